This is an optimization exercise on Yosys and OpenROAD, whose aim is a short achievable clock period and few clock cycles per item, not a production implementation.
RTL that was checked went through simulation tests only; none was proved equivalent to the original.
Order is by start time. A run may have started before the one above it ended, and the first run may already hold edits.
Not every run is shown, and edits may drop behaviour that the tests do not exercise.
Only the layout flow was run in runs 2 and 3; the RTL was not checked for function there.

$ cat flow/run.sh
#!/bin/bash
# synth_recipe.tcl (not shown) runs the flow's synth.tcl, then flattens the netlist and writes it again
# the make line also repeats each setting of config.mk as NAME=value (left out here)
make -C /OpenROAD-flow-scripts/flow DESIGN_CONFIG=/design/flow/config.mk WORK_HOME=/design/flow/orfs CLKGATE_MAP_FILE= SYNTH_SCRIPT=/design/flow/synth_recipe.tcl finish
$ cat flow/config.mk
export PLATFORM = sky130hd
export DESIGN_NAME = e_mdu
export DESIGN_NICKNAME = e_mdu
export VERILOG_FILES = /design/flow/design.v
export SDC_FILE = /design/flow/constraint.sdc
export NUM_CORES = 4
export LEC_CHECK = 0
export CAP_MARGIN = 20
export CORE_MARGIN = 2
export CORE_UTILIZATION = 40
export SLEW_MARGIN = 20
$ cat flow/constraint.sdc
create_clock -name core_clock -period 75.0 [get_ports {clk}]
set_input_delay 15.0000 -clock core_clock [delete_from_list [all_inputs] [get_ports {clk}]]
set_output_delay 15.0000 -clock core_clock [all_outputs]
set_load 0.01 [all_outputs]
$ cat flow/design.v
package mdu_pkg;
  typedef enum logic [2:0] {
    MDU_NONE  = 3'd0,
    MDU_MULT  = 3'd1,
    MDU_MULTU = 3'd2,
    MDU_DIV   = 3'd3,
    MDU_DIVU  = 3'd4,
    MDU_MTHI  = 3'd5,
    MDU_MTLO  = 3'd6,
    MDU_RSVD  = 3'd7
  } mdu_op_e;
  localparam int unsigned MDU_MULT_CYCLES_DEF = 5;
  localparam int unsigned MDU_DIV_CYCLES_DEF  = 10;
  function automatic logic mdu_is_long(input mdu_op_e op);
    mdu_is_long = (op == MDU_MULT) || (op == MDU_MULTU) ||
                  (op == MDU_DIV)  || (op == MDU_DIVU);
  endfunction
endpackage
import mdu_pkg::*;
module e_mdu
#(
  parameter int unsigned MULT_CYCLES = MDU_MULT_CYCLES_DEF,
  parameter int unsigned DIV_CYCLES  = MDU_DIV_CYCLES_DEF
) (
  input  logic        clk,
  input  logic        reset,
  input  logic        start,
  input  logic [2:0]  mdu_op,
  input  logic [31:0] rs_data,
  input  logic [31:0] rt_data,
  output logic        busy,
  output logic [31:0] HI,
  output logic [31:0] LO
);
  localparam int unsigned MAX_CYCLES = (MULT_CYCLES > DIV_CYCLES) ? MULT_CYCLES : DIV_CYCLES;
  localparam int unsigned CNT_W      = $clog2(MAX_CYCLES + 1);
  localparam logic [CNT_W-1:0] MULT_N = MULT_CYCLES;
  localparam logic [CNT_W-1:0] DIV_N  = DIV_CYCLES;
  localparam logic [CNT_W-1:0] ONE_N  = 1;
  function automatic logic [63:0] mul64(input logic is_signed,
                                        input logic [31:0] a,
                                        input logic [31:0] b);
    logic [63:0] ae;
    logic [63:0] be;
    ae = is_signed ? {{32{a[31]}}, a} : {32'd0, a};
    be = is_signed ? {{32{b[31]}}, b} : {32'd0, b};
    mul64 = ae * be;
  endfunction
  function automatic logic [63:0] div64(input logic is_signed,
                                        input logic [31:0] a,
                                        input logic [31:0] b);
    logic [31:0] ua;
    logic [31:0] ub;
    logic [31:0] q_mag;
    logic [31:0] r_mag;
    logic [31:0] q;
    logic [31:0] r;
    ua    = (is_signed && a[31]) ? (~a + 32'd1) : a;
    ub    = (is_signed && b[31]) ? (~b + 32'd1) : b;
    q_mag = ua / ub;
    r_mag = ua % ub;
    q     = (is_signed && (a[31] ^ b[31])) ? (~q_mag + 32'd1) : q_mag;
    r     = (is_signed && a[31])           ? (~r_mag + 32'd1) : r_mag;
    if (b == 32'd0) begin
      div64 = 64'd0;
    end else begin
      div64 = {r, q};
    end
  endfunction
  logic [2:0]        op_in;
  logic [CNT_W-1:0] cnt_q, cnt_d;
  logic             busy_q, busy_d;
  logic [2:0]        op_q, op_d;
  logic [31:0]      rs_q, rs_d;
  logic [31:0]      rt_q, rt_d;
  logic [31:0]      hi_q, hi_d;
  logic [31:0]      lo_q, lo_d;
  logic [63:0]      prod;
  logic [63:0]      dres;
  assign op_in = mdu_op;
  always_comb begin
    prod = mul64(op_q == MDU_MULT, rs_q, rt_q);
    dres = div64(op_q == MDU_DIV, rs_q, rt_q);
  end
  always_comb begin
    cnt_d = cnt_q;
    op_d  = op_q;
    rs_d  = rs_q;
    rt_d  = rt_q;
    hi_d  = hi_q;
    lo_d  = lo_q;
    if (busy_q) begin
      cnt_d = cnt_q - ONE_N;
      if (cnt_q == ONE_N) begin
        unique case (op_q)
          MDU_MULT, MDU_MULTU: begin
            hi_d = prod[63:32];
            lo_d = prod[31:0];
          end
          MDU_DIV, MDU_DIVU: begin
            if (rt_q != 32'd0) begin
              hi_d = dres[63:32];
              lo_d = dres[31:0];
            end
          end
          default: ;
        endcase
        op_d = MDU_NONE;
      end
    end else if (start) begin
      unique case (op_in)
        MDU_MULT, MDU_MULTU: begin
          cnt_d = MULT_N;
          op_d  = op_in;
          rs_d  = rs_data;
          rt_d  = rt_data;
        end
        MDU_DIV, MDU_DIVU: begin
          cnt_d = DIV_N;
          op_d  = op_in;
          rs_d  = rs_data;
          rt_d  = rt_data;
        end
        MDU_MTHI: hi_d = rs_data;
        MDU_MTLO: lo_d = rs_data;
        default: ;
      endcase
    end
    busy_d = (cnt_d != '0);
  end
  always_ff @(posedge clk) begin
    if (reset) begin
      cnt_q  <= '0;
      busy_q <= 1'b0;
      op_q   <= MDU_NONE;
      rs_q   <= '0;
      rt_q   <= '0;
      hi_q   <= '0;
      lo_q   <= '0;
    end else begin
      cnt_q  <= cnt_d;
      busy_q <= busy_d;
      op_q   <= op_d;
      rs_q   <= rs_d;
      rt_q   <= rt_d;
      hi_q   <= hi_d;
      lo_q   <= lo_d;
    end
  end
  assign busy = busy_q;
  assign HI   = hi_q;
  assign LO   = lo_q;
endmodule
==> metrics.cfg, run 1 <==
[status]
run_status = finished clean

[drt]
vias = 89135
viasPerCell = 5.99
remaining_drc_errors = 0
final_antenna_net_count = 0
drt_wl_total_um = 423000
routedWlPerCell_um = 28.4
first_pass_iters = 6
first_iter_violations = 9704

[setup_path]
slowest_stage = a211oi_1
worstPathRequired_ns = 75.41
path_max_fanout = 22
crit_top_cell = buf_4
crit_type = reg2reg
startpoint_type = flop
critPathMaxStageDelay_ns = 0.62
r2r-start = rt_q[0]
reg2reg_depth = 358
worstSetupEndpointType = flop
cp.arrival_ns = 72.77
worstReg2RegEnd = lo_q[22]
reg2reg_slack_ns = 2.64

[floorplan]
pin_count = 135
die-height_um = 474
dieArea_sq_um = 225000
rows = 172
core_sq_um = 220000
start_util_pct = 40.2
floorplan.die.width_um = 474

[synth]
synthesis.area_sq_um = 88400
synthArstFlopShare_pct = 0
netlist.area_leader.share_pct = 32.6
synth_edf_count = 0
syn_avg_cell_area_sq_um = 7.98
yosysWarnings = 1
yosys-top-cells-area = fa_1 (33%), ha_1 (12%), nand2_1 (6.5%)
synth_cells = 11083
synth.largest_area_cell = fa_1
yosysUniqueCellTypes = 122
synthFlopType = dfxtp_1
ys_ff_latch = 136
yosysSeqAreaShare_pct = 3.08

[worst_hold_path]
min_to = lo_q[3]
hold_start = lo_q[3]
worstHoldPathType = reg2reg
hold-path-cell-count = 2

[final_layout]
final_nets = 14232
final_common_cell = inv_1
mostFrequentLayoutCells = inv_1 (1531), nand2_1 (1525), fa_1 (1441)
fillers = 21785
layout-drive-gt1-share_pct = 15.3
synthToLayoutAreaGrowth_pct = 17.0

[timing]
fmax_ghz = 0.0138
fin_crit_sh_pct = 96.5
setup_viol = 0
final_max_slew_viol_count = 0
rsz0062_at_grt = true
clock_skew_ns = 0.0158
relSlewSlack_pct = 15.0
period_needed_ns = 72.36
final_hold_viol_count = 0
layout_setup_ws_ns = 2.64
worst_pin_slew_ns = 1.27

[global_route]
grt_pass1_vias = 90619
grt_max_degree = 80
antenna_found_initial = 27
gr-total-overflow = 0
grtUsageTotal_pct = 37.3
grt_first_pass_wirelength_um = 618000

[clock_tree]
holdBufCountCts = 0
cts_root_buf = clkbuf_16
cts-buffers-inserted = 17
cts-htree-levels = 4
cts_tree = built
clk_latency_ns = 0.48
clock_path_buffers = 2
cts_sinks = 136
clk_pin_slew_ns = 0.07

[placed_design]
place.detailed.hpwl_um = 339000
io_buffer_count = 134
dp_slack_ns = -3.77
gp_congestion = 1.10

[run]
drv_cap = 0

synthesized netlist by cell type (all sizes together) (134+ instances only):
cell type,count
a21o,199
a21oi,692
and2,390
buf,140
clkbuf,377
dfxtp,136
fa,1442
ha,832
inv,1538
nand2,1543
nand3,183
nor2,740
nor3,213
o21a,134
o21ai,400
xnor2,364
xor2,223
state kept, by name, indices dropped and copies added (netlist names):
name    count
op_q        3
rt_q       32
lo_q       32
rs_q       32
hi_q       32
cnt_q       4
busy_q      1
critical path: cells and delay by family, from the launching register on:
kind,cells,cell delay (ns)
AOI/OAI and AO/OA,143,28.28
DFF,1,0.36
buffers and inverters,60,9.83
and+or+nand+nor,116,22.15
xor gates and xnor gates,4,1.35
muxes,2,0.53
adders and majority gates,33,9.48
stage by stage:
step	utilization (%)	std cells	TNS [ns]	hold WS, ns	instance area, sq um
after floorplan	-	11083	0	0.476	88600
after global placement	45.6	14735	-108.73	0.445	100000
after detailed placement	45.6	14736	-177.64	0.448	100000
after CTS	46.0	14781	0	0.457	101000
after global routing	47.1	14869	-18.71	0.484	103000
final	47.1	14874	0	0.456	103000
per-layer routing:
metal / global-route usage, % / share of wire, % / vias up
li1: - / - / 38502
met1: 47.7 / 39 / 44278
met2: 56.6 / 43 / 4973
met3: 8.23 / 10 / 1364
met4: 24.4 / 8.1 / 18
met5: 0 / 0.024 / -
layout make-up:
type | count | area (sq um) | share of cell area, %
clock inverter | 13 | 168 | 0.162
timing repair buffer | 1303 | 10500 | 10.1
tap | 2958 | 3700 | 3.58
sequential | 136 | 2790 | 2.70
clock buffer | 19 | 443 | 0.428
inverter | 1539 | 5780 | 5.59
multi-input combinational | 8891 | 80100 | 77.4
antenna | 15 | 37.5 | 0.0363
worst max path at each step:
stage,from,end,slack (ns)
after global placement,rt_q[8],lo_q[29],-2.78
after CTS,rt_q[0],hi_q[24],0.02
final,rt_q[0],lo_q[22],2.64
after floorplan,rt_q[0],hi_q[24],0.08
after detailed placement,rt_q[8],lo_q[29],-3.77
after global routing,rt_q[0],hi_q[30],-0.65
kinds of logic after synthesis:
family	after synthesis	synth area share (%)
simple gates	3592	19.0
compound gates	2360	17.8
fa+ha+maj	2274	44.4
buf+inv	2056	8.89
xor+xnor	587	5.83
flops	136	3.08
mux	78	0.942
timing repair:
| item | in CTS | in global routing |
|---|---|---|
| resized for setup | 61 | 389 |
| setup endpoints to repair | 64 | 64 |
| cloned | 1 | 2 |
| setup buffers | 12 | 76 |
| pin swaps | 7 | 89 |
Testbench counts, summed over its fixed seeds: cycles 56,075, items 8,000.
Power of run 1 is left out: the tool's default activity adds up to more than one toggle a clock period on the data nets, which glitch-free logic cannot reach.
## Run 2: large edit since run 1, in outline
flow/design.v: 153 -> 2053 lines; modules unchanged: 0
  e_mdu: edited, 134 -> 182 lines
  mdu_mul_csa: new, 1855 lines, shown in part
  code outside the modules changed too, not shown
==> module e_mdu as of run 2 <==
module e_mdu
#(
  parameter int unsigned MULT_CYCLES = MDU_MULT_CYCLES_DEF,
  parameter int unsigned DIV_CYCLES  = MDU_DIV_CYCLES_DEF
) (
  input  logic        clk,
  input  logic        reset,
  input  logic        start,
  input  logic [2:0]  mdu_op,
  input  logic [31:0] rs_data,
  input  logic [31:0] rt_data,
  output logic        busy,
  output logic [31:0] HI,
  output logic [31:0] LO
);
  localparam int K  = MDU_DIV_K;                  
  localparam int M  = (32 + K - 1) / K;       
  localparam int AW = M * K;                  
  localparam logic [2:0] M_N = M;
  logic        busy_q;
  logic [2:0]  cnt_q;
  logic [64:0] x_q, y_q;
  logic        cin_q;
  logic [31:0] r_q, d_q, q_q;
  logic [AW-1:0] a_q;
  logic        negq_q, negr_q;
  logic [64:0] sum;
  assign sum = x_q + y_q + {64'd0, cin_q};
  assign HI   = sum[64:33];
  assign LO   = sum[31:0];
  assign busy = busy_q;
  logic [32:0] lo_sum;
  assign lo_sum = {1'b0, x_q[31:0]} + {1'b0, y_q[31:0]} + {32'd0, cin_q};
  logic acc;
  logic is_mul, is_div, sgn_mul, sgn_div;
  assign acc     = start & ~busy_q;
  assign is_mul  = (mdu_op == MDU_MULT) | (mdu_op == MDU_MULTU);
  assign is_div  = (mdu_op == MDU_DIV)  | (mdu_op == MDU_DIVU);
  assign sgn_mul = (mdu_op == MDU_MULT);
  assign sgn_div = (mdu_op == MDU_DIV);
  logic [63:0] mx, my;
  mdu_mul_csa u_mul (.a(rs_data), .b(rt_data), .sgn(sgn_mul), .x(mx), .y(my));
  logic [31:0] ua, ub;
  logic        negq, negr, bz, fast, qm;
  assign ua   = (sgn_div & rs_data[31]) ? (~rs_data + 32'd1) : rs_data;
  assign ub   = (sgn_div & rt_data[31]) ? (~rt_data + 32'd1) : rt_data;
  assign negq = sgn_div & (rs_data[31] ^ rt_data[31]);
  assign negr = sgn_div & rs_data[31];
  assign bz   = (rt_data == 32'd0);
  assign fast = ({1'b0, ua[31:1]} < ub);    
  assign qm   = (ua >= ub);
  logic [M-1:0] fits;
  logic [2:0]   n_cyc;
  logic [31:0]  r_init;
  logic [AW-1:0] a_init;
  logic [AW-1:0] ua_w;
  assign ua_w = ua;
  always_comb begin
    fits = '0;
    for (int m = 1; m < M; m++) fits[m] = ((ua >> (m * K)) < ub);
    fits[0] = 1'b0;
    n_cyc  = M_N;
    r_init = 32'd0;
    a_init = ua_w;
    for (int m = M - 1; m >= 1; m--) begin
      if (fits[m]) begin
        n_cyc  = m;
        r_init = ua >> (m * K);
        a_init = ua_w << (AW - m * K);
      end
    end
  end
  logic [31:0]   r_n, q_n;
  logic [AW-1:0] a_n;
  logic [32:0] rr, df;
  always_comb begin
    rr  = 33'd0;
    df  = 33'd0;
    r_n = r_q;
    q_n = q_q;
    a_n = a_q;
    for (int s = 0; s < K; s++) begin
      rr  = {r_n, a_n[AW-1]};
      a_n = {a_n[AW-2:0], 1'b0};
      df  = rr - {1'b0, d_q};
      if (!df[32]) begin
        r_n = df[31:0];
        q_n = {q_n[30:0], 1'b1};
      end else begin
        r_n = rr[31:0];
        q_n = {q_n[30:0], 1'b0};
      end
    end
  end
  logic        busy_d;
  logic [2:0]  cnt_d;
  logic [64:0] x_d, y_d;
  logic        cin_d;
  logic [31:0] r_d, d_d, q_d;
  logic [AW-1:0] a_d;
  logic        negq_d, negr_d;
  always_comb begin
    busy_d = busy_q;
    cnt_d  = cnt_q;
    x_d    = x_q;
    y_d    = y_q;
    cin_d  = cin_q;
    r_d    = r_q;
    d_d    = d_q;
    q_d    = q_q;
    a_d    = a_q;
    negq_d = negq_q;
    negr_d = negr_q;
    if (busy_q) begin
      r_d   = r_n;
      q_d   = q_n;
      a_d   = a_n;
      cnt_d = cnt_q - 3'd1;
      if (cnt_q == 3'd1) begin
        busy_d = 1'b0;
        x_d    = {r_n ^ {32{negr_q}}, negr_q, q_n ^ {32{negq_q}}};
        y_d    = {32'd0, negr_q, 32'd0};
        cin_d  = negq_q;
      end
    end else if (start) begin
      if (is_mul) begin
        x_d   = {mx[63:32], 1'b1, mx[31:0]};
        y_d   = {my[63:32], 1'b0, my[31:0]};
        cin_d = 1'b0;
      end else if (is_div && !bz) begin
        if (fast) begin
          x_d   = {rs_data, qm & ~negq, (qm ? (negq ? 32'hFFFF_FFFF : 32'd1) : 32'd0)};
          y_d   = {(qm ? (negq ? rt_data : ~rt_data) : 32'd0), qm & ~negq, 32'd0};
          cin_d = 1'b0;
        end else begin
          busy_d = 1'b1;
          cnt_d  = n_cyc;
          r_d    = r_init;
          a_d    = a_init;
          q_d    = 32'd0;
          d_d    = ub;
          negq_d = negq;
          negr_d = negr;
        end
      end else if (mdu_op == MDU_MTHI) begin
        x_d[64:32] = {rs_data, 1'b0};
        y_d[64:32] = 33'd0;
      end else if (mdu_op == MDU_MTLO) begin
        if (x_q[32] ^ y_q[32]) begin
          x_d[32] = lo_sum[32];
          y_d[32] = lo_sum[32];
        end
        x_d[31:0] = rs_data;
        y_d[31:0] = 32'd0;
        cin_d     = 1'b0;
      end
    end
  end
  always_ff @(posedge clk) begin
    if (reset) begin
      busy_q <= 1'b0;
      cnt_q  <= 3'd0;
      x_q    <= 65'd0;
      y_q    <= 65'd0;
      cin_q  <= 1'b0;
    end else begin
      busy_q <= busy_d;
      cnt_q  <= cnt_d;
      x_q    <= x_d;
      y_q    <= y_d;
      cin_q  <= cin_d;
    end
  end
  always_ff @(posedge clk) begin
    r_q    <= r_d;
    d_q    <= d_d;
    q_q    <= q_d;
    a_q    <= a_d;
    negq_q <= negq_d;
    negr_q <= negr_d;
  end
endmodule
==> module mdu_mul_csa as of run 2, first 53 of 1855 lines <==
module mdu_mul_csa (
  input  logic [31:0] a,
  input  logic [31:0] b,
  input  logic        sgn,
  output logic [63:0] x,
  output logic [63:0] y
);
  logic [33:0] ae;    
  logic [34:0] be;    
  assign ae = {{2{sgn & a[31]}}, a};
  assign be = {{2{sgn & b[31]}}, b, 1'b0};
  logic one0, two0, neg0;
  logic [33:0] pp0;
  assign one0 = be[1] ^ be[0];
  assign two0 = (be[2] & ~be[1] & ~be[0]) | (~be[2] & be[1] & be[0]);
  assign neg0 = be[2];
  assign pp0 = (({34{one0}} & ae) | ({34{two0}} & {ae[32:0], 1'b0})) ^ {34{neg0}};
  logic pps0;
  assign pps0 = ~pp0[33];
  logic one1, two1, neg1;
  logic [33:0] pp1;
  assign one1 = be[3] ^ be[2];
  assign two1 = (be[4] & ~be[3] & ~be[2]) | (~be[4] & be[3] & be[2]);
  assign neg1 = be[4];
  assign pp1 = (({34{one1}} & ae) | ({34{two1}} & {ae[32:0], 1'b0})) ^ {34{neg1}};
  logic pps1;
  assign pps1 = ~pp1[33];
  logic one2, two2, neg2;
  logic [33:0] pp2;
  assign one2 = be[5] ^ be[4];
  assign two2 = (be[6] & ~be[5] & ~be[4]) | (~be[6] & be[5] & be[4]);
  assign neg2 = be[6];
  assign pp2 = (({34{one2}} & ae) | ({34{two2}} & {ae[32:0], 1'b0})) ^ {34{neg2}};
  logic pps2;
  assign pps2 = ~pp2[33];
  logic one3, two3, neg3;
  logic [33:0] pp3;
  assign one3 = be[7] ^ be[6];
  assign two3 = (be[8] & ~be[7] & ~be[6]) | (~be[8] & be[7] & be[6]);
  assign neg3 = be[8];
  assign pp3 = (({34{one3}} & ae) | ({34{two3}} & {ae[32:0], 1'b0})) ^ {34{neg3}};
  logic pps3;
  assign pps3 = ~pp3[33];
  logic one4, two4, neg4;
  logic [33:0] pp4;
  assign one4 = be[9] ^ be[8];
  assign two4 = (be[10] & ~be[9] & ~be[8]) | (~be[10] & be[9] & be[8]);
  assign neg4 = be[10];
  assign pp4 = (({34{one4}} & ae) | ({34{two4}} & {ae[32:0], 1'b0})) ^ {34{neg4}};
  logic pps4;
  assign pps4 = ~pp4[33];
  logic one5, two5, neg5;
  logic [33:0] pp5;
==> run 2 against run 1 <==
  * Flip-flop and latch count is 120 higher
  * Area after synthesis is 35% lower
  * First-iteration DRC count is 30% lower
  * Clock skew is 0.015 ns higher
  * Via count is 37% lower
==> metrics.cfg, run 2 <==
[timing]
setup_viol = 0
fin_crit_sh_pct = 47.4
final_hold_viol_count = 0
setup_tns_ns = 0
fmax_ghz = 0.0281
relSlewSlack_pct = 14.2
worst_pin_slew_ns = 1.28
layout_setup_ws_ns = 39.47
period_needed_ns = 35.53
rsz0062_at_grt = false
clock_skew_ns = 0.0309
final_max_slew_viol_count = 0

[global_route]
antenna_found_initial = 11
grtUsageMet2_pct = 50.7
met1_usage_pct = 43.1
grt_busiest_layer = met2
met3_usage_pct = 7.00
grt_pass1_vias = 54584
grtUsageTotal_pct = 33.6
grt_first_pass_wirelength_um = 369000
gr-total-overflow = 0
grt_max_degree = 85

[worst_hold_path]
worstHoldPathType = reg2reg

[synth]
synthArstFlopShare_pct = 0
synthTopCellsByCount = xnor2_1 (787), inv_1 (675), a22oi_1 (512), ha_1 (509), fa_1 (473)
ys_ff_latch = 256
synth_cells = 7110
synthFlopType = dfxtp_1
yosysWarnings = 1
synthesis.area_sq_um = 57600
synth_edf_count = 114
synth_most_common_cell = xnor2_1
yosysUniqueCellTypes = 108
netlist.area_leader.share_pct = 16.4
synth.largest_area_cell = fa_1
syn_avg_cell_area_sq_um = 8.10
yosys-top-cells-area = fa_1 (16%), xnor2_1 (12%), ha_1 (11%)
yosysSeqAreaShare_pct = 10.9

[clock_tree]
clk_pin_slew_ns = 0.07
post-cts-setup-buffers = 0
cts_root_buf = clkbuf_16
cts_tree = built
clock_path_buffers = 3
cts_sinks = 256
cts-buffers-inserted = 27
ctsResizeCount = 0
holdBufCountCts = 0
clk_latency_ns = 0.60
cts-htree-levels = 1

[drt]
first_pass_iters = 6
remaining_drc_errors = 0
routedWlPerCell_um = 28.7
final_antenna_net_count = 0
first_iter_violations = 6773
vias = 56075
drt_wl_total_um = 255000
viasPerCell = 6.32

[final_layout]
final_common_cell = xnor2_1
layout-drive-gt1-share_pct = 7.16
reg_top3 = x_q: 65 flops, y_q: 64 flops
fillers = 14443
largest_reg_flops = 65
regMostFlops = x_q
final_nets = 8003
mostFrequentLayoutCells = xnor2_1 (787), inv_1 (672), a22oi_1 (512)
synthToLayoutAreaGrowth_pct = 7.17

[setup_path]
worstPathRequired_ns = 75.30
crit_type = reg2reg
slowest_stage = or2_2
path_max_fanout = 48
startpoint_type = flop
cp.arrival_ns = 35.83
critPathMaxStageDelay_ns = 0.80
worstSetupEndpointType = flop
crit_top_cell = o21ai_0

[placed_design]
io_buffer_count = 134
place.detailed.hpwl_um = 183000
gp_congestion = 0.977
dp_slack_ns = 39.97

[floorplan]
die-height_um = 384
start_util_pct = 40.2
core_sq_um = 143000
dieArea_sq_um = 147000
rows = 139
pin_count = 135
floorplan.die.width_um = 384

[status]
run_status = finished clean

[run]
drv_cap = 0

run 2: cell count changes in the layout (fill, tap and decap cells not counted), moves of 314 or more:
cell,delta
nand2_1,-1084
fa_1,-968
buf_4,-937
inv_1,-859
a22oi_1,+498
xnor2_1,+437
and2_1,-338
ha_1,-314
run 2: layout make-up:
cell class | count | area (sq um) | share of cell area (%)
clock inverter | 17 | 181 | 0.294
clock buffer | 33 | 761 | 1.23
multi-input combinational | 5658 | 47000 | 76.1
timing repair buffer | 322 | 2610 | 4.23
antenna | 2 | 5.00 | 0.00810
sequential | 256 | 6270 | 10.2
inverter | 686 | 2580 | 4.17
tap | 1903 | 2380 | 3.86
run 2: cell families after synthesis:
kind of cell	count (synthesis)	synth area share [%]
AND/OR/NAND/NOR	1507	12.4
buffers and inverters	1196	7.91
adder cells (fa/ha/maj)	982	27.5
AO/OA/AOI/OAI	2083	24.2
flip-flops	256	10.9
multiplexers	149	2.87
XOR/XNOR	937	14.3
run 2: worst paths after layout:
path         slack (ns)     from  cells past startpoint  endpoint
min                0.46  x_q[24]                      2   x_q[24]
max reg2reg       39.47   d_q[1]                    127    r_q[6]
max               39.47   d_q[1]                    127    r_q[6]
min reg2reg        0.46  x_q[24]                      2   x_q[24]
run 2: per-stage QoR:
stage	util [%]	hold WS, ns	area (sq um)	cells
CTS	43.1	0.457	61700	8874
detailed placement	42.4	0.448	60800	8824
floorplan	-	0.432	57600	7110
finish	43.1	0.457	61800	8877
global route	43.1	0.476	61800	8877
global placement	42.4	0.444	60800	8823
run 2: layer usage:
layer | up-vias | part of all wire [%]
met5 | - | 0.031
met4 | 12 | 8.1
met3 | 900 | 11
met2 | 3512 | 42
met1 | 27166 | 39
li1 | 24485 | -
run 2: worst max-delay path, delay by kind of cell (launching register included):
family	cells	cell delay (ns)
buffers and inverters	8	1.99
and+or+nand+nor	23	7.18
xor gates and xnor gates	4	0.99
AOI/OAI and AO/OA	79	19.22
adders and majority gates	8	3.21
muxes	5	1.80
DFF	1	0.73
Power of run 2 is left out for the same reason.
==> run 3: changes to the inputs <==
==> flow/design.v (replaced) <==
package mdu_pkg;
  typedef enum logic [2:0] {
    MDU_NONE  = 3'd0,
    MDU_MULT  = 3'd1,
    MDU_MULTU = 3'd2,
    MDU_DIV   = 3'd3,
    MDU_DIVU  = 3'd4,
    MDU_MTHI  = 3'd5,
    MDU_MTLO  = 3'd6,
    MDU_RSVD  = 3'd7
  } mdu_op_e;
  localparam int unsigned MDU_MULT_CYCLES_DEF = 5;
  localparam int unsigned MDU_DIV_CYCLES_DEF  = 10;
  localparam int MDU_DIV_K = 8;
endpackage
import mdu_pkg::*;
module e_mdu
#(
  parameter int unsigned MULT_CYCLES = MDU_MULT_CYCLES_DEF,
  parameter int unsigned DIV_CYCLES  = MDU_DIV_CYCLES_DEF
) (
  input  logic        clk,
  input  logic        reset,
  input  logic        start,
  input  logic [2:0]  mdu_op,
  input  logic [31:0] rs_data,
  input  logic [31:0] rt_data,
  output logic        busy,
  output logic [31:0] HI,
  output logic [31:0] LO
);
  localparam int K  = MDU_DIV_K;                  
  localparam int M  = (32 + K - 1) / K;       
  localparam int AW = M * K;                  
  localparam logic [2:0] M_N = M;
  logic        busy_q, first_q;
  logic [2:0]  cnt_q;
  logic [64:0] x_q, y_q;
  logic [63:0] z_q;
  logic        cin_q, gh_q, gl_q;
  logic [31:0] r_q, d_q, q_q;
  logic [33:0] d3_q;
  logic [AW-1:0] a_q;
  logic        negq_q, negr_q;
  logic [64:0] xg, yg, sum;
  logic [63:0] xu, yu, cs_s, cs_c;
  logic        g_x, g_y, link;
  assign g_x  = x_q[32] & gh_q;
  assign g_y  = y_q[32] & gh_q;
  assign link = g_x ^ g_y;
  assign xu   = {x_q[64:33], x_q[31:0] & {32{gl_q}}};
  assign yu   = {y_q[64:33] & {32{gh_q}}, y_q[31:0]};
  assign cs_s = xu ^ yu ^ z_q;
  assign cs_c = {(xu[62:0] & yu[62:0]) | (xu[62:0] & z_q[62:0]) | (yu[62:0] & z_q[62:0]), 1'b0};
  assign xg   = {cs_s[63:32], g_x, cs_s[31:0]};
  assign yg   = {cs_c[63:33], cs_c[32] & link, g_y, cs_c[31:0]};
  assign sum  = xg + yg + {64'd0, cin_q};
  assign HI   = sum[64:33];
  assign LO   = sum[31:0];
  assign busy = busy_q;
  logic is_mul, is_div, sgn_mul, sgn_div;
  assign is_mul  = (mdu_op == MDU_MULT) | (mdu_op == MDU_MULTU);
  assign is_div  = (mdu_op == MDU_DIV)  | (mdu_op == MDU_DIVU);
  assign sgn_mul = (mdu_op == MDU_MULT);
  assign sgn_div = (mdu_op == MDU_DIV);
  logic [63:0] mx, my, mz;
  mdu_mul_csa u_mul (.a(rs_data), .b(rt_data), .sgn(sgn_mul), .x(mx), .y(my), .z(mz));
  logic [31:0] as_, bs_, ua, ub;
  logic [33:0] ub3;
  logic        negq, negr, bz;
  always_comb begin
    as_[0] = rs_data[0];
    bs_[0] = rt_data[0];
    for (int i = 1; i < 32; i++) begin
      as_[i] = rs_data[i] ^ (rs_data[31] & (|(rs_data & ((32'd1 << i) - 32'd1))));
      bs_[i] = rt_data[i] ^ (rt_data[31] & (|(rt_data & ((32'd1 << i) - 32'd1))));
    end
  end
  assign ua   = sgn_div ? as_ : rs_data;
  assign ub   = sgn_div ? bs_ : rt_data;
  assign ub3  = sgn_div ? ({2'b00, bs_} + {1'b0, bs_, 1'b0})
                        : ({2'b00, rt_data} + {1'b0, rt_data, 1'b0});
  assign negq = sgn_div & (rs_data[31] ^ rt_data[31]);
  assign negr = sgn_div & rs_data[31];
  assign bz   = (rt_data == 32'd0);
  function automatic logic slt_mag(input logic [31:0] a, input logic [31:0] b,
                                   input int sh);
    logic signed [65:0] ae, be, df, sm;
    ae = {{34{a[31]}}, a};
    be = {{34{b[31]}}, b} <<< sh;
    df = ae - be;
    sm = ae + be;
    if (a[31] == b[31])
      slt_mag = a[31] ? (df > 0) : (df < 0);
    else
      slt_mag = a[31] ? (sm > 0) : (sm < 0);
  endfunction
  function automatic logic ult_sh(input logic [31:0] a, input logic [31:0] b,
                                  input int sh);
    logic [65:0] ae, be;
    ae = {34'd0, a};
    be = {34'd0, b} << sh;
    ult_sh = (ae < be);
  endfunction
  logic fast, qm;
  assign fast = sgn_div ? slt_mag(rs_data, rt_data, 1) : ult_sh(rs_data, rt_data, 1);
  assign qm   = ~(sgn_div ? slt_mag(rs_data, rt_data, 0) : ult_sh(rs_data, rt_data, 0));
  logic [M-1:0] fits;
  logic [2:0]   n_cyc;
  always_comb begin
    fits = '0;
    for (int m = 1; m < M; m++)
      fits[m] = sgn_div ? slt_mag(rs_data, rt_data, m * K) : ult_sh(rs_data, rt_data, m * K);
    n_cyc = M_N;
    for (int m = M - 1; m >= 1; m--)
      if (fits[m]) n_cyc = m;
  end
  logic [31:0]   r_s, r_n, q_n;
  logic [AW-1:0] a_s, a_n;
  always_comb begin
    r_s = r_q;
    a_s = a_q;
    if (first_q) begin
      r_s = 32'd0;
      a_s = a_q;
      for (int m = 1; m < M; m++) begin
        if (cnt_q == m) begin
          r_s = 32'(a_q >> (m * K));
          a_s = a_q << (AW - m * K);
        end
      end
    end
  end
  logic [33:0]   rr;
  logic [34:0]   t1, t2, t3;
  always_comb begin
    rr  = 34'd0;
    t1  = 35'd0;
    t2  = 35'd0;
    t3  = 35'd0;
    r_n = r_s;
    q_n = q_q;
    a_n = a_s;
    for (int s = 0; s < K / 2; s++) begin
      rr  = {r_n, a_n[AW-1:AW-2]};
      a_n = {a_n[AW-3:0], 2'b00};
      t1  = {1'b0, rr} - {3'b000, d_q};
      t2  = {1'b0, rr} - {2'b00, d_q, 1'b0};
      t3  = {1'b0, rr} - {1'b0, d3_q};
      if (!t3[34]) begin
        r_n = t3[31:0];
        q_n = {q_n[29:0], 2'd3};
      end else if (!t2[34]) begin
        r_n = t2[31:0];
        q_n = {q_n[29:0], 2'd2};
      end else if (!t1[34]) begin
        r_n = t1[31:0];
        q_n = {q_n[29:0], 2'd1};
      end else begin
        r_n = rr[31:0];
        q_n = {q_n[29:0], 2'd0};
      end
    end
  end
  logic        busy_d, first_d;
  logic [2:0]  cnt_d;
  logic [64:0] x_d, y_d;
  logic [63:0] z_d;
  logic        cin_d, gh_d, gl_d;
  logic [31:0] r_d, d_d, q_d;
  logic [33:0] d3_d;
  logic [AW-1:0] a_d;
  logic        negq_d, negr_d;
  always_comb begin
    busy_d  = busy_q;
    first_d = 1'b0;
    cnt_d   = cnt_q;
    x_d     = x_q;
    y_d     = y_q;
    z_d     = z_q;
    cin_d   = cin_q;
    gh_d    = gh_q;
    gl_d    = gl_q;
    r_d     = r_q;
    d_d     = d_q;
    d3_d    = d3_q;
    q_d     = q_q;
    a_d     = a_q;
    negq_d  = negq_q;
    negr_d  = negr_q;
    if (busy_q) begin
      r_d   = r_n;
      q_d   = q_n;
      a_d   = a_n;
      cnt_d = cnt_q - 3'd1;
      if (cnt_q == 3'd1) begin
        busy_d = 1'b0;
        x_d    = {r_n ^ {32{negr_q}}, negr_q, q_n ^ {32{negq_q}}};
        y_d    = {32'd0, negr_q, 32'd0};
        z_d    = 64'd0;
        cin_d  = negq_q;
        gh_d   = 1'b1;
        gl_d   = 1'b1;
      end
    end else if (start) begin
      if (is_mul) begin
        x_d   = {mx[63:32], 1'b1, mx[31:0]};
        y_d   = {my[63:32], 1'b0, my[31:0]};
        z_d   = mz;
        cin_d = 1'b0;
        gh_d  = 1'b1;
        gl_d  = 1'b1;
      end else if (is_div && !bz) begin
        x_d     = {rs_data, ~negq, (negq ? 32'hFFFF_FFFF : 32'd1)};
        y_d     = {(negq ? rt_data : ~rt_data), ~negq, 32'd0};
        z_d     = 64'd0;
        cin_d   = 1'b0;
        gh_d    = qm;
        gl_d    = qm;
        busy_d  = ~fast;
        first_d = ~fast;
        cnt_d   = n_cyc;
        a_d     = ua;
        q_d     = 32'd0;
        d_d     = ub;
        d3_d    = ub3;
        negq_d  = negq;
        negr_d  = negr;
      end else if (mdu_op == MDU_MTHI) begin
        x_d[64:32] = {rs_data, 1'b0};
        y_d[64:32] = 33'd0;
        z_d[63:32] = 32'd0;
        gh_d       = 1'b1;
      end else if (mdu_op == MDU_MTLO) begin
        x_d[64:32] = {HI, 1'b0};
        y_d[64:32] = {32'd0, 1'b0};
        z_d[63:32] = 32'd0;
        gh_d       = 1'b1;
        x_d[31:0] = rs_data;
        y_d[31:0] = 32'd0;
        z_d[31:0] = 32'd0;
        cin_d     = 1'b0;
        gl_d      = 1'b1;
      end
    end
  end
  always_ff @(posedge clk) begin
    if (reset) begin
      busy_q  <= 1'b0;
      first_q <= 1'b0;
      cnt_q   <= 3'd0;
      x_q     <= 65'd0;
      y_q     <= 65'd0;
      z_q     <= 64'd0;
      cin_q   <= 1'b0;
      gh_q    <= 1'b0;
      gl_q    <= 1'b0;
    end else begin
      busy_q  <= busy_d;
      first_q <= first_d;
      cnt_q   <= cnt_d;
      x_q     <= x_d;
      y_q     <= y_d;
      z_q     <= z_d;
      cin_q   <= cin_d;
      gh_q    <= gh_d;
      gl_q    <= gl_d;
    end
  end
  always_ff @(posedge clk) begin
    r_q    <= r_d;
    d_q    <= d_d;
    d3_q   <= d3_d;
    q_q    <= q_d;
    a_q    <= a_d;
    negq_q <= negq_d;
    negr_q <= negr_d;
  end
endmodule
module mdu_mul_csa (
  input  logic [31:0] a,
  input  logic [31:0] b,
  input  logic        sgn,
  output logic [63:0] x,
  output logic [63:0] y,
  output logic [63:0] z
);
  logic [33:0] ae;    
  logic [34:0] be;    
  assign ae = {{2{sgn & a[31]}}, a};
  assign be = {{2{sgn & b[31]}}, b, 1'b0};
  logic one0, two0, neg0;
  logic [33:0] pp0;
  assign one0 = be[1] ^ be[0];
  assign two0 = (be[2] & ~be[1] & ~be[0]) | (~be[2] & be[1] & be[0]);
  assign neg0 = be[2];
  assign pp0 = (({34{one0}} & ae) | ({34{two0}} & {ae[32:0], 1'b0})) ^ {34{neg0}};
  logic pps0;
  assign pps0 = ~pp0[33];
  logic one1, two1, neg1;
  logic [33:0] pp1;
  assign one1 = be[3] ^ be[2];
  assign two1 = (be[4] & ~be[3] & ~be[2]) | (~be[4] & be[3] & be[2]);
  assign neg1 = be[4];
  assign pp1 = (({34{one1}} & ae) | ({34{two1}} & {ae[32:0], 1'b0})) ^ {34{neg1}};
  logic pps1;
  assign pps1 = ~pp1[33];
  logic one2, two2, neg2;
  logic [33:0] pp2;
  assign one2 = be[5] ^ be[4];
  assign two2 = (be[6] & ~be[5] & ~be[4]) | (~be[6] & be[5] & be[4]);
  assign neg2 = be[6];
  assign pp2 = (({34{one2}} & ae) | ({34{two2}} & {ae[32:0], 1'b0})) ^ {34{neg2}};
  logic pps2;
  assign pps2 = ~pp2[33];
  logic one3, two3, neg3;
  logic [33:0] pp3;
  assign one3 = be[7] ^ be[6];
  assign two3 = (be[8] & ~be[7] & ~be[6]) | (~be[8] & be[7] & be[6]);
  assign neg3 = be[8];
  assign pp3 = (({34{one3}} & ae) | ({34{two3}} & {ae[32:0], 1'b0})) ^ {34{neg3}};
  logic pps3;
  assign pps3 = ~pp3[33];
  logic one4, two4, neg4;
  logic [33:0] pp4;
  assign one4 = be[9] ^ be[8];
  assign two4 = (be[10] & ~be[9] & ~be[8]) | (~be[10] & be[9] & be[8]);
  assign neg4 = be[10];
  assign pp4 = (({34{one4}} & ae) | ({34{two4}} & {ae[32:0], 1'b0})) ^ {34{neg4}};
  logic pps4;
  assign pps4 = ~pp4[33];
  logic one5, two5, neg5;
  logic [33:0] pp5;
  assign one5 = be[11] ^ be[10];
  assign two5 = (be[12] & ~be[11] & ~be[10]) | (~be[12] & be[11] & be[10]);
  assign neg5 = be[12];
  assign pp5 = (({34{one5}} & ae) | ({34{two5}} & {ae[32:0], 1'b0})) ^ {34{neg5}};
  logic pps5;
  assign pps5 = ~pp5[33];
  logic one6, two6, neg6;
  logic [33:0] pp6;
  assign one6 = be[13] ^ be[12];
  assign two6 = (be[14] & ~be[13] & ~be[12]) | (~be[14] & be[13] & be[12]);
  assign neg6 = be[14];
  assign pp6 = (({34{one6}} & ae) | ({34{two6}} & {ae[32:0], 1'b0})) ^ {34{neg6}};
  logic pps6;
  assign pps6 = ~pp6[33];
  logic one7, two7, neg7;
  logic [33:0] pp7;
  assign one7 = be[15] ^ be[14];
  assign two7 = (be[16] & ~be[15] & ~be[14]) | (~be[16] & be[15] & be[14]);
  assign neg7 = be[16];
  assign pp7 = (({34{one7}} & ae) | ({34{two7}} & {ae[32:0], 1'b0})) ^ {34{neg7}};
  logic pps7;
  assign pps7 = ~pp7[33];
  logic one8, two8, neg8;
  logic [33:0] pp8;
  assign one8 = be[17] ^ be[16];
  assign two8 = (be[18] & ~be[17] & ~be[16]) | (~be[18] & be[17] & be[16]);
  assign neg8 = be[18];
  assign pp8 = (({34{one8}} & ae) | ({34{two8}} & {ae[32:0], 1'b0})) ^ {34{neg8}};
  logic pps8;
  assign pps8 = ~pp8[33];
  logic one9, two9, neg9;
  logic [33:0] pp9;
  assign one9 = be[19] ^ be[18];
  assign two9 = (be[20] & ~be[19] & ~be[18]) | (~be[20] & be[19] & be[18]);
  assign neg9 = be[20];
  assign pp9 = (({34{one9}} & ae) | ({34{two9}} & {ae[32:0], 1'b0})) ^ {34{neg9}};
  logic pps9;
  assign pps9 = ~pp9[33];
  logic one10, two10, neg10;
  logic [33:0] pp10;
  assign one10 = be[21] ^ be[20];
  assign two10 = (be[22] & ~be[21] & ~be[20]) | (~be[22] & be[21] & be[20]);
  assign neg10 = be[22];
  assign pp10 = (({34{one10}} & ae) | ({34{two10}} & {ae[32:0], 1'b0})) ^ {34{neg10}};
  logic pps10;
  assign pps10 = ~pp10[33];
  logic one11, two11, neg11;
  logic [33:0] pp11;
  assign one11 = be[23] ^ be[22];
  assign two11 = (be[24] & ~be[23] & ~be[22]) | (~be[24] & be[23] & be[22]);
  assign neg11 = be[24];
  assign pp11 = (({34{one11}} & ae) | ({34{two11}} & {ae[32:0], 1'b0})) ^ {34{neg11}};
  logic pps11;
  assign pps11 = ~pp11[33];
  logic one12, two12, neg12;
  logic [33:0] pp12;
  assign one12 = be[25] ^ be[24];
  assign two12 = (be[26] & ~be[25] & ~be[24]) | (~be[26] & be[25] & be[24]);
  assign neg12 = be[26];
  assign pp12 = (({34{one12}} & ae) | ({34{two12}} & {ae[32:0], 1'b0})) ^ {34{neg12}};
  logic pps12;
  assign pps12 = ~pp12[33];
  logic one13, two13, neg13;
  logic [33:0] pp13;
  assign one13 = be[27] ^ be[26];
  assign two13 = (be[28] & ~be[27] & ~be[26]) | (~be[28] & be[27] & be[26]);
  assign neg13 = be[28];
  assign pp13 = (({34{one13}} & ae) | ({34{two13}} & {ae[32:0], 1'b0})) ^ {34{neg13}};
  logic pps13;
  assign pps13 = ~pp13[33];
  logic one14, two14, neg14;
  logic [33:0] pp14;
  assign one14 = be[29] ^ be[28];
  assign two14 = (be[30] & ~be[29] & ~be[28]) | (~be[30] & be[29] & be[28]);
  assign neg14 = be[30];
  assign pp14 = (({34{one14}} & ae) | ({34{two14}} & {ae[32:0], 1'b0})) ^ {34{neg14}};
  logic pps14;
  assign pps14 = ~pp14[33];
  logic one15, two15, neg15;
  logic [33:0] pp15;
  assign one15 = be[31] ^ be[30];
  assign two15 = (be[32] & ~be[31] & ~be[30]) | (~be[32] & be[31] & be[30]);
  assign neg15 = be[32];
  assign pp15 = (({34{one15}} & ae) | ({34{two15}} & {ae[32:0], 1'b0})) ^ {34{neg15}};
  logic pps15;
  assign pps15 = ~pp15[33];
  logic one16, two16, neg16;
  logic [33:0] pp16;
  assign one16 = be[33] ^ be[32];
  assign two16 = (be[34] & ~be[33] & ~be[32]) | (~be[34] & be[33] & be[32]);
  assign neg16 = be[34];
  assign pp16 = (({34{one16}} & ae) | ({34{two16}} & {ae[32:0], 1'b0})) ^ {34{neg16}};
  logic s1, c2;
  assign s1 = neg2 ^ pp0[4];
  assign c2 = neg2 & pp0[4];
  logic s3, c4;
  assign s3 = pp0[5] ^ pp1[3];
  assign c4 = pp0[5] & pp1[3];
  logic s5, c6;
  assign s5 = neg3 ^ pp0[6] ^ pp1[4];
  assign c6 = (neg3 & pp0[6]) | (neg3 & pp1[4]) | (pp0[6] & pp1[4]);
  logic s7, c8;
  assign s7 = pp2[2] ^ pp3[0];
  assign c8 = pp2[2] & pp3[0];
  logic s9, c10;
  assign s9 = pp0[7] ^ pp1[5] ^ pp2[3];
  assign c10 = (pp0[7] & pp1[5]) | (pp0[7] & pp2[3]) | (pp1[5] & pp2[3]);
  logic s11, c12;
  assign s11 = pp3[1] ^ c8;
  assign c12 = pp3[1] & c8;
  logic s13, c14;
  assign s13 = neg4 ^ pp0[8] ^ pp1[6];
  assign c14 = (neg4 & pp0[8]) | (neg4 & pp1[6]) | (pp0[8] & pp1[6]);
  logic s15, c16;
  assign s15 = pp2[4] ^ pp3[2] ^ pp4[0];
  assign c16 = (pp2[4] & pp3[2]) | (pp2[4] & pp4[0]) | (pp3[2] & pp4[0]);
  logic s17, c18;
  assign s17 = c12 ^ c10;
  assign c18 = c12 & c10;
  logic s19, c20;
  assign s19 = pp0[9] ^ pp1[7] ^ pp2[5];
  assign c20 = (pp0[9] & pp1[7]) | (pp0[9] & pp2[5]) | (pp1[7] & pp2[5]);
  logic s21, c22;
  assign s21 = pp3[3] ^ pp4[1] ^ c14;
  assign c22 = (pp3[3] & pp4[1]) | (pp3[3] & c14) | (pp4[1] & c14);
  logic s23, c24;
  assign s23 = c16 ^ s19;
  assign c24 = c16 & s19;
  logic s25, c26;
  assign s25 = neg5 ^ pp0[10] ^ pp1[8];
  assign c26 = (neg5 & pp0[10]) | (neg5 & pp1[8]) | (pp0[10] & pp1[8]);
  logic s27, c28;
  assign s27 = pp2[6] ^ pp3[4] ^ pp4[2];
  assign c28 = (pp2[6] & pp3[4]) | (pp2[6] & pp4[2]) | (pp3[4] & pp4[2]);
  logic s29, c30;
  assign s29 = pp5[0] ^ c20 ^ s25;
  assign c30 = (pp5[0] & c20) | (pp5[0] & s25) | (c20 & s25);
  logic s31, c32;
  assign s31 = s27 ^ c24;
  assign c32 = s27 & c24;
  logic s33, c34;
  assign s33 = pp0[11] ^ pp1[9] ^ pp2[7];
  assign c34 = (pp0[11] & pp1[9]) | (pp0[11] & pp2[7]) | (pp1[9] & pp2[7]);
  logic s35, c36;
  assign s35 = pp3[5] ^ pp4[3] ^ pp5[1];
  assign c36 = (pp3[5] & pp4[3]) | (pp3[5] & pp5[1]) | (pp4[3] & pp5[1]);
  logic s37, c38;
  assign s37 = c26 ^ c28 ^ s33;
  assign c38 = (c26 & c28) | (c26 & s33) | (c28 & s33);
  logic s39, c40;
  assign s39 = s35 ^ c32;
  assign c40 = s35 & c32;
  logic s41, c42;
  assign s41 = neg6 ^ pp0[12] ^ pp1[10];
  assign c42 = (neg6 & pp0[12]) | (neg6 & pp1[10]) | (pp0[12] & pp1[10]);
  logic s43, c44;
  assign s43 = pp2[8] ^ pp3[6] ^ pp4[4];
  assign c44 = (pp2[8] & pp3[6]) | (pp2[8] & pp4[4]) | (pp3[6] & pp4[4]);
  logic s45, c46;
  assign s45 = pp5[2] ^ pp6[0] ^ c34;
  assign c46 = (pp5[2] & pp6[0]) | (pp5[2] & c34) | (pp6[0] & c34);
  logic s47, c48;
  assign s47 = c36 ^ s41 ^ s43;
  assign c48 = (c36 & s41) | (c36 & s43) | (s41 & s43);
  logic s49, c50;
  assign s49 = c38 ^ s45;
  assign c50 = c38 & s45;
  logic s51, c52;
  assign s51 = pp0[13] ^ pp1[11] ^ pp2[9];
  assign c52 = (pp0[13] & pp1[11]) | (pp0[13] & pp2[9]) | (pp1[11] & pp2[9]);
  logic s53, c54;
  assign s53 = pp3[7] ^ pp4[5] ^ pp5[3];
  assign c54 = (pp3[7] & pp4[5]) | (pp3[7] & pp5[3]) | (pp4[5] & pp5[3]);
  logic s55, c56;
  assign s55 = pp6[1] ^ c42 ^ c44;
  assign c56 = (pp6[1] & c42) | (pp6[1] & c44) | (c42 & c44);
  logic s57, c58;
  assign s57 = s51 ^ s53 ^ c46;
  assign c58 = (s51 & s53) | (s51 & c46) | (s53 & c46);
  logic s59, c60;
  assign s59 = c48 ^ s55;
  assign c60 = c48 & s55;
  logic s61, c62;
  assign s61 = neg7 ^ pp0[14] ^ pp1[12];
  assign c62 = (neg7 & pp0[14]) | (neg7 & pp1[12]) | (pp0[14] & pp1[12]);
  logic s63, c64;
  assign s63 = pp2[10] ^ pp3[8] ^ pp4[6];
  assign c64 = (pp2[10] & pp3[8]) | (pp2[10] & pp4[6]) | (pp3[8] & pp4[6]);
  logic s65, c66;
  assign s65 = pp5[4] ^ pp6[2] ^ pp7[0];
  assign c66 = (pp5[4] & pp6[2]) | (pp5[4] & pp7[0]) | (pp6[2] & pp7[0]);
  logic s67, c68;
  assign s67 = c52 ^ c54 ^ s61;
  assign c68 = (c52 & c54) | (c52 & s61) | (c54 & s61);
  logic s69, c70;
  assign s69 = s63 ^ s65 ^ c56;
  assign c70 = (s63 & s65) | (s63 & c56) | (s65 & c56);
  logic s71, c72;
  assign s71 = s67 ^ c60;
  assign c72 = s67 & c60;
  logic s73, c74;
  assign s73 = pp0[15] ^ pp1[13] ^ pp2[11];
  assign c74 = (pp0[15] & pp1[13]) | (pp0[15] & pp2[11]) | (pp1[13] & pp2[11]);
  logic s75, c76;
  assign s75 = pp3[9] ^ pp4[7] ^ pp5[5];
  assign c76 = (pp3[9] & pp4[7]) | (pp3[9] & pp5[5]) | (pp4[7] & pp5[5]);
  logic s77, c78;
  assign s77 = pp6[3] ^ pp7[1] ^ c62;
  assign c78 = (pp6[3] & pp7[1]) | (pp6[3] & c62) | (pp7[1] & c62);
  logic s79, c80;
  assign s79 = c64 ^ c66 ^ s73;
  assign c80 = (c64 & c66) | (c64 & s73) | (c66 & s73);
  logic s81, c82;
  assign s81 = s75 ^ c68 ^ s77;
  assign c82 = (s75 & c68) | (s75 & s77) | (c68 & s77);
  logic s83, c84;
  assign s83 = s79 ^ c70;
  assign c84 = s79 & c70;
  logic s85, c86;
  assign s85 = neg8 ^ pp0[16] ^ pp1[14];
  assign c86 = (neg8 & pp0[16]) | (neg8 & pp1[14]) | (pp0[16] & pp1[14]);
  logic s87, c88;
  assign s87 = pp2[12] ^ pp3[10] ^ pp4[8];
  assign c88 = (pp2[12] & pp3[10]) | (pp2[12] & pp4[8]) | (pp3[10] & pp4[8]);
  logic s89, c90;
  assign s89 = pp5[6] ^ pp6[4] ^ pp7[2];
  assign c90 = (pp5[6] & pp6[4]) | (pp5[6] & pp7[2]) | (pp6[4] & pp7[2]);
  logic s91, c92;
  assign s91 = pp8[0] ^ c74 ^ c76;
  assign c92 = (pp8[0] & c74) | (pp8[0] & c76) | (c74 & c76);
  logic s93, c94;
  assign s93 = s85 ^ s87 ^ s89;
  assign c94 = (s85 & s87) | (s85 & s89) | (s87 & s89);
  logic s95, c96;
  assign s95 = c78 ^ c80 ^ s91;
  assign c96 = (c78 & c80) | (c78 & s91) | (c80 & s91);
  logic s97, c98;
  assign s97 = s93 ^ c82;
  assign c98 = s93 & c82;
  logic s99, c100;
  assign s99 = pp0[17] ^ pp1[15] ^ pp2[13];
  assign c100 = (pp0[17] & pp1[15]) | (pp0[17] & pp2[13]) | (pp1[15] & pp2[13]);
  logic s101, c102;
  assign s101 = pp3[11] ^ pp4[9] ^ pp5[7];
  assign c102 = (pp3[11] & pp4[9]) | (pp3[11] & pp5[7]) | (pp4[9] & pp5[7]);
  logic s103, c104;
  assign s103 = pp6[5] ^ pp7[3] ^ pp8[1];
  assign c104 = (pp6[5] & pp7[3]) | (pp6[5] & pp8[1]) | (pp7[3] & pp8[1]);
  logic s105, c106;
  assign s105 = c86 ^ c88 ^ c90;
  assign c106 = (c86 & c88) | (c86 & c90) | (c88 & c90);
  logic s107, c108;
  assign s107 = s99 ^ s101 ^ s103;
  assign c108 = (s99 & s101) | (s99 & s103) | (s101 & s103);
  logic s109, c110;
  assign s109 = c92 ^ c94 ^ s105;
  assign c110 = (c92 & c94) | (c92 & s105) | (c94 & s105);
  logic s111, c112;
  assign s111 = s107 ^ c96;
  assign c112 = s107 & c96;
  logic s113, c114;
  assign s113 = neg9 ^ pp0[18] ^ pp1[16];
  assign c114 = (neg9 & pp0[18]) | (neg9 & pp1[16]) | (pp0[18] & pp1[16]);
  logic s115, c116;
  assign s115 = pp2[14] ^ pp3[12] ^ pp4[10];
  assign c116 = (pp2[14] & pp3[12]) | (pp2[14] & pp4[10]) | (pp3[12] & pp4[10]);
  logic s117, c118;
  assign s117 = pp5[8] ^ pp6[6] ^ pp7[4];
  assign c118 = (pp5[8] & pp6[6]) | (pp5[8] & pp7[4]) | (pp6[6] & pp7[4]);
  logic s119, c120;
  assign s119 = pp8[2] ^ pp9[0] ^ c100;
  assign c120 = (pp8[2] & pp9[0]) | (pp8[2] & c100) | (pp9[0] & c100);
  logic s121, c122;
  assign s121 = c102 ^ c104 ^ s113;
  assign c122 = (c102 & c104) | (c102 & s113) | (c104 & s113);
  logic s123, c124;
  assign s123 = s115 ^ s117 ^ c106;
  assign c124 = (s115 & s117) | (s115 & c106) | (s117 & c106);
  logic s125, c126;
  assign s125 = c108 ^ s119 ^ s121;
  assign c126 = (c108 & s119) | (c108 & s121) | (s119 & s121);
  logic s127, c128;
  assign s127 = c110 ^ s123;
  assign c128 = c110 & s123;
  logic s129, c130;
  assign s129 = pp0[19] ^ pp1[17] ^ pp2[15];
  assign c130 = (pp0[19] & pp1[17]) | (pp0[19] & pp2[15]) | (pp1[17] & pp2[15]);
  logic s131, c132;
  assign s131 = pp3[13] ^ pp4[11] ^ pp5[9];
  assign c132 = (pp3[13] & pp4[11]) | (pp3[13] & pp5[9]) | (pp4[11] & pp5[9]);
  logic s133, c134;
  assign s133 = pp6[7] ^ pp7[5] ^ pp8[3];
  assign c134 = (pp6[7] & pp7[5]) | (pp6[7] & pp8[3]) | (pp7[5] & pp8[3]);
  logic s135, c136;
  assign s135 = pp9[1] ^ c114 ^ c116;
  assign c136 = (pp9[1] & c114) | (pp9[1] & c116) | (c114 & c116);
  logic s137, c138;
  assign s137 = c118 ^ s129 ^ s131;
  assign c138 = (c118 & s129) | (c118 & s131) | (s129 & s131);
  logic s139, c140;
  assign s139 = s133 ^ c120 ^ c122;
  assign c140 = (s133 & c120) | (s133 & c122) | (c120 & c122);
  logic s141, c142;
  assign s141 = s135 ^ s137 ^ c124;
  assign c142 = (s135 & s137) | (s135 & c124) | (s137 & c124);
  logic s143, c144;
  assign s143 = c126 ^ s139;
  assign c144 = c126 & s139;
  logic s145, c146;
  assign s145 = neg10 ^ pp0[20] ^ pp1[18];
  assign c146 = (neg10 & pp0[20]) | (neg10 & pp1[18]) | (pp0[20] & pp1[18]);
  logic s147, c148;
  assign s147 = pp2[16] ^ pp3[14] ^ pp4[12];
  assign c148 = (pp2[16] & pp3[14]) | (pp2[16] & pp4[12]) | (pp3[14] & pp4[12]);
  logic s149, c150;
  assign s149 = pp5[10] ^ pp6[8] ^ pp7[6];
  assign c150 = (pp5[10] & pp6[8]) | (pp5[10] & pp7[6]) | (pp6[8] & pp7[6]);
  logic s151, c152;
  assign s151 = pp8[4] ^ pp9[2] ^ pp10[0];
  assign c152 = (pp8[4] & pp9[2]) | (pp8[4] & pp10[0]) | (pp9[2] & pp10[0]);
  logic s153, c154;
  assign s153 = c130 ^ c132 ^ c134;
  assign c154 = (c130 & c132) | (c130 & c134) | (c132 & c134);
  logic s155, c156;
  assign s155 = s145 ^ s147 ^ s149;
  assign c156 = (s145 & s147) | (s145 & s149) | (s147 & s149);
  logic s157, c158;
  assign s157 = s151 ^ c136 ^ c138;
  assign c158 = (s151 & c136) | (s151 & c138) | (c136 & c138);
  logic s159, c160;
  assign s159 = s153 ^ s155 ^ c140;
  assign c160 = (s153 & s155) | (s153 & c140) | (s155 & c140);
  logic s161, c162;
  assign s161 = s157 ^ c144;
  assign c162 = s157 & c144;
  logic s163, c164;
  assign s163 = pp0[21] ^ pp1[19] ^ pp2[17];
  assign c164 = (pp0[21] & pp1[19]) | (pp0[21] & pp2[17]) | (pp1[19] & pp2[17]);
  logic s165, c166;
  assign s165 = pp3[15] ^ pp4[13] ^ pp5[11];
  assign c166 = (pp3[15] & pp4[13]) | (pp3[15] & pp5[11]) | (pp4[13] & pp5[11]);
  logic s167, c168;
  assign s167 = pp6[9] ^ pp7[7] ^ pp8[5];
  assign c168 = (pp6[9] & pp7[7]) | (pp6[9] & pp8[5]) | (pp7[7] & pp8[5]);
  logic s169, c170;
  assign s169 = pp9[3] ^ pp10[1] ^ c146;
  assign c170 = (pp9[3] & pp10[1]) | (pp9[3] & c146) | (pp10[1] & c146);
  logic s171, c172;
  assign s171 = c148 ^ c150 ^ c152;
  assign c172 = (c148 & c150) | (c148 & c152) | (c150 & c152);
  logic s173, c174;
  assign s173 = s163 ^ s165 ^ s167;
  assign c174 = (s163 & s165) | (s163 & s167) | (s165 & s167);
  logic s175, c176;
  assign s175 = c154 ^ c156 ^ s169;
  assign c176 = (c154 & c156) | (c154 & s169) | (c156 & s169);
  logic s177, c178;
  assign s177 = s171 ^ s173 ^ c158;
  assign c178 = (s171 & s173) | (s171 & c158) | (s173 & c158);
  logic s179, c180;
  assign s179 = s175 ^ c160;
  assign c180 = s175 & c160;
  logic s181, c182;
  assign s181 = neg11 ^ pp0[22] ^ pp1[20];
  assign c182 = (neg11 & pp0[22]) | (neg11 & pp1[20]) | (pp0[22] & pp1[20]);
  logic s183, c184;
  assign s183 = pp2[18] ^ pp3[16] ^ pp4[14];
  assign c184 = (pp2[18] & pp3[16]) | (pp2[18] & pp4[14]) | (pp3[16] & pp4[14]);
  logic s185, c186;
  assign s185 = pp5[12] ^ pp6[10] ^ pp7[8];
  assign c186 = (pp5[12] & pp6[10]) | (pp5[12] & pp7[8]) | (pp6[10] & pp7[8]);
  logic s187, c188;
  assign s187 = pp8[6] ^ pp9[4] ^ pp10[2];
  assign c188 = (pp8[6] & pp9[4]) | (pp8[6] & pp10[2]) | (pp9[4] & pp10[2]);
  logic s189, c190;
  assign s189 = pp11[0] ^ c164 ^ c166;
  assign c190 = (pp11[0] & c164) | (pp11[0] & c166) | (c164 & c166);
  logic s191, c192;
  assign s191 = c168 ^ s181 ^ s183;
  assign c192 = (c168 & s181) | (c168 & s183) | (s181 & s183);
  logic s193, c194;
  assign s193 = s185 ^ s187 ^ c170;
  assign c194 = (s185 & s187) | (s185 & c170) | (s187 & c170);
  logic s195, c196;
  assign s195 = c172 ^ c174 ^ s189;
  assign c196 = (c172 & c174) | (c172 & s189) | (c174 & s189);
  logic s197, c198;
  assign s197 = s191 ^ c176 ^ s193;
  assign c198 = (s191 & c176) | (s191 & s193) | (c176 & s193);
  logic s199, c200;
  assign s199 = s195 ^ c178;
  assign c200 = s195 & c178;
  logic s201, c202;
  assign s201 = pp0[23] ^ pp1[21] ^ pp2[19];
  assign c202 = (pp0[23] & pp1[21]) | (pp0[23] & pp2[19]) | (pp1[21] & pp2[19]);
  logic s203, c204;
  assign s203 = pp3[17] ^ pp4[15] ^ pp5[13];
  assign c204 = (pp3[17] & pp4[15]) | (pp3[17] & pp5[13]) | (pp4[15] & pp5[13]);
  logic s205, c206;
  assign s205 = pp6[11] ^ pp7[9] ^ pp8[7];
  assign c206 = (pp6[11] & pp7[9]) | (pp6[11] & pp8[7]) | (pp7[9] & pp8[7]);
  logic s207, c208;
  assign s207 = pp9[5] ^ pp10[3] ^ pp11[1];
  assign c208 = (pp9[5] & pp10[3]) | (pp9[5] & pp11[1]) | (pp10[3] & pp11[1]);
  logic s209, c210;
  assign s209 = c182 ^ c184 ^ c186;
  assign c210 = (c182 & c184) | (c182 & c186) | (c184 & c186);
  logic s211, c212;
  assign s211 = c188 ^ s201 ^ s203;
  assign c212 = (c188 & s201) | (c188 & s203) | (s201 & s203);
  logic s213, c214;
  assign s213 = s205 ^ s207 ^ c190;
  assign c214 = (s205 & s207) | (s205 & c190) | (s207 & c190);
  logic s215, c216;
  assign s215 = c192 ^ s209 ^ s211;
  assign c216 = (c192 & s209) | (c192 & s211) | (s209 & s211);
  logic s217, c218;
  assign s217 = c194 ^ c196 ^ s213;
  assign c218 = (c194 & c196) | (c194 & s213) | (c196 & s213);
  logic s219, c220;
  assign s219 = s215 ^ c198;
  assign c220 = s215 & c198;
  logic s221, c222;
  assign s221 = neg12 ^ pp0[24] ^ pp1[22];
  assign c222 = (neg12 & pp0[24]) | (neg12 & pp1[22]) | (pp0[24] & pp1[22]);
  logic s223, c224;
  assign s223 = pp2[20] ^ pp3[18] ^ pp4[16];
  assign c224 = (pp2[20] & pp3[18]) | (pp2[20] & pp4[16]) | (pp3[18] & pp4[16]);
  logic s225, c226;
  assign s225 = pp5[14] ^ pp6[12] ^ pp7[10];
  assign c226 = (pp5[14] & pp6[12]) | (pp5[14] & pp7[10]) | (pp6[12] & pp7[10]);
  logic s227, c228;
  assign s227 = pp8[8] ^ pp9[6] ^ pp10[4];
  assign c228 = (pp8[8] & pp9[6]) | (pp8[8] & pp10[4]) | (pp9[6] & pp10[4]);
  logic s229, c230;
  assign s229 = pp11[2] ^ pp12[0] ^ c202;
  assign c230 = (pp11[2] & pp12[0]) | (pp11[2] & c202) | (pp12[0] & c202);
  logic s231, c232;
  assign s231 = c204 ^ c206 ^ c208;
  assign c232 = (c204 & c206) | (c204 & c208) | (c206 & c208);
  logic s233, c234;
  assign s233 = s221 ^ s223 ^ s225;
  assign c234 = (s221 & s223) | (s221 & s225) | (s223 & s225);
  logic s235, c236;
  assign s235 = s227 ^ c210 ^ c212;
  assign c236 = (s227 & c210) | (s227 & c212) | (c210 & c212);
  logic s237, c238;
  assign s237 = s229 ^ s231 ^ s233;
  assign c238 = (s229 & s231) | (s229 & s233) | (s231 & s233);
  logic s239, c240;
  assign s239 = c214 ^ c216 ^ s235;
  assign c240 = (c214 & c216) | (c214 & s235) | (c216 & s235);
  logic s241, c242;
  assign s241 = s237 ^ c218;
  assign c242 = s237 & c218;
  logic s243, c244;
  assign s243 = pp0[25] ^ pp1[23] ^ pp2[21];
  assign c244 = (pp0[25] & pp1[23]) | (pp0[25] & pp2[21]) | (pp1[23] & pp2[21]);
  logic s245, c246;
  assign s245 = pp3[19] ^ pp4[17] ^ pp5[15];
  assign c246 = (pp3[19] & pp4[17]) | (pp3[19] & pp5[15]) | (pp4[17] & pp5[15]);
  logic s247, c248;
  assign s247 = pp6[13] ^ pp7[11] ^ pp8[9];
  assign c248 = (pp6[13] & pp7[11]) | (pp6[13] & pp8[9]) | (pp7[11] & pp8[9]);
  logic s249, c250;
  assign s249 = pp9[7] ^ pp10[5] ^ pp11[3];
  assign c250 = (pp9[7] & pp10[5]) | (pp9[7] & pp11[3]) | (pp10[5] & pp11[3]);
  logic s251, c252;
  assign s251 = pp12[1] ^ c222 ^ c224;
  assign c252 = (pp12[1] & c222) | (pp12[1] & c224) | (c222 & c224);
  logic s253, c254;
  assign s253 = c226 ^ c228 ^ s243;
  assign c254 = (c226 & c228) | (c226 & s243) | (c228 & s243);
  logic s255, c256;
  assign s255 = s245 ^ s247 ^ s249;
  assign c256 = (s245 & s247) | (s245 & s249) | (s247 & s249);
  logic s257, c258;
  assign s257 = c230 ^ c232 ^ c234;
  assign c258 = (c230 & c232) | (c230 & c234) | (c232 & c234);
  logic s259, c260;
  assign s259 = s251 ^ s253 ^ s255;
  assign c260 = (s251 & s253) | (s251 & s255) | (s253 & s255);
  logic s261, c262;
  assign s261 = c236 ^ c238 ^ s257;
  assign c262 = (c236 & c238) | (c236 & s257) | (c238 & s257);
  logic s263, c264;
  assign s263 = s259 ^ c240;
  assign c264 = s259 & c240;
  logic s265, c266;
  assign s265 = neg13 ^ pp0[26] ^ pp1[24];
  assign c266 = (neg13 & pp0[26]) | (neg13 & pp1[24]) | (pp0[26] & pp1[24]);
  logic s267, c268;
  assign s267 = pp2[22] ^ pp3[20] ^ pp4[18];
  assign c268 = (pp2[22] & pp3[20]) | (pp2[22] & pp4[18]) | (pp3[20] & pp4[18]);
  logic s269, c270;
  assign s269 = pp5[16] ^ pp6[14] ^ pp7[12];
  assign c270 = (pp5[16] & pp6[14]) | (pp5[16] & pp7[12]) | (pp6[14] & pp7[12]);
  logic s271, c272;
  assign s271 = pp8[10] ^ pp9[8] ^ pp10[6];
  assign c272 = (pp8[10] & pp9[8]) | (pp8[10] & pp10[6]) | (pp9[8] & pp10[6]);
  logic s273, c274;
  assign s273 = pp11[4] ^ pp12[2] ^ pp13[0];
  assign c274 = (pp11[4] & pp12[2]) | (pp11[4] & pp13[0]) | (pp12[2] & pp13[0]);
  logic s275, c276;
  assign s275 = c244 ^ c246 ^ c248;
  assign c276 = (c244 & c246) | (c244 & c248) | (c246 & c248);
  logic s277, c278;
  assign s277 = c250 ^ s265 ^ s267;
  assign c278 = (c250 & s265) | (c250 & s267) | (s265 & s267);
  logic s279, c280;
  assign s279 = s269 ^ s271 ^ s273;
  assign c280 = (s269 & s271) | (s269 & s273) | (s271 & s273);
  logic s281, c282;
  assign s281 = c252 ^ c254 ^ c256;
  assign c282 = (c252 & c254) | (c252 & c256) | (c254 & c256);
  logic s283, c284;
  assign s283 = s275 ^ s277 ^ s279;
  assign c284 = (s275 & s277) | (s275 & s279) | (s277 & s279);
  logic s285, c286;
  assign s285 = c258 ^ c260 ^ s281;
  assign c286 = (c258 & c260) | (c258 & s281) | (c260 & s281);
  logic s287, c288;
  assign s287 = s283 ^ c262;
  assign c288 = s283 & c262;
  logic s289, c290;
  assign s289 = pp0[27] ^ pp1[25] ^ pp2[23];
  assign c290 = (pp0[27] & pp1[25]) | (pp0[27] & pp2[23]) | (pp1[25] & pp2[23]);
  logic s291, c292;
  assign s291 = pp3[21] ^ pp4[19] ^ pp5[17];
  assign c292 = (pp3[21] & pp4[19]) | (pp3[21] & pp5[17]) | (pp4[19] & pp5[17]);
  logic s293, c294;
  assign s293 = pp6[15] ^ pp7[13] ^ pp8[11];
  assign c294 = (pp6[15] & pp7[13]) | (pp6[15] & pp8[11]) | (pp7[13] & pp8[11]);
  logic s295, c296;
  assign s295 = pp9[9] ^ pp10[7] ^ pp11[5];
  assign c296 = (pp9[9] & pp10[7]) | (pp9[9] & pp11[5]) | (pp10[7] & pp11[5]);
  logic s297, c298;
  assign s297 = pp12[3] ^ pp13[1] ^ c266;
  assign c298 = (pp12[3] & pp13[1]) | (pp12[3] & c266) | (pp13[1] & c266);
  logic s299, c300;
  assign s299 = c268 ^ c270 ^ c272;
  assign c300 = (c268 & c270) | (c268 & c272) | (c270 & c272);
  logic s301, c302;
  assign s301 = c274 ^ s289 ^ s291;
  assign c302 = (c274 & s289) | (c274 & s291) | (s289 & s291);
  logic s303, c304;
  assign s303 = s293 ^ s295 ^ c276;
  assign c304 = (s293 & s295) | (s293 & c276) | (s295 & c276);
  logic s305, c306;
  assign s305 = c278 ^ c280 ^ s297;
  assign c306 = (c278 & c280) | (c278 & s297) | (c280 & s297);
  logic s307, c308;
  assign s307 = s299 ^ s301 ^ c282;
  assign c308 = (s299 & s301) | (s299 & c282) | (s301 & c282);
  logic s309, c310;
  assign s309 = s303 ^ c284 ^ s305;
  assign c310 = (s303 & c284) | (s303 & s305) | (c284 & s305);
  logic s311, c312;
  assign s311 = c286 ^ s307;
  assign c312 = c286 & s307;
  logic s313, c314;
  assign s313 = neg14 ^ pp0[28] ^ pp1[26];
  assign c314 = (neg14 & pp0[28]) | (neg14 & pp1[26]) | (pp0[28] & pp1[26]);
  logic s315, c316;
  assign s315 = pp2[24] ^ pp3[22] ^ pp4[20];
  assign c316 = (pp2[24] & pp3[22]) | (pp2[24] & pp4[20]) | (pp3[22] & pp4[20]);
  logic s317, c318;
  assign s317 = pp5[18] ^ pp6[16] ^ pp7[14];
  assign c318 = (pp5[18] & pp6[16]) | (pp5[18] & pp7[14]) | (pp6[16] & pp7[14]);
  logic s319, c320;
  assign s319 = pp8[12] ^ pp9[10] ^ pp10[8];
  assign c320 = (pp8[12] & pp9[10]) | (pp8[12] & pp10[8]) | (pp9[10] & pp10[8]);
  logic s321, c322;
  assign s321 = pp11[6] ^ pp12[4] ^ pp13[2];
  assign c322 = (pp11[6] & pp12[4]) | (pp11[6] & pp13[2]) | (pp12[4] & pp13[2]);
  logic s323, c324;
  assign s323 = pp14[0] ^ c290 ^ c292;
  assign c324 = (pp14[0] & c290) | (pp14[0] & c292) | (c290 & c292);
  logic s325, c326;
  assign s325 = c294 ^ c296 ^ s313;
  assign c326 = (c294 & c296) | (c294 & s313) | (c296 & s313);
  logic s327, c328;
  assign s327 = s315 ^ s317 ^ s319;
  assign c328 = (s315 & s317) | (s315 & s319) | (s317 & s319);
  logic s329, c330;
  assign s329 = s321 ^ c298 ^ c300;
  assign c330 = (s321 & c298) | (s321 & c300) | (c298 & c300);
  logic s331, c332;
  assign s331 = c302 ^ s323 ^ s325;
  assign c332 = (c302 & s323) | (c302 & s325) | (s323 & s325);
  logic s333, c334;
  assign s333 = s327 ^ c304 ^ c306;
  assign c334 = (s327 & c304) | (s327 & c306) | (c304 & c306);
  logic s335, c336;
  assign s335 = s329 ^ s331 ^ c308;
  assign c336 = (s329 & s331) | (s329 & c308) | (s331 & c308);
  logic s337, c338;
  assign s337 = c310 ^ s333;
  assign c338 = c310 & s333;
  logic s339, c340;
  assign s339 = pp0[29] ^ pp1[27] ^ pp2[25];
  assign c340 = (pp0[29] & pp1[27]) | (pp0[29] & pp2[25]) | (pp1[27] & pp2[25]);
  logic s341, c342;
  assign s341 = pp3[23] ^ pp4[21] ^ pp5[19];
  assign c342 = (pp3[23] & pp4[21]) | (pp3[23] & pp5[19]) | (pp4[21] & pp5[19]);
  logic s343, c344;
  assign s343 = pp6[17] ^ pp7[15] ^ pp8[13];
  assign c344 = (pp6[17] & pp7[15]) | (pp6[17] & pp8[13]) | (pp7[15] & pp8[13]);
  logic s345, c346;
  assign s345 = pp9[11] ^ pp10[9] ^ pp11[7];
  assign c346 = (pp9[11] & pp10[9]) | (pp9[11] & pp11[7]) | (pp10[9] & pp11[7]);
  logic s347, c348;
  assign s347 = pp12[5] ^ pp13[3] ^ pp14[1];
  assign c348 = (pp12[5] & pp13[3]) | (pp12[5] & pp14[1]) | (pp13[3] & pp14[1]);
  logic s349, c350;
  assign s349 = c314 ^ c316 ^ c318;
  assign c350 = (c314 & c316) | (c314 & c318) | (c316 & c318);
  logic s351, c352;
  assign s351 = c320 ^ c322 ^ s339;
  assign c352 = (c320 & c322) | (c320 & s339) | (c322 & s339);
  logic s353, c354;
  assign s353 = s341 ^ s343 ^ s345;
  assign c354 = (s341 & s343) | (s341 & s345) | (s343 & s345);
  logic s355, c356;
  assign s355 = s347 ^ c324 ^ c326;
  assign c356 = (s347 & c324) | (s347 & c326) | (c324 & c326);
  logic s357, c358;
  assign s357 = c328 ^ s349 ^ s351;
  assign c358 = (c328 & s349) | (c328 & s351) | (s349 & s351);
  logic s359, c360;
  assign s359 = s353 ^ c330 ^ c332;
  assign c360 = (s353 & c330) | (s353 & c332) | (c330 & c332);
  logic s361, c362;
  assign s361 = s355 ^ s357 ^ c334;
  assign c362 = (s355 & s357) | (s355 & c334) | (s357 & c334);
  logic s363, c364;
  assign s363 = s359 ^ c338;
  assign c364 = s359 & c338;
  logic s365, c366;
  assign s365 = neg15 ^ pp0[30] ^ pp1[28];
  assign c366 = (neg15 & pp0[30]) | (neg15 & pp1[28]) | (pp0[30] & pp1[28]);
  logic s367, c368;
  assign s367 = pp2[26] ^ pp3[24] ^ pp4[22];
  assign c368 = (pp2[26] & pp3[24]) | (pp2[26] & pp4[22]) | (pp3[24] & pp4[22]);
  logic s369, c370;
  assign s369 = pp5[20] ^ pp6[18] ^ pp7[16];
  assign c370 = (pp5[20] & pp6[18]) | (pp5[20] & pp7[16]) | (pp6[18] & pp7[16]);
  logic s371, c372;
  assign s371 = pp8[14] ^ pp9[12] ^ pp10[10];
  assign c372 = (pp8[14] & pp9[12]) | (pp8[14] & pp10[10]) | (pp9[12] & pp10[10]);
  logic s373, c374;
  assign s373 = pp11[8] ^ pp12[6] ^ pp13[4];
  assign c374 = (pp11[8] & pp12[6]) | (pp11[8] & pp13[4]) | (pp12[6] & pp13[4]);
  logic s375, c376;
  assign s375 = pp14[2] ^ pp15[0] ^ c340;
  assign c376 = (pp14[2] & pp15[0]) | (pp14[2] & c340) | (pp15[0] & c340);
  logic s377, c378;
  assign s377 = c342 ^ c344 ^ c346;
  assign c378 = (c342 & c344) | (c342 & c346) | (c344 & c346);
  logic s379, c380;
  assign s379 = c348 ^ s365 ^ s367;
  assign c380 = (c348 & s365) | (c348 & s367) | (s365 & s367);
  logic s381, c382;
  assign s381 = s369 ^ s371 ^ s373;
  assign c382 = (s369 & s371) | (s369 & s373) | (s371 & s373);
  logic s383, c384;
  assign s383 = c350 ^ c352 ^ c354;
  assign c384 = (c350 & c352) | (c350 & c354) | (c352 & c354);
  logic s385, c386;
  assign s385 = s375 ^ s377 ^ s379;
  assign c386 = (s375 & s377) | (s375 & s379) | (s377 & s379);
  logic s387, c388;
  assign s387 = s381 ^ c356 ^ c358;
  assign c388 = (s381 & c356) | (s381 & c358) | (c356 & c358);
  logic s389, c390;
  assign s389 = s383 ^ s385 ^ c360;
  assign c390 = (s383 & s385) | (s383 & c360) | (s385 & c360);
  logic s391, c392;
  assign s391 = s387 ^ c362;
  assign c392 = s387 & c362;
  logic s393, c394;
  assign s393 = pp0[31] ^ pp1[29] ^ pp2[27];
  assign c394 = (pp0[31] & pp1[29]) | (pp0[31] & pp2[27]) | (pp1[29] & pp2[27]);
  logic s395, c396;
  assign s395 = pp3[25] ^ pp4[23] ^ pp5[21];
  assign c396 = (pp3[25] & pp4[23]) | (pp3[25] & pp5[21]) | (pp4[23] & pp5[21]);
  logic s397, c398;
  assign s397 = pp6[19] ^ pp7[17] ^ pp8[15];
  assign c398 = (pp6[19] & pp7[17]) | (pp6[19] & pp8[15]) | (pp7[17] & pp8[15]);
  logic s399, c400;
  assign s399 = pp9[13] ^ pp10[11] ^ pp11[9];
  assign c400 = (pp9[13] & pp10[11]) | (pp9[13] & pp11[9]) | (pp10[11] & pp11[9]);
  logic s401, c402;
  assign s401 = pp12[7] ^ pp13[5] ^ pp14[3];
  assign c402 = (pp12[7] & pp13[5]) | (pp12[7] & pp14[3]) | (pp13[5] & pp14[3]);
  logic s403, c404;
  assign s403 = pp15[1] ^ c366 ^ c368;
  assign c404 = (pp15[1] & c366) | (pp15[1] & c368) | (c366 & c368);
  logic s405, c406;
  assign s405 = c370 ^ c372 ^ c374;
  assign c406 = (c370 & c372) | (c370 & c374) | (c372 & c374);
  logic s407, c408;
  assign s407 = s393 ^ s395 ^ s397;
  assign c408 = (s393 & s395) | (s393 & s397) | (s395 & s397);
  logic s409, c410;
  assign s409 = s399 ^ s401 ^ c376;
  assign c410 = (s399 & s401) | (s399 & c376) | (s401 & c376);
  logic s411, c412;
  assign s411 = c378 ^ c380 ^ c382;
  assign c412 = (c378 & c380) | (c378 & c382) | (c380 & c382);
  logic s413, c414;
  assign s413 = s403 ^ s405 ^ s407;
  assign c414 = (s403 & s405) | (s403 & s407) | (s405 & s407);
  logic s415, c416;
  assign s415 = c384 ^ s409 ^ c386;
  assign c416 = (c384 & s409) | (c384 & c386) | (s409 & c386);
  logic s417, c418;
  assign s417 = s411 ^ s413 ^ c388;
  assign c418 = (s411 & s413) | (s411 & c388) | (s413 & c388);
  logic s419, c420;
  assign s419 = s415 ^ c390;
  assign c420 = s415 & c390;
  logic s421, c422;
  assign s421 = neg16 ^ pp0[32] ^ pp1[30];
  assign c422 = (neg16 & pp0[32]) | (neg16 & pp1[30]) | (pp0[32] & pp1[30]);
  logic s423, c424;
  assign s423 = pp2[28] ^ pp3[26] ^ pp4[24];
  assign c424 = (pp2[28] & pp3[26]) | (pp2[28] & pp4[24]) | (pp3[26] & pp4[24]);
  logic s425, c426;
  assign s425 = pp5[22] ^ pp6[20] ^ pp7[18];
  assign c426 = (pp5[22] & pp6[20]) | (pp5[22] & pp7[18]) | (pp6[20] & pp7[18]);
  logic s427, c428;
  assign s427 = pp8[16] ^ pp9[14] ^ pp10[12];
  assign c428 = (pp8[16] & pp9[14]) | (pp8[16] & pp10[12]) | (pp9[14] & pp10[12]);
  logic s429, c430;
  assign s429 = pp11[10] ^ pp12[8] ^ pp13[6];
  assign c430 = (pp11[10] & pp12[8]) | (pp11[10] & pp13[6]) | (pp12[8] & pp13[6]);
  logic s431, c432;
  assign s431 = pp14[4] ^ pp15[2] ^ pp16[0];
  assign c432 = (pp14[4] & pp15[2]) | (pp14[4] & pp16[0]) | (pp15[2] & pp16[0]);
  logic s433, c434;
  assign s433 = c394 ^ c396 ^ c398;
  assign c434 = (c394 & c396) | (c394 & c398) | (c396 & c398);
  logic s435, c436;
  assign s435 = c400 ^ c402 ^ s421;
  assign c436 = (c400 & c402) | (c400 & s421) | (c402 & s421);
  logic s437, c438;
  assign s437 = s423 ^ s425 ^ s427;
  assign c438 = (s423 & s425) | (s423 & s427) | (s425 & s427);
  logic s439, c440;
  assign s439 = s429 ^ s431 ^ c404;
  assign c440 = (s429 & s431) | (s429 & c404) | (s431 & c404);
  logic s441, c442;
  assign s441 = c406 ^ c408 ^ s433;
  assign c442 = (c406 & c408) | (c406 & s433) | (c408 & s433);
  logic s443, c444;
  assign s443 = s435 ^ s437 ^ c410;
  assign c444 = (s435 & s437) | (s435 & c410) | (s437 & c410);
  logic s445, c446;
  assign s445 = c412 ^ s439 ^ c414;
  assign c446 = (c412 & s439) | (c412 & c414) | (s439 & c414);
  logic s447, c448;
  assign s447 = s441 ^ s443 ^ c416;
  assign c448 = (s441 & s443) | (s441 & c416) | (s443 & c416);
  logic s449, c450;
  assign s449 = s445 ^ c418;
  assign c450 = s445 & c418;
  logic s451, c452;
  assign s451 = 1'b1 ^ pps0 ^ pp1[31];
  assign c452 = (1'b1 & pps0) | (1'b1 & pp1[31]) | (pps0 & pp1[31]);
  logic s453, c454;
  assign s453 = pp2[29] ^ pp3[27] ^ pp4[25];
  assign c454 = (pp2[29] & pp3[27]) | (pp2[29] & pp4[25]) | (pp3[27] & pp4[25]);
  logic s455, c456;
  assign s455 = pp5[23] ^ pp6[21] ^ pp7[19];
  assign c456 = (pp5[23] & pp6[21]) | (pp5[23] & pp7[19]) | (pp6[21] & pp7[19]);
  logic s457, c458;
  assign s457 = pp8[17] ^ pp9[15] ^ pp10[13];
  assign c458 = (pp8[17] & pp9[15]) | (pp8[17] & pp10[13]) | (pp9[15] & pp10[13]);
  logic s459, c460;
  assign s459 = pp11[11] ^ pp12[9] ^ pp13[7];
  assign c460 = (pp11[11] & pp12[9]) | (pp11[11] & pp13[7]) | (pp12[9] & pp13[7]);
  logic s461, c462;
  assign s461 = pp14[5] ^ pp15[3] ^ pp16[1];
  assign c462 = (pp14[5] & pp15[3]) | (pp14[5] & pp16[1]) | (pp15[3] & pp16[1]);
  logic s463, c464;
  assign s463 = c422 ^ c424 ^ c426;
  assign c464 = (c422 & c424) | (c422 & c426) | (c424 & c426);
  logic s465, c466;
  assign s465 = c428 ^ c430 ^ c432;
  assign c466 = (c428 & c430) | (c428 & c432) | (c430 & c432);
  logic s467, c468;
  assign s467 = s451 ^ s453 ^ s455;
  assign c468 = (s451 & s453) | (s451 & s455) | (s453 & s455);
  logic s469, c470;
  assign s469 = s457 ^ s459 ^ s461;
  assign c470 = (s457 & s459) | (s457 & s461) | (s459 & s461);
  logic s471, c472;
  assign s471 = c434 ^ c436 ^ c438;
  assign c472 = (c434 & c436) | (c434 & c438) | (c436 & c438);
  logic s473, c474;
  assign s473 = s463 ^ s465 ^ s467;
  assign c474 = (s463 & s465) | (s463 & s467) | (s465 & s467);
  logic s475, c476;
  assign s475 = s469 ^ c440 ^ c442;
  assign c476 = (s469 & c440) | (s469 & c442) | (c440 & c442);
  logic s477, c478;
  assign s477 = s471 ^ s473 ^ c444;
  assign c478 = (s471 & s473) | (s471 & c444) | (s473 & c444);
  logic s479, c480;
  assign s479 = c446 ^ s475 ^ s477;
  assign c480 = (c446 & s475) | (c446 & s477) | (s475 & s477);
  logic s481, c482;
  assign s481 = 1'b1 ^ pp1[32] ^ pp2[30];
  assign c482 = (1'b1 & pp1[32]) | (1'b1 & pp2[30]) | (pp1[32] & pp2[30]);
  logic s483, c484;
  assign s483 = pp3[28] ^ pp4[26] ^ pp5[24];
  assign c484 = (pp3[28] & pp4[26]) | (pp3[28] & pp5[24]) | (pp4[26] & pp5[24]);
  logic s485, c486;
  assign s485 = pp6[22] ^ pp7[20] ^ pp8[18];
  assign c486 = (pp6[22] & pp7[20]) | (pp6[22] & pp8[18]) | (pp7[20] & pp8[18]);
  logic s487, c488;
  assign s487 = pp9[16] ^ pp10[14] ^ pp11[12];
  assign c488 = (pp9[16] & pp10[14]) | (pp9[16] & pp11[12]) | (pp10[14] & pp11[12]);
  logic s489, c490;
  assign s489 = pp12[10] ^ pp13[8] ^ pp14[6];
  assign c490 = (pp12[10] & pp13[8]) | (pp12[10] & pp14[6]) | (pp13[8] & pp14[6]);
  logic s491, c492;
  assign s491 = pp15[4] ^ pp16[2] ^ c452;
  assign c492 = (pp15[4] & pp16[2]) | (pp15[4] & c452) | (pp16[2] & c452);
  logic s493, c494;
  assign s493 = c454 ^ c456 ^ c458;
  assign c494 = (c454 & c456) | (c454 & c458) | (c456 & c458);
  logic s495, c496;
  assign s495 = c460 ^ c462 ^ s481;
  assign c496 = (c460 & c462) | (c460 & s481) | (c462 & s481);
  logic s497, c498;
  assign s497 = s483 ^ s485 ^ s487;
  assign c498 = (s483 & s485) | (s483 & s487) | (s485 & s487);
  logic s499, c500;
  assign s499 = s489 ^ c464 ^ c466;
  assign c500 = (s489 & c464) | (s489 & c466) | (c464 & c466);
  logic s501, c502;
  assign s501 = c468 ^ c470 ^ s491;
  assign c502 = (c468 & c470) | (c468 & s491) | (c470 & s491);
  logic s503, c504;
  assign s503 = s493 ^ s495 ^ s497;
  assign c504 = (s493 & s495) | (s493 & s497) | (s495 & s497);
  logic s505, c506;
  assign s505 = c472 ^ s499 ^ c474;
  assign c506 = (c472 & s499) | (c472 & c474) | (s499 & c474);
  logic s507, c508;
  assign s507 = s501 ^ s503 ^ c476;
  assign c508 = (s501 & s503) | (s501 & c476) | (s503 & c476);
  logic s509, c510;
  assign s509 = s505 ^ c478;
  assign c510 = s505 & c478;
  logic s511, c512;
  assign s511 = pps1 ^ pp2[31] ^ pp3[29];
  assign c512 = (pps1 & pp2[31]) | (pps1 & pp3[29]) | (pp2[31] & pp3[29]);
  logic s513, c514;
  assign s513 = pp4[27] ^ pp5[25] ^ pp6[23];
  assign c514 = (pp4[27] & pp5[25]) | (pp4[27] & pp6[23]) | (pp5[25] & pp6[23]);
  logic s515, c516;
  assign s515 = pp7[21] ^ pp8[19] ^ pp9[17];
  assign c516 = (pp7[21] & pp8[19]) | (pp7[21] & pp9[17]) | (pp8[19] & pp9[17]);
  logic s517, c518;
  assign s517 = pp10[15] ^ pp11[13] ^ pp12[11];
  assign c518 = (pp10[15] & pp11[13]) | (pp10[15] & pp12[11]) | (pp11[13] & pp12[11]);
  logic s519, c520;
  assign s519 = pp13[9] ^ pp14[7] ^ pp15[5];
  assign c520 = (pp13[9] & pp14[7]) | (pp13[9] & pp15[5]) | (pp14[7] & pp15[5]);
  logic s521, c522;
  assign s521 = pp16[3] ^ c482 ^ c484;
  assign c522 = (pp16[3] & c482) | (pp16[3] & c484) | (c482 & c484);
  logic s523, c524;
  assign s523 = c486 ^ c488 ^ c490;
  assign c524 = (c486 & c488) | (c486 & c490) | (c488 & c490);
  logic s525, c526;
  assign s525 = s511 ^ s513 ^ s515;
  assign c526 = (s511 & s513) | (s511 & s515) | (s513 & s515);
  logic s527, c528;
  assign s527 = s517 ^ s519 ^ c492;
  assign c528 = (s517 & s519) | (s517 & c492) | (s519 & c492);
  logic s529, c530;
  assign s529 = c494 ^ c496 ^ c498;
  assign c530 = (c494 & c496) | (c494 & c498) | (c496 & c498);
  logic s531, c532;
  assign s531 = s521 ^ s523 ^ s525;
  assign c532 = (s521 & s523) | (s521 & s525) | (s523 & s525);
  logic s533, c534;
  assign s533 = c500 ^ c502 ^ s527;
  assign c534 = (c500 & c502) | (c500 & s527) | (c502 & s527);
  logic s535, c536;
  assign s535 = c504 ^ s529 ^ s531;
  assign c536 = (c504 & s529) | (c504 & s531) | (s529 & s531);
  logic s537, c538;
  assign s537 = c506 ^ s533 ^ s535;
  assign c538 = (c506 & s533) | (c506 & s535) | (s533 & s535);
  logic s539, c540;
  assign s539 = 1'b1 ^ pp2[32] ^ pp3[30];
  assign c540 = (1'b1 & pp2[32]) | (1'b1 & pp3[30]) | (pp2[32] & pp3[30]);
  logic s541, c542;
  assign s541 = pp4[28] ^ pp5[26] ^ pp6[24];
  assign c542 = (pp4[28] & pp5[26]) | (pp4[28] & pp6[24]) | (pp5[26] & pp6[24]);
  logic s543, c544;
  assign s543 = pp7[22] ^ pp8[20] ^ pp9[18];
  assign c544 = (pp7[22] & pp8[20]) | (pp7[22] & pp9[18]) | (pp8[20] & pp9[18]);
  logic s545, c546;
  assign s545 = pp10[16] ^ pp11[14] ^ pp12[12];
  assign c546 = (pp10[16] & pp11[14]) | (pp10[16] & pp12[12]) | (pp11[14] & pp12[12]);
  logic s547, c548;
  assign s547 = pp13[10] ^ pp14[8] ^ pp15[6];
  assign c548 = (pp13[10] & pp14[8]) | (pp13[10] & pp15[6]) | (pp14[8] & pp15[6]);
  logic s549, c550;
  assign s549 = pp16[4] ^ c512 ^ c514;
  assign c550 = (pp16[4] & c512) | (pp16[4] & c514) | (c512 & c514);
  logic s551, c552;
  assign s551 = c516 ^ c518 ^ c520;
  assign c552 = (c516 & c518) | (c516 & c520) | (c518 & c520);
  logic s553, c554;
  assign s553 = s539 ^ s541 ^ s543;
  assign c554 = (s539 & s541) | (s539 & s543) | (s541 & s543);
  logic s555, c556;
  assign s555 = s545 ^ s547 ^ c522;
  assign c556 = (s545 & s547) | (s545 & c522) | (s547 & c522);
  logic s557, c558;
  assign s557 = c524 ^ c526 ^ s549;
  assign c558 = (c524 & c526) | (c524 & s549) | (c526 & s549);
  logic s559, c560;
  assign s559 = s551 ^ s553 ^ c528;
  assign c560 = (s551 & s553) | (s551 & c528) | (s553 & c528);
  logic s561, c562;
  assign s561 = c530 ^ s555 ^ c532;
  assign c562 = (c530 & s555) | (c530 & c532) | (s555 & c532);
  logic s563, c564;
  assign s563 = s557 ^ c534 ^ s559;
  assign c564 = (s557 & c534) | (s557 & s559) | (c534 & s559);
  logic s565, c566;
  assign s565 = c536 ^ s561;
  assign c566 = c536 & s561;
  logic s567, c568;
  assign s567 = pps2 ^ pp3[31] ^ pp4[29];
  assign c568 = (pps2 & pp3[31]) | (pps2 & pp4[29]) | (pp3[31] & pp4[29]);
  logic s569, c570;
  assign s569 = pp5[27] ^ pp6[25] ^ pp7[23];
  assign c570 = (pp5[27] & pp6[25]) | (pp5[27] & pp7[23]) | (pp6[25] & pp7[23]);
  logic s571, c572;
  assign s571 = pp8[21] ^ pp9[19] ^ pp10[17];
  assign c572 = (pp8[21] & pp9[19]) | (pp8[21] & pp10[17]) | (pp9[19] & pp10[17]);
  logic s573, c574;
  assign s573 = pp11[15] ^ pp12[13] ^ pp13[11];
  assign c574 = (pp11[15] & pp12[13]) | (pp11[15] & pp13[11]) | (pp12[13] & pp13[11]);
  logic s575, c576;
  assign s575 = pp14[9] ^ pp15[7] ^ pp16[5];
  assign c576 = (pp14[9] & pp15[7]) | (pp14[9] & pp16[5]) | (pp15[7] & pp16[5]);
  logic s577, c578;
  assign s577 = c540 ^ c542 ^ c544;
  assign c578 = (c540 & c542) | (c540 & c544) | (c542 & c544);
  logic s579, c580;
  assign s579 = c546 ^ c548 ^ s567;
  assign c580 = (c546 & c548) | (c546 & s567) | (c548 & s567);
  logic s581, c582;
  assign s581 = s569 ^ s571 ^ s573;
  assign c582 = (s569 & s571) | (s569 & s573) | (s571 & s573);
  logic s583, c584;
  assign s583 = s575 ^ c550 ^ c552;
  assign c584 = (s575 & c550) | (s575 & c552) | (c550 & c552);
  logic s585, c586;
  assign s585 = c554 ^ s577 ^ s579;
  assign c586 = (c554 & s577) | (c554 & s579) | (s577 & s579);
  logic s587, c588;
  assign s587 = s581 ^ c556 ^ c558;
  assign c588 = (s581 & c556) | (s581 & c558) | (c556 & c558);
  logic s589, c590;
  assign s589 = s583 ^ s585 ^ c560;
  assign c590 = (s583 & s585) | (s583 & c560) | (s585 & c560);
  logic s591, c592;
  assign s591 = c562 ^ s587 ^ c566;
  assign c592 = (c562 & s587) | (c562 & c566) | (s587 & c566);
  logic s593, c594;
  assign s593 = 1'b1 ^ pp3[32] ^ pp4[30];
  assign c594 = (1'b1 & pp3[32]) | (1'b1 & pp4[30]) | (pp3[32] & pp4[30]);
  logic s595, c596;
  assign s595 = pp5[28] ^ pp6[26] ^ pp7[24];
  assign c596 = (pp5[28] & pp6[26]) | (pp5[28] & pp7[24]) | (pp6[26] & pp7[24]);
  logic s597, c598;
  assign s597 = pp8[22] ^ pp9[20] ^ pp10[18];
  assign c598 = (pp8[22] & pp9[20]) | (pp8[22] & pp10[18]) | (pp9[20] & pp10[18]);
  logic s599, c600;
  assign s599 = pp11[16] ^ pp12[14] ^ pp13[12];
  assign c600 = (pp11[16] & pp12[14]) | (pp11[16] & pp13[12]) | (pp12[14] & pp13[12]);
  logic s601, c602;
  assign s601 = pp14[10] ^ pp15[8] ^ pp16[6];
  assign c602 = (pp14[10] & pp15[8]) | (pp14[10] & pp16[6]) | (pp15[8] & pp16[6]);
  logic s603, c604;
  assign s603 = c568 ^ c570 ^ c572;
  assign c604 = (c568 & c570) | (c568 & c572) | (c570 & c572);
  logic s605, c606;
  assign s605 = c574 ^ c576 ^ s593;
  assign c606 = (c574 & c576) | (c574 & s593) | (c576 & s593);
  logic s607, c608;
  assign s607 = s595 ^ s597 ^ s599;
  assign c608 = (s595 & s597) | (s595 & s599) | (s597 & s599);
  logic s609, c610;
  assign s609 = s601 ^ c578 ^ c580;
  assign c610 = (s601 & c578) | (s601 & c580) | (c578 & c580);
  logic s611, c612;
  assign s611 = c582 ^ s603 ^ s605;
  assign c612 = (c582 & s603) | (c582 & s605) | (s603 & s605);
  logic s613, c614;
  assign s613 = s607 ^ c584 ^ c586;
  assign c614 = (s607 & c584) | (s607 & c586) | (c584 & c586);
  logic s615, c616;
  assign s615 = s609 ^ s611 ^ c588;
  assign c616 = (s609 & s611) | (s609 & c588) | (s611 & c588);
  logic s617, c618;
  assign s617 = s613 ^ c590;
  assign c618 = s613 & c590;
  logic s619, c620;
  assign s619 = pps3 ^ pp4[31] ^ pp5[29];
  assign c620 = (pps3 & pp4[31]) | (pps3 & pp5[29]) | (pp4[31] & pp5[29]);
  logic s621, c622;
  assign s621 = pp6[27] ^ pp7[25] ^ pp8[23];
  assign c622 = (pp6[27] & pp7[25]) | (pp6[27] & pp8[23]) | (pp7[25] & pp8[23]);
  logic s623, c624;
  assign s623 = pp9[21] ^ pp10[19] ^ pp11[17];
  assign c624 = (pp9[21] & pp10[19]) | (pp9[21] & pp11[17]) | (pp10[19] & pp11[17]);
  logic s625, c626;
  assign s625 = pp12[15] ^ pp13[13] ^ pp14[11];
  assign c626 = (pp12[15] & pp13[13]) | (pp12[15] & pp14[11]) | (pp13[13] & pp14[11]);
  logic s627, c628;
  assign s627 = pp15[9] ^ pp16[7] ^ c594;
  assign c628 = (pp15[9] & pp16[7]) | (pp15[9] & c594) | (pp16[7] & c594);
  logic s629, c630;
  assign s629 = c596 ^ c598 ^ c600;
  assign c630 = (c596 & c598) | (c596 & c600) | (c598 & c600);
  logic s631, c632;
  assign s631 = c602 ^ s619 ^ s621;
  assign c632 = (c602 & s619) | (c602 & s621) | (s619 & s621);
  logic s633, c634;
  assign s633 = s623 ^ s625 ^ c604;
  assign c634 = (s623 & s625) | (s623 & c604) | (s625 & c604);
  logic s635, c636;
  assign s635 = c606 ^ c608 ^ s627;
  assign c636 = (c606 & c608) | (c606 & s627) | (c608 & s627);
  logic s637, c638;
  assign s637 = s629 ^ s631 ^ c610;
  assign c638 = (s629 & s631) | (s629 & c610) | (s631 & c610);
  logic s639, c640;
  assign s639 = s633 ^ c612 ^ s635;
  assign c640 = (s633 & c612) | (s633 & s635) | (c612 & s635);
  logic s641, c642;
  assign s641 = c614 ^ s637 ^ s639;
  assign c642 = (c614 & s637) | (c614 & s639) | (s637 & s639);
  logic s643, c644;
  assign s643 = 1'b1 ^ pp4[32] ^ pp5[30];
  assign c644 = (1'b1 & pp4[32]) | (1'b1 & pp5[30]) | (pp4[32] & pp5[30]);
  logic s645, c646;
  assign s645 = pp6[28] ^ pp7[26] ^ pp8[24];
  assign c646 = (pp6[28] & pp7[26]) | (pp6[28] & pp8[24]) | (pp7[26] & pp8[24]);
  logic s647, c648;
  assign s647 = pp9[22] ^ pp10[20] ^ pp11[18];
  assign c648 = (pp9[22] & pp10[20]) | (pp9[22] & pp11[18]) | (pp10[20] & pp11[18]);
  logic s649, c650;
  assign s649 = pp12[16] ^ pp13[14] ^ pp14[12];
  assign c650 = (pp12[16] & pp13[14]) | (pp12[16] & pp14[12]) | (pp13[14] & pp14[12]);
  logic s651, c652;
  assign s651 = pp15[10] ^ pp16[8] ^ c620;
  assign c652 = (pp15[10] & pp16[8]) | (pp15[10] & c620) | (pp16[8] & c620);
  logic s653, c654;
  assign s653 = c622 ^ c624 ^ c626;
  assign c654 = (c622 & c624) | (c622 & c626) | (c624 & c626);
  logic s655, c656;
  assign s655 = s643 ^ s645 ^ s647;
  assign c656 = (s643 & s645) | (s643 & s647) | (s645 & s647);
  logic s657, c658;
  assign s657 = s649 ^ c628 ^ c630;
  assign c658 = (s649 & c628) | (s649 & c630) | (c628 & c630);
  logic s659, c660;
  assign s659 = c632 ^ s651 ^ s653;
  assign c660 = (c632 & s651) | (c632 & s653) | (s651 & s653);
  logic s661, c662;
  assign s661 = s655 ^ c634 ^ c636;
  assign c662 = (s655 & c634) | (s655 & c636) | (c634 & c636);
  logic s663, c664;
  assign s663 = s657 ^ s659 ^ c638;
  assign c664 = (s657 & s659) | (s657 & c638) | (s659 & c638);
  logic s665, c666;
  assign s665 = c640 ^ s661;
  assign c666 = c640 & s661;
  logic s667, c668;
  assign s667 = pps4 ^ pp5[31] ^ pp6[29];
  assign c668 = (pps4 & pp5[31]) | (pps4 & pp6[29]) | (pp5[31] & pp6[29]);
  logic s669, c670;
  assign s669 = pp7[27] ^ pp8[25] ^ pp9[23];
  assign c670 = (pp7[27] & pp8[25]) | (pp7[27] & pp9[23]) | (pp8[25] & pp9[23]);
  logic s671, c672;
  assign s671 = pp10[21] ^ pp11[19] ^ pp12[17];
  assign c672 = (pp10[21] & pp11[19]) | (pp10[21] & pp12[17]) | (pp11[19] & pp12[17]);
  logic s673, c674;
  assign s673 = pp13[15] ^ pp14[13] ^ pp15[11];
  assign c674 = (pp13[15] & pp14[13]) | (pp13[15] & pp15[11]) | (pp14[13] & pp15[11]);
  logic s675, c676;
  assign s675 = pp16[9] ^ c644 ^ c646;
  assign c676 = (pp16[9] & c644) | (pp16[9] & c646) | (c644 & c646);
  logic s677, c678;
  assign s677 = c648 ^ c650 ^ s667;
  assign c678 = (c648 & c650) | (c648 & s667) | (c650 & s667);
  logic s679, c680;
  assign s679 = s669 ^ s671 ^ s673;
  assign c680 = (s669 & s671) | (s669 & s673) | (s671 & s673);
  logic s681, c682;
  assign s681 = c652 ^ c654 ^ c656;
  assign c682 = (c652 & c654) | (c652 & c656) | (c654 & c656);
  logic s683, c684;
  assign s683 = s675 ^ s677 ^ s679;
  assign c684 = (s675 & s677) | (s675 & s679) | (s677 & s679);
  logic s685, c686;
  assign s685 = c658 ^ c660 ^ s681;
  assign c686 = (c658 & c660) | (c658 & s681) | (c660 & s681);
  logic s687, c688;
  assign s687 = s683 ^ c662 ^ s685;
  assign c688 = (s683 & c662) | (s683 & s685) | (c662 & s685);
  logic s689, c690;
  assign s689 = 1'b1 ^ pp5[32] ^ pp6[30];
  assign c690 = (1'b1 & pp5[32]) | (1'b1 & pp6[30]) | (pp5[32] & pp6[30]);
  logic s691, c692;
  assign s691 = pp7[28] ^ pp8[26] ^ pp9[24];
  assign c692 = (pp7[28] & pp8[26]) | (pp7[28] & pp9[24]) | (pp8[26] & pp9[24]);
  logic s693, c694;
  assign s693 = pp10[22] ^ pp11[20] ^ pp12[18];
  assign c694 = (pp10[22] & pp11[20]) | (pp10[22] & pp12[18]) | (pp11[20] & pp12[18]);
  logic s695, c696;
  assign s695 = pp13[16] ^ pp14[14] ^ pp15[12];
  assign c696 = (pp13[16] & pp14[14]) | (pp13[16] & pp15[12]) | (pp14[14] & pp15[12]);
  logic s697, c698;
  assign s697 = pp16[10] ^ c668 ^ c670;
  assign c698 = (pp16[10] & c668) | (pp16[10] & c670) | (c668 & c670);
  logic s699, c700;
  assign s699 = c672 ^ c674 ^ s689;
  assign c700 = (c672 & c674) | (c672 & s689) | (c674 & s689);
  logic s701, c702;
  assign s701 = s691 ^ s693 ^ s695;
  assign c702 = (s691 & s693) | (s691 & s695) | (s693 & s695);
  logic s703, c704;
  assign s703 = c676 ^ c678 ^ c680;
  assign c704 = (c676 & c678) | (c676 & c680) | (c678 & c680);
  logic s705, c706;
  assign s705 = s697 ^ s699 ^ s701;
  assign c706 = (s697 & s699) | (s697 & s701) | (s699 & s701);
  logic s707, c708;
  assign s707 = c682 ^ c684 ^ s703;
  assign c708 = (c682 & c684) | (c682 & s703) | (c684 & s703);
  logic s709, c710;
  assign s709 = s705 ^ c686;
  assign c710 = s705 & c686;
  logic s711, c712;
  assign s711 = pps5 ^ pp6[31] ^ pp7[29];
  assign c712 = (pps5 & pp6[31]) | (pps5 & pp7[29]) | (pp6[31] & pp7[29]);
  logic s713, c714;
  assign s713 = pp8[27] ^ pp9[25] ^ pp10[23];
  assign c714 = (pp8[27] & pp9[25]) | (pp8[27] & pp10[23]) | (pp9[25] & pp10[23]);
  logic s715, c716;
  assign s715 = pp11[21] ^ pp12[19] ^ pp13[17];
  assign c716 = (pp11[21] & pp12[19]) | (pp11[21] & pp13[17]) | (pp12[19] & pp13[17]);
  logic s717, c718;
  assign s717 = pp14[15] ^ pp15[13] ^ pp16[11];
  assign c718 = (pp14[15] & pp15[13]) | (pp14[15] & pp16[11]) | (pp15[13] & pp16[11]);
  logic s719, c720;
  assign s719 = c690 ^ c692 ^ c694;
  assign c720 = (c690 & c692) | (c690 & c694) | (c692 & c694);
  logic s721, c722;
  assign s721 = c696 ^ s711 ^ s713;
  assign c722 = (c696 & s711) | (c696 & s713) | (s711 & s713);
  logic s723, c724;
  assign s723 = s715 ^ s717 ^ c698;
  assign c724 = (s715 & s717) | (s715 & c698) | (s717 & c698);
  logic s725, c726;
  assign s725 = c700 ^ c702 ^ s719;
  assign c726 = (c700 & c702) | (c700 & s719) | (c702 & s719);
  logic s727, c728;
  assign s727 = s721 ^ c704 ^ s723;
  assign c728 = (s721 & c704) | (s721 & s723) | (c704 & s723);
  logic s729, c730;
  assign s729 = c706 ^ s725 ^ c708;
  assign c730 = (c706 & s725) | (c706 & c708) | (s725 & c708);
  logic s731, c732;
  assign s731 = 1'b1 ^ pp6[32] ^ pp7[30];
  assign c732 = (1'b1 & pp6[32]) | (1'b1 & pp7[30]) | (pp6[32] & pp7[30]);
  logic s733, c734;
  assign s733 = pp8[28] ^ pp9[26] ^ pp10[24];
  assign c734 = (pp8[28] & pp9[26]) | (pp8[28] & pp10[24]) | (pp9[26] & pp10[24]);
  logic s735, c736;
  assign s735 = pp11[22] ^ pp12[20] ^ pp13[18];
  assign c736 = (pp11[22] & pp12[20]) | (pp11[22] & pp13[18]) | (pp12[20] & pp13[18]);
  logic s737, c738;
  assign s737 = pp14[16] ^ pp15[14] ^ pp16[12];
  assign c738 = (pp14[16] & pp15[14]) | (pp14[16] & pp16[12]) | (pp15[14] & pp16[12]);
  logic s739, c740;
  assign s739 = c712 ^ c714 ^ c716;
  assign c740 = (c712 & c714) | (c712 & c716) | (c714 & c716);
  logic s741, c742;
  assign s741 = c718 ^ s731 ^ s733;
  assign c742 = (c718 & s731) | (c718 & s733) | (s731 & s733);
  logic s743, c744;
  assign s743 = s735 ^ s737 ^ c720;
  assign c744 = (s735 & s737) | (s735 & c720) | (s737 & c720);
  logic s745, c746;
  assign s745 = c722 ^ s739 ^ s741;
  assign c746 = (c722 & s739) | (c722 & s741) | (s739 & s741);
  logic s747, c748;
  assign s747 = c724 ^ c726 ^ s743;
  assign c748 = (c724 & c726) | (c724 & s743) | (c726 & s743);
  logic s749, c750;
  assign s749 = s745 ^ c728;
  assign c750 = s745 & c728;
  logic s751, c752;
  assign s751 = pps6 ^ pp7[31] ^ pp8[29];
  assign c752 = (pps6 & pp7[31]) | (pps6 & pp8[29]) | (pp7[31] & pp8[29]);
  logic s753, c754;
  assign s753 = pp9[27] ^ pp10[25] ^ pp11[23];
  assign c754 = (pp9[27] & pp10[25]) | (pp9[27] & pp11[23]) | (pp10[25] & pp11[23]);
  logic s755, c756;
  assign s755 = pp12[21] ^ pp13[19] ^ pp14[17];
  assign c756 = (pp12[21] & pp13[19]) | (pp12[21] & pp14[17]) | (pp13[19] & pp14[17]);
  logic s757, c758;
  assign s757 = pp15[15] ^ pp16[13] ^ c732;
  assign c758 = (pp15[15] & pp16[13]) | (pp15[15] & c732) | (pp16[13] & c732);
  logic s759, c760;
  assign s759 = c734 ^ c736 ^ c738;
  assign c760 = (c734 & c736) | (c734 & c738) | (c736 & c738);
  logic s761, c762;
  assign s761 = s751 ^ s753 ^ s755;
  assign c762 = (s751 & s753) | (s751 & s755) | (s753 & s755);
  logic s763, c764;
  assign s763 = c740 ^ c742 ^ s757;
  assign c764 = (c740 & c742) | (c740 & s757) | (c742 & s757);
  logic s765, c766;
  assign s765 = s759 ^ s761 ^ c744;
  assign c766 = (s759 & s761) | (s759 & c744) | (s761 & c744);
  logic s767, c768;
  assign s767 = c746 ^ s763 ^ c748;
  assign c768 = (c746 & s763) | (c746 & c748) | (s763 & c748);
  logic s769, c770;
  assign s769 = 1'b1 ^ pp7[32] ^ pp8[30];
  assign c770 = (1'b1 & pp7[32]) | (1'b1 & pp8[30]) | (pp7[32] & pp8[30]);
  logic s771, c772;
  assign s771 = pp9[28] ^ pp10[26] ^ pp11[24];
  assign c772 = (pp9[28] & pp10[26]) | (pp9[28] & pp11[24]) | (pp10[26] & pp11[24]);
  logic s773, c774;
  assign s773 = pp12[22] ^ pp13[20] ^ pp14[18];
  assign c774 = (pp12[22] & pp13[20]) | (pp12[22] & pp14[18]) | (pp13[20] & pp14[18]);
  logic s775, c776;
  assign s775 = pp15[16] ^ pp16[14] ^ c752;
  assign c776 = (pp15[16] & pp16[14]) | (pp15[16] & c752) | (pp16[14] & c752);
  logic s777, c778;
  assign s777 = c754 ^ c756 ^ s769;
  assign c778 = (c754 & c756) | (c754 & s769) | (c756 & s769);
  logic s779, c780;
  assign s779 = s771 ^ s773 ^ c758;
  assign c780 = (s771 & s773) | (s771 & c758) | (s773 & c758);
  logic s781, c782;
  assign s781 = c760 ^ c762 ^ s775;
  assign c782 = (c760 & c762) | (c760 & s775) | (c762 & s775);
  logic s783, c784;
  assign s783 = s777 ^ c764 ^ s779;
  assign c784 = (s777 & c764) | (s777 & s779) | (c764 & s779);
  logic s785, c786;
  assign s785 = s781 ^ c766;
  assign c786 = s781 & c766;
  logic s787, c788;
  assign s787 = pps7 ^ pp8[31] ^ pp9[29];
  assign c788 = (pps7 & pp8[31]) | (pps7 & pp9[29]) | (pp8[31] & pp9[29]);
  logic s789, c790;
  assign s789 = pp10[27] ^ pp11[25] ^ pp12[23];
  assign c790 = (pp10[27] & pp11[25]) | (pp10[27] & pp12[23]) | (pp11[25] & pp12[23]);
  logic s791, c792;
  assign s791 = pp13[21] ^ pp14[19] ^ pp15[17];
  assign c792 = (pp13[21] & pp14[19]) | (pp13[21] & pp15[17]) | (pp14[19] & pp15[17]);
  logic s793, c794;
  assign s793 = pp16[15] ^ c770 ^ c772;
  assign c794 = (pp16[15] & c770) | (pp16[15] & c772) | (c770 & c772);
  logic s795, c796;
  assign s795 = c774 ^ s787 ^ s789;
  assign c796 = (c774 & s787) | (c774 & s789) | (s787 & s789);
  logic s797, c798;
  assign s797 = s791 ^ c776 ^ c778;
  assign c798 = (s791 & c776) | (s791 & c778) | (c776 & c778);
  logic s799, c800;
  assign s799 = s793 ^ s795 ^ c780;
  assign c800 = (s793 & s795) | (s793 & c780) | (s795 & c780);
  logic s801, c802;
  assign s801 = c782 ^ s797 ^ c784;
  assign c802 = (c782 & s797) | (c782 & c784) | (s797 & c784);
  logic s803, c804;
  assign s803 = 1'b1 ^ pp8[32] ^ pp9[30];
  assign c804 = (1'b1 & pp8[32]) | (1'b1 & pp9[30]) | (pp8[32] & pp9[30]);
  logic s805, c806;
  assign s805 = pp10[28] ^ pp11[26] ^ pp12[24];
  assign c806 = (pp10[28] & pp11[26]) | (pp10[28] & pp12[24]) | (pp11[26] & pp12[24]);
  logic s807, c808;
  assign s807 = pp13[22] ^ pp14[20] ^ pp15[18];
  assign c808 = (pp13[22] & pp14[20]) | (pp13[22] & pp15[18]) | (pp14[20] & pp15[18]);
  logic s809, c810;
  assign s809 = pp16[16] ^ c788 ^ c790;
  assign c810 = (pp16[16] & c788) | (pp16[16] & c790) | (c788 & c790);
  logic s811, c812;
  assign s811 = c792 ^ s803 ^ s805;
  assign c812 = (c792 & s803) | (c792 & s805) | (s803 & s805);
  logic s813, c814;
  assign s813 = s807 ^ c794 ^ c796;
  assign c814 = (s807 & c794) | (s807 & c796) | (c794 & c796);
  logic s815, c816;
  assign s815 = s809 ^ s811 ^ c798;
  assign c816 = (s809 & s811) | (s809 & c798) | (s811 & c798);
  logic s817, c818;
  assign s817 = s813 ^ c800;
  assign c818 = s813 & c800;
  logic s819, c820;
  assign s819 = pps8 ^ pp9[31] ^ pp10[29];
  assign c820 = (pps8 & pp9[31]) | (pps8 & pp10[29]) | (pp9[31] & pp10[29]);
  logic s821, c822;
  assign s821 = pp11[27] ^ pp12[25] ^ pp13[23];
  assign c822 = (pp11[27] & pp12[25]) | (pp11[27] & pp13[23]) | (pp12[25] & pp13[23]);
  logic s823, c824;
  assign s823 = pp14[21] ^ pp15[19] ^ pp16[17];
  assign c824 = (pp14[21] & pp15[19]) | (pp14[21] & pp16[17]) | (pp15[19] & pp16[17]);
  logic s825, c826;
  assign s825 = c804 ^ c806 ^ c808;
  assign c826 = (c804 & c806) | (c804 & c808) | (c806 & c808);
  logic s827, c828;
  assign s827 = s819 ^ s821 ^ s823;
  assign c828 = (s819 & s821) | (s819 & s823) | (s821 & s823);
  logic s829, c830;
  assign s829 = c810 ^ c812 ^ s825;
  assign c830 = (c810 & c812) | (c810 & s825) | (c812 & s825);
  logic s831, c832;
  assign s831 = s827 ^ c814 ^ s829;
  assign c832 = (s827 & c814) | (s827 & s829) | (c814 & s829);
  logic s833, c834;
  assign s833 = 1'b1 ^ pp9[32] ^ pp10[30];
  assign c834 = (1'b1 & pp9[32]) | (1'b1 & pp10[30]) | (pp9[32] & pp10[30]);
  logic s835, c836;
  assign s835 = pp11[28] ^ pp12[26] ^ pp13[24];
  assign c836 = (pp11[28] & pp12[26]) | (pp11[28] & pp13[24]) | (pp12[26] & pp13[24]);
  logic s837, c838;
  assign s837 = pp14[22] ^ pp15[20] ^ pp16[18];
  assign c838 = (pp14[22] & pp15[20]) | (pp14[22] & pp16[18]) | (pp15[20] & pp16[18]);
  logic s839, c840;
  assign s839 = c820 ^ c822 ^ c824;
  assign c840 = (c820 & c822) | (c820 & c824) | (c822 & c824);
  logic s841, c842;
  assign s841 = s833 ^ s835 ^ s837;
  assign c842 = (s833 & s835) | (s833 & s837) | (s835 & s837);
  logic s843, c844;
  assign s843 = c826 ^ c828 ^ s839;
  assign c844 = (c826 & c828) | (c826 & s839) | (c828 & s839);
  logic s845, c846;
  assign s845 = s841 ^ c830;
  assign c846 = s841 & c830;
  logic s847, c848;
  assign s847 = pps9 ^ pp10[31] ^ pp11[29];
  assign c848 = (pps9 & pp10[31]) | (pps9 & pp11[29]) | (pp10[31] & pp11[29]);
  logic s849, c850;
  assign s849 = pp12[27] ^ pp13[25] ^ pp14[23];
  assign c850 = (pp12[27] & pp13[25]) | (pp12[27] & pp14[23]) | (pp13[25] & pp14[23]);
  logic s851, c852;
  assign s851 = pp15[21] ^ pp16[19] ^ c834;
  assign c852 = (pp15[21] & pp16[19]) | (pp15[21] & c834) | (pp16[19] & c834);
  logic s853, c854;
  assign s853 = c836 ^ c838 ^ s847;
  assign c854 = (c836 & c838) | (c836 & s847) | (c838 & s847);
  logic s855, c856;
  assign s855 = s849 ^ c840 ^ c842;
  assign c856 = (s849 & c840) | (s849 & c842) | (c840 & c842);
  logic s857, c858;
  assign s857 = s851 ^ s853 ^ c844;
  assign c858 = (s851 & s853) | (s851 & c844) | (s853 & c844);
  logic s859, c860;
  assign s859 = 1'b1 ^ pp10[32] ^ pp11[30];
  assign c860 = (1'b1 & pp10[32]) | (1'b1 & pp11[30]) | (pp10[32] & pp11[30]);
  logic s861, c862;
  assign s861 = pp12[28] ^ pp13[26] ^ pp14[24];
  assign c862 = (pp12[28] & pp13[26]) | (pp12[28] & pp14[24]) | (pp13[26] & pp14[24]);
  logic s863, c864;
  assign s863 = pp15[22] ^ pp16[20] ^ c848;
  assign c864 = (pp15[22] & pp16[20]) | (pp15[22] & c848) | (pp16[20] & c848);
  logic s865, c866;
  assign s865 = c850 ^ s859 ^ s861;
  assign c866 = (c850 & s859) | (c850 & s861) | (s859 & s861);
  logic s867, c868;
  assign s867 = c852 ^ c854 ^ s863;
  assign c868 = (c852 & c854) | (c852 & s863) | (c854 & s863);
  logic s869, c870;
  assign s869 = s865 ^ c856;
  assign c870 = s865 & c856;
  logic s871, c872;
  assign s871 = pps10 ^ pp11[31] ^ pp12[29];
  assign c872 = (pps10 & pp11[31]) | (pps10 & pp12[29]) | (pp11[31] & pp12[29]);
  logic s873, c874;
  assign s873 = pp13[27] ^ pp14[25] ^ pp15[23];
  assign c874 = (pp13[27] & pp14[25]) | (pp13[27] & pp15[23]) | (pp14[25] & pp15[23]);
  logic s875, c876;
  assign s875 = pp16[21] ^ c860 ^ c862;
  assign c876 = (pp16[21] & c860) | (pp16[21] & c862) | (c860 & c862);
  logic s877, c878;
  assign s877 = s871 ^ s873 ^ c864;
  assign c878 = (s871 & s873) | (s871 & c864) | (s873 & c864);
  logic s879, c880;
  assign s879 = c866 ^ s875 ^ c868;
  assign c880 = (c866 & s875) | (c866 & c868) | (s875 & c868);
  logic s881, c882;
  assign s881 = 1'b1 ^ pp11[32] ^ pp12[30];
  assign c882 = (1'b1 & pp11[32]) | (1'b1 & pp12[30]) | (pp11[32] & pp12[30]);
  logic s883, c884;
  assign s883 = pp13[28] ^ pp14[26] ^ pp15[24];
  assign c884 = (pp13[28] & pp14[26]) | (pp13[28] & pp15[24]) | (pp14[26] & pp15[24]);
  logic s885, c886;
  assign s885 = pp16[22] ^ c872 ^ c874;
  assign c886 = (pp16[22] & c872) | (pp16[22] & c874) | (c872 & c874);
  logic s887, c888;
  assign s887 = s881 ^ s883 ^ c876;
  assign c888 = (s881 & s883) | (s881 & c876) | (s883 & c876);
  logic s889, c890;
  assign s889 = s885 ^ c878;
  assign c890 = s885 & c878;
  logic s891, c892;
  assign s891 = pps11 ^ pp12[31] ^ pp13[29];
  assign c892 = (pps11 & pp12[31]) | (pps11 & pp13[29]) | (pp12[31] & pp13[29]);
  logic s893, c894;
  assign s893 = pp14[27] ^ pp15[25] ^ pp16[23];
  assign c894 = (pp14[27] & pp15[25]) | (pp14[27] & pp16[23]) | (pp15[25] & pp16[23]);
  logic s895, c896;
  assign s895 = c882 ^ c884 ^ s891;
  assign c896 = (c882 & c884) | (c882 & s891) | (c884 & s891);
  logic s897, c898;
  assign s897 = s893 ^ c886 ^ s895;
  assign c898 = (s893 & c886) | (s893 & s895) | (c886 & s895);
  logic s899, c900;
  assign s899 = 1'b1 ^ pp12[32] ^ pp13[30];
  assign c900 = (1'b1 & pp12[32]) | (1'b1 & pp13[30]) | (pp12[32] & pp13[30]);
  logic s901, c902;
  assign s901 = pp14[28] ^ pp15[26] ^ pp16[24];
  assign c902 = (pp14[28] & pp15[26]) | (pp14[28] & pp16[24]) | (pp15[26] & pp16[24]);
  logic s903, c904;
  assign s903 = c892 ^ c894 ^ s899;
  assign c904 = (c892 & c894) | (c892 & s899) | (c894 & s899);
  logic s905, c906;
  assign s905 = s901 ^ c896;
  assign c906 = s901 & c896;
  logic s907, c908;
  assign s907 = pps12 ^ pp13[31] ^ pp14[29];
  assign c908 = (pps12 & pp13[31]) | (pps12 & pp14[29]) | (pp13[31] & pp14[29]);
  logic s909, c910;
  assign s909 = pp15[27] ^ pp16[25] ^ c900;
  assign c910 = (pp15[27] & pp16[25]) | (pp15[27] & c900) | (pp16[25] & c900);
  logic s911, c912;
  assign s911 = c902 ^ s907 ^ c904;
  assign c912 = (c902 & s907) | (c902 & c904) | (s907 & c904);
  logic s913, c914;
  assign s913 = 1'b1 ^ pp13[32] ^ pp14[30];
  assign c914 = (1'b1 & pp13[32]) | (1'b1 & pp14[30]) | (pp13[32] & pp14[30]);
  logic s915, c916;
  assign s915 = pp15[28] ^ pp16[26] ^ c908;
  assign c916 = (pp15[28] & pp16[26]) | (pp15[28] & c908) | (pp16[26] & c908);
  logic s917, c918;
  assign s917 = s913 ^ c910;
  assign c918 = s913 & c910;
  logic s919, c920;
  assign s919 = pps13 ^ pp14[31] ^ pp15[29];
  assign c920 = (pps13 & pp14[31]) | (pps13 & pp15[29]) | (pp14[31] & pp15[29]);
  logic s921, c922;
  assign s921 = pp16[27] ^ c914 ^ s919;
  assign c922 = (pp16[27] & c914) | (pp16[27] & s919) | (c914 & s919);
  logic s923, c924;
  assign s923 = 1'b1 ^ pp14[32] ^ pp15[30];
  assign c924 = (1'b1 & pp14[32]) | (1'b1 & pp15[30]) | (pp14[32] & pp15[30]);
  logic s925, c926;
  assign s925 = pp16[28] ^ c920;
  assign c926 = pp16[28] & c920;
  logic s927, c928;
  assign s927 = pps14 ^ pp15[31] ^ pp16[29];
  assign c928 = (pps14 & pp15[31]) | (pps14 & pp16[29]) | (pp15[31] & pp16[29]);
  logic s929, c930;
  assign s929 = 1'b1 ^ pp15[32];
  assign c930 = 1'b1 & pp15[32];
  assign x[0] = neg0;
  assign y[0] = pp0[0];
  assign z[0] = 1'b0;
  assign x[1] = pp0[1];
  assign y[1] = 1'b0;
  assign z[1] = 1'b0;
  assign x[2] = neg1;
  assign y[2] = pp0[2];
  assign z[2] = pp1[0];
  assign x[3] = pp0[3];
  assign y[3] = pp1[1];
  assign z[3] = 1'b0;
  assign x[4] = pp1[2];
  assign y[4] = pp2[0];
  assign z[4] = s1;
  assign x[5] = pp2[1];
  assign y[5] = c2;
  assign z[5] = s3;
  assign x[6] = c4;
  assign y[6] = s7;
  assign z[6] = s5;
  assign x[7] = c6;
  assign y[7] = s11;
  assign z[7] = s9;
  assign x[8] = s13;
  assign y[8] = s15;
  assign z[8] = s17;
  assign x[9] = c18;
  assign y[9] = s23;
  assign z[9] = s21;
  assign x[10] = c22;
  assign y[10] = s31;
  assign z[10] = s29;
  assign x[11] = c30;
  assign y[11] = s37;
  assign z[11] = s39;
  assign x[12] = s47;
  assign y[12] = c40;
  assign z[12] = s49;
  assign x[13] = c50;
  assign y[13] = s59;
  assign z[13] = s57;
  assign x[14] = c58;
  assign y[14] = s69;
  assign z[14] = s71;
  assign x[15] = c72;
  assign y[15] = s81;
  assign z[15] = s83;
  assign x[16] = c84;
  assign y[16] = s95;
  assign z[16] = s97;
  assign x[17] = s109;
  assign y[17] = c98;
  assign z[17] = s111;
  assign x[18] = c112;
  assign y[18] = s125;
  assign z[18] = s127;
  assign x[19] = c128;
  assign y[19] = s143;
  assign z[19] = s141;
  assign x[20] = c142;
  assign y[20] = s159;
  assign z[20] = s161;
  assign x[21] = c162;
  assign y[21] = s177;
  assign z[21] = s179;
  assign x[22] = s197;
  assign y[22] = c180;
  assign z[22] = s199;
  assign x[23] = s217;
  assign y[23] = c200;
  assign z[23] = s219;
  assign x[24] = c220;
  assign y[24] = s239;
  assign z[24] = s241;
  assign x[25] = c242;
  assign y[25] = s261;
  assign z[25] = s263;
  assign x[26] = s285;
  assign y[26] = c264;
  assign z[26] = s287;
  assign x[27] = s309;
  assign y[27] = c288;
  assign z[27] = s311;
  assign x[28] = c312;
  assign y[28] = s337;
  assign z[28] = s335;
  assign x[29] = c336;
  assign y[29] = s361;
  assign z[29] = s363;
  assign x[30] = c364;
  assign y[30] = s389;
  assign z[30] = s391;
  assign x[31] = c392;
  assign y[31] = s417;
  assign z[31] = s419;
  assign x[32] = s447;
  assign y[32] = c420;
  assign z[32] = s449;
  assign x[33] = c448;
  assign y[33] = c450;
  assign z[33] = s479;
  assign x[34] = s507;
  assign y[34] = s509;
  assign z[34] = c480;
  assign x[35] = c508;
  assign y[35] = c510;
  assign z[35] = s537;
  assign x[36] = s565;
  assign y[36] = s563;
  assign z[36] = c538;
  assign x[37] = c564;
  assign y[37] = s589;
  assign z[37] = s591;
  assign x[38] = s615;
  assign y[38] = s617;
  assign z[38] = c592;
  assign x[39] = c616;
  assign y[39] = c618;
  assign z[39] = s641;
  assign x[40] = s665;
  assign y[40] = s663;
  assign z[40] = c642;
  assign x[41] = c666;
  assign y[41] = c664;
  assign z[41] = s687;
  assign x[42] = s707;
  assign y[42] = s709;
  assign z[42] = c688;
  assign x[43] = s727;
  assign y[43] = c710;
  assign z[43] = s729;
  assign x[44] = s747;
  assign y[44] = s749;
  assign z[44] = c730;
  assign x[45] = s765;
  assign y[45] = c750;
  assign z[45] = s767;
  assign x[46] = s783;
  assign y[46] = s785;
  assign z[46] = c768;
  assign x[47] = s799;
  assign y[47] = c786;
  assign z[47] = s801;
  assign x[48] = s815;
  assign y[48] = s817;
  assign z[48] = c802;
  assign x[49] = c816;
  assign y[49] = c818;
  assign z[49] = s831;
  assign x[50] = s843;
  assign y[50] = s845;
  assign z[50] = c832;
  assign x[51] = s855;
  assign y[51] = c846;
  assign z[51] = s857;
  assign x[52] = s867;
  assign y[52] = s869;
  assign z[52] = c858;
  assign x[53] = s877;
  assign y[53] = c870;
  assign z[53] = s879;
  assign x[54] = s887;
  assign y[54] = s889;
  assign z[54] = c880;
  assign x[55] = c888;
  assign y[55] = c890;
  assign z[55] = s897;
  assign x[56] = s903;
  assign y[56] = s905;
  assign z[56] = c898;
  assign x[57] = s909;
  assign y[57] = c906;
  assign z[57] = s911;
  assign x[58] = s915;
  assign y[58] = s917;
  assign z[58] = c912;
  assign x[59] = c916;
  assign y[59] = c918;
  assign z[59] = s921;
  assign x[60] = s923;
  assign y[60] = s925;
  assign z[60] = c922;
  assign x[61] = c924;
  assign y[61] = s927;
  assign z[61] = c926;
  assign x[62] = pp16[30];
  assign y[62] = s929;
  assign z[62] = c928;
  assign x[63] = pps15;
  assign y[63] = pp16[31];
  assign z[63] = c930;
endmodule
==> flow/flow/run.sh (new file) <==
#!/bin/bash
set -euo pipefail
cp config.mk config.orig.mk
echo "export SETUP_SLACK_MARGIN = ${MARGIN:-55}" >> config.mk
bash standard.sh > standard.log 2>&1
==> flow/standard.sh (new file) <==
#!/bin/bash
# synth_recipe.tcl (not shown) runs the flow's synth.tcl, then flattens the netlist and writes it again
# the make line also repeats each setting of config.mk as NAME=value (left out here)
make -C /OpenROAD-flow-scripts/flow DESIGN_CONFIG=/design/flow/config.mk WORK_HOME=/design/flow/orfs CLKGATE_MAP_FILE= SYNTH_SCRIPT=/design/flow/synth_recipe.tcl "${@:-finish}"
--- a/flow/config.mk
+++ b/flow/config.mk
@@ -9,3 +9,4 @@
 export CORE_MARGIN = 2
 export CORE_UTILIZATION = 40
 export SLEW_MARGIN = 20
+export SETUP_SLACK_MARGIN = 55
removed: flow/run.sh
==> run 3 against run 2 <==
  * Area after synthesis grew 45%
  * Global-route usage up 4.4 points
  * Worst hold slack improved by 0.0060 ns
  * Still clean
  * Flip-flop and latch count up 97
  * Clock skew increased by 0.025 ns
  * Count of clock-buffer cells in the layout grew 23
==> metrics.cfg, run 3 <==
[clock_tree]
clock_path_buffers = 3
clk_pin_slew_ns = 0.06
cts_tree = built
cts-buffers-inserted = 44
cts-htree-levels = 2
cts_root_buf = clkbuf_16
cts_sinks = 353
clk_latency_ns = 0.67

[final_layout]
synthToLayoutAreaGrowth_pct = 10.4
final_common_cell = xnor2_1
reg_top3 = x_q: 65 flops, y_q: 64 flops, z_q: 61 flops
final_nets = 12221
regMostFlops = x_q
largest_reg_flops = 65
mostFrequentLayoutCells = xnor2_1 (966), a21oi_1 (889), ha_1 (858)
fillers = 20890
layout-drive-gt1-share_pct = 8.64

[run]
drv_cap = 0

[synth]
yosysUniqueCellTypes = 110
netlist.area_leader.share_pct = 13.3
yosys-top-cells-area = ha_1 (13%), fa_1 (12%), xnor2_1 (10%)
yosysSeqAreaShare_pct = 10.2
yosysWarnings = 1
ys_ff_latch = 353
synthArstFlopShare_pct = 0
synth.largest_area_cell = ha_1
synth_most_common_cell = xnor2_1
synthTopCellsByCount = xnor2_1 (984), a21oi_1 (918), ha_1 (890), nor2_1 (826), inv_1 (767)
synthesis.area_sq_um = 83800
synthFlopType = dfxtp_1
synth_cells = 10900
syn_avg_cell_area_sq_um = 7.69
synth_edf_count = 147

[floorplan]
rows = 167
floorplan.die.width_um = 462
pin_count = 135
die-height_um = 462
core_sq_um = 208000
start_util_pct = 40.3
dieArea_sq_um = 213000

[global_route]
grt_pass1_vias = 85973
gr-total-overflow = 0
antenna_found_initial = 30
grt_first_pass_wirelength_um = 599000
grtUsageTotal_pct = 38.0
grt_max_degree = 107

[timing]
fmax_ghz = 0.0489
worst_pin_slew_ns = 1.22
period_needed_ns = 20.46
rsz0062_at_grt = true
setup_tns_ns = 0
setup_viol = 0
final_hold_viol_count = 0
relSlewSlack_pct = 18.4
fin_crit_sh_pct = 27.3
clock_skew_ns = 0.0558
final_max_slew_viol_count = 0

[setup_path]
worstSetupEndpointType = primary output
crit_top_cell = a21o_1
crit_type = reg2out
path_max_fanout = 6
critPathMaxStageDelay_ns = 0.54
worstPathRequired_ns = 60.00
startpoint_type = flop
path_delay_family = compound AO/OA/AOI/OAI gates
crit_chain = buf_6, buf_4, and2_4, fa_1, ha_4, a21o_1, a21o_1, a21o_1, a21o_1, a211oi_2, a2111o_1, a21o_1, a211oi_2, o211ai_1, and2_4, a311oi_4, a311o_1, a21oi_2, nor2b_1, nor2_1, inv_1, a21oi_2, xnor2_1, buf_2
path_buf_inv = 4
slowest_stage = fa_1
cp.arrival_ns = 5.46

[drt]
remaining_drc_errors = 0
final_antenna_net_count = 0
routedWlPerCell_um = 31.1
drt_wl_total_um = 423000
first_iter_violations = 14074
viasPerCell = 6.70
vias = 91239
first_pass_iters = 9

[placed_design]
place.detailed.hpwl_um = 300000
io_buffer_count = 134
gp_congestion = 1.03

[worst_hold_path]
worstHoldPathType = reg2reg

[status]
run_status = finished clean

run 3: cell types whose count changed after synthesis, sizes merged, moves of 71 or more:
cell / delta
a21o: +89
a21oi: +467
a31oi: +71
and2: +84
clkbuf: +145
ha: +381
inv: +95
mux2: -76
nand2: +170
nand3: +143
nor2: +429
nor3: +164
o21ai: +309
xnor2: +196
run 3: layout make-up:
cell class | instances | area [sq um] | area share (%)
Tap cell | 2788 | 3490 | 3.77
Multi-Input combinational cell | 9074 | 71400 | 77.2
Antenna cell | 16 | 40.0 | 0.0433
Inverter | 789 | 3070 | 3.32
Clock inverter | 26 | 285 | 0.309
Sequential cell | 353 | 8550 | 9.24
Clock buffer | 56 | 1200 | 1.30
Timing Repair Buffer | 508 | 4420 | 4.78
run 3: through the flow:
| step | setup slack (ns) | instance area, sq um | hold WS [ns] | instances | util (%) |
|---|---|---|---|---|---|
| 4_1_cts | 54.51 | 90900 | 0.468 | 13536 | 43.8 |
| 6_report | 54.54 | 92500 | 0.463 | 13610 | 44.5 |
| 2_1_floorplan | 55.06 | 83800 | 0.420 | 10900 | - |
| 3_5_place_dp | 52.84 | 87700 | 0.460 | 13379 | 42.2 |
| 5_1_grt | 54.38 | 92400 | 0.495 | 13597 | 44.5 |
| 3_3_place_gp | 52.83 | 87700 | 0.447 | 13378 | 42.2 |
run 3: repair_timing:
item | 4_1_cts | 5_1_grt
setup buffers | 74 | 58
pin swaps | 57 | 83
hold buffers | 0 | 0
gates resized for setup | 327 | 278
cloned | 1 | 0
setup endpoints to repair | 164 | 131
run 3: routing by layer:
metal | global-route usage, % | vias to the layer above | wire length (um)
met3 | 14.5 | 1687 | 62700
met2 | 53.7 | 6869 | 168000
met5 | 0.113 | - | 314
li1 | - | 38893 | -
met4 | 21.5 | 27 | 29800
met1 | 49.1 | 43763 | 163000
run 3: cell families (layout without fill, tap and decap cells):
family,count (synthesis),count (layout),share of synthesized area [%]
compound gates,3568,3568,28.0
simple gates,2812,2812,16.1
buf+inv,1473,1379,6.66
fa+ha+maj,1381,1381,25.0
xor+xnor,1183,1183,12.4
flops,353,353,10.2
mux,130,130,1.61
other cells,0,16,0
run 3: worst paths after layout:
path | cells after the start | start | slack [ns] | end
max | 24 | gl_q | 54.54 | HI[30]
min | 2 | z_q[62] | 0.46 | z_q[62]
max reg2reg | 68 | first_q | 55.74 | x_q[40]
min reg2reg | 2 | z_q[62] | 0.46 | z_q[62]
run 3: worst register-to-register path: cells and delay by family, from the launching register on:
kind | cells | cell delay (ns)
adder cells (fa/ha/maj) | 4 | 1.52
AO/OA/AOI/OAI | 33 | 9.12
buffers and inverters | 9 | 2.52
AND/OR/NAND/NOR | 18 | 4.31
multiplexers | 4 | 1.36
flip-flops | 1 | 0.32
Power of run 3 is left out for the same reason.
--- run 4: outline of the changes from run 3 ---
flow/design.v: 2013 -> 2117 lines; modules unchanged: 0
  e_mdu: edited, 263 -> 246 lines
  mdu_mul_csa: edited, 1734 -> 1855 lines, shown in part
==> module e_mdu, changes in run 4 <==
@@ -20,35 +20,27 @@
   logic        busy_q, first_q;
   logic [2:0]  cnt_q;
   logic [64:0] x_q, y_q;
-  logic [63:0] z_q;
   logic        cin_q, gh_q, gl_q;
   logic [31:0] r_q, d_q, q_q;
   logic [33:0] d3_q;
   logic [AW-1:0] a_q;
   logic        negq_q, negr_q;
   logic [64:0] xg, yg, sum;
-  logic [63:0] xu, yu, cs_s, cs_c;
-  logic        g_x, g_y, link;
-  assign g_x  = x_q[32] & gh_q;
-  assign g_y  = y_q[32] & gh_q;
-  assign link = g_x ^ g_y;
-  assign xu   = {x_q[64:33], x_q[31:0] & {32{gl_q}}};
-  assign yu   = {y_q[64:33] & {32{gh_q}}, y_q[31:0]};
-  assign cs_s = xu ^ yu ^ z_q;
-  assign cs_c = {(xu[62:0] & yu[62:0]) | (xu[62:0] & z_q[62:0]) | (yu[62:0] & z_q[62:0]), 1'b0};
-  assign xg   = {cs_s[63:32], g_x, cs_s[31:0]};
-  assign yg   = {cs_c[63:33], cs_c[32] & link, g_y, cs_c[31:0]};
+  assign xg   = {x_q[64:33], x_q[32] & gh_q, x_q[31:0] & {32{gl_q}}};
+  assign yg   = {y_q[64:32] & {33{gh_q}}, y_q[31:0]};
   assign sum  = xg + yg + {64'd0, cin_q};
   assign HI   = sum[64:33];
   assign LO   = sum[31:0];
   assign busy = busy_q;
+  logic [32:0] lo_sum;
+  assign lo_sum = {1'b0, xg[31:0]} + {1'b0, yg[31:0]} + {32'd0, cin_q};
   logic is_mul, is_div, sgn_mul, sgn_div;
   assign is_mul  = (mdu_op == MDU_MULT) | (mdu_op == MDU_MULTU);
   assign is_div  = (mdu_op == MDU_DIV)  | (mdu_op == MDU_DIVU);
   assign sgn_mul = (mdu_op == MDU_MULT);
   assign sgn_div = (mdu_op == MDU_DIV);
-  logic [63:0] mx, my, mz;
-  mdu_mul_csa u_mul (.a(rs_data), .b(rt_data), .sgn(sgn_mul), .x(mx), .y(my), .z(mz));
+  logic [63:0] mx, my;
+  mdu_mul_csa u_mul (.a(rs_data), .b(rt_data), .sgn(sgn_mul), .x(mx), .y(my));
   logic [31:0] as_, bs_, ua, ub;
   logic [33:0] ub3;
   logic        negq, negr, bz;
@@ -149,7 +141,6 @@
   logic        busy_d, first_d;
   logic [2:0]  cnt_d;
   logic [64:0] x_d, y_d;
-  logic [63:0] z_d;
   logic        cin_d, gh_d, gl_d;
   logic [31:0] r_d, d_d, q_d;
   logic [33:0] d3_d;
@@ -161,7 +152,6 @@
     cnt_d   = cnt_q;
     x_d     = x_q;
     y_d     = y_q;
-    z_d     = z_q;
     cin_d   = cin_q;
     gh_d    = gh_q;
     gl_d    = gl_q;
@@ -181,7 +171,6 @@
         busy_d = 1'b0;
         x_d    = {r_n ^ {32{negr_q}}, negr_q, q_n ^ {32{negq_q}}};
         y_d    = {32'd0, negr_q, 32'd0};
-        z_d    = 64'd0;
         cin_d  = negq_q;
         gh_d   = 1'b1;
         gl_d   = 1'b1;
@@ -190,14 +179,12 @@
       if (is_mul) begin
         x_d   = {mx[63:32], 1'b1, mx[31:0]};
         y_d   = {my[63:32], 1'b0, my[31:0]};
-        z_d   = mz;
         cin_d = 1'b0;
         gh_d  = 1'b1;
         gl_d  = 1'b1;
       end else if (is_div && !bz) begin
         x_d     = {rs_data, ~negq, (negq ? 32'hFFFF_FFFF : 32'd1)};
         y_d     = {(negq ? rt_data : ~rt_data), ~negq, 32'd0};
-        z_d     = 64'd0;
         cin_d   = 1'b0;
         gh_d    = qm;
         gl_d    = qm;
@@ -213,16 +200,14 @@
       end else if (mdu_op == MDU_MTHI) begin
         x_d[64:32] = {rs_data, 1'b0};
         y_d[64:32] = 33'd0;
-        z_d[63:32] = 32'd0;
         gh_d       = 1'b1;
       end else if (mdu_op == MDU_MTLO) begin
-        x_d[64:32] = {HI, 1'b0};
-        y_d[64:32] = {32'd0, 1'b0};
-        z_d[63:32] = 32'd0;
-        gh_d       = 1'b1;
+        if ((x_q[32] ^ y_q[32]) & gh_q) begin
+          x_d[32] = lo_sum[32];
+          y_d[32] = lo_sum[32];
+        end
         x_d[31:0] = rs_data;
         y_d[31:0] = 32'd0;
-        z_d[31:0] = 32'd0;
         cin_d     = 1'b0;
         gl_d      = 1'b1;
       end
@@ -235,7 +220,6 @@
       cnt_q   <= 3'd0;
       x_q     <= 65'd0;
       y_q     <= 65'd0;
-      z_q     <= 64'd0;
       cin_q   <= 1'b0;
       gh_q    <= 1'b0;
       gl_q    <= 1'b0;
@@ -245,7 +229,6 @@
       cnt_q   <= cnt_d;
       x_q     <= x_d;
       y_q     <= y_d;
-      z_q     <= z_d;
       cin_q   <= cin_d;
       gh_q    <= gh_d;
       gl_q    <= gl_d;
==> module mdu_mul_csa, changes in run 4, first 51 of 2837 lines <==
@@ -3,8 +3,7 @@
   input  logic [31:0] b,
   input  logic        sgn,
   output logic [63:0] x,
-  output logic [63:0] y,
-  output logic [63:0] z
+  output logic [63:0] y
 );
   logic [33:0] ae;    
   logic [34:0] be;    
@@ -145,1590 +144,1712 @@
   assign neg16 = be[34];
   assign pp16 = (({34{one16}} & ae) | ({34{two16}} & {ae[32:0], 1'b0})) ^ {34{neg16}};
   logic s1, c2;
-  assign s1 = neg2 ^ pp0[4];
-  assign c2 = neg2 & pp0[4];
+  assign s1 = neg1 ^ pp0[2];
+  assign c2 = neg1 & pp0[2];
   logic s3, c4;
-  assign s3 = pp0[5] ^ pp1[3];
-  assign c4 = pp0[5] & pp1[3];
+  assign s3 = pp0[3] ^ pp1[1];
+  assign c4 = pp0[3] & pp1[1];
   logic s5, c6;
-  assign s5 = neg3 ^ pp0[6] ^ pp1[4];
-  assign c6 = (neg3 & pp0[6]) | (neg3 & pp1[4]) | (pp0[6] & pp1[4]);
+  assign s5 = neg2 ^ pp0[4] ^ pp1[2];
+  assign c6 = (neg2 & pp0[4]) | (neg2 & pp1[2]) | (pp0[4] & pp1[2]);
   logic s7, c8;
-  assign s7 = pp2[2] ^ pp3[0];
-  assign c8 = pp2[2] & pp3[0];
+  assign s7 = pp2[0] ^ c4;
+  assign c8 = pp2[0] & c4;
   logic s9, c10;
-  assign s9 = pp0[7] ^ pp1[5] ^ pp2[3];
-  assign c10 = (pp0[7] & pp1[5]) | (pp0[7] & pp2[3]) | (pp1[5] & pp2[3]);
+  assign s9 = pp0[5] ^ pp1[3] ^ pp2[1];
+  assign c10 = (pp0[5] & pp1[3]) | (pp0[5] & pp2[1]) | (pp1[3] & pp2[1]);
   logic s11, c12;
-  assign s11 = pp3[1] ^ c8;
-  assign c12 = pp3[1] & c8;
+  assign s11 = c8 ^ c6;
+  assign c12 = c8 & c6;
   logic s13, c14;
-  assign s13 = neg4 ^ pp0[8] ^ pp1[6];
-  assign c14 = (neg4 & pp0[8]) | (neg4 & pp1[6]) | (pp0[8] & pp1[6]);
+  assign s13 = neg3 ^ pp0[6] ^ pp1[4];
+  assign c14 = (neg3 & pp0[6]) | (neg3 & pp1[4]) | (pp0[6] & pp1[4]);
   logic s15, c16;
-  assign s15 = pp2[4] ^ pp3[2] ^ pp4[0];
-  assign c16 = (pp2[4] & pp3[2]) | (pp2[4] & pp4[0]) | (pp3[2] & pp4[0]);
==> run 4 against run 3 <==
  * Worst setup slack worse by 0.020 ns
  * Non-clock buffer count rose by 161
  * Global-route usage rose by 3.3 points
  * Critical endpoint is now HI[24]
  * Maximum frequency barely moved
==> metrics.cfg, run 4 <==
[drt]
first_iter_violations = 12625
routedWlPerCell_um = 33.6
remaining_drc_errors = 0
vias = 92125
viasPerCell = 6.77
drt_wl_total_um = 458000
first_pass_iters = 10
final_antenna_net_count = 0

[timing]
final_hold_viol_count = 0
period_needed_ns = 20.48
worst_pin_slew_ns = 1.19
clock_skew_ns = 0.0526
fmax_ghz = 0.0488
fin_crit_sh_pct = 27.3
rsz0062_at_grt = true
finalHoldWorstSlack_ns = 0.458
setup_viol = 0
final_max_slew_viol_count = 0
setup_tns_ns = 0
relSlewSlack_pct = 20.0

[global_route]
antenna_found_initial = 29
grt_max_degree = 178
gr-total-overflow = 0
grt_pass1_vias = 87572
grt_first_pass_wirelength_um = 633000
grtUsageTotal_pct = 41.3

[placed_design]
gp_congestion = 1.01
detailed_place.area_sq_um = 86300
io_buffer_count = 134
place.detailed.hpwl_um = 313000

[synth]
synth_cells = 10827
synthTopCellsByCount = xnor2_1 (990), a21oi_1 (954), ha_1 (892), inv_1 (870), nor2_1 (807)
ys_ff_latch = 292
yosys-top-cells-area = ha_1 (14%), fa_1 (12%), xnor2_1 (11%)
netlist.area_leader.share_pct = 13.6
yosysUniqueCellTypes = 102
synth_edf_count = 147
syn_avg_cell_area_sq_um = 7.60
synthFlopType = edfxtp_1
synthesis.area_sq_um = 82300
yosysWarnings = 1
synth.largest_area_cell = ha_1
synthArstFlopShare_pct = 0
synth_most_common_cell = xnor2_1
yosysSeqAreaShare_pct = 8.89

[final_layout]
layout-drive-gt1-share_pct = 11.4
utilization_pct = 46.2
reg_top3 = x_q: 65 flops, y_q: 64 flops, d3_q: 34 flops
mostFrequentLayoutCells = xnor2_1 (958), a21oi_1 (924), ha_1 (847)
finalInstanceArea_sq_um = 94600
largest_reg_flops = 65
regMostFlops = x_q
final_common_cell = xnor2_1
final_nets = 12334
synthToLayoutAreaGrowth_pct = 14.9

[floorplan]
die-height_um = 458
dieArea_sq_um = 209000
floorplan.die.width_um = 458
start_util_pct = 40.2
rows = 166
pin_count = 135
core_sq_um = 205000

[clock_tree]
clk_latency_ns = 0.62
holdBufCountCts = 0
clk_pin_slew_ns = 0.06
cts_tree = built
cts_root_buf = clkbuf_16
cts-htree-levels = 2
clock_path_buffers = 3
cts-buffers-inserted = 34
cts_sinks = 292

[status]
run_status = finished clean

[setup_path]
cp.arrival_ns = 5.48
reg2reg_depth = 65
crit_type = reg2out
slowest_stage = o41a_1
path_delay_family = compound AO/OA/AOI/OAI gates
path_buf_inv = 2
crit_chain = nand2_2, fa_2, and4b_1, o21a_1, o21ai_2, a21oi_2, nor3_2, buf_4, o31ai_4, a31oi_4, o41a_1, o31ai_4, o41ai_4, a311o_1, nand3_2, nand3_2, o21a_4, nor2_4, a31oi_4, xnor2_4, buf_6
worstPathRequired_ns = 60.00
worstSetupEndpointType = primary output
path_depth = 21
critPathMaxStageDelay_ns = 0.53
startpoint_type = flop
path_max_fanout = 7

[run]
drv_cap = 0

[worst_hold_path]
worstHoldPathType = reg2reg
hold-path-cell-count = 2

run 4: cell types whose count changed after synthesis, sizes merged, moves of 37 or more:
cell / delta
dfxtp: -61
and3: -37
o21ai: -88
a211oi: +66
nand3: -56
inv: +101
run 4: metal layers:
metal,global-route usage [%],up-vias,wire length (um),share of wire [%]
met3,12.8,1952,58100,13
met4,34.0,24,48200,11
met1,50.0,44541,168000,37
met5,0.620,-,308,0.067
met2,59.8,6681,183000,40
li1,-,38927,-,-
run 4: path summary, 6_finish.rpt:
path / from / slack [ns] / to
max: gl_q / 54.52 / HI[24]
min: y_q[9] / 0.46 / y_q[9]
max reg2reg: first_q / 55.70 / x_q[64]
min reg2reg: y_q[9] / 0.46 / y_q[9]
run 4: metrics by stage:
| stage | instances | worst slack, ns |
|---|---|---|
| 6_report | 13610 | 54.52 |
| 2_1_floorplan | 10827 | 54.97 |
| 4_1_cts | 13483 | 54.72 |
| 3_5_place_dp | 13216 | 52.86 |
| 5_1_grt | 13598 | 54.44 |
| 3_3_place_gp | 13216 | 52.89 |
run 4: layout make-up:
class | count | area (sq um)
multi-input combinational | 8995 | 71800
timing repair buffer | 669 | 7350
inverter | 890 | 3500
timing repair inverter | 1 | 16.3
tap | 2688 | 3360
sequential | 292 | 7330
clock inverter | 17 | 241
antenna | 14 | 35.0
fill | 20173 | 110000
clock buffer | 44 | 920
run 4: timing repair:
item,CTS,global route
gates cloned,33,13
hold endpoints to repair,0,0
setup buffers,173,100
pin swaps,117,146
resized for setup,591,355
endpoints found under the setup margin,178,129
run 4: cells by family after synthesis:
kind of cell / synth area share (%)
adder cells (fa/ha/maj): 25.4
buffers and inverters: 7.12
AND/OR/NAND/NOR: 16.3
XOR/XNOR: 12.5
AO/OA/AOI/OAI: 27.9
multiplexers: 1.89
flip-flops: 8.89
run 4: tightest hold or removal path, cell delays in order (launching register included):
cell     delay (ns)
dfxtp_1        0.31
nand2_1        0.05
a21oi_1        0.05
Testbench counts for the RTL of run 4, summed over its fixed seeds: cycles 10,117, items 8,000.
Power of run 4 is left out for the same reason.
==> run 5: changes to the inputs <==
==> flow/design.v (replaced) <==
package mdu_pkg;
  typedef enum logic [2:0] {
    MDU_NONE  = 3'd0,
    MDU_MULT  = 3'd1,
    MDU_MULTU = 3'd2,
    MDU_DIV   = 3'd3,
    MDU_DIVU  = 3'd4,
    MDU_MTHI  = 3'd5,
    MDU_MTLO  = 3'd6,
    MDU_RSVD  = 3'd7
  } mdu_op_e;
  localparam int unsigned MDU_MULT_CYCLES_DEF = 5;
  localparam int unsigned MDU_DIV_CYCLES_DEF  = 10;
  localparam int MDU_DIV_K = 8;
  localparam int MDU_DIV_AW = ((32 + MDU_DIV_K - 1) / MDU_DIV_K) * MDU_DIV_K;
endpackage
import mdu_pkg::*;
module mdu_div_pre (
  input  logic [2:0]  op,
  input  logic [31:0] a,
  input  logic [31:0] b,
  output logic [31:0] ua,
  output logic [31:0] ub,
  output logic [33:0] ub3,
  output logic        negq,
  output logic        negr,
  output logic        bz,
  output logic        fast,
  output logic        qm,
  output logic [2:0]  n_cyc
);
  localparam int K = MDU_DIV_K;
  localparam int M = (32 + K - 1) / K;
  localparam logic [2:0] M_N = M;
  logic sgn, sa, sb;
  assign sgn = (op == MDU_DIV);
  assign sa  = sgn & a[31];
  assign sb  = sgn & b[31];
  always_comb begin
    ua[0] = a[0];
    ub[0] = b[0];
    for (int i = 1; i < 32; i++) begin
      ua[i] = a[i] ^ (sa & (|(a & ((32'd1 << i) - 32'd1))));
      ub[i] = b[i] ^ (sb & (|(b & ((32'd1 << i) - 32'd1))));
    end
  end
  assign ub3  = {2'b00, ub} + {1'b0, ub, 1'b0};
  assign negq = sgn & (a[31] ^ b[31]);
  assign negr = sa;
  assign bz   = (b == 32'd0);
  function automatic logic ult32(input logic [31:0] x, input logic [31:0] y);
    logic [31:0] l, g;
    l = ~x & y;
    g = x & ~y;
    for (int w = 1; w < 32; w = w * 2) begin
      for (int i = 0; i + w < 32; i = i + 2 * w) begin
        l[i] = l[i + w] | (~g[i + w] & l[i]);
        g[i] = g[i + w] | (~l[i + w] & g[i]);
      end
    end
    ult32 = l[0];
  endfunction
  assign fast = ult32(ua >> 1, ub);      
  assign qm   = ~ult32(ua, ub);
  logic [M-1:0] fits;
  always_comb begin
    fits = '0;
    for (int m = 1; m < M; m++)
      fits[m] = ult32(ua >> (m * K), ub);
    n_cyc = M_N;
    for (int m = M - 1; m >= 1; m--)
      if (fits[m]) n_cyc = m;
  end
endmodule
module mdu_div_step (
  input  logic                 first,
  input  logic [2:0]           cnt,
  input  logic [31:0]          r,
  input  logic [31:0]          q,
  input  logic [31:0]          d,
  input  logic [33:0]          d3,
  input  logic [MDU_DIV_AW-1:0] a,
  output logic [31:0]          r_n,
  output logic [31:0]          q_n,
  output logic [MDU_DIV_AW-1:0] a_n
);
  localparam int K  = MDU_DIV_K;
  localparam int M  = (32 + K - 1) / K;
  localparam int AW = MDU_DIV_AW;
  logic [31:0]   r_s;
  logic [AW-1:0] a_s;
  always_comb begin
    r_s = r;
    a_s = a;
    if (first) begin
      r_s = 32'd0;
      a_s = a;
      for (int m = 1; m < M; m++) begin
        if (cnt == m) begin
          r_s = 32'(a >> (m * K));
          a_s = a << (AW - m * K);
        end
      end
    end
  end
  logic [33:0] rr;
  logic [34:0] t1, t2, t3;
  always_comb begin
    rr  = 34'd0;
    t1  = 35'd0;
    t2  = 35'd0;
    t3  = 35'd0;
    r_n = r_s;
    q_n = q;
    a_n = a_s;
    for (int s = 0; s < K / 2; s++) begin
      rr  = {r_n, a_n[AW-1:AW-2]};
      a_n = {a_n[AW-3:0], 2'b00};
      t1  = {1'b0, rr} - {3'b000, d};
      t2  = {1'b0, rr} - {2'b00, d, 1'b0};
      t3  = {1'b0, rr} - {1'b0, d3};
      if (!t3[34]) begin
        r_n = t3[31:0];
        q_n = {q_n[29:0], 2'd3};
      end else if (!t2[34]) begin
        r_n = t2[31:0];
        q_n = {q_n[29:0], 2'd2};
      end else if (!t1[34]) begin
        r_n = t1[31:0];
        q_n = {q_n[29:0], 2'd1};
      end else begin
        r_n = rr[31:0];
        q_n = {q_n[29:0], 2'd0};
      end
    end
  end
endmodule
module mdu_out_add (
  input  logic [64:0] x,
  input  logic [64:0] y,
  input  logic [63:0] z,
  input  logic        cin,
  input  logic        gh,
  input  logic        gl,
  output logic [31:0] hi,
  output logic [31:0] lo
);
  logic [64:0] xg, yg, sum;
  logic [63:0] xu, yu, cs_s, cs_c;
  logic        g_x, g_y, link;
  assign g_x  = x[32] & gh;
  assign g_y  = y[32] & gh;
  assign link = g_x ^ g_y;
  assign xu   = {x[64:33], x[31:0] & {32{gl}}};
  assign yu   = {y[64:33] & {32{gh}}, y[31:0]};
  assign cs_s = xu ^ yu ^ z;
  assign cs_c = {(xu[62:0] & yu[62:0]) | (xu[62:0] & z[62:0]) | (yu[62:0] & z[62:0]), 1'b0};
  assign xg   = {cs_s[63:32], g_x, cs_s[31:0]};
  assign yg   = {cs_c[63:33], cs_c[32] & link, g_y, cs_c[31:0]};
  assign sum  = xg + yg + {64'd0, cin};
  assign hi  = sum[64:33];
  assign lo  = sum[31:0];
endmodule
module e_mdu
#(
  parameter int unsigned MULT_CYCLES = MDU_MULT_CYCLES_DEF,
  parameter int unsigned DIV_CYCLES  = MDU_DIV_CYCLES_DEF
) (
  input  logic        clk,
  input  logic        reset,
  input  logic        start,
  input  logic [2:0]  mdu_op,
  input  logic [31:0] rs_data,
  input  logic [31:0] rt_data,
  output logic        busy,
  output logic [31:0] HI,
  output logic [31:0] LO
);
  localparam int AW = MDU_DIV_AW;             
  logic        busy_q, first_q;
  logic [2:0]  cnt_q;
  logic [64:0] x_q, y_q;
  logic [63:0] z_q;
  logic        cin_q, gh_q, gl_q;
  logic [31:0] r_q, d_q, q_q;
  logic [33:0] d3_q;
  logic [AW-1:0] a_q;
  logic        negq_q, negr_q;
  mdu_out_add u_out (.x(x_q), .y(y_q), .z(z_q), .cin(cin_q), .gh(gh_q), .gl(gl_q),
                     .hi(HI), .lo(LO));
  assign busy = busy_q;
  logic is_mul, is_div, sgn_mul;
  assign is_mul  = (mdu_op == MDU_MULT) | (mdu_op == MDU_MULTU);
  assign is_div  = (mdu_op == MDU_DIV)  | (mdu_op == MDU_DIVU);
  assign sgn_mul = (mdu_op == MDU_MULT);
  logic [63:0] mx, my, mz;
  mdu_mul_csa u_mul (.a(rs_data), .b(rt_data), .sgn(sgn_mul), .x(mx), .y(my), .z(mz));
  logic [31:0] ua, ub;
  logic [33:0] ub3;
  logic        negq, negr, bz, fast, qm;
  logic [2:0]  n_cyc;
  mdu_div_pre u_pre (.op(mdu_op), .a(rs_data), .b(rt_data), .ua(ua), .ub(ub),
                     .ub3(ub3), .negq(negq), .negr(negr), .bz(bz), .fast(fast),
                     .qm(qm), .n_cyc(n_cyc));
  logic [31:0]   r_n, q_n;
  logic [AW-1:0] a_n;
  mdu_div_step u_step (.first(first_q), .cnt(cnt_q), .r(r_q), .q(q_q), .d(d_q),
                       .d3(d3_q), .a(a_q), .r_n(r_n), .q_n(q_n), .a_n(a_n));
  logic        busy_d, first_d;
  logic [2:0]  cnt_d;
  logic [64:0] x_d, y_d;
  logic [63:0] z_d;
  logic        cin_d, gh_d, gl_d;
  logic [31:0] r_d, d_d, q_d;
  logic [33:0] d3_d;
  logic [AW-1:0] a_d;
  logic        negq_d, negr_d;
  always_comb begin
    busy_d  = busy_q;
    first_d = 1'b0;
    cnt_d   = cnt_q;
    x_d     = x_q;
    y_d     = y_q;
    z_d     = z_q;
    cin_d   = cin_q;
    gh_d    = gh_q;
    gl_d    = gl_q;
    r_d     = r_q;
    d_d     = d_q;
    d3_d    = d3_q;
    q_d     = q_q;
    a_d     = a_q;
    negq_d  = negq_q;
    negr_d  = negr_q;
    if (busy_q) begin
      r_d   = r_n;
      q_d   = q_n;
      a_d   = a_n;
      cnt_d = cnt_q - 3'd1;
      if (cnt_q == 3'd1) begin
        busy_d = 1'b0;
        x_d    = {r_n ^ {32{negr_q}}, negr_q, q_n ^ {32{negq_q}}};
        y_d    = {32'd0, negr_q, 32'd0};
        z_d    = 64'd0;
        cin_d  = negq_q;
        gh_d   = 1'b1;
        gl_d   = 1'b1;
      end
    end else begin
      first_d = 1'b1;
      cnt_d   = n_cyc;
      a_d     = ua;
      q_d     = 32'd0;
      d_d     = ub;
      d3_d    = ub3;
      negq_d  = negq;
      negr_d  = negr;
    end
    if (!busy_q && start) begin
      if (is_mul) begin
        x_d   = {mx[63:32], 1'b1, mx[31:0]};
        y_d   = {my[63:32], 1'b0, my[31:0]};
        z_d   = mz;
        cin_d = 1'b0;
        gh_d  = 1'b1;
        gl_d  = 1'b1;
      end else if (is_div && !bz) begin
        x_d     = {rs_data, ~negq, (negq ? 32'hFFFF_FFFF : 32'd1)};
        y_d     = {(negq ? rt_data : ~rt_data), ~negq, 32'd0};
        z_d     = 64'd0;
        cin_d   = 1'b0;
        gh_d    = qm;
        gl_d    = qm;
        busy_d  = ~fast;
      end else if (mdu_op == MDU_MTHI) begin
        x_d[64:32] = {rs_data, 1'b0};
        y_d[64:32] = 33'd0;
        z_d[63:32] = 32'd0;
        gh_d       = 1'b1;
      end else if (mdu_op == MDU_MTLO) begin
        x_d[64:32] = {HI, 1'b0};
        y_d[64:32] = 33'd0;
        z_d[63:32] = 32'd0;
        gh_d       = 1'b1;
        x_d[31:0] = rs_data;
        y_d[31:0] = 32'd0;
        z_d[31:0] = 32'd0;
        cin_d     = 1'b0;
        gl_d      = 1'b1;
      end
    end
  end
  always_ff @(posedge clk) begin
    if (reset) begin
      busy_q  <= 1'b0;
      first_q <= 1'b0;
      cnt_q   <= 3'd0;
      x_q     <= 65'd0;
      y_q     <= 65'd0;
      z_q     <= 64'd0;
      cin_q   <= 1'b0;
      gh_q    <= 1'b0;
      gl_q    <= 1'b0;
    end else begin
      busy_q  <= busy_d;
      first_q <= first_d;
      cnt_q   <= cnt_d;
      x_q     <= x_d;
      y_q     <= y_d;
      z_q     <= z_d;
      cin_q   <= cin_d;
      gh_q    <= gh_d;
      gl_q    <= gl_d;
    end
  end
  always_ff @(posedge clk) begin
    r_q    <= r_d;
    d_q    <= d_d;
    d3_q   <= d3_d;
    q_q    <= q_d;
    a_q    <= a_d;
    negq_q <= negq_d;
    negr_q <= negr_d;
  end
endmodule
module mdu_mul_csa (
  input  logic [31:0] a,
  input  logic [31:0] b,
  input  logic        sgn,
  output logic [63:0] x,
  output logic [63:0] y,
  output logic [63:0] z
);
  logic [33:0] ae;    
  logic [34:0] be;    
  assign ae = {{2{sgn & a[31]}}, a};
  assign be = {{2{sgn & b[31]}}, b, 1'b0};
  logic one0, two0, neg0;
  logic [33:0] pp0;
  assign one0 = be[1] ^ be[0];
  assign two0 = (be[2] & ~be[1] & ~be[0]) | (~be[2] & be[1] & be[0]);
  assign neg0 = be[2];
  assign pp0 = (({34{one0}} & ae) | ({34{two0}} & {ae[32:0], 1'b0})) ^ {34{neg0}};
  logic pps0;
  assign pps0 = ~pp0[33];
  logic one1, two1, neg1;
  logic [33:0] pp1;
  assign one1 = be[3] ^ be[2];
  assign two1 = (be[4] & ~be[3] & ~be[2]) | (~be[4] & be[3] & be[2]);
  assign neg1 = be[4];
  assign pp1 = (({34{one1}} & ae) | ({34{two1}} & {ae[32:0], 1'b0})) ^ {34{neg1}};
  logic pps1;
  assign pps1 = ~pp1[33];
  logic one2, two2, neg2;
  logic [33:0] pp2;
  assign one2 = be[5] ^ be[4];
  assign two2 = (be[6] & ~be[5] & ~be[4]) | (~be[6] & be[5] & be[4]);
  assign neg2 = be[6];
  assign pp2 = (({34{one2}} & ae) | ({34{two2}} & {ae[32:0], 1'b0})) ^ {34{neg2}};
  logic pps2;
  assign pps2 = ~pp2[33];
  logic one3, two3, neg3;
  logic [33:0] pp3;
  assign one3 = be[7] ^ be[6];
  assign two3 = (be[8] & ~be[7] & ~be[6]) | (~be[8] & be[7] & be[6]);
  assign neg3 = be[8];
  assign pp3 = (({34{one3}} & ae) | ({34{two3}} & {ae[32:0], 1'b0})) ^ {34{neg3}};
  logic pps3;
  assign pps3 = ~pp3[33];
  logic one4, two4, neg4;
  logic [33:0] pp4;
  assign one4 = be[9] ^ be[8];
  assign two4 = (be[10] & ~be[9] & ~be[8]) | (~be[10] & be[9] & be[8]);
  assign neg4 = be[10];
  assign pp4 = (({34{one4}} & ae) | ({34{two4}} & {ae[32:0], 1'b0})) ^ {34{neg4}};
  logic pps4;
  assign pps4 = ~pp4[33];
  logic one5, two5, neg5;
  logic [33:0] pp5;
  assign one5 = be[11] ^ be[10];
  assign two5 = (be[12] & ~be[11] & ~be[10]) | (~be[12] & be[11] & be[10]);
  assign neg5 = be[12];
  assign pp5 = (({34{one5}} & ae) | ({34{two5}} & {ae[32:0], 1'b0})) ^ {34{neg5}};
  logic pps5;
  assign pps5 = ~pp5[33];
  logic one6, two6, neg6;
  logic [33:0] pp6;
  assign one6 = be[13] ^ be[12];
  assign two6 = (be[14] & ~be[13] & ~be[12]) | (~be[14] & be[13] & be[12]);
  assign neg6 = be[14];
  assign pp6 = (({34{one6}} & ae) | ({34{two6}} & {ae[32:0], 1'b0})) ^ {34{neg6}};
  logic pps6;
  assign pps6 = ~pp6[33];
  logic one7, two7, neg7;
  logic [33:0] pp7;
  assign one7 = be[15] ^ be[14];
  assign two7 = (be[16] & ~be[15] & ~be[14]) | (~be[16] & be[15] & be[14]);
  assign neg7 = be[16];
  assign pp7 = (({34{one7}} & ae) | ({34{two7}} & {ae[32:0], 1'b0})) ^ {34{neg7}};
  logic pps7;
  assign pps7 = ~pp7[33];
  logic one8, two8, neg8;
  logic [33:0] pp8;
  assign one8 = be[17] ^ be[16];
  assign two8 = (be[18] & ~be[17] & ~be[16]) | (~be[18] & be[17] & be[16]);
  assign neg8 = be[18];
  assign pp8 = (({34{one8}} & ae) | ({34{two8}} & {ae[32:0], 1'b0})) ^ {34{neg8}};
  logic pps8;
  assign pps8 = ~pp8[33];
  logic one9, two9, neg9;
  logic [33:0] pp9;
  assign one9 = be[19] ^ be[18];
  assign two9 = (be[20] & ~be[19] & ~be[18]) | (~be[20] & be[19] & be[18]);
  assign neg9 = be[20];
  assign pp9 = (({34{one9}} & ae) | ({34{two9}} & {ae[32:0], 1'b0})) ^ {34{neg9}};
  logic pps9;
  assign pps9 = ~pp9[33];
  logic one10, two10, neg10;
  logic [33:0] pp10;
  assign one10 = be[21] ^ be[20];
  assign two10 = (be[22] & ~be[21] & ~be[20]) | (~be[22] & be[21] & be[20]);
  assign neg10 = be[22];
  assign pp10 = (({34{one10}} & ae) | ({34{two10}} & {ae[32:0], 1'b0})) ^ {34{neg10}};
  logic pps10;
  assign pps10 = ~pp10[33];
  logic one11, two11, neg11;
  logic [33:0] pp11;
  assign one11 = be[23] ^ be[22];
  assign two11 = (be[24] & ~be[23] & ~be[22]) | (~be[24] & be[23] & be[22]);
  assign neg11 = be[24];
  assign pp11 = (({34{one11}} & ae) | ({34{two11}} & {ae[32:0], 1'b0})) ^ {34{neg11}};
  logic pps11;
  assign pps11 = ~pp11[33];
  logic one12, two12, neg12;
  logic [33:0] pp12;
  assign one12 = be[25] ^ be[24];
  assign two12 = (be[26] & ~be[25] & ~be[24]) | (~be[26] & be[25] & be[24]);
  assign neg12 = be[26];
  assign pp12 = (({34{one12}} & ae) | ({34{two12}} & {ae[32:0], 1'b0})) ^ {34{neg12}};
  logic pps12;
  assign pps12 = ~pp12[33];
  logic one13, two13, neg13;
  logic [33:0] pp13;
  assign one13 = be[27] ^ be[26];
  assign two13 = (be[28] & ~be[27] & ~be[26]) | (~be[28] & be[27] & be[26]);
  assign neg13 = be[28];
  assign pp13 = (({34{one13}} & ae) | ({34{two13}} & {ae[32:0], 1'b0})) ^ {34{neg13}};
  logic pps13;
  assign pps13 = ~pp13[33];
  logic one14, two14, neg14;
  logic [33:0] pp14;
  assign one14 = be[29] ^ be[28];
  assign two14 = (be[30] & ~be[29] & ~be[28]) | (~be[30] & be[29] & be[28]);
  assign neg14 = be[30];
  assign pp14 = (({34{one14}} & ae) | ({34{two14}} & {ae[32:0], 1'b0})) ^ {34{neg14}};
  logic pps14;
  assign pps14 = ~pp14[33];
  logic one15, two15, neg15;
  logic [33:0] pp15;
  assign one15 = be[31] ^ be[30];
  assign two15 = (be[32] & ~be[31] & ~be[30]) | (~be[32] & be[31] & be[30]);
  assign neg15 = be[32];
  assign pp15 = (({34{one15}} & ae) | ({34{two15}} & {ae[32:0], 1'b0})) ^ {34{neg15}};
  logic pps15;
  assign pps15 = ~pp15[33];
  logic one16, two16, neg16;
  logic [33:0] pp16;
  assign one16 = be[33] ^ be[32];
  assign two16 = (be[34] & ~be[33] & ~be[32]) | (~be[34] & be[33] & be[32]);
  assign neg16 = be[34];
  assign pp16 = (({34{one16}} & ae) | ({34{two16}} & {ae[32:0], 1'b0})) ^ {34{neg16}};
  logic s1, c2;
  assign s1 = neg2 ^ pp0[4];
  assign c2 = neg2 & pp0[4];
  logic s3, c4;
  assign s3 = pp0[5] ^ pp1[3];
  assign c4 = pp0[5] & pp1[3];
  logic s5, c6;
  assign s5 = neg3 ^ pp0[6] ^ pp1[4];
  assign c6 = (neg3 & pp0[6]) | (neg3 & pp1[4]) | (pp0[6] & pp1[4]);
  logic s7, c8;
  assign s7 = pp2[2] ^ pp3[0];
  assign c8 = pp2[2] & pp3[0];
  logic s9, c10;
  assign s9 = pp0[7] ^ pp1[5] ^ pp2[3];
  assign c10 = (pp0[7] & pp1[5]) | (pp0[7] & pp2[3]) | (pp1[5] & pp2[3]);
  logic s11, c12;
  assign s11 = pp3[1] ^ c8;
  assign c12 = pp3[1] & c8;
  logic s13, c14;
  assign s13 = neg4 ^ pp0[8] ^ pp1[6];
  assign c14 = (neg4 & pp0[8]) | (neg4 & pp1[6]) | (pp0[8] & pp1[6]);
  logic s15, c16;
  assign s15 = pp2[4] ^ pp3[2] ^ pp4[0];
  assign c16 = (pp2[4] & pp3[2]) | (pp2[4] & pp4[0]) | (pp3[2] & pp4[0]);
  logic s17, c18;
  assign s17 = c12 ^ c10;
  assign c18 = c12 & c10;
  logic s19, c20;
  assign s19 = pp0[9] ^ pp1[7] ^ pp2[5];
  assign c20 = (pp0[9] & pp1[7]) | (pp0[9] & pp2[5]) | (pp1[7] & pp2[5]);
  logic s21, c22;
  assign s21 = pp3[3] ^ pp4[1] ^ c14;
  assign c22 = (pp3[3] & pp4[1]) | (pp3[3] & c14) | (pp4[1] & c14);
  logic s23, c24;
  assign s23 = c16 ^ s19;
  assign c24 = c16 & s19;
  logic s25, c26;
  assign s25 = neg5 ^ pp0[10] ^ pp1[8];
  assign c26 = (neg5 & pp0[10]) | (neg5 & pp1[8]) | (pp0[10] & pp1[8]);
  logic s27, c28;
  assign s27 = pp2[6] ^ pp3[4] ^ pp4[2];
  assign c28 = (pp2[6] & pp3[4]) | (pp2[6] & pp4[2]) | (pp3[4] & pp4[2]);
  logic s29, c30;
  assign s29 = pp5[0] ^ c20 ^ s25;
  assign c30 = (pp5[0] & c20) | (pp5[0] & s25) | (c20 & s25);
  logic s31, c32;
  assign s31 = s27 ^ c24;
  assign c32 = s27 & c24;
  logic s33, c34;
  assign s33 = pp0[11] ^ pp1[9] ^ pp2[7];
  assign c34 = (pp0[11] & pp1[9]) | (pp0[11] & pp2[7]) | (pp1[9] & pp2[7]);
  logic s35, c36;
  assign s35 = pp3[5] ^ pp4[3] ^ pp5[1];
  assign c36 = (pp3[5] & pp4[3]) | (pp3[5] & pp5[1]) | (pp4[3] & pp5[1]);
  logic s37, c38;
  assign s37 = c26 ^ c28 ^ s33;
  assign c38 = (c26 & c28) | (c26 & s33) | (c28 & s33);
  logic s39, c40;
  assign s39 = s35 ^ c32;
  assign c40 = s35 & c32;
  logic s41, c42;
  assign s41 = neg6 ^ pp0[12] ^ pp1[10];
  assign c42 = (neg6 & pp0[12]) | (neg6 & pp1[10]) | (pp0[12] & pp1[10]);
  logic s43, c44;
  assign s43 = pp2[8] ^ pp3[6] ^ pp4[4];
  assign c44 = (pp2[8] & pp3[6]) | (pp2[8] & pp4[4]) | (pp3[6] & pp4[4]);
  logic s45, c46;
  assign s45 = pp5[2] ^ pp6[0] ^ c34;
  assign c46 = (pp5[2] & pp6[0]) | (pp5[2] & c34) | (pp6[0] & c34);
  logic s47, c48;
  assign s47 = c36 ^ s41 ^ s43;
  assign c48 = (c36 & s41) | (c36 & s43) | (s41 & s43);
  logic s49, c50;
  assign s49 = c38 ^ s45;
  assign c50 = c38 & s45;
  logic s51, c52;
  assign s51 = pp0[13] ^ pp1[11] ^ pp2[9];
  assign c52 = (pp0[13] & pp1[11]) | (pp0[13] & pp2[9]) | (pp1[11] & pp2[9]);
  logic s53, c54;
  assign s53 = pp3[7] ^ pp4[5] ^ pp5[3];
  assign c54 = (pp3[7] & pp4[5]) | (pp3[7] & pp5[3]) | (pp4[5] & pp5[3]);
  logic s55, c56;
  assign s55 = pp6[1] ^ c42 ^ c44;
  assign c56 = (pp6[1] & c42) | (pp6[1] & c44) | (c42 & c44);
  logic s57, c58;
  assign s57 = s51 ^ s53 ^ c46;
  assign c58 = (s51 & s53) | (s51 & c46) | (s53 & c46);
  logic s59, c60;
  assign s59 = c48 ^ s55;
  assign c60 = c48 & s55;
  logic s61, c62;
  assign s61 = neg7 ^ pp0[14] ^ pp1[12];
  assign c62 = (neg7 & pp0[14]) | (neg7 & pp1[12]) | (pp0[14] & pp1[12]);
  logic s63, c64;
  assign s63 = pp2[10] ^ pp3[8] ^ pp4[6];
  assign c64 = (pp2[10] & pp3[8]) | (pp2[10] & pp4[6]) | (pp3[8] & pp4[6]);
  logic s65, c66;
  assign s65 = pp5[4] ^ pp6[2] ^ pp7[0];
  assign c66 = (pp5[4] & pp6[2]) | (pp5[4] & pp7[0]) | (pp6[2] & pp7[0]);
  logic s67, c68;
  assign s67 = c52 ^ c54 ^ s61;
  assign c68 = (c52 & c54) | (c52 & s61) | (c54 & s61);
  logic s69, c70;
  assign s69 = s63 ^ s65 ^ c56;
  assign c70 = (s63 & s65) | (s63 & c56) | (s65 & c56);
  logic s71, c72;
  assign s71 = s67 ^ c60;
  assign c72 = s67 & c60;
  logic s73, c74;
  assign s73 = pp0[15] ^ pp1[13] ^ pp2[11];
  assign c74 = (pp0[15] & pp1[13]) | (pp0[15] & pp2[11]) | (pp1[13] & pp2[11]);
  logic s75, c76;
  assign s75 = pp3[9] ^ pp4[7] ^ pp5[5];
  assign c76 = (pp3[9] & pp4[7]) | (pp3[9] & pp5[5]) | (pp4[7] & pp5[5]);
  logic s77, c78;
  assign s77 = pp6[3] ^ pp7[1] ^ c62;
  assign c78 = (pp6[3] & pp7[1]) | (pp6[3] & c62) | (pp7[1] & c62);
  logic s79, c80;
  assign s79 = c64 ^ c66 ^ s73;
  assign c80 = (c64 & c66) | (c64 & s73) | (c66 & s73);
  logic s81, c82;
  assign s81 = s75 ^ c68 ^ s77;
  assign c82 = (s75 & c68) | (s75 & s77) | (c68 & s77);
  logic s83, c84;
  assign s83 = s79 ^ c70;
  assign c84 = s79 & c70;
  logic s85, c86;
  assign s85 = neg8 ^ pp0[16] ^ pp1[14];
  assign c86 = (neg8 & pp0[16]) | (neg8 & pp1[14]) | (pp0[16] & pp1[14]);
  logic s87, c88;
  assign s87 = pp2[12] ^ pp3[10] ^ pp4[8];
  assign c88 = (pp2[12] & pp3[10]) | (pp2[12] & pp4[8]) | (pp3[10] & pp4[8]);
  logic s89, c90;
  assign s89 = pp5[6] ^ pp6[4] ^ pp7[2];
  assign c90 = (pp5[6] & pp6[4]) | (pp5[6] & pp7[2]) | (pp6[4] & pp7[2]);
  logic s91, c92;
  assign s91 = pp8[0] ^ c74 ^ c76;
  assign c92 = (pp8[0] & c74) | (pp8[0] & c76) | (c74 & c76);
  logic s93, c94;
  assign s93 = s85 ^ s87 ^ s89;
  assign c94 = (s85 & s87) | (s85 & s89) | (s87 & s89);
  logic s95, c96;
  assign s95 = c78 ^ c80 ^ s91;
  assign c96 = (c78 & c80) | (c78 & s91) | (c80 & s91);
  logic s97, c98;
  assign s97 = s93 ^ c82;
  assign c98 = s93 & c82;
  logic s99, c100;
  assign s99 = pp0[17] ^ pp1[15] ^ pp2[13];
  assign c100 = (pp0[17] & pp1[15]) | (pp0[17] & pp2[13]) | (pp1[15] & pp2[13]);
  logic s101, c102;
  assign s101 = pp3[11] ^ pp4[9] ^ pp5[7];
  assign c102 = (pp3[11] & pp4[9]) | (pp3[11] & pp5[7]) | (pp4[9] & pp5[7]);
  logic s103, c104;
  assign s103 = pp6[5] ^ pp7[3] ^ pp8[1];
  assign c104 = (pp6[5] & pp7[3]) | (pp6[5] & pp8[1]) | (pp7[3] & pp8[1]);
  logic s105, c106;
  assign s105 = c86 ^ c88 ^ c90;
  assign c106 = (c86 & c88) | (c86 & c90) | (c88 & c90);
  logic s107, c108;
  assign s107 = s99 ^ s101 ^ s103;
  assign c108 = (s99 & s101) | (s99 & s103) | (s101 & s103);
  logic s109, c110;
  assign s109 = c92 ^ c94 ^ s105;
  assign c110 = (c92 & c94) | (c92 & s105) | (c94 & s105);
  logic s111, c112;
  assign s111 = s107 ^ c96;
  assign c112 = s107 & c96;
  logic s113, c114;
  assign s113 = neg9 ^ pp0[18] ^ pp1[16];
  assign c114 = (neg9 & pp0[18]) | (neg9 & pp1[16]) | (pp0[18] & pp1[16]);
  logic s115, c116;
  assign s115 = pp2[14] ^ pp3[12] ^ pp4[10];
  assign c116 = (pp2[14] & pp3[12]) | (pp2[14] & pp4[10]) | (pp3[12] & pp4[10]);
  logic s117, c118;
  assign s117 = pp5[8] ^ pp6[6] ^ pp7[4];
  assign c118 = (pp5[8] & pp6[6]) | (pp5[8] & pp7[4]) | (pp6[6] & pp7[4]);
  logic s119, c120;
  assign s119 = pp8[2] ^ pp9[0] ^ c100;
  assign c120 = (pp8[2] & pp9[0]) | (pp8[2] & c100) | (pp9[0] & c100);
  logic s121, c122;
  assign s121 = c102 ^ c104 ^ s113;
  assign c122 = (c102 & c104) | (c102 & s113) | (c104 & s113);
  logic s123, c124;
  assign s123 = s115 ^ s117 ^ c106;
  assign c124 = (s115 & s117) | (s115 & c106) | (s117 & c106);
  logic s125, c126;
  assign s125 = c108 ^ s119 ^ s121;
  assign c126 = (c108 & s119) | (c108 & s121) | (s119 & s121);
  logic s127, c128;
  assign s127 = c110 ^ s123;
  assign c128 = c110 & s123;
  logic s129, c130;
  assign s129 = pp0[19] ^ pp1[17] ^ pp2[15];
  assign c130 = (pp0[19] & pp1[17]) | (pp0[19] & pp2[15]) | (pp1[17] & pp2[15]);
  logic s131, c132;
  assign s131 = pp3[13] ^ pp4[11] ^ pp5[9];
  assign c132 = (pp3[13] & pp4[11]) | (pp3[13] & pp5[9]) | (pp4[11] & pp5[9]);
  logic s133, c134;
  assign s133 = pp6[7] ^ pp7[5] ^ pp8[3];
  assign c134 = (pp6[7] & pp7[5]) | (pp6[7] & pp8[3]) | (pp7[5] & pp8[3]);
  logic s135, c136;
  assign s135 = pp9[1] ^ c114 ^ c116;
  assign c136 = (pp9[1] & c114) | (pp9[1] & c116) | (c114 & c116);
  logic s137, c138;
  assign s137 = c118 ^ s129 ^ s131;
  assign c138 = (c118 & s129) | (c118 & s131) | (s129 & s131);
  logic s139, c140;
  assign s139 = s133 ^ c120 ^ c122;
  assign c140 = (s133 & c120) | (s133 & c122) | (c120 & c122);
  logic s141, c142;
  assign s141 = s135 ^ s137 ^ c124;
  assign c142 = (s135 & s137) | (s135 & c124) | (s137 & c124);
  logic s143, c144;
  assign s143 = c126 ^ s139;
  assign c144 = c126 & s139;
  logic s145, c146;
  assign s145 = neg10 ^ pp0[20] ^ pp1[18];
  assign c146 = (neg10 & pp0[20]) | (neg10 & pp1[18]) | (pp0[20] & pp1[18]);
  logic s147, c148;
  assign s147 = pp2[16] ^ pp3[14] ^ pp4[12];
  assign c148 = (pp2[16] & pp3[14]) | (pp2[16] & pp4[12]) | (pp3[14] & pp4[12]);
  logic s149, c150;
  assign s149 = pp5[10] ^ pp6[8] ^ pp7[6];
  assign c150 = (pp5[10] & pp6[8]) | (pp5[10] & pp7[6]) | (pp6[8] & pp7[6]);
  logic s151, c152;
  assign s151 = pp8[4] ^ pp9[2] ^ pp10[0];
  assign c152 = (pp8[4] & pp9[2]) | (pp8[4] & pp10[0]) | (pp9[2] & pp10[0]);
  logic s153, c154;
  assign s153 = c130 ^ c132 ^ c134;
  assign c154 = (c130 & c132) | (c130 & c134) | (c132 & c134);
  logic s155, c156;
  assign s155 = s145 ^ s147 ^ s149;
  assign c156 = (s145 & s147) | (s145 & s149) | (s147 & s149);
  logic s157, c158;
  assign s157 = s151 ^ c136 ^ c138;
  assign c158 = (s151 & c136) | (s151 & c138) | (c136 & c138);
  logic s159, c160;
  assign s159 = s153 ^ s155 ^ c140;
  assign c160 = (s153 & s155) | (s153 & c140) | (s155 & c140);
  logic s161, c162;
  assign s161 = s157 ^ c144;
  assign c162 = s157 & c144;
  logic s163, c164;
  assign s163 = pp0[21] ^ pp1[19] ^ pp2[17];
  assign c164 = (pp0[21] & pp1[19]) | (pp0[21] & pp2[17]) | (pp1[19] & pp2[17]);
  logic s165, c166;
  assign s165 = pp3[15] ^ pp4[13] ^ pp5[11];
  assign c166 = (pp3[15] & pp4[13]) | (pp3[15] & pp5[11]) | (pp4[13] & pp5[11]);
  logic s167, c168;
  assign s167 = pp6[9] ^ pp7[7] ^ pp8[5];
  assign c168 = (pp6[9] & pp7[7]) | (pp6[9] & pp8[5]) | (pp7[7] & pp8[5]);
  logic s169, c170;
  assign s169 = pp9[3] ^ pp10[1] ^ c146;
  assign c170 = (pp9[3] & pp10[1]) | (pp9[3] & c146) | (pp10[1] & c146);
  logic s171, c172;
  assign s171 = c148 ^ c150 ^ c152;
  assign c172 = (c148 & c150) | (c148 & c152) | (c150 & c152);
  logic s173, c174;
  assign s173 = s163 ^ s165 ^ s167;
  assign c174 = (s163 & s165) | (s163 & s167) | (s165 & s167);
  logic s175, c176;
  assign s175 = c154 ^ c156 ^ s169;
  assign c176 = (c154 & c156) | (c154 & s169) | (c156 & s169);
  logic s177, c178;
  assign s177 = s171 ^ s173 ^ c158;
  assign c178 = (s171 & s173) | (s171 & c158) | (s173 & c158);
  logic s179, c180;
  assign s179 = s175 ^ c160;
  assign c180 = s175 & c160;
  logic s181, c182;
  assign s181 = neg11 ^ pp0[22] ^ pp1[20];
  assign c182 = (neg11 & pp0[22]) | (neg11 & pp1[20]) | (pp0[22] & pp1[20]);
  logic s183, c184;
  assign s183 = pp2[18] ^ pp3[16] ^ pp4[14];
  assign c184 = (pp2[18] & pp3[16]) | (pp2[18] & pp4[14]) | (pp3[16] & pp4[14]);
  logic s185, c186;
  assign s185 = pp5[12] ^ pp6[10] ^ pp7[8];
  assign c186 = (pp5[12] & pp6[10]) | (pp5[12] & pp7[8]) | (pp6[10] & pp7[8]);
  logic s187, c188;
  assign s187 = pp8[6] ^ pp9[4] ^ pp10[2];
  assign c188 = (pp8[6] & pp9[4]) | (pp8[6] & pp10[2]) | (pp9[4] & pp10[2]);
  logic s189, c190;
  assign s189 = pp11[0] ^ c164 ^ c166;
  assign c190 = (pp11[0] & c164) | (pp11[0] & c166) | (c164 & c166);
  logic s191, c192;
  assign s191 = c168 ^ s181 ^ s183;
  assign c192 = (c168 & s181) | (c168 & s183) | (s181 & s183);
  logic s193, c194;
  assign s193 = s185 ^ s187 ^ c170;
  assign c194 = (s185 & s187) | (s185 & c170) | (s187 & c170);
  logic s195, c196;
  assign s195 = c172 ^ c174 ^ s189;
  assign c196 = (c172 & c174) | (c172 & s189) | (c174 & s189);
  logic s197, c198;
  assign s197 = s191 ^ c176 ^ s193;
  assign c198 = (s191 & c176) | (s191 & s193) | (c176 & s193);
  logic s199, c200;
  assign s199 = s195 ^ c178;
  assign c200 = s195 & c178;
  logic s201, c202;
  assign s201 = pp0[23] ^ pp1[21] ^ pp2[19];
  assign c202 = (pp0[23] & pp1[21]) | (pp0[23] & pp2[19]) | (pp1[21] & pp2[19]);
  logic s203, c204;
  assign s203 = pp3[17] ^ pp4[15] ^ pp5[13];
  assign c204 = (pp3[17] & pp4[15]) | (pp3[17] & pp5[13]) | (pp4[15] & pp5[13]);
  logic s205, c206;
  assign s205 = pp6[11] ^ pp7[9] ^ pp8[7];
  assign c206 = (pp6[11] & pp7[9]) | (pp6[11] & pp8[7]) | (pp7[9] & pp8[7]);
  logic s207, c208;
  assign s207 = pp9[5] ^ pp10[3] ^ pp11[1];
  assign c208 = (pp9[5] & pp10[3]) | (pp9[5] & pp11[1]) | (pp10[3] & pp11[1]);
  logic s209, c210;
  assign s209 = c182 ^ c184 ^ c186;
  assign c210 = (c182 & c184) | (c182 & c186) | (c184 & c186);
  logic s211, c212;
  assign s211 = c188 ^ s201 ^ s203;
  assign c212 = (c188 & s201) | (c188 & s203) | (s201 & s203);
  logic s213, c214;
  assign s213 = s205 ^ s207 ^ c190;
  assign c214 = (s205 & s207) | (s205 & c190) | (s207 & c190);
  logic s215, c216;
  assign s215 = c192 ^ s209 ^ s211;
  assign c216 = (c192 & s209) | (c192 & s211) | (s209 & s211);
  logic s217, c218;
  assign s217 = c194 ^ c196 ^ s213;
  assign c218 = (c194 & c196) | (c194 & s213) | (c196 & s213);
  logic s219, c220;
  assign s219 = s215 ^ c198;
  assign c220 = s215 & c198;
  logic s221, c222;
  assign s221 = neg12 ^ pp0[24] ^ pp1[22];
  assign c222 = (neg12 & pp0[24]) | (neg12 & pp1[22]) | (pp0[24] & pp1[22]);
  logic s223, c224;
  assign s223 = pp2[20] ^ pp3[18] ^ pp4[16];
  assign c224 = (pp2[20] & pp3[18]) | (pp2[20] & pp4[16]) | (pp3[18] & pp4[16]);
  logic s225, c226;
  assign s225 = pp5[14] ^ pp6[12] ^ pp7[10];
  assign c226 = (pp5[14] & pp6[12]) | (pp5[14] & pp7[10]) | (pp6[12] & pp7[10]);
  logic s227, c228;
  assign s227 = pp8[8] ^ pp9[6] ^ pp10[4];
  assign c228 = (pp8[8] & pp9[6]) | (pp8[8] & pp10[4]) | (pp9[6] & pp10[4]);
  logic s229, c230;
  assign s229 = pp11[2] ^ pp12[0] ^ c202;
  assign c230 = (pp11[2] & pp12[0]) | (pp11[2] & c202) | (pp12[0] & c202);
  logic s231, c232;
  assign s231 = c204 ^ c206 ^ c208;
  assign c232 = (c204 & c206) | (c204 & c208) | (c206 & c208);
  logic s233, c234;
  assign s233 = s221 ^ s223 ^ s225;
  assign c234 = (s221 & s223) | (s221 & s225) | (s223 & s225);
  logic s235, c236;
  assign s235 = s227 ^ c210 ^ c212;
  assign c236 = (s227 & c210) | (s227 & c212) | (c210 & c212);
  logic s237, c238;
  assign s237 = s229 ^ s231 ^ s233;
  assign c238 = (s229 & s231) | (s229 & s233) | (s231 & s233);
  logic s239, c240;
  assign s239 = c214 ^ c216 ^ s235;
  assign c240 = (c214 & c216) | (c214 & s235) | (c216 & s235);
  logic s241, c242;
  assign s241 = s237 ^ c218;
  assign c242 = s237 & c218;
  logic s243, c244;
  assign s243 = pp0[25] ^ pp1[23] ^ pp2[21];
  assign c244 = (pp0[25] & pp1[23]) | (pp0[25] & pp2[21]) | (pp1[23] & pp2[21]);
  logic s245, c246;
  assign s245 = pp3[19] ^ pp4[17] ^ pp5[15];
  assign c246 = (pp3[19] & pp4[17]) | (pp3[19] & pp5[15]) | (pp4[17] & pp5[15]);
  logic s247, c248;
  assign s247 = pp6[13] ^ pp7[11] ^ pp8[9];
  assign c248 = (pp6[13] & pp7[11]) | (pp6[13] & pp8[9]) | (pp7[11] & pp8[9]);
  logic s249, c250;
  assign s249 = pp9[7] ^ pp10[5] ^ pp11[3];
  assign c250 = (pp9[7] & pp10[5]) | (pp9[7] & pp11[3]) | (pp10[5] & pp11[3]);
  logic s251, c252;
  assign s251 = pp12[1] ^ c222 ^ c224;
  assign c252 = (pp12[1] & c222) | (pp12[1] & c224) | (c222 & c224);
  logic s253, c254;
  assign s253 = c226 ^ c228 ^ s243;
  assign c254 = (c226 & c228) | (c226 & s243) | (c228 & s243);
  logic s255, c256;
  assign s255 = s245 ^ s247 ^ s249;
  assign c256 = (s245 & s247) | (s245 & s249) | (s247 & s249);
  logic s257, c258;
  assign s257 = c230 ^ c232 ^ c234;
  assign c258 = (c230 & c232) | (c230 & c234) | (c232 & c234);
  logic s259, c260;
  assign s259 = s251 ^ s253 ^ s255;
  assign c260 = (s251 & s253) | (s251 & s255) | (s253 & s255);
  logic s261, c262;
  assign s261 = c236 ^ c238 ^ s257;
  assign c262 = (c236 & c238) | (c236 & s257) | (c238 & s257);
  logic s263, c264;
  assign s263 = s259 ^ c240;
  assign c264 = s259 & c240;
  logic s265, c266;
  assign s265 = neg13 ^ pp0[26] ^ pp1[24];
  assign c266 = (neg13 & pp0[26]) | (neg13 & pp1[24]) | (pp0[26] & pp1[24]);
  logic s267, c268;
  assign s267 = pp2[22] ^ pp3[20] ^ pp4[18];
  assign c268 = (pp2[22] & pp3[20]) | (pp2[22] & pp4[18]) | (pp3[20] & pp4[18]);
  logic s269, c270;
  assign s269 = pp5[16] ^ pp6[14] ^ pp7[12];
  assign c270 = (pp5[16] & pp6[14]) | (pp5[16] & pp7[12]) | (pp6[14] & pp7[12]);
  logic s271, c272;
  assign s271 = pp8[10] ^ pp9[8] ^ pp10[6];
  assign c272 = (pp8[10] & pp9[8]) | (pp8[10] & pp10[6]) | (pp9[8] & pp10[6]);
  logic s273, c274;
  assign s273 = pp11[4] ^ pp12[2] ^ pp13[0];
  assign c274 = (pp11[4] & pp12[2]) | (pp11[4] & pp13[0]) | (pp12[2] & pp13[0]);
  logic s275, c276;
  assign s275 = c244 ^ c246 ^ c248;
  assign c276 = (c244 & c246) | (c244 & c248) | (c246 & c248);
  logic s277, c278;
  assign s277 = c250 ^ s265 ^ s267;
  assign c278 = (c250 & s265) | (c250 & s267) | (s265 & s267);
  logic s279, c280;
  assign s279 = s269 ^ s271 ^ s273;
  assign c280 = (s269 & s271) | (s269 & s273) | (s271 & s273);
  logic s281, c282;
  assign s281 = c252 ^ c254 ^ c256;
  assign c282 = (c252 & c254) | (c252 & c256) | (c254 & c256);
  logic s283, c284;
  assign s283 = s275 ^ s277 ^ s279;
  assign c284 = (s275 & s277) | (s275 & s279) | (s277 & s279);
  logic s285, c286;
  assign s285 = c258 ^ c260 ^ s281;
  assign c286 = (c258 & c260) | (c258 & s281) | (c260 & s281);
  logic s287, c288;
  assign s287 = s283 ^ c262;
  assign c288 = s283 & c262;
  logic s289, c290;
  assign s289 = pp0[27] ^ pp1[25] ^ pp2[23];
  assign c290 = (pp0[27] & pp1[25]) | (pp0[27] & pp2[23]) | (pp1[25] & pp2[23]);
  logic s291, c292;
  assign s291 = pp3[21] ^ pp4[19] ^ pp5[17];
  assign c292 = (pp3[21] & pp4[19]) | (pp3[21] & pp5[17]) | (pp4[19] & pp5[17]);
  logic s293, c294;
  assign s293 = pp6[15] ^ pp7[13] ^ pp8[11];
  assign c294 = (pp6[15] & pp7[13]) | (pp6[15] & pp8[11]) | (pp7[13] & pp8[11]);
  logic s295, c296;
  assign s295 = pp9[9] ^ pp10[7] ^ pp11[5];
  assign c296 = (pp9[9] & pp10[7]) | (pp9[9] & pp11[5]) | (pp10[7] & pp11[5]);
  logic s297, c298;
  assign s297 = pp12[3] ^ pp13[1] ^ c266;
  assign c298 = (pp12[3] & pp13[1]) | (pp12[3] & c266) | (pp13[1] & c266);
  logic s299, c300;
  assign s299 = c268 ^ c270 ^ c272;
  assign c300 = (c268 & c270) | (c268 & c272) | (c270 & c272);
  logic s301, c302;
  assign s301 = c274 ^ s289 ^ s291;
  assign c302 = (c274 & s289) | (c274 & s291) | (s289 & s291);
  logic s303, c304;
  assign s303 = s293 ^ s295 ^ c276;
  assign c304 = (s293 & s295) | (s293 & c276) | (s295 & c276);
  logic s305, c306;
  assign s305 = c278 ^ c280 ^ s297;
  assign c306 = (c278 & c280) | (c278 & s297) | (c280 & s297);
  logic s307, c308;
  assign s307 = s299 ^ s301 ^ c282;
  assign c308 = (s299 & s301) | (s299 & c282) | (s301 & c282);
  logic s309, c310;
  assign s309 = s303 ^ c284 ^ s305;
  assign c310 = (s303 & c284) | (s303 & s305) | (c284 & s305);
  logic s311, c312;
  assign s311 = c286 ^ s307;
  assign c312 = c286 & s307;
  logic s313, c314;
  assign s313 = neg14 ^ pp0[28] ^ pp1[26];
  assign c314 = (neg14 & pp0[28]) | (neg14 & pp1[26]) | (pp0[28] & pp1[26]);
  logic s315, c316;
  assign s315 = pp2[24] ^ pp3[22] ^ pp4[20];
  assign c316 = (pp2[24] & pp3[22]) | (pp2[24] & pp4[20]) | (pp3[22] & pp4[20]);
  logic s317, c318;
  assign s317 = pp5[18] ^ pp6[16] ^ pp7[14];
  assign c318 = (pp5[18] & pp6[16]) | (pp5[18] & pp7[14]) | (pp6[16] & pp7[14]);
  logic s319, c320;
  assign s319 = pp8[12] ^ pp9[10] ^ pp10[8];
  assign c320 = (pp8[12] & pp9[10]) | (pp8[12] & pp10[8]) | (pp9[10] & pp10[8]);
  logic s321, c322;
  assign s321 = pp11[6] ^ pp12[4] ^ pp13[2];
  assign c322 = (pp11[6] & pp12[4]) | (pp11[6] & pp13[2]) | (pp12[4] & pp13[2]);
  logic s323, c324;
  assign s323 = pp14[0] ^ c290 ^ c292;
  assign c324 = (pp14[0] & c290) | (pp14[0] & c292) | (c290 & c292);
  logic s325, c326;
  assign s325 = c294 ^ c296 ^ s313;
  assign c326 = (c294 & c296) | (c294 & s313) | (c296 & s313);
  logic s327, c328;
  assign s327 = s315 ^ s317 ^ s319;
  assign c328 = (s315 & s317) | (s315 & s319) | (s317 & s319);
  logic s329, c330;
  assign s329 = s321 ^ c298 ^ c300;
  assign c330 = (s321 & c298) | (s321 & c300) | (c298 & c300);
  logic s331, c332;
  assign s331 = c302 ^ s323 ^ s325;
  assign c332 = (c302 & s323) | (c302 & s325) | (s323 & s325);
  logic s333, c334;
  assign s333 = s327 ^ c304 ^ c306;
  assign c334 = (s327 & c304) | (s327 & c306) | (c304 & c306);
  logic s335, c336;
  assign s335 = s329 ^ s331 ^ c308;
  assign c336 = (s329 & s331) | (s329 & c308) | (s331 & c308);
  logic s337, c338;
  assign s337 = c310 ^ s333;
  assign c338 = c310 & s333;
  logic s339, c340;
  assign s339 = pp0[29] ^ pp1[27] ^ pp2[25];
  assign c340 = (pp0[29] & pp1[27]) | (pp0[29] & pp2[25]) | (pp1[27] & pp2[25]);
  logic s341, c342;
  assign s341 = pp3[23] ^ pp4[21] ^ pp5[19];
  assign c342 = (pp3[23] & pp4[21]) | (pp3[23] & pp5[19]) | (pp4[21] & pp5[19]);
  logic s343, c344;
  assign s343 = pp6[17] ^ pp7[15] ^ pp8[13];
  assign c344 = (pp6[17] & pp7[15]) | (pp6[17] & pp8[13]) | (pp7[15] & pp8[13]);
  logic s345, c346;
  assign s345 = pp9[11] ^ pp10[9] ^ pp11[7];
  assign c346 = (pp9[11] & pp10[9]) | (pp9[11] & pp11[7]) | (pp10[9] & pp11[7]);
  logic s347, c348;
  assign s347 = pp12[5] ^ pp13[3] ^ pp14[1];
  assign c348 = (pp12[5] & pp13[3]) | (pp12[5] & pp14[1]) | (pp13[3] & pp14[1]);
  logic s349, c350;
  assign s349 = c314 ^ c316 ^ c318;
  assign c350 = (c314 & c316) | (c314 & c318) | (c316 & c318);
  logic s351, c352;
  assign s351 = c320 ^ c322 ^ s339;
  assign c352 = (c320 & c322) | (c320 & s339) | (c322 & s339);
  logic s353, c354;
  assign s353 = s341 ^ s343 ^ s345;
  assign c354 = (s341 & s343) | (s341 & s345) | (s343 & s345);
  logic s355, c356;
  assign s355 = s347 ^ c324 ^ c326;
  assign c356 = (s347 & c324) | (s347 & c326) | (c324 & c326);
  logic s357, c358;
  assign s357 = c328 ^ s349 ^ s351;
  assign c358 = (c328 & s349) | (c328 & s351) | (s349 & s351);
  logic s359, c360;
  assign s359 = s353 ^ c330 ^ c332;
  assign c360 = (s353 & c330) | (s353 & c332) | (c330 & c332);
  logic s361, c362;
  assign s361 = s355 ^ s357 ^ c334;
  assign c362 = (s355 & s357) | (s355 & c334) | (s357 & c334);
  logic s363, c364;
  assign s363 = s359 ^ c338;
  assign c364 = s359 & c338;
  logic s365, c366;
  assign s365 = neg15 ^ pp0[30] ^ pp1[28];
  assign c366 = (neg15 & pp0[30]) | (neg15 & pp1[28]) | (pp0[30] & pp1[28]);
  logic s367, c368;
  assign s367 = pp2[26] ^ pp3[24] ^ pp4[22];
  assign c368 = (pp2[26] & pp3[24]) | (pp2[26] & pp4[22]) | (pp3[24] & pp4[22]);
  logic s369, c370;
  assign s369 = pp5[20] ^ pp6[18] ^ pp7[16];
  assign c370 = (pp5[20] & pp6[18]) | (pp5[20] & pp7[16]) | (pp6[18] & pp7[16]);
  logic s371, c372;
  assign s371 = pp8[14] ^ pp9[12] ^ pp10[10];
  assign c372 = (pp8[14] & pp9[12]) | (pp8[14] & pp10[10]) | (pp9[12] & pp10[10]);
  logic s373, c374;
  assign s373 = pp11[8] ^ pp12[6] ^ pp13[4];
  assign c374 = (pp11[8] & pp12[6]) | (pp11[8] & pp13[4]) | (pp12[6] & pp13[4]);
  logic s375, c376;
  assign s375 = pp14[2] ^ pp15[0] ^ c340;
  assign c376 = (pp14[2] & pp15[0]) | (pp14[2] & c340) | (pp15[0] & c340);
  logic s377, c378;
  assign s377 = c342 ^ c344 ^ c346;
  assign c378 = (c342 & c344) | (c342 & c346) | (c344 & c346);
  logic s379, c380;
  assign s379 = c348 ^ s365 ^ s367;
  assign c380 = (c348 & s365) | (c348 & s367) | (s365 & s367);
  logic s381, c382;
  assign s381 = s369 ^ s371 ^ s373;
  assign c382 = (s369 & s371) | (s369 & s373) | (s371 & s373);
  logic s383, c384;
  assign s383 = c350 ^ c352 ^ c354;
  assign c384 = (c350 & c352) | (c350 & c354) | (c352 & c354);
  logic s385, c386;
  assign s385 = s375 ^ s377 ^ s379;
  assign c386 = (s375 & s377) | (s375 & s379) | (s377 & s379);
  logic s387, c388;
  assign s387 = s381 ^ c356 ^ c358;
  assign c388 = (s381 & c356) | (s381 & c358) | (c356 & c358);
  logic s389, c390;
  assign s389 = s383 ^ s385 ^ c360;
  assign c390 = (s383 & s385) | (s383 & c360) | (s385 & c360);
  logic s391, c392;
  assign s391 = s387 ^ c362;
  assign c392 = s387 & c362;
  logic s393, c394;
  assign s393 = pp0[31] ^ pp1[29] ^ pp2[27];
  assign c394 = (pp0[31] & pp1[29]) | (pp0[31] & pp2[27]) | (pp1[29] & pp2[27]);
  logic s395, c396;
  assign s395 = pp3[25] ^ pp4[23] ^ pp5[21];
  assign c396 = (pp3[25] & pp4[23]) | (pp3[25] & pp5[21]) | (pp4[23] & pp5[21]);
  logic s397, c398;
  assign s397 = pp6[19] ^ pp7[17] ^ pp8[15];
  assign c398 = (pp6[19] & pp7[17]) | (pp6[19] & pp8[15]) | (pp7[17] & pp8[15]);
  logic s399, c400;
  assign s399 = pp9[13] ^ pp10[11] ^ pp11[9];
  assign c400 = (pp9[13] & pp10[11]) | (pp9[13] & pp11[9]) | (pp10[11] & pp11[9]);
  logic s401, c402;
  assign s401 = pp12[7] ^ pp13[5] ^ pp14[3];
  assign c402 = (pp12[7] & pp13[5]) | (pp12[7] & pp14[3]) | (pp13[5] & pp14[3]);
  logic s403, c404;
  assign s403 = pp15[1] ^ c366 ^ c368;
  assign c404 = (pp15[1] & c366) | (pp15[1] & c368) | (c366 & c368);
  logic s405, c406;
  assign s405 = c370 ^ c372 ^ c374;
  assign c406 = (c370 & c372) | (c370 & c374) | (c372 & c374);
  logic s407, c408;
  assign s407 = s393 ^ s395 ^ s397;
  assign c408 = (s393 & s395) | (s393 & s397) | (s395 & s397);
  logic s409, c410;
  assign s409 = s399 ^ s401 ^ c376;
  assign c410 = (s399 & s401) | (s399 & c376) | (s401 & c376);
  logic s411, c412;
  assign s411 = c378 ^ c380 ^ c382;
  assign c412 = (c378 & c380) | (c378 & c382) | (c380 & c382);
  logic s413, c414;
  assign s413 = s403 ^ s405 ^ s407;
  assign c414 = (s403 & s405) | (s403 & s407) | (s405 & s407);
  logic s415, c416;
  assign s415 = c384 ^ s409 ^ c386;
  assign c416 = (c384 & s409) | (c384 & c386) | (s409 & c386);
  logic s417, c418;
  assign s417 = s411 ^ s413 ^ c388;
  assign c418 = (s411 & s413) | (s411 & c388) | (s413 & c388);
  logic s419, c420;
  assign s419 = s415 ^ c390;
  assign c420 = s415 & c390;
  logic s421, c422;
  assign s421 = neg16 ^ pp0[32] ^ pp1[30];
  assign c422 = (neg16 & pp0[32]) | (neg16 & pp1[30]) | (pp0[32] & pp1[30]);
  logic s423, c424;
  assign s423 = pp2[28] ^ pp3[26] ^ pp4[24];
  assign c424 = (pp2[28] & pp3[26]) | (pp2[28] & pp4[24]) | (pp3[26] & pp4[24]);
  logic s425, c426;
  assign s425 = pp5[22] ^ pp6[20] ^ pp7[18];
  assign c426 = (pp5[22] & pp6[20]) | (pp5[22] & pp7[18]) | (pp6[20] & pp7[18]);
  logic s427, c428;
  assign s427 = pp8[16] ^ pp9[14] ^ pp10[12];
  assign c428 = (pp8[16] & pp9[14]) | (pp8[16] & pp10[12]) | (pp9[14] & pp10[12]);
  logic s429, c430;
  assign s429 = pp11[10] ^ pp12[8] ^ pp13[6];
  assign c430 = (pp11[10] & pp12[8]) | (pp11[10] & pp13[6]) | (pp12[8] & pp13[6]);
  logic s431, c432;
  assign s431 = pp14[4] ^ pp15[2] ^ pp16[0];
  assign c432 = (pp14[4] & pp15[2]) | (pp14[4] & pp16[0]) | (pp15[2] & pp16[0]);
  logic s433, c434;
  assign s433 = c394 ^ c396 ^ c398;
  assign c434 = (c394 & c396) | (c394 & c398) | (c396 & c398);
  logic s435, c436;
  assign s435 = c400 ^ c402 ^ s421;
  assign c436 = (c400 & c402) | (c400 & s421) | (c402 & s421);
  logic s437, c438;
  assign s437 = s423 ^ s425 ^ s427;
  assign c438 = (s423 & s425) | (s423 & s427) | (s425 & s427);
  logic s439, c440;
  assign s439 = s429 ^ s431 ^ c404;
  assign c440 = (s429 & s431) | (s429 & c404) | (s431 & c404);
  logic s441, c442;
  assign s441 = c406 ^ c408 ^ s433;
  assign c442 = (c406 & c408) | (c406 & s433) | (c408 & s433);
  logic s443, c444;
  assign s443 = s435 ^ s437 ^ c410;
  assign c444 = (s435 & s437) | (s435 & c410) | (s437 & c410);
  logic s445, c446;
  assign s445 = c412 ^ s439 ^ c414;
  assign c446 = (c412 & s439) | (c412 & c414) | (s439 & c414);
  logic s447, c448;
  assign s447 = s441 ^ s443 ^ c416;
  assign c448 = (s441 & s443) | (s441 & c416) | (s443 & c416);
  logic s449, c450;
  assign s449 = s445 ^ c418;
  assign c450 = s445 & c418;
  logic s451, c452;
  assign s451 = 1'b1 ^ pps0 ^ pp1[31];
  assign c452 = (1'b1 & pps0) | (1'b1 & pp1[31]) | (pps0 & pp1[31]);
  logic s453, c454;
  assign s453 = pp2[29] ^ pp3[27] ^ pp4[25];
  assign c454 = (pp2[29] & pp3[27]) | (pp2[29] & pp4[25]) | (pp3[27] & pp4[25]);
  logic s455, c456;
  assign s455 = pp5[23] ^ pp6[21] ^ pp7[19];
  assign c456 = (pp5[23] & pp6[21]) | (pp5[23] & pp7[19]) | (pp6[21] & pp7[19]);
  logic s457, c458;
  assign s457 = pp8[17] ^ pp9[15] ^ pp10[13];
  assign c458 = (pp8[17] & pp9[15]) | (pp8[17] & pp10[13]) | (pp9[15] & pp10[13]);
  logic s459, c460;
  assign s459 = pp11[11] ^ pp12[9] ^ pp13[7];
  assign c460 = (pp11[11] & pp12[9]) | (pp11[11] & pp13[7]) | (pp12[9] & pp13[7]);
  logic s461, c462;
  assign s461 = pp14[5] ^ pp15[3] ^ pp16[1];
  assign c462 = (pp14[5] & pp15[3]) | (pp14[5] & pp16[1]) | (pp15[3] & pp16[1]);
  logic s463, c464;
  assign s463 = c422 ^ c424 ^ c426;
  assign c464 = (c422 & c424) | (c422 & c426) | (c424 & c426);
  logic s465, c466;
  assign s465 = c428 ^ c430 ^ c432;
  assign c466 = (c428 & c430) | (c428 & c432) | (c430 & c432);
  logic s467, c468;
  assign s467 = s451 ^ s453 ^ s455;
  assign c468 = (s451 & s453) | (s451 & s455) | (s453 & s455);
  logic s469, c470;
  assign s469 = s457 ^ s459 ^ s461;
  assign c470 = (s457 & s459) | (s457 & s461) | (s459 & s461);
  logic s471, c472;
  assign s471 = c434 ^ c436 ^ c438;
  assign c472 = (c434 & c436) | (c434 & c438) | (c436 & c438);
  logic s473, c474;
  assign s473 = s463 ^ s465 ^ s467;
  assign c474 = (s463 & s465) | (s463 & s467) | (s465 & s467);
  logic s475, c476;
  assign s475 = s469 ^ c440 ^ c442;
  assign c476 = (s469 & c440) | (s469 & c442) | (c440 & c442);
  logic s477, c478;
  assign s477 = s471 ^ s473 ^ c444;
  assign c478 = (s471 & s473) | (s471 & c444) | (s473 & c444);
  logic s479, c480;
  assign s479 = c446 ^ s475 ^ s477;
  assign c480 = (c446 & s475) | (c446 & s477) | (s475 & s477);
  logic s481, c482;
  assign s481 = 1'b1 ^ pp1[32] ^ pp2[30];
  assign c482 = (1'b1 & pp1[32]) | (1'b1 & pp2[30]) | (pp1[32] & pp2[30]);
  logic s483, c484;
  assign s483 = pp3[28] ^ pp4[26] ^ pp5[24];
  assign c484 = (pp3[28] & pp4[26]) | (pp3[28] & pp5[24]) | (pp4[26] & pp5[24]);
  logic s485, c486;
  assign s485 = pp6[22] ^ pp7[20] ^ pp8[18];
  assign c486 = (pp6[22] & pp7[20]) | (pp6[22] & pp8[18]) | (pp7[20] & pp8[18]);
  logic s487, c488;
  assign s487 = pp9[16] ^ pp10[14] ^ pp11[12];
  assign c488 = (pp9[16] & pp10[14]) | (pp9[16] & pp11[12]) | (pp10[14] & pp11[12]);
  logic s489, c490;
  assign s489 = pp12[10] ^ pp13[8] ^ pp14[6];
  assign c490 = (pp12[10] & pp13[8]) | (pp12[10] & pp14[6]) | (pp13[8] & pp14[6]);
  logic s491, c492;
  assign s491 = pp15[4] ^ pp16[2] ^ c452;
  assign c492 = (pp15[4] & pp16[2]) | (pp15[4] & c452) | (pp16[2] & c452);
  logic s493, c494;
  assign s493 = c454 ^ c456 ^ c458;
  assign c494 = (c454 & c456) | (c454 & c458) | (c456 & c458);
  logic s495, c496;
  assign s495 = c460 ^ c462 ^ s481;
  assign c496 = (c460 & c462) | (c460 & s481) | (c462 & s481);
  logic s497, c498;
  assign s497 = s483 ^ s485 ^ s487;
  assign c498 = (s483 & s485) | (s483 & s487) | (s485 & s487);
  logic s499, c500;
  assign s499 = s489 ^ c464 ^ c466;
  assign c500 = (s489 & c464) | (s489 & c466) | (c464 & c466);
  logic s501, c502;
  assign s501 = c468 ^ c470 ^ s491;
  assign c502 = (c468 & c470) | (c468 & s491) | (c470 & s491);
  logic s503, c504;
  assign s503 = s493 ^ s495 ^ s497;
  assign c504 = (s493 & s495) | (s493 & s497) | (s495 & s497);
  logic s505, c506;
  assign s505 = c472 ^ s499 ^ c474;
  assign c506 = (c472 & s499) | (c472 & c474) | (s499 & c474);
  logic s507, c508;
  assign s507 = s501 ^ s503 ^ c476;
  assign c508 = (s501 & s503) | (s501 & c476) | (s503 & c476);
  logic s509, c510;
  assign s509 = s505 ^ c478;
  assign c510 = s505 & c478;
  logic s511, c512;
  assign s511 = pps1 ^ pp2[31] ^ pp3[29];
  assign c512 = (pps1 & pp2[31]) | (pps1 & pp3[29]) | (pp2[31] & pp3[29]);
  logic s513, c514;
  assign s513 = pp4[27] ^ pp5[25] ^ pp6[23];
  assign c514 = (pp4[27] & pp5[25]) | (pp4[27] & pp6[23]) | (pp5[25] & pp6[23]);
  logic s515, c516;
  assign s515 = pp7[21] ^ pp8[19] ^ pp9[17];
  assign c516 = (pp7[21] & pp8[19]) | (pp7[21] & pp9[17]) | (pp8[19] & pp9[17]);
  logic s517, c518;
  assign s517 = pp10[15] ^ pp11[13] ^ pp12[11];
  assign c518 = (pp10[15] & pp11[13]) | (pp10[15] & pp12[11]) | (pp11[13] & pp12[11]);
  logic s519, c520;
  assign s519 = pp13[9] ^ pp14[7] ^ pp15[5];
  assign c520 = (pp13[9] & pp14[7]) | (pp13[9] & pp15[5]) | (pp14[7] & pp15[5]);
  logic s521, c522;
  assign s521 = pp16[3] ^ c482 ^ c484;
  assign c522 = (pp16[3] & c482) | (pp16[3] & c484) | (c482 & c484);
  logic s523, c524;
  assign s523 = c486 ^ c488 ^ c490;
  assign c524 = (c486 & c488) | (c486 & c490) | (c488 & c490);
  logic s525, c526;
  assign s525 = s511 ^ s513 ^ s515;
  assign c526 = (s511 & s513) | (s511 & s515) | (s513 & s515);
  logic s527, c528;
  assign s527 = s517 ^ s519 ^ c492;
  assign c528 = (s517 & s519) | (s517 & c492) | (s519 & c492);
  logic s529, c530;
  assign s529 = c494 ^ c496 ^ c498;
  assign c530 = (c494 & c496) | (c494 & c498) | (c496 & c498);
  logic s531, c532;
  assign s531 = s521 ^ s523 ^ s525;
  assign c532 = (s521 & s523) | (s521 & s525) | (s523 & s525);
  logic s533, c534;
  assign s533 = c500 ^ c502 ^ s527;
  assign c534 = (c500 & c502) | (c500 & s527) | (c502 & s527);
  logic s535, c536;
  assign s535 = c504 ^ s529 ^ s531;
  assign c536 = (c504 & s529) | (c504 & s531) | (s529 & s531);
  logic s537, c538;
  assign s537 = c506 ^ s533 ^ s535;
  assign c538 = (c506 & s533) | (c506 & s535) | (s533 & s535);
  logic s539, c540;
  assign s539 = 1'b1 ^ pp2[32] ^ pp3[30];
  assign c540 = (1'b1 & pp2[32]) | (1'b1 & pp3[30]) | (pp2[32] & pp3[30]);
  logic s541, c542;
  assign s541 = pp4[28] ^ pp5[26] ^ pp6[24];
  assign c542 = (pp4[28] & pp5[26]) | (pp4[28] & pp6[24]) | (pp5[26] & pp6[24]);
  logic s543, c544;
  assign s543 = pp7[22] ^ pp8[20] ^ pp9[18];
  assign c544 = (pp7[22] & pp8[20]) | (pp7[22] & pp9[18]) | (pp8[20] & pp9[18]);
  logic s545, c546;
  assign s545 = pp10[16] ^ pp11[14] ^ pp12[12];
  assign c546 = (pp10[16] & pp11[14]) | (pp10[16] & pp12[12]) | (pp11[14] & pp12[12]);
  logic s547, c548;
  assign s547 = pp13[10] ^ pp14[8] ^ pp15[6];
  assign c548 = (pp13[10] & pp14[8]) | (pp13[10] & pp15[6]) | (pp14[8] & pp15[6]);
  logic s549, c550;
  assign s549 = pp16[4] ^ c512 ^ c514;
  assign c550 = (pp16[4] & c512) | (pp16[4] & c514) | (c512 & c514);
  logic s551, c552;
  assign s551 = c516 ^ c518 ^ c520;
  assign c552 = (c516 & c518) | (c516 & c520) | (c518 & c520);
  logic s553, c554;
  assign s553 = s539 ^ s541 ^ s543;
  assign c554 = (s539 & s541) | (s539 & s543) | (s541 & s543);
  logic s555, c556;
  assign s555 = s545 ^ s547 ^ c522;
  assign c556 = (s545 & s547) | (s545 & c522) | (s547 & c522);
  logic s557, c558;
  assign s557 = c524 ^ c526 ^ s549;
  assign c558 = (c524 & c526) | (c524 & s549) | (c526 & s549);
  logic s559, c560;
  assign s559 = s551 ^ s553 ^ c528;
  assign c560 = (s551 & s553) | (s551 & c528) | (s553 & c528);
  logic s561, c562;
  assign s561 = c530 ^ s555 ^ c532;
  assign c562 = (c530 & s555) | (c530 & c532) | (s555 & c532);
  logic s563, c564;
  assign s563 = s557 ^ c534 ^ s559;
  assign c564 = (s557 & c534) | (s557 & s559) | (c534 & s559);
  logic s565, c566;
  assign s565 = c536 ^ s561;
  assign c566 = c536 & s561;
  logic s567, c568;
  assign s567 = pps2 ^ pp3[31] ^ pp4[29];
  assign c568 = (pps2 & pp3[31]) | (pps2 & pp4[29]) | (pp3[31] & pp4[29]);
  logic s569, c570;
  assign s569 = pp5[27] ^ pp6[25] ^ pp7[23];
  assign c570 = (pp5[27] & pp6[25]) | (pp5[27] & pp7[23]) | (pp6[25] & pp7[23]);
  logic s571, c572;
  assign s571 = pp8[21] ^ pp9[19] ^ pp10[17];
  assign c572 = (pp8[21] & pp9[19]) | (pp8[21] & pp10[17]) | (pp9[19] & pp10[17]);
  logic s573, c574;
  assign s573 = pp11[15] ^ pp12[13] ^ pp13[11];
  assign c574 = (pp11[15] & pp12[13]) | (pp11[15] & pp13[11]) | (pp12[13] & pp13[11]);
  logic s575, c576;
  assign s575 = pp14[9] ^ pp15[7] ^ pp16[5];
  assign c576 = (pp14[9] & pp15[7]) | (pp14[9] & pp16[5]) | (pp15[7] & pp16[5]);
  logic s577, c578;
  assign s577 = c540 ^ c542 ^ c544;
  assign c578 = (c540 & c542) | (c540 & c544) | (c542 & c544);
  logic s579, c580;
  assign s579 = c546 ^ c548 ^ s567;
  assign c580 = (c546 & c548) | (c546 & s567) | (c548 & s567);
  logic s581, c582;
  assign s581 = s569 ^ s571 ^ s573;
  assign c582 = (s569 & s571) | (s569 & s573) | (s571 & s573);
  logic s583, c584;
  assign s583 = s575 ^ c550 ^ c552;
  assign c584 = (s575 & c550) | (s575 & c552) | (c550 & c552);
  logic s585, c586;
  assign s585 = c554 ^ s577 ^ s579;
  assign c586 = (c554 & s577) | (c554 & s579) | (s577 & s579);
  logic s587, c588;
  assign s587 = s581 ^ c556 ^ c558;
  assign c588 = (s581 & c556) | (s581 & c558) | (c556 & c558);
  logic s589, c590;
  assign s589 = s583 ^ s585 ^ c560;
  assign c590 = (s583 & s585) | (s583 & c560) | (s585 & c560);
  logic s591, c592;
  assign s591 = c562 ^ s587 ^ c566;
  assign c592 = (c562 & s587) | (c562 & c566) | (s587 & c566);
  logic s593, c594;
  assign s593 = 1'b1 ^ pp3[32] ^ pp4[30];
  assign c594 = (1'b1 & pp3[32]) | (1'b1 & pp4[30]) | (pp3[32] & pp4[30]);
  logic s595, c596;
  assign s595 = pp5[28] ^ pp6[26] ^ pp7[24];
  assign c596 = (pp5[28] & pp6[26]) | (pp5[28] & pp7[24]) | (pp6[26] & pp7[24]);
  logic s597, c598;
  assign s597 = pp8[22] ^ pp9[20] ^ pp10[18];
  assign c598 = (pp8[22] & pp9[20]) | (pp8[22] & pp10[18]) | (pp9[20] & pp10[18]);
  logic s599, c600;
  assign s599 = pp11[16] ^ pp12[14] ^ pp13[12];
  assign c600 = (pp11[16] & pp12[14]) | (pp11[16] & pp13[12]) | (pp12[14] & pp13[12]);
  logic s601, c602;
  assign s601 = pp14[10] ^ pp15[8] ^ pp16[6];
  assign c602 = (pp14[10] & pp15[8]) | (pp14[10] & pp16[6]) | (pp15[8] & pp16[6]);
  logic s603, c604;
  assign s603 = c568 ^ c570 ^ c572;
  assign c604 = (c568 & c570) | (c568 & c572) | (c570 & c572);
  logic s605, c606;
  assign s605 = c574 ^ c576 ^ s593;
  assign c606 = (c574 & c576) | (c574 & s593) | (c576 & s593);
  logic s607, c608;
  assign s607 = s595 ^ s597 ^ s599;
  assign c608 = (s595 & s597) | (s595 & s599) | (s597 & s599);
  logic s609, c610;
  assign s609 = s601 ^ c578 ^ c580;
  assign c610 = (s601 & c578) | (s601 & c580) | (c578 & c580);
  logic s611, c612;
  assign s611 = c582 ^ s603 ^ s605;
  assign c612 = (c582 & s603) | (c582 & s605) | (s603 & s605);
  logic s613, c614;
  assign s613 = s607 ^ c584 ^ c586;
  assign c614 = (s607 & c584) | (s607 & c586) | (c584 & c586);
  logic s615, c616;
  assign s615 = s609 ^ s611 ^ c588;
  assign c616 = (s609 & s611) | (s609 & c588) | (s611 & c588);
  logic s617, c618;
  assign s617 = s613 ^ c590;
  assign c618 = s613 & c590;
  logic s619, c620;
  assign s619 = pps3 ^ pp4[31] ^ pp5[29];
  assign c620 = (pps3 & pp4[31]) | (pps3 & pp5[29]) | (pp4[31] & pp5[29]);
  logic s621, c622;
  assign s621 = pp6[27] ^ pp7[25] ^ pp8[23];
  assign c622 = (pp6[27] & pp7[25]) | (pp6[27] & pp8[23]) | (pp7[25] & pp8[23]);
  logic s623, c624;
  assign s623 = pp9[21] ^ pp10[19] ^ pp11[17];
  assign c624 = (pp9[21] & pp10[19]) | (pp9[21] & pp11[17]) | (pp10[19] & pp11[17]);
  logic s625, c626;
  assign s625 = pp12[15] ^ pp13[13] ^ pp14[11];
  assign c626 = (pp12[15] & pp13[13]) | (pp12[15] & pp14[11]) | (pp13[13] & pp14[11]);
  logic s627, c628;
  assign s627 = pp15[9] ^ pp16[7] ^ c594;
  assign c628 = (pp15[9] & pp16[7]) | (pp15[9] & c594) | (pp16[7] & c594);
  logic s629, c630;
  assign s629 = c596 ^ c598 ^ c600;
  assign c630 = (c596 & c598) | (c596 & c600) | (c598 & c600);
  logic s631, c632;
  assign s631 = c602 ^ s619 ^ s621;
  assign c632 = (c602 & s619) | (c602 & s621) | (s619 & s621);
  logic s633, c634;
  assign s633 = s623 ^ s625 ^ c604;
  assign c634 = (s623 & s625) | (s623 & c604) | (s625 & c604);
  logic s635, c636;
  assign s635 = c606 ^ c608 ^ s627;
  assign c636 = (c606 & c608) | (c606 & s627) | (c608 & s627);
  logic s637, c638;
  assign s637 = s629 ^ s631 ^ c610;
  assign c638 = (s629 & s631) | (s629 & c610) | (s631 & c610);
  logic s639, c640;
  assign s639 = s633 ^ c612 ^ s635;
  assign c640 = (s633 & c612) | (s633 & s635) | (c612 & s635);
  logic s641, c642;
  assign s641 = c614 ^ s637 ^ s639;
  assign c642 = (c614 & s637) | (c614 & s639) | (s637 & s639);
  logic s643, c644;
  assign s643 = 1'b1 ^ pp4[32] ^ pp5[30];
  assign c644 = (1'b1 & pp4[32]) | (1'b1 & pp5[30]) | (pp4[32] & pp5[30]);
  logic s645, c646;
  assign s645 = pp6[28] ^ pp7[26] ^ pp8[24];
  assign c646 = (pp6[28] & pp7[26]) | (pp6[28] & pp8[24]) | (pp7[26] & pp8[24]);
  logic s647, c648;
  assign s647 = pp9[22] ^ pp10[20] ^ pp11[18];
  assign c648 = (pp9[22] & pp10[20]) | (pp9[22] & pp11[18]) | (pp10[20] & pp11[18]);
  logic s649, c650;
  assign s649 = pp12[16] ^ pp13[14] ^ pp14[12];
  assign c650 = (pp12[16] & pp13[14]) | (pp12[16] & pp14[12]) | (pp13[14] & pp14[12]);
  logic s651, c652;
  assign s651 = pp15[10] ^ pp16[8] ^ c620;
  assign c652 = (pp15[10] & pp16[8]) | (pp15[10] & c620) | (pp16[8] & c620);
  logic s653, c654;
  assign s653 = c622 ^ c624 ^ c626;
  assign c654 = (c622 & c624) | (c622 & c626) | (c624 & c626);
  logic s655, c656;
  assign s655 = s643 ^ s645 ^ s647;
  assign c656 = (s643 & s645) | (s643 & s647) | (s645 & s647);
  logic s657, c658;
  assign s657 = s649 ^ c628 ^ c630;
  assign c658 = (s649 & c628) | (s649 & c630) | (c628 & c630);
  logic s659, c660;
  assign s659 = c632 ^ s651 ^ s653;
  assign c660 = (c632 & s651) | (c632 & s653) | (s651 & s653);
  logic s661, c662;
  assign s661 = s655 ^ c634 ^ c636;
  assign c662 = (s655 & c634) | (s655 & c636) | (c634 & c636);
  logic s663, c664;
  assign s663 = s657 ^ s659 ^ c638;
  assign c664 = (s657 & s659) | (s657 & c638) | (s659 & c638);
  logic s665, c666;
  assign s665 = c640 ^ s661;
  assign c666 = c640 & s661;
  logic s667, c668;
  assign s667 = pps4 ^ pp5[31] ^ pp6[29];
  assign c668 = (pps4 & pp5[31]) | (pps4 & pp6[29]) | (pp5[31] & pp6[29]);
  logic s669, c670;
  assign s669 = pp7[27] ^ pp8[25] ^ pp9[23];
  assign c670 = (pp7[27] & pp8[25]) | (pp7[27] & pp9[23]) | (pp8[25] & pp9[23]);
  logic s671, c672;
  assign s671 = pp10[21] ^ pp11[19] ^ pp12[17];
  assign c672 = (pp10[21] & pp11[19]) | (pp10[21] & pp12[17]) | (pp11[19] & pp12[17]);
  logic s673, c674;
  assign s673 = pp13[15] ^ pp14[13] ^ pp15[11];
  assign c674 = (pp13[15] & pp14[13]) | (pp13[15] & pp15[11]) | (pp14[13] & pp15[11]);
  logic s675, c676;
  assign s675 = pp16[9] ^ c644 ^ c646;
  assign c676 = (pp16[9] & c644) | (pp16[9] & c646) | (c644 & c646);
  logic s677, c678;
  assign s677 = c648 ^ c650 ^ s667;
  assign c678 = (c648 & c650) | (c648 & s667) | (c650 & s667);
  logic s679, c680;
  assign s679 = s669 ^ s671 ^ s673;
  assign c680 = (s669 & s671) | (s669 & s673) | (s671 & s673);
  logic s681, c682;
  assign s681 = c652 ^ c654 ^ c656;
  assign c682 = (c652 & c654) | (c652 & c656) | (c654 & c656);
  logic s683, c684;
  assign s683 = s675 ^ s677 ^ s679;
  assign c684 = (s675 & s677) | (s675 & s679) | (s677 & s679);
  logic s685, c686;
  assign s685 = c658 ^ c660 ^ s681;
  assign c686 = (c658 & c660) | (c658 & s681) | (c660 & s681);
  logic s687, c688;
  assign s687 = s683 ^ c662 ^ s685;
  assign c688 = (s683 & c662) | (s683 & s685) | (c662 & s685);
  logic s689, c690;
  assign s689 = 1'b1 ^ pp5[32] ^ pp6[30];
  assign c690 = (1'b1 & pp5[32]) | (1'b1 & pp6[30]) | (pp5[32] & pp6[30]);
  logic s691, c692;
  assign s691 = pp7[28] ^ pp8[26] ^ pp9[24];
  assign c692 = (pp7[28] & pp8[26]) | (pp7[28] & pp9[24]) | (pp8[26] & pp9[24]);
  logic s693, c694;
  assign s693 = pp10[22] ^ pp11[20] ^ pp12[18];
  assign c694 = (pp10[22] & pp11[20]) | (pp10[22] & pp12[18]) | (pp11[20] & pp12[18]);
  logic s695, c696;
  assign s695 = pp13[16] ^ pp14[14] ^ pp15[12];
  assign c696 = (pp13[16] & pp14[14]) | (pp13[16] & pp15[12]) | (pp14[14] & pp15[12]);
  logic s697, c698;
  assign s697 = pp16[10] ^ c668 ^ c670;
  assign c698 = (pp16[10] & c668) | (pp16[10] & c670) | (c668 & c670);
  logic s699, c700;
  assign s699 = c672 ^ c674 ^ s689;
  assign c700 = (c672 & c674) | (c672 & s689) | (c674 & s689);
  logic s701, c702;
  assign s701 = s691 ^ s693 ^ s695;
  assign c702 = (s691 & s693) | (s691 & s695) | (s693 & s695);
  logic s703, c704;
  assign s703 = c676 ^ c678 ^ c680;
  assign c704 = (c676 & c678) | (c676 & c680) | (c678 & c680);
  logic s705, c706;
  assign s705 = s697 ^ s699 ^ s701;
  assign c706 = (s697 & s699) | (s697 & s701) | (s699 & s701);
  logic s707, c708;
  assign s707 = c682 ^ c684 ^ s703;
  assign c708 = (c682 & c684) | (c682 & s703) | (c684 & s703);
  logic s709, c710;
  assign s709 = s705 ^ c686;
  assign c710 = s705 & c686;
  logic s711, c712;
  assign s711 = pps5 ^ pp6[31] ^ pp7[29];
  assign c712 = (pps5 & pp6[31]) | (pps5 & pp7[29]) | (pp6[31] & pp7[29]);
  logic s713, c714;
  assign s713 = pp8[27] ^ pp9[25] ^ pp10[23];
  assign c714 = (pp8[27] & pp9[25]) | (pp8[27] & pp10[23]) | (pp9[25] & pp10[23]);
  logic s715, c716;
  assign s715 = pp11[21] ^ pp12[19] ^ pp13[17];
  assign c716 = (pp11[21] & pp12[19]) | (pp11[21] & pp13[17]) | (pp12[19] & pp13[17]);
  logic s717, c718;
  assign s717 = pp14[15] ^ pp15[13] ^ pp16[11];
  assign c718 = (pp14[15] & pp15[13]) | (pp14[15] & pp16[11]) | (pp15[13] & pp16[11]);
  logic s719, c720;
  assign s719 = c690 ^ c692 ^ c694;
  assign c720 = (c690 & c692) | (c690 & c694) | (c692 & c694);
  logic s721, c722;
  assign s721 = c696 ^ s711 ^ s713;
  assign c722 = (c696 & s711) | (c696 & s713) | (s711 & s713);
  logic s723, c724;
  assign s723 = s715 ^ s717 ^ c698;
  assign c724 = (s715 & s717) | (s715 & c698) | (s717 & c698);
  logic s725, c726;
  assign s725 = c700 ^ c702 ^ s719;
  assign c726 = (c700 & c702) | (c700 & s719) | (c702 & s719);
  logic s727, c728;
  assign s727 = s721 ^ c704 ^ s723;
  assign c728 = (s721 & c704) | (s721 & s723) | (c704 & s723);
  logic s729, c730;
  assign s729 = c706 ^ s725 ^ c708;
  assign c730 = (c706 & s725) | (c706 & c708) | (s725 & c708);
  logic s731, c732;
  assign s731 = 1'b1 ^ pp6[32] ^ pp7[30];
  assign c732 = (1'b1 & pp6[32]) | (1'b1 & pp7[30]) | (pp6[32] & pp7[30]);
  logic s733, c734;
  assign s733 = pp8[28] ^ pp9[26] ^ pp10[24];
  assign c734 = (pp8[28] & pp9[26]) | (pp8[28] & pp10[24]) | (pp9[26] & pp10[24]);
  logic s735, c736;
  assign s735 = pp11[22] ^ pp12[20] ^ pp13[18];
  assign c736 = (pp11[22] & pp12[20]) | (pp11[22] & pp13[18]) | (pp12[20] & pp13[18]);
  logic s737, c738;
  assign s737 = pp14[16] ^ pp15[14] ^ pp16[12];
  assign c738 = (pp14[16] & pp15[14]) | (pp14[16] & pp16[12]) | (pp15[14] & pp16[12]);
  logic s739, c740;
  assign s739 = c712 ^ c714 ^ c716;
  assign c740 = (c712 & c714) | (c712 & c716) | (c714 & c716);
  logic s741, c742;
  assign s741 = c718 ^ s731 ^ s733;
  assign c742 = (c718 & s731) | (c718 & s733) | (s731 & s733);
  logic s743, c744;
  assign s743 = s735 ^ s737 ^ c720;
  assign c744 = (s735 & s737) | (s735 & c720) | (s737 & c720);
  logic s745, c746;
  assign s745 = c722 ^ s739 ^ s741;
  assign c746 = (c722 & s739) | (c722 & s741) | (s739 & s741);
  logic s747, c748;
  assign s747 = c724 ^ c726 ^ s743;
  assign c748 = (c724 & c726) | (c724 & s743) | (c726 & s743);
  logic s749, c750;
  assign s749 = s745 ^ c728;
  assign c750 = s745 & c728;
  logic s751, c752;
  assign s751 = pps6 ^ pp7[31] ^ pp8[29];
  assign c752 = (pps6 & pp7[31]) | (pps6 & pp8[29]) | (pp7[31] & pp8[29]);
  logic s753, c754;
  assign s753 = pp9[27] ^ pp10[25] ^ pp11[23];
  assign c754 = (pp9[27] & pp10[25]) | (pp9[27] & pp11[23]) | (pp10[25] & pp11[23]);
  logic s755, c756;
  assign s755 = pp12[21] ^ pp13[19] ^ pp14[17];
  assign c756 = (pp12[21] & pp13[19]) | (pp12[21] & pp14[17]) | (pp13[19] & pp14[17]);
  logic s757, c758;
  assign s757 = pp15[15] ^ pp16[13] ^ c732;
  assign c758 = (pp15[15] & pp16[13]) | (pp15[15] & c732) | (pp16[13] & c732);
  logic s759, c760;
  assign s759 = c734 ^ c736 ^ c738;
  assign c760 = (c734 & c736) | (c734 & c738) | (c736 & c738);
  logic s761, c762;
  assign s761 = s751 ^ s753 ^ s755;
  assign c762 = (s751 & s753) | (s751 & s755) | (s753 & s755);
  logic s763, c764;
  assign s763 = c740 ^ c742 ^ s757;
  assign c764 = (c740 & c742) | (c740 & s757) | (c742 & s757);
  logic s765, c766;
  assign s765 = s759 ^ s761 ^ c744;
  assign c766 = (s759 & s761) | (s759 & c744) | (s761 & c744);
  logic s767, c768;
  assign s767 = c746 ^ s763 ^ c748;
  assign c768 = (c746 & s763) | (c746 & c748) | (s763 & c748);
  logic s769, c770;
  assign s769 = 1'b1 ^ pp7[32] ^ pp8[30];
  assign c770 = (1'b1 & pp7[32]) | (1'b1 & pp8[30]) | (pp7[32] & pp8[30]);
  logic s771, c772;
  assign s771 = pp9[28] ^ pp10[26] ^ pp11[24];
  assign c772 = (pp9[28] & pp10[26]) | (pp9[28] & pp11[24]) | (pp10[26] & pp11[24]);
  logic s773, c774;
  assign s773 = pp12[22] ^ pp13[20] ^ pp14[18];
  assign c774 = (pp12[22] & pp13[20]) | (pp12[22] & pp14[18]) | (pp13[20] & pp14[18]);
  logic s775, c776;
  assign s775 = pp15[16] ^ pp16[14] ^ c752;
  assign c776 = (pp15[16] & pp16[14]) | (pp15[16] & c752) | (pp16[14] & c752);
  logic s777, c778;
  assign s777 = c754 ^ c756 ^ s769;
  assign c778 = (c754 & c756) | (c754 & s769) | (c756 & s769);
  logic s779, c780;
  assign s779 = s771 ^ s773 ^ c758;
  assign c780 = (s771 & s773) | (s771 & c758) | (s773 & c758);
  logic s781, c782;
  assign s781 = c760 ^ c762 ^ s775;
  assign c782 = (c760 & c762) | (c760 & s775) | (c762 & s775);
  logic s783, c784;
  assign s783 = s777 ^ c764 ^ s779;
  assign c784 = (s777 & c764) | (s777 & s779) | (c764 & s779);
  logic s785, c786;
  assign s785 = s781 ^ c766;
  assign c786 = s781 & c766;
  logic s787, c788;
  assign s787 = pps7 ^ pp8[31] ^ pp9[29];
  assign c788 = (pps7 & pp8[31]) | (pps7 & pp9[29]) | (pp8[31] & pp9[29]);
  logic s789, c790;
  assign s789 = pp10[27] ^ pp11[25] ^ pp12[23];
  assign c790 = (pp10[27] & pp11[25]) | (pp10[27] & pp12[23]) | (pp11[25] & pp12[23]);
  logic s791, c792;
  assign s791 = pp13[21] ^ pp14[19] ^ pp15[17];
  assign c792 = (pp13[21] & pp14[19]) | (pp13[21] & pp15[17]) | (pp14[19] & pp15[17]);
  logic s793, c794;
  assign s793 = pp16[15] ^ c770 ^ c772;
  assign c794 = (pp16[15] & c770) | (pp16[15] & c772) | (c770 & c772);
  logic s795, c796;
  assign s795 = c774 ^ s787 ^ s789;
  assign c796 = (c774 & s787) | (c774 & s789) | (s787 & s789);
  logic s797, c798;
  assign s797 = s791 ^ c776 ^ c778;
  assign c798 = (s791 & c776) | (s791 & c778) | (c776 & c778);
  logic s799, c800;
  assign s799 = s793 ^ s795 ^ c780;
  assign c800 = (s793 & s795) | (s793 & c780) | (s795 & c780);
  logic s801, c802;
  assign s801 = c782 ^ s797 ^ c784;
  assign c802 = (c782 & s797) | (c782 & c784) | (s797 & c784);
  logic s803, c804;
  assign s803 = 1'b1 ^ pp8[32] ^ pp9[30];
  assign c804 = (1'b1 & pp8[32]) | (1'b1 & pp9[30]) | (pp8[32] & pp9[30]);
  logic s805, c806;
  assign s805 = pp10[28] ^ pp11[26] ^ pp12[24];
  assign c806 = (pp10[28] & pp11[26]) | (pp10[28] & pp12[24]) | (pp11[26] & pp12[24]);
  logic s807, c808;
  assign s807 = pp13[22] ^ pp14[20] ^ pp15[18];
  assign c808 = (pp13[22] & pp14[20]) | (pp13[22] & pp15[18]) | (pp14[20] & pp15[18]);
  logic s809, c810;
  assign s809 = pp16[16] ^ c788 ^ c790;
  assign c810 = (pp16[16] & c788) | (pp16[16] & c790) | (c788 & c790);
  logic s811, c812;
  assign s811 = c792 ^ s803 ^ s805;
  assign c812 = (c792 & s803) | (c792 & s805) | (s803 & s805);
  logic s813, c814;
  assign s813 = s807 ^ c794 ^ c796;
  assign c814 = (s807 & c794) | (s807 & c796) | (c794 & c796);
  logic s815, c816;
  assign s815 = s809 ^ s811 ^ c798;
  assign c816 = (s809 & s811) | (s809 & c798) | (s811 & c798);
  logic s817, c818;
  assign s817 = s813 ^ c800;
  assign c818 = s813 & c800;
  logic s819, c820;
  assign s819 = pps8 ^ pp9[31] ^ pp10[29];
  assign c820 = (pps8 & pp9[31]) | (pps8 & pp10[29]) | (pp9[31] & pp10[29]);
  logic s821, c822;
  assign s821 = pp11[27] ^ pp12[25] ^ pp13[23];
  assign c822 = (pp11[27] & pp12[25]) | (pp11[27] & pp13[23]) | (pp12[25] & pp13[23]);
  logic s823, c824;
  assign s823 = pp14[21] ^ pp15[19] ^ pp16[17];
  assign c824 = (pp14[21] & pp15[19]) | (pp14[21] & pp16[17]) | (pp15[19] & pp16[17]);
  logic s825, c826;
  assign s825 = c804 ^ c806 ^ c808;
  assign c826 = (c804 & c806) | (c804 & c808) | (c806 & c808);
  logic s827, c828;
  assign s827 = s819 ^ s821 ^ s823;
  assign c828 = (s819 & s821) | (s819 & s823) | (s821 & s823);
  logic s829, c830;
  assign s829 = c810 ^ c812 ^ s825;
  assign c830 = (c810 & c812) | (c810 & s825) | (c812 & s825);
  logic s831, c832;
  assign s831 = s827 ^ c814 ^ s829;
  assign c832 = (s827 & c814) | (s827 & s829) | (c814 & s829);
  logic s833, c834;
  assign s833 = 1'b1 ^ pp9[32] ^ pp10[30];
  assign c834 = (1'b1 & pp9[32]) | (1'b1 & pp10[30]) | (pp9[32] & pp10[30]);
  logic s835, c836;
  assign s835 = pp11[28] ^ pp12[26] ^ pp13[24];
  assign c836 = (pp11[28] & pp12[26]) | (pp11[28] & pp13[24]) | (pp12[26] & pp13[24]);
  logic s837, c838;
  assign s837 = pp14[22] ^ pp15[20] ^ pp16[18];
  assign c838 = (pp14[22] & pp15[20]) | (pp14[22] & pp16[18]) | (pp15[20] & pp16[18]);
  logic s839, c840;
  assign s839 = c820 ^ c822 ^ c824;
  assign c840 = (c820 & c822) | (c820 & c824) | (c822 & c824);
  logic s841, c842;
  assign s841 = s833 ^ s835 ^ s837;
  assign c842 = (s833 & s835) | (s833 & s837) | (s835 & s837);
  logic s843, c844;
  assign s843 = c826 ^ c828 ^ s839;
  assign c844 = (c826 & c828) | (c826 & s839) | (c828 & s839);
  logic s845, c846;
  assign s845 = s841 ^ c830;
  assign c846 = s841 & c830;
  logic s847, c848;
  assign s847 = pps9 ^ pp10[31] ^ pp11[29];
  assign c848 = (pps9 & pp10[31]) | (pps9 & pp11[29]) | (pp10[31] & pp11[29]);
  logic s849, c850;
  assign s849 = pp12[27] ^ pp13[25] ^ pp14[23];
  assign c850 = (pp12[27] & pp13[25]) | (pp12[27] & pp14[23]) | (pp13[25] & pp14[23]);
  logic s851, c852;
  assign s851 = pp15[21] ^ pp16[19] ^ c834;
  assign c852 = (pp15[21] & pp16[19]) | (pp15[21] & c834) | (pp16[19] & c834);
  logic s853, c854;
  assign s853 = c836 ^ c838 ^ s847;
  assign c854 = (c836 & c838) | (c836 & s847) | (c838 & s847);
  logic s855, c856;
  assign s855 = s849 ^ c840 ^ c842;
  assign c856 = (s849 & c840) | (s849 & c842) | (c840 & c842);
  logic s857, c858;
  assign s857 = s851 ^ s853 ^ c844;
  assign c858 = (s851 & s853) | (s851 & c844) | (s853 & c844);
  logic s859, c860;
  assign s859 = 1'b1 ^ pp10[32] ^ pp11[30];
  assign c860 = (1'b1 & pp10[32]) | (1'b1 & pp11[30]) | (pp10[32] & pp11[30]);
  logic s861, c862;
  assign s861 = pp12[28] ^ pp13[26] ^ pp14[24];
  assign c862 = (pp12[28] & pp13[26]) | (pp12[28] & pp14[24]) | (pp13[26] & pp14[24]);
  logic s863, c864;
  assign s863 = pp15[22] ^ pp16[20] ^ c848;
  assign c864 = (pp15[22] & pp16[20]) | (pp15[22] & c848) | (pp16[20] & c848);
  logic s865, c866;
  assign s865 = c850 ^ s859 ^ s861;
  assign c866 = (c850 & s859) | (c850 & s861) | (s859 & s861);
  logic s867, c868;
  assign s867 = c852 ^ c854 ^ s863;
  assign c868 = (c852 & c854) | (c852 & s863) | (c854 & s863);
  logic s869, c870;
  assign s869 = s865 ^ c856;
  assign c870 = s865 & c856;
  logic s871, c872;
  assign s871 = pps10 ^ pp11[31] ^ pp12[29];
  assign c872 = (pps10 & pp11[31]) | (pps10 & pp12[29]) | (pp11[31] & pp12[29]);
  logic s873, c874;
  assign s873 = pp13[27] ^ pp14[25] ^ pp15[23];
  assign c874 = (pp13[27] & pp14[25]) | (pp13[27] & pp15[23]) | (pp14[25] & pp15[23]);
  logic s875, c876;
  assign s875 = pp16[21] ^ c860 ^ c862;
  assign c876 = (pp16[21] & c860) | (pp16[21] & c862) | (c860 & c862);
  logic s877, c878;
  assign s877 = s871 ^ s873 ^ c864;
  assign c878 = (s871 & s873) | (s871 & c864) | (s873 & c864);
  logic s879, c880;
  assign s879 = c866 ^ s875 ^ c868;
  assign c880 = (c866 & s875) | (c866 & c868) | (s875 & c868);
  logic s881, c882;
  assign s881 = 1'b1 ^ pp11[32] ^ pp12[30];
  assign c882 = (1'b1 & pp11[32]) | (1'b1 & pp12[30]) | (pp11[32] & pp12[30]);
  logic s883, c884;
  assign s883 = pp13[28] ^ pp14[26] ^ pp15[24];
  assign c884 = (pp13[28] & pp14[26]) | (pp13[28] & pp15[24]) | (pp14[26] & pp15[24]);
  logic s885, c886;
  assign s885 = pp16[22] ^ c872 ^ c874;
  assign c886 = (pp16[22] & c872) | (pp16[22] & c874) | (c872 & c874);
  logic s887, c888;
  assign s887 = s881 ^ s883 ^ c876;
  assign c888 = (s881 & s883) | (s881 & c876) | (s883 & c876);
  logic s889, c890;
  assign s889 = s885 ^ c878;
  assign c890 = s885 & c878;
  logic s891, c892;
  assign s891 = pps11 ^ pp12[31] ^ pp13[29];
  assign c892 = (pps11 & pp12[31]) | (pps11 & pp13[29]) | (pp12[31] & pp13[29]);
  logic s893, c894;
  assign s893 = pp14[27] ^ pp15[25] ^ pp16[23];
  assign c894 = (pp14[27] & pp15[25]) | (pp14[27] & pp16[23]) | (pp15[25] & pp16[23]);
  logic s895, c896;
  assign s895 = c882 ^ c884 ^ s891;
  assign c896 = (c882 & c884) | (c882 & s891) | (c884 & s891);
  logic s897, c898;
  assign s897 = s893 ^ c886 ^ s895;
  assign c898 = (s893 & c886) | (s893 & s895) | (c886 & s895);
  logic s899, c900;
  assign s899 = 1'b1 ^ pp12[32] ^ pp13[30];
  assign c900 = (1'b1 & pp12[32]) | (1'b1 & pp13[30]) | (pp12[32] & pp13[30]);
  logic s901, c902;
  assign s901 = pp14[28] ^ pp15[26] ^ pp16[24];
  assign c902 = (pp14[28] & pp15[26]) | (pp14[28] & pp16[24]) | (pp15[26] & pp16[24]);
  logic s903, c904;
  assign s903 = c892 ^ c894 ^ s899;
  assign c904 = (c892 & c894) | (c892 & s899) | (c894 & s899);
  logic s905, c906;
  assign s905 = s901 ^ c896;
  assign c906 = s901 & c896;
  logic s907, c908;
  assign s907 = pps12 ^ pp13[31] ^ pp14[29];
  assign c908 = (pps12 & pp13[31]) | (pps12 & pp14[29]) | (pp13[31] & pp14[29]);
  logic s909, c910;
  assign s909 = pp15[27] ^ pp16[25] ^ c900;
  assign c910 = (pp15[27] & pp16[25]) | (pp15[27] & c900) | (pp16[25] & c900);
  logic s911, c912;
  assign s911 = c902 ^ s907 ^ c904;
  assign c912 = (c902 & s907) | (c902 & c904) | (s907 & c904);
  logic s913, c914;
  assign s913 = 1'b1 ^ pp13[32] ^ pp14[30];
  assign c914 = (1'b1 & pp13[32]) | (1'b1 & pp14[30]) | (pp13[32] & pp14[30]);
  logic s915, c916;
  assign s915 = pp15[28] ^ pp16[26] ^ c908;
  assign c916 = (pp15[28] & pp16[26]) | (pp15[28] & c908) | (pp16[26] & c908);
  logic s917, c918;
  assign s917 = s913 ^ c910;
  assign c918 = s913 & c910;
  logic s919, c920;
  assign s919 = pps13 ^ pp14[31] ^ pp15[29];
  assign c920 = (pps13 & pp14[31]) | (pps13 & pp15[29]) | (pp14[31] & pp15[29]);
  logic s921, c922;
  assign s921 = pp16[27] ^ c914 ^ s919;
  assign c922 = (pp16[27] & c914) | (pp16[27] & s919) | (c914 & s919);
  logic s923, c924;
  assign s923 = 1'b1 ^ pp14[32] ^ pp15[30];
  assign c924 = (1'b1 & pp14[32]) | (1'b1 & pp15[30]) | (pp14[32] & pp15[30]);
  logic s925, c926;
  assign s925 = pp16[28] ^ c920;
  assign c926 = pp16[28] & c920;
  logic s927, c928;
  assign s927 = pps14 ^ pp15[31] ^ pp16[29];
  assign c928 = (pps14 & pp15[31]) | (pps14 & pp16[29]) | (pp15[31] & pp16[29]);
  logic s929, c930;
  assign s929 = 1'b1 ^ pp15[32];
  assign c930 = 1'b1 & pp15[32];
  assign x[0] = neg0;
  assign y[0] = pp0[0];
  assign z[0] = 1'b0;
  assign x[1] = pp0[1];
  assign y[1] = 1'b0;
  assign z[1] = 1'b0;
  assign x[2] = neg1;
  assign y[2] = pp0[2];
  assign z[2] = pp1[0];
  assign x[3] = pp0[3];
  assign y[3] = pp1[1];
  assign z[3] = 1'b0;
  assign x[4] = pp1[2];
  assign y[4] = pp2[0];
  assign z[4] = s1;
  assign x[5] = pp2[1];
  assign y[5] = c2;
  assign z[5] = s3;
  assign x[6] = c4;
  assign y[6] = s7;
  assign z[6] = s5;
  assign x[7] = c6;
  assign y[7] = s11;
  assign z[7] = s9;
  assign x[8] = s13;
  assign y[8] = s15;
  assign z[8] = s17;
  assign x[9] = c18;
  assign y[9] = s23;
  assign z[9] = s21;
  assign x[10] = c22;
  assign y[10] = s31;
  assign z[10] = s29;
  assign x[11] = c30;
  assign y[11] = s37;
  assign z[11] = s39;
  assign x[12] = s47;
  assign y[12] = c40;
  assign z[12] = s49;
  assign x[13] = c50;
  assign y[13] = s59;
  assign z[13] = s57;
  assign x[14] = c58;
  assign y[14] = s69;
  assign z[14] = s71;
  assign x[15] = c72;
  assign y[15] = s81;
  assign z[15] = s83;
  assign x[16] = c84;
  assign y[16] = s95;
  assign z[16] = s97;
  assign x[17] = s109;
  assign y[17] = c98;
  assign z[17] = s111;
  assign x[18] = c112;
  assign y[18] = s125;
  assign z[18] = s127;
  assign x[19] = c128;
  assign y[19] = s143;
  assign z[19] = s141;
  assign x[20] = c142;
  assign y[20] = s159;
  assign z[20] = s161;
  assign x[21] = c162;
  assign y[21] = s177;
  assign z[21] = s179;
  assign x[22] = s197;
  assign y[22] = c180;
  assign z[22] = s199;
  assign x[23] = s217;
  assign y[23] = c200;
  assign z[23] = s219;
  assign x[24] = c220;
  assign y[24] = s239;
  assign z[24] = s241;
  assign x[25] = c242;
  assign y[25] = s261;
  assign z[25] = s263;
  assign x[26] = s285;
  assign y[26] = c264;
  assign z[26] = s287;
  assign x[27] = s309;
  assign y[27] = c288;
  assign z[27] = s311;
  assign x[28] = c312;
  assign y[28] = s337;
  assign z[28] = s335;
  assign x[29] = c336;
  assign y[29] = s361;
  assign z[29] = s363;
  assign x[30] = c364;
  assign y[30] = s389;
  assign z[30] = s391;
  assign x[31] = c392;
  assign y[31] = s417;
  assign z[31] = s419;
  assign x[32] = s447;
  assign y[32] = c420;
  assign z[32] = s449;
  assign x[33] = c448;
  assign y[33] = c450;
  assign z[33] = s479;
  assign x[34] = s507;
  assign y[34] = s509;
  assign z[34] = c480;
  assign x[35] = c508;
  assign y[35] = c510;
  assign z[35] = s537;
  assign x[36] = s565;
  assign y[36] = s563;
  assign z[36] = c538;
  assign x[37] = c564;
  assign y[37] = s589;
  assign z[37] = s591;
  assign x[38] = s615;
  assign y[38] = s617;
  assign z[38] = c592;
  assign x[39] = c616;
  assign y[39] = c618;
  assign z[39] = s641;
  assign x[40] = s665;
  assign y[40] = s663;
  assign z[40] = c642;
  assign x[41] = c666;
  assign y[41] = c664;
  assign z[41] = s687;
  assign x[42] = s707;
  assign y[42] = s709;
  assign z[42] = c688;
  assign x[43] = s727;
  assign y[43] = c710;
  assign z[43] = s729;
  assign x[44] = s747;
  assign y[44] = s749;
  assign z[44] = c730;
  assign x[45] = s765;
  assign y[45] = c750;
  assign z[45] = s767;
  assign x[46] = s783;
  assign y[46] = s785;
  assign z[46] = c768;
  assign x[47] = s799;
  assign y[47] = c786;
  assign z[47] = s801;
  assign x[48] = s815;
  assign y[48] = s817;
  assign z[48] = c802;
  assign x[49] = c816;
  assign y[49] = c818;
  assign z[49] = s831;
  assign x[50] = s843;
  assign y[50] = s845;
  assign z[50] = c832;
  assign x[51] = s855;
  assign y[51] = c846;
  assign z[51] = s857;
  assign x[52] = s867;
  assign y[52] = s869;
  assign z[52] = c858;
  assign x[53] = s877;
  assign y[53] = c870;
  assign z[53] = s879;
  assign x[54] = s887;
  assign y[54] = s889;
  assign z[54] = c880;
  assign x[55] = c888;
  assign y[55] = c890;
  assign z[55] = s897;
  assign x[56] = s903;
  assign y[56] = s905;
  assign z[56] = c898;
  assign x[57] = s909;
  assign y[57] = c906;
  assign z[57] = s911;
  assign x[58] = s915;
  assign y[58] = s917;
  assign z[58] = c912;
  assign x[59] = c916;
  assign y[59] = c918;
  assign z[59] = s921;
  assign x[60] = s923;
  assign y[60] = s925;
  assign z[60] = c922;
  assign x[61] = c924;
  assign y[61] = s927;
  assign z[61] = c926;
  assign x[62] = pp16[30];
  assign y[62] = s929;
  assign z[62] = c928;
  assign x[63] = pps15;
  assign y[63] = pp16[31];
  assign z[63] = c930;
endmodule
==> flow/flow/run.sh (replaced) <==
#!/bin/bash
set -euo pipefail
cp config.mk config.orig.mk
echo "export SETUP_SLACK_MARGIN = ${MARGIN:-58}" >> config.mk
bash standard.sh > standard.log 2>&1
--- a/flow/config.mk
+++ b/flow/config.mk
@@ -9,4 +9,5 @@
 export CORE_MARGIN = 2
 export CORE_UTILIZATION = 40
 export SLEW_MARGIN = 20
-export SETUP_SLACK_MARGIN = 55
+export SYNTH_HIERARCHICAL = 1
+export SETUP_SLACK_MARGIN = 58
==> run 5 against run 4 <==
  * Critical path type unchanged
  * Maximum frequency rose by 3.5%
  * Flip-flop and latch count increased by 66
  * Routed wire length up 11%
  * Register-to-register slack better by 2.2 ns
  * Via count grew 11%
  * Worst hold slack better by 0.028 ns
  * Die area grew 5.2%
  * Clock skew rose by 0.0023 ns
==> metrics.cfg, run 5 <==
[drt]
viasPerCell = 7.17
drt_wl_total_um = 508000
routedWlPerCell_um = 35.6
remaining_drc_errors = 0
first_iter_violations = 17286
vias = 102362
first_pass_iters = 17
final_antenna_net_count = 0

[floorplan]
rows = 170
pin_count = 135
core_sq_um = 215000
floorplan.die.width_um = 469
die-height_um = 469
start_util_pct = 40.3
dieArea_sq_um = 220000

[global_route]
grt_max_degree = 96
met3_usage_pct = 19.4
grt_busiest_layer = met2
grtUsageTotal_pct = 44.1
antenna_found_initial = 48
grt_first_pass_wirelength_um = 714000
met1_usage_pct = 48.4
grt_pass1_vias = 96314
gr-total-overflow = 0
grtUsageMet2_pct = 63.6

[final_layout]
synthToLayoutAreaGrowth_pct = 25.7
mostFrequentLayoutCells = inv_1 (816), a21oi_1 (714), buf_4 (587)
final_nets = 12475
fillers = 19782
layout-drive-gt1-share_pct = 23.5
reg_top3 = x_q: 65 flops, y_q: 65 flops, z_q: 64 flops
final_common_cell = inv_1

[clock_tree]
cts-htree-levels = 2
holdBufCountCts = 0
cts_tree = built
clock_path_buffers = 3
cts_root_buf = clkbuf_16
cts_sinks = 358
clk_pin_slew_ns = 0.07
clk_latency_ns = 0.70
cts-buffers-inserted = 45

[synth]
synth_cells = 11407
syn_avg_cell_area_sq_um = 7.59
synthesis.area_sq_um = 86600
yosysWarnings = 9

[timing]
clock_skew_ns = 0.0549
setup_tns_ns = 0
final_max_slew_viol_count = 0
final_hold_viol_count = 0
rsz0062_at_grt = true
setup_viol = 0
period_needed_ns = 19.78
fin_crit_sh_pct = 26.4
fmax_ghz = 0.0505
worst_pin_slew_ns = 1.37
relSlewSlack_pct = 8.51

[setup_path]
worstPathRequired_ns = 60.00
crit_type = reg2out
startpoint_type = flop
cp.arrival_ns = 4.78
worstSetupEndpointType = primary output
path_max_fanout = 6

[worst_hold_path]
worstHoldPathType = reg2reg

[run]
drv_cap = 0

[placed_design]
place.detailed.hpwl_um = 322000
io_buffer_count = 134
gp_congestion = 1.06

[status]
run_status = finished clean

run 5: stage by stage:
step | util (%) | cell area (sq um) | cells | hold WS [ns] | setup WS [ns]
2_1_floorplan | - | 89900 | 11417 | 0.433 | 56.10
3_3_place_gp | 41.3 | 88900 | 13295 | 0.454 | 54.02
3_5_place_dp | 41.3 | 88900 | 13296 | 0.451 | 53.98
4_1_cts | 49.1 | 106000 | 14076 | 0.476 | 55.32
5_1_grt | 50.6 | 109000 | 14241 | 0.495 | 55.14
6_report | 50.6 | 109000 | 14269 | 0.486 | 55.22
run 5: critical path, stage by stage, from the launching register on:
cell and delay, ns:
dfxtp_4 0.42, buf_6 0.12, buf_12 0.12, nand2_2 0.05
fa_2 0.57, inv_2 0.06, ha_4 0.28, o211ai_1 0.15
o21ai_2 0.20, nand3_2 0.13, o21ai_4 0.24, a41oi_4 0.14
buf_12 0.17, buf_6 0.11, o31a_4 0.38, o31ai_4 0.30
a311oi_2 0.18, xnor2_2 0.26, buf_4 0.18
run 5: metal layers:
layer | up-vias | part of all wire, %
met5 | - | 0.097
met3 | 2983 | 14
li1 | 41483 | -
met4 | 39 | 12
met1 | 49142 | 33
met2 | 8715 | 40
run 5: repair_timing:
item,CTS,global route
endpoints found under the hold margin,0,0
resized for setup,1747,345
gates cloned,148,3
pin swaps,563,283
setup buffers,549,149
endpoints found under the setup margin,376,350
run 5: layout make-up:
| cell class | count | area [sq um] | share of cell area, % |
|---|---|---|---|
| diodes | 34 | 85.1 | 0.0781 |
| clock buffers | 54 | 1210 | 1.11 |
| clock inverters | 29 | 270 | 0.248 |
| inverters | 964 | 3790 | 3.48 |
| multi-input cells | 8796 | 76000 | 69.7 |
| flip-flops and latches | 358 | 8190 | 7.52 |
| well taps | 2838 | 3550 | 3.26 |
| repair buffers | 1195 | 15900 | 14.6 |
| repair inverters | 1 | 5.00 | 0.00460 |
run 5: worst paths after layout:
kind | end | cells past startpoint | from | slack (ns)
setup / recovery | HI[24] | 18 | gl_q | 55.22
hold / removal | y_q[64] | 1 | y_q[64] | 0.49
setup reg to reg | x_q[54] | 67 | cnt_q[0] | 57.92
hold reg to reg | y_q[64] | 1 | y_q[64] | 0.49
Testbench counts for the RTL of run 5, summed over its fixed seeds: cycles 10,117, items 8,000.
Power of run 5 is left out for the same reason.
--- run 6: outline of the changes from run 5 ---
flow/design.v: 2059 -> 2164 lines; modules unchanged: 1
  mdu_div_pre: edited, 57 -> 59 lines
  mdu_out_add: edited, 26 -> 16 lines
  e_mdu: edited, 162 -> 154 lines
  mdu_mul_csa: edited, 1734 -> 1855 lines, shown in part
==> module mdu_div_pre as of run 6 <==
module mdu_div_pre (
  input  logic [2:0]  op,
  input  logic [31:0] a,
  input  logic [31:0] b,
  output logic [31:0] ua,
  output logic [31:0] ub,
  output logic [33:0] ub3,
  output logic        negq,
  output logic        negr,
  output logic        bz,
  output logic        fast,
  output logic        qm,
  output logic [2:0]  n_cyc
);
  localparam int K = MDU_DIV_K;
  localparam int M = (32 + K - 1) / K;
  localparam logic [2:0] M_N = M;
  logic        sgn;
  logic [31:0] as_, bs_;
  assign sgn = (op == MDU_DIV);
  always_comb begin
    as_[0] = a[0];
    bs_[0] = b[0];
    for (int i = 1; i < 32; i++) begin
      as_[i] = a[i] ^ (a[31] & (|(a & ((32'd1 << i) - 32'd1))));
      bs_[i] = b[i] ^ (b[31] & (|(b & ((32'd1 << i) - 32'd1))));
    end
  end
  assign ua   = sgn ? as_ : a;
  assign ub   = sgn ? bs_ : b;
  assign ub3  = sgn ? ({2'b00, bs_} + {1'b0, bs_, 1'b0})
                    : ({2'b00, b} + {1'b0, b, 1'b0});
  assign negq = sgn & (a[31] ^ b[31]);
  assign negr = sgn & a[31];
  assign bz   = (b == 32'd0);
  function automatic logic ult32(input logic [31:0] x, input logic [31:0] y);
    logic [31:0] l, g;
    l = ~x & y;
    g = x & ~y;
    for (int w = 1; w < 32; w = w * 2) begin
      for (int i = 0; i + w < 32; i = i + 2 * w) begin
        l[i] = l[i + w] | (~g[i + w] & l[i]);
        g[i] = g[i + w] | (~l[i + w] & g[i]);
      end
    end
    ult32 = l[0];
  endfunction
  assign fast = sgn ? ult32(as_ >> 1, bs_) : ult32(a >> 1, b);    
  assign qm   = sgn ? ~ult32(as_, bs_) : ~ult32(a, b);
  logic [M-1:0] fits;
  always_comb begin
    fits = '0;
    for (int m = 1; m < M; m++)
      fits[m] = sgn ? ult32(as_ >> (m * K), bs_) : ult32(a >> (m * K), b);
    n_cyc = M_N;
    for (int m = M - 1; m >= 1; m--)
      if (fits[m]) n_cyc = m;
  end
endmodule
==> module mdu_out_add as of run 6 <==
module mdu_out_add (
  input  logic [64:0] x,
  input  logic [64:0] y,
  input  logic        cin,
  input  logic        gh,
  input  logic        gl,
  output logic [31:0] hi,
  output logic [31:0] lo
);
  logic [64:0] xg, yg, sum;
  assign xg  = {x[64:33], x[32] & gh, x[31:0] & {32{gl}}};
  assign yg  = {y[64:32] & {33{gh}}, y[31:0]};
  assign sum = xg + yg + {64'd0, cin};
  assign hi  = sum[64:33];
  assign lo  = sum[31:0];
endmodule
==> module e_mdu as of run 6 <==
module e_mdu
#(
  parameter int unsigned MULT_CYCLES = MDU_MULT_CYCLES_DEF,
  parameter int unsigned DIV_CYCLES  = MDU_DIV_CYCLES_DEF
) (
  input  logic        clk,
  input  logic        reset,
  input  logic        start,
  input  logic [2:0]  mdu_op,
  input  logic [31:0] rs_data,
  input  logic [31:0] rt_data,
  output logic        busy,
  output logic [31:0] HI,
  output logic [31:0] LO
);
  localparam int AW = MDU_DIV_AW;             
  logic        busy_q, first_q;
  logic [2:0]  cnt_q;
  logic [64:0] x_q, y_q;
  logic        cin_q, gh_q, gl_q;
  logic [31:0] r_q, d_q, q_q;
  logic [33:0] d3_q;
  logic [AW-1:0] a_q;
  logic        negq_q, negr_q;
  mdu_out_add u_out (.x(x_q), .y(y_q), .cin(cin_q), .gh(gh_q), .gl(gl_q),
                     .hi(HI), .lo(LO));
  assign busy = busy_q;
  logic [32:0] lo_sum;
  assign lo_sum = {1'b0, x_q[31:0] & {32{gl_q}}} + {1'b0, y_q[31:0]} + {32'd0, cin_q};
  logic is_mul, is_div, sgn_mul;
  assign is_mul  = (mdu_op == MDU_MULT) | (mdu_op == MDU_MULTU);
  assign is_div  = (mdu_op == MDU_DIV)  | (mdu_op == MDU_DIVU);
  assign sgn_mul = (mdu_op == MDU_MULT);
  logic [63:0] mx, my;
  mdu_mul_csa u_mul (.a(rs_data), .b(rt_data), .sgn(sgn_mul), .x(mx), .y(my));
  logic [31:0] ua, ub;
  logic [33:0] ub3;
  logic        negq, negr, bz, fast, qm;
  logic [2:0]  n_cyc;
  mdu_div_pre u_pre (.op(mdu_op), .a(rs_data), .b(rt_data), .ua(ua), .ub(ub),
                     .ub3(ub3), .negq(negq), .negr(negr), .bz(bz), .fast(fast),
                     .qm(qm), .n_cyc(n_cyc));
  logic [31:0]   r_n, q_n;
  logic [AW-1:0] a_n;
  mdu_div_step u_step (.first(first_q), .cnt(cnt_q), .r(r_q), .q(q_q), .d(d_q),
                       .d3(d3_q), .a(a_q), .r_n(r_n), .q_n(q_n), .a_n(a_n));
  logic        busy_d, first_d;
  logic [2:0]  cnt_d;
  logic [64:0] x_d, y_d;
  logic        cin_d, gh_d, gl_d;
  logic [31:0] r_d, d_d, q_d;
  logic [33:0] d3_d;
  logic [AW-1:0] a_d;
  logic        negq_d, negr_d;
  always_comb begin
    busy_d  = busy_q;
    first_d = 1'b0;
    cnt_d   = cnt_q;
    x_d     = x_q;
    y_d     = y_q;
    cin_d   = cin_q;
    gh_d    = gh_q;
    gl_d    = gl_q;
    r_d     = r_q;
    d_d     = d_q;
    d3_d    = d3_q;
    q_d     = q_q;
    a_d     = a_q;
    negq_d  = negq_q;
    negr_d  = negr_q;
    if (busy_q) begin
      r_d   = r_n;
      q_d   = q_n;
      a_d   = a_n;
      cnt_d = cnt_q - 3'd1;
      if (cnt_q == 3'd1) begin
        busy_d = 1'b0;
        x_d    = {r_n ^ {32{negr_q}}, negr_q, q_n ^ {32{negq_q}}};
        y_d    = {32'd0, negr_q, 32'd0};
        cin_d  = negq_q;
        gh_d   = 1'b1;
        gl_d   = 1'b1;
      end
    end else begin
      first_d = 1'b1;
      cnt_d   = n_cyc;
      a_d     = ua;
      q_d     = 32'd0;
      d_d     = ub;
      d3_d    = ub3;
      negq_d  = negq;
      negr_d  = negr;
    end
    if (!busy_q && start) begin
      if (is_mul) begin
        x_d   = {mx[63:32], 1'b1, mx[31:0]};
        y_d   = {my[63:32], 1'b0, my[31:0]};
        cin_d = 1'b0;
        gh_d  = 1'b1;
        gl_d  = 1'b1;
      end else if (is_div && !bz) begin
        x_d     = {rs_data, ~negq, (negq ? 32'hFFFF_FFFF : 32'd1)};
        y_d     = {(negq ? rt_data : ~rt_data), ~negq, 32'd0};
        cin_d   = 1'b0;
        gh_d    = qm;
        gl_d    = qm;
        busy_d  = ~fast;
      end else if (mdu_op == MDU_MTHI) begin
        x_d[64:32] = {rs_data, 1'b0};
        y_d[64:32] = 33'd0;
        gh_d       = 1'b1;
      end else if (mdu_op == MDU_MTLO) begin
        if ((x_q[32] ^ y_q[32]) & gh_q) begin
          x_d[32] = lo_sum[32];
          y_d[32] = lo_sum[32];
        end
        x_d[31:0] = rs_data;
        y_d[31:0] = 32'd0;
        cin_d     = 1'b0;
        gl_d      = 1'b1;
      end
    end
  end
  always_ff @(posedge clk) begin
    if (reset) begin
      busy_q  <= 1'b0;
      first_q <= 1'b0;
      cnt_q   <= 3'd0;
      x_q     <= 65'd0;
      y_q     <= 65'd0;
      cin_q   <= 1'b0;
      gh_q    <= 1'b0;
      gl_q    <= 1'b0;
    end else begin
      busy_q  <= busy_d;
      first_q <= first_d;
      cnt_q   <= cnt_d;
      x_q     <= x_d;
      y_q     <= y_d;
      cin_q   <= cin_d;
      gh_q    <= gh_d;
      gl_q    <= gl_d;
    end
  end
  always_ff @(posedge clk) begin
    r_q    <= r_d;
    d_q    <= d_d;
    d3_q   <= d3_d;
    q_q    <= q_d;
    a_q    <= a_d;
    negq_q <= negq_d;
    negr_q <= negr_d;
  end
endmodule
==> module mdu_mul_csa, changes in run 6, first 51 of 2837 lines <==
@@ -3,8 +3,7 @@
   input  logic [31:0] b,
   input  logic        sgn,
   output logic [63:0] x,
-  output logic [63:0] y,
-  output logic [63:0] z
+  output logic [63:0] y
 );
   logic [33:0] ae;    
   logic [34:0] be;    
@@ -145,1590 +144,1712 @@
   assign neg16 = be[34];
   assign pp16 = (({34{one16}} & ae) | ({34{two16}} & {ae[32:0], 1'b0})) ^ {34{neg16}};
   logic s1, c2;
-  assign s1 = neg2 ^ pp0[4];
-  assign c2 = neg2 & pp0[4];
+  assign s1 = neg1 ^ pp0[2];
+  assign c2 = neg1 & pp0[2];
   logic s3, c4;
-  assign s3 = pp0[5] ^ pp1[3];
-  assign c4 = pp0[5] & pp1[3];
+  assign s3 = pp0[3] ^ pp1[1];
+  assign c4 = pp0[3] & pp1[1];
   logic s5, c6;
-  assign s5 = neg3 ^ pp0[6] ^ pp1[4];
-  assign c6 = (neg3 & pp0[6]) | (neg3 & pp1[4]) | (pp0[6] & pp1[4]);
+  assign s5 = neg2 ^ pp0[4] ^ pp1[2];
+  assign c6 = (neg2 & pp0[4]) | (neg2 & pp1[2]) | (pp0[4] & pp1[2]);
   logic s7, c8;
-  assign s7 = pp2[2] ^ pp3[0];
-  assign c8 = pp2[2] & pp3[0];
+  assign s7 = pp2[0] ^ c4;
+  assign c8 = pp2[0] & c4;
   logic s9, c10;
-  assign s9 = pp0[7] ^ pp1[5] ^ pp2[3];
-  assign c10 = (pp0[7] & pp1[5]) | (pp0[7] & pp2[3]) | (pp1[5] & pp2[3]);
+  assign s9 = pp0[5] ^ pp1[3] ^ pp2[1];
+  assign c10 = (pp0[5] & pp1[3]) | (pp0[5] & pp2[1]) | (pp1[3] & pp2[1]);
   logic s11, c12;
-  assign s11 = pp3[1] ^ c8;
-  assign c12 = pp3[1] & c8;
+  assign s11 = c8 ^ c6;
+  assign c12 = c8 & c6;
   logic s13, c14;
-  assign s13 = neg4 ^ pp0[8] ^ pp1[6];
-  assign c14 = (neg4 & pp0[8]) | (neg4 & pp1[6]) | (pp0[8] & pp1[6]);
+  assign s13 = neg3 ^ pp0[6] ^ pp1[4];
+  assign c14 = (neg3 & pp0[6]) | (neg3 & pp1[4]) | (pp0[6] & pp1[4]);
   logic s15, c16;
-  assign s15 = pp2[4] ^ pp3[2] ^ pp4[0];
-  assign c16 = (pp2[4] & pp3[2]) | (pp2[4] & pp4[0]) | (pp3[2] & pp4[0]);
==> run 6 against run 5 <==
  * Cell count rose by 0.74%
  * Register-to-register slack got worse by 0.13 ns
  * Die area rose by 1.0%
  * Critical endpoint is now HI[21]
==> metrics.cfg, run 6 <==
[global_route]
gr-total-overflow = 0
grt_pass1_vias = 95317
grt_first_pass_wirelength_um = 679000
grt_max_degree = 100
antenna_found_initial = 29
grtUsageTotal_pct = 41.0

[placed_design]
placed_cells = 13454
gp_congestion = 1.04
io_buffer_count = 134
detailed_place.area_sq_um = 91000
place.detailed.hpwl_um = 316000

[final_layout]
reg_top3 = x_q: 65 flops, y_q: 65 flops, d3_q: 34 flops
synthToLayoutAreaGrowth_pct = 27.6
fillers = 19855
finalInstanceArea_sq_um = 112000
final_common_cell = a21oi_1
final_nets = 12669
mostFrequentLayoutCells = a21oi_1 (705), nor2_1 (646), inv_1 (535)
layout-drive-gt1-share_pct = 26.0
layout.cells.non_filler = 14374

[setup_path]
path_delay_family = compound AO/OA/AOI/OAI gates
worstSetupEndpointType = primary output
r2r-start = first_q
slowest_stage = a221o_2
worstReg2RegEnd = x_q[58]
cp.arrival_ns = 4.37
path_buf_inv = 5
critPathMaxStageDelay_ns = 0.43
path_max_fanout = 7
worstPathRequired_ns = 60.00
crit_end = HI[21]
startpoint_type = flop
crit_start = gl_q
crit_chain = buf_6, and2_4, fa_2, a21o_1, a221oi_4, a21o_1, a211oi_2, buf_4, o21ai_2, o211ai_1, buf_4, a221o_2, a21boi_4, buf_12, o21ai_4, xor2_2, buf_2
path_depth = 17
crit_type = reg2out
reg2reg_depth = 81
reg2reg_slack_ns = 57.79

[clock_tree]
cts_root_buf = clkbuf_16
cts-htree-levels = 1
clk_pin_slew_ns = 0.07
cts_sinks = 294
clk_latency_ns = 0.69
holdBufCountCts = 0
cts_tree = built
clock_path_buffers = 3
cts-buffers-inserted = 31

[floorplan]
dieArea_sq_um = 223000
rows = 171
die-height_um = 472
floorplan.die.width_um = 472
start_util_pct = 40.3
pin_count = 135
core_sq_um = 217000

[timing]
setup_tns_ns = 0
worst_pin_slew_ns = 1.14
clock_skew_ns = 0.0400
final_hold_viol_count = 0
rsz0062_at_grt = true
relSlewSlack_pct = 23.7
fmax_ghz = 0.0516
period_needed_ns = 19.37
setup_viol = 0
final_max_slew_viol_count = 0
fin_crit_sh_pct = 25.8

[synth]
yosysWarnings = 9
synth_cells = 11499
syn_avg_cell_area_sq_um = 7.61
synthesis.area_sq_um = 87500

[drt]
routedWlPerCell_um = 33.9
first_iter_violations = 14273
first_pass_iters = 13
final_antenna_net_count = 0
viasPerCell = 7.05
remaining_drc_errors = 0
vias = 101366
drt_wl_total_um = 488000

[status]
run_status = finished clean

[run]
drv_cap = 0

[worst_hold_path]
worstHoldPathType = reg2reg

[run 6: cell type report]
type	count	area [sq um]	share of cell area (%)
Antenna cell	25	62.6	0.0560
Multi-Input combinational cell	9208	80800	72.4
Clock buffer	43	905	0.810
Sequential cell	294	6910	6.19
Timing Repair Buffer	1176	16100	14.5
Tap cell	2854	3570	3.20
Timing Repair inverter	2	15.0	0.0134
Clock inverter	13	153	0.137
Inverter	759	3090	2.77
[run 6: metrics by stage]
step,utilization [%],setup WS (ns),hold slack [ns]
floorplan,-,55.38,0.459
global placement,41.8,52.19,0.467
detailed placement,41.9,52.17,0.476
CTS,49.3,55.67,0.492
global route,51.3,55.52,0.514
finish,51.4,55.63,0.494
[run 6: worst min path at each step]
stage | startpoint | to | slack, ns | depth (start not counted)
floorplan | y_q[36] | y_q[36] | 0.46 | 2
global placement | q_q[9] | q_q[17] | 0.47 | 1
detailed placement | q_q[9] | q_q[17] | 0.48 | 1
CTS | q_q[2] | q_q[10] | 0.49 | 1
global route | q_q[2] | q_q[10] | 0.51 | 1
finish | q_q[2] | q_q[10] | 0.49 | 1
[run 6: repair_timing]
item | CTS | global route
resized for setup | 1868 | 545
setup buffers | 474 | 206
cloned | 140 | 18
endpoints found under the setup margin | 329 | 277
pin swaps | 505 | 368
[run 6: metal layers]
| metal | vias up | GRT usage [%] | wire (um) |
|---|---|---|---|
| met2 | 7679 | 63.6 | 209000 |
| met1 | 48903 | 46.9 | 166000 |
| met3 | 2593 | 11.5 | 58800 |
| li1 | 42166 | - | - |
| met5 | - | 0 | 237 |
| met4 | 25 | 34.0 | 54600 |
Testbench counts for the RTL of run 6, summed over its fixed seeds: cycles 10,117, items 8,000.
Power of run 6 is left out for the same reason.

## separate check: timing with driven ports
Ports are ideal in the flow. The routed layouts listed here were re-timed in OpenROAD. Step 1, drivers: a clkbuf_16 drives clk and a buf_2 each remaining input, both assumed. Step 2 moves the port delays by t, midway between the first and last clock arrival at a register: inputs arrive t later, outputs are due t later. That takes back most of the time a late clock gives input paths. Slacks: no drivers / after step 1 / after step 2; pairs: no drivers / after step 1.
run	t (ns)	setup WS [ns]	latest minus earliest clock arrival (ns)	slew at the worst register clock pin (ns)	worst data-port slew with drivers (ns)
run 1	0.546	2.637 / 2.637 / 2.637	0.016 / 0.016	0.07 / 0.07	0.25
run 2	0.645	39.469 / 39.469 / 39.469	0.031 / 0.032	0.08 / 0.08	0.18
run 3	0.703	54.537 / 54.471 / 54.274	0.056 / 0.056	0.08 / 0.08	0.17
run 4	0.674	54.517 / 54.432 / 54.224	0.053 / 0.052	0.07 / 0.07	0.22
run 5	0.776	55.216 / 55.115 / 54.976	0.055 / 0.055	0.12 / 0.12	0.72
run 6	0.740	55.626 / 55.344 / 54.604	0.045 / 0.045	0.08 / 0.08	0.61
After both steps every run listed still meets setup and hold. The setup slack of run 6, which loses most, moves by -0.282 ns with the drivers and by -1.022 ns with both steps.
